This is an optimization exercise on Yosys and OpenROAD, whose aim is small area, a short achievable clock period and few clock cycles per item, not a production implementation.
Only simulation tests tie the RTL to the original design; equivalence was not proved.
Runs are listed by start time; runs that overlapped did not see each other's results, and the first one shown may already differ from the original design.
Not every run is shown, and edits may drop behaviour that the tests do not exercise.

==> design/flow/design.v <==
package bffa_pkg;
  localparam int MAP_BITS  = 2048;
  localparam int WORD_BITS = 32;
  localparam int MAP_WORDS = MAP_BITS / WORD_BITS;
  localparam int ADDR_W    = $clog2(MAP_WORDS);
  localparam int BIT_W     = $clog2(WORD_BITS);
  localparam int FIELD_W   = 14;
  localparam int CODE_W    = 2;
  localparam logic [FIELD_W-1:0] COUNT_MAX = '1;
  localparam logic [FIELD_W-1:0] SIZE_MAX  = FIELD_W'(MAP_BITS);
  typedef enum logic [CODE_W-1:0] {
    CMD_ALLOC   = 2'd0,
    CMD_FREE    = 2'd1,
    CMD_PRELOAD = 2'd2,
    CMD_LOAD    = 2'd3
  } cmd_t;
  typedef enum logic [CODE_W-1:0] {
    STAT_OK    = 2'd0,
    STAT_FULL  = 2'd1,
    STAT_RANGE = 2'd2
  } status_t;
  typedef enum logic [1:0] {
    FSM_IDLE,
    FSM_SCAN,
    FSM_RMW,
    FSM_DONE
  } fsm_t;
  typedef struct packed {
    logic                 en;
    logic [ADDR_W-1:0]    addr;
    logic [WORD_BITS-1:0] data;
  } ram_wr_t;
endpackage
import bffa_pkg::*;
module bffa_ffz
(
  input  logic [WORD_BITS-1:0] word_i,
  output logic                 found,
  output logic [BIT_W-1:0]     bit_idx
);
  always_comb begin
    found   = 1'b0;
    bit_idx = '0;
    for (int i = WORD_BITS - 1; i >= 0; i--) begin
      if (!word_i[i]) begin
        found   = 1'b1;
        bit_idx = BIT_W'(i);
      end
    end
  end
endmodule
import bffa_pkg::*;
module bffa_ram
(
  input  logic                 clk,
  input  logic                 rst_n,
  input  logic                 wr_en,
  input  logic [ADDR_W-1:0]    wr_addr,
  input  logic [WORD_BITS-1:0] wr_data,
  input  logic [ADDR_W-1:0]    rd_addr,
  output logic [WORD_BITS-1:0] rd_data
);
  logic [WORD_BITS-1:0] mem [MAP_WORDS];
  logic [MAP_WORDS-1:0] valid_r;
  logic [WORD_BITS-1:0] rd_q_r;
  logic                 rd_vld_r;
  always_ff @(posedge clk) begin
    if (wr_en) begin
      mem[wr_addr] <= wr_data;
    end
    rd_q_r <= mem[rd_addr];
  end
  always_ff @(posedge clk) begin
    if (!rst_n) begin
      valid_r  <= '0;
      rd_vld_r <= 1'b0;
    end else begin
      if (wr_en) begin
        valid_r[wr_addr] <= 1'b1;
      end
      rd_vld_r <= valid_r[rd_addr];
    end
  end
  assign rd_data = rd_vld_r ? rd_q_r : '0;
endmodule
import bffa_pkg::*;
module bitmap_first_fit_allocator_top
(
  input  logic        clk,
  input  logic        rst_n,
  input  logic        in_tvalid,
  output logic        in_tready,
  input  logic [31:0] in_tdata,    
  input  logic [1:0]  in_tuser,    
  output logic        out_tvalid,
  input  logic        out_tready,
  output logic [31:0] out_tdata,   
  output logic [1:0]  out_tuser,   
  input  logic        cfg_wr_en,
  input  logic [13:0] cfg_wr_data
);
  bffa_pkg::fsm_t                 state_r;
  bffa_pkg::fsm_t                 state_nxt;
  bffa_pkg::cmd_t                 cmd_r;
  bffa_pkg::cmd_t                 cmd_nxt;
  logic [FIELD_W-1:0]   num_r, num_nxt;
  logic [ADDR_W-1:0]    idx_r, idx_nxt;
  logic [FIELD_W-1:0]   cnt_r, cnt_nxt;
  logic [FIELD_W-1:0]   map_size_r;
  logic [FIELD_W-1:0]   res_alloc_r, res_alloc_nxt;
  bffa_pkg::status_t              res_stat_r;
  bffa_pkg::status_t              res_stat_nxt;
  logic                 out_valid_r, out_valid_nxt;
  logic [FIELD_W-1:0]   out_alloc_r, out_alloc_nxt;
  bffa_pkg::status_t              out_stat_r;
  bffa_pkg::status_t              out_stat_nxt;
  logic [FIELD_W-1:0]   out_cnt_r, out_cnt_nxt;
  logic [FIELD_W-1:0]   in_number;
  logic [FIELD_W-1:0]   in_cval;
  bffa_pkg::cmd_t                 in_cmd;
  logic [FIELD_W-1:0]   in_num_m1;
  logic [FIELD_W-1:0]   num_m1;
  logic [FIELD_W-1:0]   size;
  logic [FIELD_W-1:0]   size_m1;
  logic [ADDR_W-1:0]    last_word;
  logic [FIELD_W-1:0]   lim;
  logic [WORD_BITS-1:0] mask;
  logic [WORD_BITS-1:0] rd_data;
  logic [ADDR_W-1:0]    rd_addr;
  bffa_pkg::ram_wr_t              wr;
  logic                 ffz_found;
  logic [BIT_W-1:0]     ffz_bit;
  logic [WORD_BITS-1:0] scan_bit;
  logic [WORD_BITS-1:0] num_bit;
  assign in_number = in_tdata[FIELD_W-1:0];
  assign in_cval   = in_tdata[2*FIELD_W-1:FIELD_W];
  assign in_cmd    = bffa_pkg::cmd_t'(in_tuser);
  assign in_num_m1 = in_number - FIELD_W'(1);
  assign num_m1    = num_r - FIELD_W'(1);
  assign size      = (map_size_r > SIZE_MAX) ? SIZE_MAX : map_size_r;
  assign size_m1   = size - FIELD_W'(1);
  assign last_word = size_m1[BIT_W+ADDR_W-1:BIT_W];
  assign lim       = size - FIELD_W'({idx_r, {BIT_W{1'b0}}});
  assign mask      = (|lim[FIELD_W-1:BIT_W]) ? '1
                   : ((WORD_BITS'(1) << lim[BIT_W-1:0]) - WORD_BITS'(1));
  assign scan_bit  = WORD_BITS'(1) << ffz_bit;
  assign num_bit   = WORD_BITS'(1) << num_m1[BIT_W-1:0];
  assign rd_addr = (state_r == FSM_SCAN) ? idx_r + ADDR_W'(1)
                 : (in_cmd == CMD_ALLOC) ? '0
                 : in_num_m1[BIT_W+ADDR_W-1:BIT_W];
  bffa_ram u_ram (
    .clk     (clk),
    .rst_n   (rst_n),
    .wr_en   (wr.en),
    .wr_addr (wr.addr),
    .wr_data (wr.data),
    .rd_addr (rd_addr),
    .rd_data (rd_data)
  );
  bffa_ffz u_ffz (
    .word_i  (rd_data | ~mask),
    .found   (ffz_found),
    .bit_idx (ffz_bit)
  );
  assign in_tready  = (state_r == FSM_IDLE);
  assign out_tvalid = out_valid_r;
  assign out_tdata  = {{(32 - 2*FIELD_W){1'b0}}, out_cnt_r, out_alloc_r};
  assign out_tuser  = out_stat_r;
  always_comb begin
    state_nxt     = state_r;
    cmd_nxt       = cmd_r;
    num_nxt       = num_r;
    idx_nxt       = idx_r;
    cnt_nxt       = cnt_r;
    res_alloc_nxt = res_alloc_r;
    res_stat_nxt  = res_stat_r;
    out_valid_nxt = out_valid_r && !out_tready;
    out_alloc_nxt = out_alloc_r;
    out_stat_nxt  = out_stat_r;
    out_cnt_nxt   = out_cnt_r;
    wr            = '0;
    case (state_r)
      FSM_IDLE: begin
        if (in_tvalid) begin
          cmd_nxt       = in_cmd;
          num_nxt       = in_number;
          idx_nxt       = '0;
          res_alloc_nxt = '0;
          res_stat_nxt  = STAT_OK;
          case (in_cmd)
            CMD_ALLOC: begin
              if (size == '0) begin
                res_stat_nxt = STAT_FULL;
                state_nxt    = FSM_DONE;
              end else begin
                state_nxt = FSM_SCAN;
              end
            end
            CMD_FREE, CMD_PRELOAD: begin
              if (in_number == '0 || in_number > size) begin
                res_stat_nxt = STAT_RANGE;
                state_nxt    = FSM_DONE;
              end else begin
                state_nxt = FSM_RMW;
              end
            end
            CMD_LOAD: begin
              cnt_nxt   = in_cval;
              state_nxt = FSM_DONE;
            end
            default: begin
              state_nxt = FSM_DONE;
            end
          endcase
        end
      end
      FSM_SCAN: begin
        if (ffz_found) begin
          wr.en         = 1'b1;
          wr.addr       = idx_r;
          wr.data       = rd_data | scan_bit;
          res_alloc_nxt = FIELD_W'({idx_r, ffz_bit}) + FIELD_W'(1);
          if (cnt_r != '0) begin
            cnt_nxt = cnt_r - FIELD_W'(1);
          end
          state_nxt = FSM_DONE;
        end else if (idx_r == last_word) begin
          res_stat_nxt = STAT_FULL;
          state_nxt    = FSM_DONE;
        end else begin
          idx_nxt = idx_r + ADDR_W'(1);
        end
      end
      FSM_RMW: begin
        wr.en   = 1'b1;
        wr.addr = num_m1[BIT_W+ADDR_W-1:BIT_W];
        if (cmd_r == CMD_FREE) begin
          wr.data = rd_data & ~num_bit;
          if (cnt_r != COUNT_MAX) begin
            cnt_nxt = cnt_r + FIELD_W'(1);
          end
        end else begin
          wr.data = rd_data | num_bit;
        end
        state_nxt = FSM_DONE;
      end
      FSM_DONE: begin
        if (!out_valid_r || out_tready) begin
          out_valid_nxt = 1'b1;
          out_alloc_nxt = res_alloc_r;
          out_stat_nxt  = res_stat_r;
          out_cnt_nxt   = cnt_r;
          state_nxt     = FSM_IDLE;
        end
      end
      default: begin
        state_nxt = FSM_IDLE;
      end
    endcase
  end
  always_ff @(posedge clk) begin
    if (!rst_n) begin
      state_r     <= FSM_IDLE;
      cnt_r       <= '0;
      map_size_r  <= SIZE_MAX;
      out_valid_r <= 1'b0;
      idx_r       <= '0;
    end else begin
      state_r     <= state_nxt;
      cnt_r       <= cnt_nxt;
      out_valid_r <= out_valid_nxt;
      idx_r       <= idx_nxt;
      if (cfg_wr_en) begin
        map_size_r <= cfg_wr_data;
      end
    end
  end
  always_ff @(posedge clk) begin
    cmd_r       <= cmd_nxt;
    num_r       <= num_nxt;
    res_alloc_r <= res_alloc_nxt;
    res_stat_r  <= res_stat_nxt;
    out_alloc_r <= out_alloc_nxt;
    out_stat_r  <= out_stat_nxt;
    out_cnt_r   <= out_cnt_nxt;
  end
endmodule
==> design/flow/run.sh <==
#!/bin/bash
# synth_recipe.tcl (not shown) runs the flow's synth.tcl, then flattens the netlist and writes it again
# the make line also repeats each setting of config.mk as NAME=value (left out here)
make -C /OpenROAD-flow-scripts/flow DESIGN_CONFIG=/design/flow/config.mk WORK_HOME=/design/flow/orfs CLKGATE_MAP_FILE= SYNTH_SCRIPT=/design/flow/synth_recipe.tcl finish
==> design/flow/config.mk <==
export PLATFORM = sky130hd
export DESIGN_NAME = bitmap_first_fit_allocator_top
export DESIGN_NICKNAME = bitmap_first_fit_allocator_top
export VERILOG_FILES = /design/flow/design.v
export SDC_FILE = /design/flow/constraint.sdc
export NUM_CORES = 4
export LEC_CHECK = 0
export CAP_MARGIN = 20
export CORE_MARGIN = 2
export CORE_UTILIZATION = 40
export SLEW_MARGIN = 20
==> design/flow/constraint.sdc <==
create_clock -name core_clock -period 6.0 [get_ports {clk}]
set_input_delay 1.2000 -clock core_clock [delete_from_list [all_inputs] [get_ports {clk}]]
set_output_delay 1.2000 -clock core_clock [all_outputs]
set_load 0.01 [all_outputs]
==> out/qor.csv, run 1 <==
stage,metric,value,unit
setup_path,cp_max_fo,25,
synth,postSynthAreaPerCell,11.9,um2
setup_path,path_class,register to register,
timing,slew_viol_final,0,
global_routing,grt_pass1_wl,406,mm
setup_path,timing.critical_path.to,u_ram.mem[48][23],
routing,vias_per_cell,5.78,
timing,clock_skew,68.7,ps
routing,ant_nets,0,
synth,ys_ff_latch,2237,
routing,highest_layer,met4,
synth,ys.flop_type,edfxtp_1,
floorplan,die_w,487,um
synth,netlist_area,93500,um2
routing,initialDrtViolationCount,7929,
placed_design,gp_congestion,0.887,
clock_tree,insertion_delay,890,ps
timing,finalHoldViolations,0,
routing,via_count,65200,
timing,worst_pin_slew,1220,ps
floorplan,die_h,487,um
setup_path,crit_family,compound AO/OA/AOI/OAI gates,
setup_path,cpMostUsedCell,ha_1,
timing,max_slew_margin,16.5,%
cells_and_area,fin_nets,8150,
timing,holdWs,420,ps
setup_path,worstSetupEndpointType,register,
setup_path,slowest_stage,or4_1,
clock_tree,cts_tree,done,
setup_path,critical-path-max-stage-delay,580,ps
setup_path,startpoint,map_size_r[13],
routing,drc_errors,0,
setup_path,rr_startpoint,map_size_r[13],
routing,drt_pass1_iterations,9,
timing,fin_crit_sh,96.0,%
clock_tree,clockRootBuffer,clkbuf_16,
clock_tree,cts_buffer_depth,3,
clock_tree,cts_buffers,222,
routing,routedWlPerCell,24.8,um
routing,wl_met2,127,mm
clock_tree,h-tree-depth,4,
job,drv_cap,0,
setup_path,required,6580,ps
global_routing,gr-usage-all-layers,22.9,%
setup_path,r2r_cells,20,
placed_design,placed_area,102000,um2
synth,synth_edf_count,2103,
synth,ys.warnings.count,3,
timing,fin_crit,5760,ps
run_status,status,no timing/DRC/antenna violations,
setup_path,cp_cell_sequence,"or3_4, clkinv_4, nand2_1, inv_1, ha_1, or4_1, a31oi_4, o211ai_4, a32o_1, or3_1, a31oi_1, o21ai_0, a41oi_1, o21ai_0, ha_1, ha_1, and2_1, a21oi_4, o22ai_4, buf_12",
cells_and_area,final_area,110000,um2
floorplan,ioPinCount,89,
setup_path,worstReg2RegEnd,u_ram.mem[48][23],
setup_path,regToRegSetupSlack,240,ps
clock_tree,clkTransAtPathRegs,60,ps
global_routing,grt.overflow.total,0,
synth,yosysUniqueCellTypes,98,
setup_path,worstPathArrival,6340,ps
timing,fmax,174,MHz
floorplan,core,233000,um2
synth,async_flop_share,0,%
global_routing,grt_pass1_vias,61300,
setup_path,start_kind,register,
placed_design,io_buffers,78,
cells_and_area,syn_to_final_growth,17.3,%
setup_path,cp.buffers_inverters,3,
synth,ys_seq_area_share,70.4,%
routing,wirelength_met1,119,mm
synth,syn_inst,7830,
setup_path,cp.depth,20,
global_routing,grt_max_degree,107,
floorplan,dieArea,238000,um2
clock_tree,clkSinkCount,2237,
floorplan,num_rows,177,
placed_design,dp_hpwl,161,mm
global_routing,grt_antenna_before_repair,10,
timing,setup_violations,0,
floorplan,start_util,40.2,%
routing,finalWirelength,280,mm
cells_and_area,drive_above_1_share,11.5,%
routing,met3_length,25.5,mm
min_path,hold_class,register to register,
## routing by layer
| layer | vias to the layer above | track usage, % |
|---|---|---|
| li1 | 29200 | - |
| met1 | 32500 | 32.7 |
| met2 | 3037 | 35.7 |
| met3 | 462 | 3.40 |
| met4 | 0 | 7.64 |
| met5 | - | 0 |
## synth_stat cells, types with 15 or more instances
| master | number | share of area (%) |
|---|---|---|
| inv_1 | 42 | 0.17 |
| o21a_1 | 20 | 0.16 |
| nand3_1 | 1079 | 5.8 |
| clkbuf_1 | 475 | 1.9 |
| mux2i_1 | 33 | 0.35 |
| nand4_1 | 24 | 0.16 |
| xnor2_1 | 33 | 0.31 |
| a311oi_1 | 335 | 3.1 |
| nor2_1 | 183 | 0.73 |
| and3_1 | 151 | 1.0 |
| a211oi_1 | 47 | 0.38 |
| ha_1 | 51 | 0.68 |
| o21ai_0 | 108 | 0.58 |
| o21ai_1 | 30 | 0.16 |
| nor3_1 | 38 | 0.20 |
| nor2b_1 | 21 | 0.14 |
| edfxtp_1 | 2103 | 68 |
| a21oi_1 | 180 | 0.96 |
| o31ai_1 | 17 | 0.14 |
| nand2b_1 | 24 | 0.16 |
| a31oi_1 | 83 | 0.56 |
| dfxtp_1 | 134 | 2.9 |
| buf_2 | 15 | 0.080 |
| nand2_1 | 2292 | 9.2 |
| a22o_1 | 23 | 0.22 |
| buf_1 | 46 | 0.18 |
| and2_1 | 19 | 0.13 |
## cells in the final DEF, fill, tap and decap left out, types with 65 or more instances in the layout
cell / instances
nand2_1: 2292
edfxtp_1: 2103
nand3_1: 1079
a311oi_1: 335
buf_4: 305
clkbuf_16: 224
a21oi_1: 177
and3_1: 150
buf_12: 148
dfxtp_1: 133
nor2_1: 118
o21ai_0: 88
a31oi_1: 83
clkdlybuf4s50_1: 77
nor2_4: 65
## metrics by stage
stage	util, %	TNS [ps]	cells	worst slack [ps]
after floorplan	-	-2111400	7836	-858
after global placement	43.9	0	10900	44.0
after detailed placement	43.9	-62.9	10900	-62.9
after CTS	47.1	0	11300	151
after global routing	47.2	-55.4	11300	-25.1
final	47.2	0	11300	241
## kinds of logic (layout without fill, tap and decap cells)
kind of cell               Yosys count  in the layout  share of synthesized area [%]
adders and majority gates           52             52                          0.704
muxes                               35             35                          0.377
other                                2              9                        0.00803
and+or+nand+nor                   3902           3902                           18.1
buffers and inverters              594            993                           2.47
AOI/OAI and AO/OA                  963            964                           7.46
xor gates and xnor gates            45             45                          0.458
DFF                               2237           2237                           70.4
## registers in the layout, indices dropped and copies added, names as in the netlist
register and count:
res_alloc_r 12, res_stat_r 2, out_alloc_r 12, u_ram.rd_vld_r 1, u_ram.rd_q_r 32, u_ram.mem 2048
cmd_r 2, out_cnt_r 14, num_r 11, state_r 2, out_stat_r 2, map_size_r 14
u_ram.valid_r 64, cnt_r 14, idx_r 6, out_valid_r 1
## area by class of cell
| class | count | area [um2] |
|---|---|---|
| tap | 3043 | 3810 |
| sequential | 2237 | 65800 |
| inverter | 46 | 178 |
| antenna | 1 | 2.50 |
| multi-input combinational | 5006 | 26400 |
| clock inverter | 134 | 1540 |
| timing repair buffer | 532 | 6040 |
| fill | 20400 | 123000 |
| clock buffer | 281 | 5870 |
## timing repair
| item | CTS | global route |
|---|---|---|
| pin swaps | 0 | 2 |
| setup buffers | 0 | 1 |
| setup endpoints to repair | 6 | 707 |
| gates cloned | 0 | 1 |
| hold buffers | 0 | 0 |
| endpoints found under the hold margin | 0 | 0 |
| gates resized for setup | 1 | 10 |
## worst min-delay path by stage
stage,slack [ps],endpoint,depth (start not counted),from
after floorplan,400,out_alloc_r[0],0,res_alloc_r[0]
after global placement,410,out_alloc_r[0],0,res_alloc_r[0]
after detailed placement,400,out_alloc_r[11],0,res_alloc_r[11]
after CTS,420,out_alloc_r[11],0,res_alloc_r[11]
after global routing,430,out_alloc_r[7],0,res_alloc_r[7]
final,420,out_alloc_r[11],0,res_alloc_r[11]
Testbench counts, summed over its fixed seeds: cycles 165,407, commands 12,000.
Power of run 1 is not shown: the default activity estimate is doubtful for this run.
==> run 2: changes to the inputs <==
==> design/flow/design.v (replaced) <==
package bffa_pkg;
  localparam int MAP_BITS  = 2048;
  localparam int WORD_BITS = 32;
  localparam int MAP_WORDS = MAP_BITS / WORD_BITS;
  localparam int ADDR_W    = $clog2(MAP_WORDS);
  localparam int BIT_W     = $clog2(WORD_BITS);
  localparam int FIELD_W   = 14;
  localparam int CODE_W    = 2;
  localparam logic [FIELD_W-1:0] COUNT_MAX = '1;
  localparam logic [FIELD_W-1:0] SIZE_MAX  = FIELD_W'(MAP_BITS);
  typedef enum logic [CODE_W-1:0] {
    CMD_ALLOC   = 2'd0,
    CMD_FREE    = 2'd1,
    CMD_PRELOAD = 2'd2,
    CMD_LOAD    = 2'd3
  } cmd_t;
  typedef enum logic [CODE_W-1:0] {
    STAT_OK    = 2'd0,
    STAT_FULL  = 2'd1,
    STAT_RANGE = 2'd2
  } status_t;
  typedef enum logic [1:0] {
    FSM_IDLE,
    FSM_SCAN,
    FSM_RMW,
    FSM_DONE
  } fsm_t;
  typedef struct packed {
    logic                 en;
    logic [ADDR_W-1:0]    addr;
    logic [WORD_BITS-1:0] data;
  } ram_wr_t;
endpackage
import bffa_pkg::*;
module bffa_ffz
(
  input  logic [WORD_BITS-1:0] word_i,
  output logic [WORD_BITS-1:0] onehot_o
);
  logic [WORD_BITS-1:0] below;
  always_comb begin
    logic [WORD_BITS-1:0] p;
    p = {word_i[WORD_BITS-2:0], 1'b1};
    for (int s = 1; s < WORD_BITS; s = s * 2) begin
      for (int i = WORD_BITS - 1; i >= s; i--) begin
        p[i] = p[i] & p[i-s];
      end
    end
    below = p;
  end
  assign onehot_o = below & ~word_i;
endmodule
import bffa_pkg::*;
module bffa_ram
(
  input  logic                 clk,
  input  logic [MAP_WORDS-1:0] sel_i,
  input  logic [WORD_BITS-1:0] wr_data,
  output logic [WORD_BITS-1:0] rd_data,
  output logic [MAP_WORDS-1:0] full_o
);
  logic [WORD_BITS-1:0] mem [MAP_WORDS];
  always_ff @(posedge clk) begin
    for (int w = 0; w < MAP_WORDS; w++) begin
      mem[w] <= (mem[w] & {WORD_BITS{~sel_i[w]}}) | (wr_data & {WORD_BITS{sel_i[w]}});
    end
  end
  always_comb begin
    rd_data = '0;
    for (int w = 0; w < MAP_WORDS; w++) begin
      rd_data = rd_data | (mem[w] & {WORD_BITS{sel_i[w]}});
    end
  end
  always_comb begin
    for (int w = 0; w < MAP_WORDS; w++) begin
      full_o[w] = &mem[w];
    end
  end
endmodule
import bffa_pkg::*;
module bitmap_first_fit_allocator_top
(
  input  logic        clk,
  input  logic        rst_n,
  input  logic        in_tvalid,
  output logic        in_tready,
  input  logic [31:0] in_tdata,    
  input  logic [1:0]  in_tuser,    
  output logic        out_tvalid,
  input  logic        out_tready,
  output logic [31:0] out_tdata,   
  output logic [1:0]  out_tuser,   
  input  logic        cfg_wr_en,
  input  logic [13:0] cfg_wr_data
);
  localparam int SZ_W = ADDR_W + BIT_W + 1;    
  logic [SZ_W-1:0]      size_r;
  logic [FIELD_W-1:0]   cnt_r;
  logic                 out_valid_r;
  logic [FIELD_W-1:0]   out_alloc_r;
  logic [CODE_W-1:0]    out_stat_r;
  logic [FIELD_W-1:0]   out_cnt_r;
  logic                 fire;
  logic [FIELD_W-1:0]   in_number;
  logic [FIELD_W-1:0]   in_cval;
  logic                 is_alloc, is_free, is_pre, is_load;
  logic                 num_ok;
  logic [FIELD_W-1:0]   num_m1;
  logic [MAP_WORDS-1:0] full;
  logic [MAP_WORDS-1:0] wsa;         
  logic                 any_free;
  logic [MAP_WORDS-1:0] wsn;         
  logic [WORD_BITS-1:0] bsn;         
  logic [MAP_WORDS-1:0] sel;
  logic [WORD_BITS-1:0] rd_data;
  logic [WORD_BITS-1:0] wr_data;
  logic [WORD_BITS-1:0] bsa;         
  logic [WORD_BITS-1:0] bsa_ok;      
  logic [WORD_BITS-1:0] part_mask;   
  logic                 w_below, w_at;
  logic                 alloc_ok;
  logic [ADDR_W-1:0]    wa_enc;
  logic [ADDR_W:0]      wa_enc_p1;
  logic [BIT_W-1:0]     ba_enc_p1;
  logic [FIELD_W-1:0]   alloc_num;
  logic [FIELD_W-1:0]   cnt_nxt;
  assign in_tready  = !out_valid_r || out_tready;
  assign fire       = in_tvalid && in_tready;
  assign in_number  = in_tdata[FIELD_W-1:0];
  assign in_cval    = in_tdata[2*FIELD_W-1:FIELD_W];
  assign is_alloc   = (in_tuser == CMD_ALLOC);
  assign is_free    = (in_tuser == CMD_FREE);
  assign is_pre     = (in_tuser == CMD_PRELOAD);
  assign is_load    = (in_tuser == CMD_LOAD);
  assign num_ok     = (in_number != '0) && (in_number <= FIELD_W'(size_r));
  assign num_m1     = in_number - FIELD_W'(1);
  always_comb begin
    logic [7:0] g_free;
    logic [7:0] g_first;
    logic       seen;
    for (int g = 0; g < 8; g++) begin
      g_free[g] = ~&full[g*8 +: 8];
    end
    seen = 1'b0;
    for (int g = 0; g < 8; g++) begin
      g_first[g] = g_free[g] & ~seen;
      seen       = seen | g_free[g];
    end
    any_free = seen;
    for (int g = 0; g < 8; g++) begin
      logic s2;
      s2 = 1'b0;
      for (int i = 0; i < 8; i++) begin
        wsa[g*8+i] = g_first[g] & ~full[g*8+i] & ~s2;
        s2         = s2 | ~full[g*8+i];
      end
    end
  end
  always_comb begin
    wa_enc = '0;
    for (int w = 0; w < MAP_WORDS; w++) begin
      if (wsa[w]) wa_enc = wa_enc | ADDR_W'(w);
    end
  end
  always_comb begin
    w_below = 1'b0;
    w_at    = 1'b0;
    for (int w = 0; w < MAP_WORDS; w++) begin
      if (wsa[w] && (SZ_W'(w) < (size_r >> BIT_W))) w_below = 1'b1;
      if (wsa[w] && (SZ_W'(w) == (size_r >> BIT_W))) w_at = 1'b1;
    end
    for (int b = 0; b < WORD_BITS; b++) begin
      part_mask[b] = (BIT_W'(b) < size_r[BIT_W-1:0]);
    end
  end
  always_comb begin
    for (int w = 0; w < MAP_WORDS; w++) begin
      wsn[w] = (num_m1[BIT_W+ADDR_W-1:BIT_W] == ADDR_W'(w));
    end
    for (int b = 0; b < WORD_BITS; b++) begin
      bsn[b] = (num_m1[BIT_W-1:0] == BIT_W'(b));
    end
  end
  always_comb begin
    if (!rst_n) begin
      sel = '1;
    end else if (!fire) begin
      sel = '0;
    end else if (is_alloc) begin
      sel = wsa;
    end else if ((is_free || is_pre) && num_ok) begin
      sel = wsn;
    end else begin
      sel = '0;
    end
  end
  bffa_ram u_ram (
    .clk     (clk),
    .sel_i   (sel),
    .wr_data (wr_data),
    .rd_data (rd_data),
    .full_o  (full)
  );
  bffa_ffz u_ffz (
    .word_i   (rd_data),
    .onehot_o (bsa)
  );
  assign bsa_ok = bsa & ({WORD_BITS{w_below}} | ({WORD_BITS{w_at}} & part_mask));
  always_comb begin
    if (!rst_n) begin
      wr_data = '0;
    end else if (is_alloc) begin
      wr_data = rd_data | bsa_ok;
    end else if (is_free) begin
      wr_data = rd_data & ~bsn;
    end else begin
      wr_data = rd_data | bsn;
    end
  end
  assign alloc_ok = |bsa_ok;
  always_comb begin
    ba_enc_p1 = '0;
    for (int b = 0; b < WORD_BITS; b++) begin
      if (bsa[b]) ba_enc_p1 = ba_enc_p1 | BIT_W'(b + 1);
    end
  end
  assign wa_enc_p1 = {1'b0, wa_enc} + (ADDR_W+1)'(1);
  assign alloc_num = bsa[WORD_BITS-1] ? FIELD_W'({wa_enc_p1, {BIT_W{1'b0}}})
                                      : FIELD_W'({wa_enc, ba_enc_p1});
  always_comb begin
    cnt_nxt = cnt_r;
    if (is_load) begin
      cnt_nxt = in_cval;
    end else if (is_alloc) begin
      if (alloc_ok && cnt_r != '0) cnt_nxt = cnt_r - FIELD_W'(1);
    end else if (is_free) begin
      if (num_ok && cnt_r != COUNT_MAX) cnt_nxt = cnt_r + FIELD_W'(1);
    end
  end
  assign out_tvalid = out_valid_r;
  assign out_tdata  = {{(32 - 2*FIELD_W){1'b0}}, out_cnt_r, out_alloc_r};
  assign out_tuser  = out_stat_r;
  always_ff @(posedge clk) begin
    if (!rst_n) begin
      size_r      <= SZ_W'(MAP_BITS);
      cnt_r       <= '0;
      out_valid_r <= 1'b0;
    end else begin
      if (cfg_wr_en) begin
        size_r <= (cfg_wr_data > SIZE_MAX) ? SZ_W'(MAP_BITS) : SZ_W'(cfg_wr_data);
      end
      if (fire) begin
        cnt_r       <= cnt_nxt;
        out_valid_r <= 1'b1;
      end else if (out_tready) begin
        out_valid_r <= 1'b0;
      end
    end
  end
  always_ff @(posedge clk) begin
    if (fire) begin
      out_cnt_r <= cnt_nxt;
      if (is_alloc) begin
        out_alloc_r <= alloc_ok ? alloc_num : '0;
        out_stat_r  <= alloc_ok ? STAT_OK : STAT_FULL;
      end else begin
        out_alloc_r <= '0;
        out_stat_r  <= ((is_free || is_pre) && !num_ok) ? STAT_RANGE : STAT_OK;
      end
    end
  end
endmodule
==> out/qor.csv, run 2 <==
stage,metric,value,unit,change
global_routing,grt.overflow.total,10800,,
placed_design,io_buffers,78,,unchanged
global_routing,gr-usage-all-layers,89.8,%,
floorplan,num_rows,183,,+3.4%
placed_design,gp_congestion,1.63,,+84%
synth,netlist_area,100000,um2,+7.4%
synth,postSynthAreaPerCell,12.6,um2,+5.5%
floorplan,die_h,505,um,+3.6%
run_status,status,stopped before the end,,
synth,ys_seq_area_share,62.6,%,-7.8 points
synth,syn_inst,7971,,+1.8%
clock_tree,cts_buffer_depth,3,,unchanged
synth,synth_top_area_share,62.1,%,-5.5 points
synth,synth.most_common_cell,edfxtp_1,,
floorplan,start_util,40.3,%,+0.095 points
clock_tree,clkSinkCount,2103,,-6.0%
synth,synth_compound_area_share,16.5,%,+9.0 points
clock_tree,cts_buffers,216,,-2.7%
global_routing,grt_pass1_wl,1580,mm,
synth,synth_top_cells_by_count,"2076 x edfxtp_1, 779 x nand4_1, 584 x nand2_1, 467 x nor4_1, 448 x a22oi_1",,
synth,synthAdderAreaFrac,0.244,%,-0.46 points
global_routing,grt_pass1_vias,147000,,
run_status,lastStage,global routing,,
synth,ys.flop_type,edfxtp_1,,
placed_design,placed_area,147000,um2,+44%
floorplan,die_w,505,um,+3.6%
synth,ys.warnings.count,4,,+1
synth,synth-xor-area-share,0.157,%,-0.30 points
synth,async_flop_share,0,%,unchanged
synth,synthMuxAreaShare,0.202,%,-0.18 points
synth,yosys.area.top_type,edfxtp_1,,
global_routing,grt_max_degree,65,,
placed_design,dp_hpwl,846,mm,+420%
clock_tree,clockRootBuffer,clkbuf_16,,
floorplan,ioPinCount,89,,unchanged
synth,synth_edf_count,2076,,-1.3%
synth,ys_ff_latch,2103,,-6.0%
synth,synth_area_leaders,"edfxtp_1 62%, nand4_1 4.9%, a22oi_1 3.3%, nor4_1 2.9%, a22o_1 2.3%",,
run_status,tool.error,[ERROR GRT-0116] Global routing finished with congestion. Check the congestion regions in the DRC Viewer.,,
synth,yosys.area_share.simple,18.2,%,+0.094 points
synth,synth_comb_area_leader,simple AND/OR/NAND/NOR gates,,
synth,yosysUniqueCellTypes,122,,+24%
placed_design,dp_slack,-3340,ps,-3270 ps
clock_tree,h-tree-depth,4,,unchanged
## run 2: changes by cell type after synthesis, sizes merged, moves of 129 or more
| cell | before | now |
|---|---|---|
| a221oi | 5 | 233 |
| a22o | 23 | 258 |
| a22oi | 10 | 449 |
| a311oi | 335 | 17 |
| clkbuf | 475 | 260 |
| nand2 | 2295 | 587 |
| nand3 | 1079 | 285 |
| nand4 | 24 | 784 |
| nor2 | 185 | 314 |
| nor3 | 47 | 224 |
| nor4 | 15 | 512 |
## run 2: cell families after synthesis
group                      count (synthesis)
and+or+nand+nor                         3212
muxes                                     20
AOI/OAI and AO/OA                       2114
adders and majority gates                 20
buffers and inverters                    483
other                                      1
xor gates and xnor gates                  18
DFF                                     2103
## run 2: stage by stage
step	hold WS [ps]	instances	setup TNS, ps	utilization, %
2_1_floorplan	571	7976	-2079320	-
3_3_place_gp	543	16100	-5184670	59.2
3_5_place_dp	555	16100	-4957620	59.2
4_1_cts	565	16600	-1280550	63.5
## run 2: routing by layer
| layer | overflow | track usage [%] |
|---|---|---|
| met3 | 207 | 76.4 |
| met5 | 36 | 53.5 |
| met1 | 247 | 87.9 |
| met4 | 2309 | 86.2 |
| met2 | 8040 | 108 |
## run 2: how the worst min path moves through the flow
stage	cells after the start	endpoint	slack, ps	startpoint
4_1_cts	2	cnt_r[13]	570	cnt_r[13]
3_5_place_dp	2	cnt_r[13]	560	cnt_r[13]
3_3_place_gp	2	cnt_r[13]	540	cnt_r[13]
2_1_floorplan	2	cnt_r[4]	570	cnt_r[4]
## run 2: repair_timing
action                     in CTS
pin swaps                     173
setup endpoints to repair    2089
gates resized for setup       445
setup buffers                 146
cloned                          7
hold buffers                    0
Testbench counts for the RTL of run 2, summed over its fixed seeds: cycles 12,004, commands 12,000.
==> run 3: changes to the inputs <==
==> design/flow/design.v (replaced) <==
package bffa_pkg;
  localparam int MAP_BITS  = 2048;
  localparam int WORD_BITS = 32;
  localparam int MAP_WORDS = MAP_BITS / WORD_BITS;
  localparam int ADDR_W    = $clog2(MAP_WORDS);
  localparam int BIT_W     = $clog2(WORD_BITS);
  localparam int FIELD_W   = 14;
  localparam int CODE_W    = 2;
  localparam logic [FIELD_W-1:0] COUNT_MAX = '1;
  localparam logic [FIELD_W-1:0] SIZE_MAX  = FIELD_W'(MAP_BITS);
  typedef enum logic [CODE_W-1:0] {
    CMD_ALLOC   = 2'd0,
    CMD_FREE    = 2'd1,
    CMD_PRELOAD = 2'd2,
    CMD_LOAD    = 2'd3
  } cmd_t;
  typedef enum logic [CODE_W-1:0] {
    STAT_OK    = 2'd0,
    STAT_FULL  = 2'd1,
    STAT_RANGE = 2'd2
  } status_t;
  typedef enum logic [1:0] {
    FSM_IDLE,
    FSM_SCAN,
    FSM_RMW,
    FSM_DONE
  } fsm_t;
  typedef struct packed {
    logic                 en;
    logic [ADDR_W-1:0]    addr;
    logic [WORD_BITS-1:0] data;
  } ram_wr_t;
endpackage
import bffa_pkg::*;
module bffa_ffz
(
  input  logic [WORD_BITS-1:0] word_i,
  output logic [WORD_BITS-1:0] onehot_o
);
  logic [WORD_BITS-1:0] below;
  always_comb begin
    logic [WORD_BITS-1:0] p;
    p = {word_i[WORD_BITS-2:0], 1'b1};
    for (int s = 1; s < WORD_BITS; s = s * 2) begin
      for (int i = WORD_BITS - 1; i >= s; i--) begin
        p[i] = p[i] & p[i-s];
      end
    end
    below = p;
  end
  assign onehot_o = below & ~word_i;
endmodule
import bffa_pkg::*;
module bffa_ram
(
  input  logic                 clk,
  input  logic [MAP_WORDS-1:0] rd_sel,
  output logic [WORD_BITS-1:0] rd_data,
  input  logic [MAP_WORDS-1:0] wr_sel,
  input  logic [WORD_BITS-1:0] wr_data,
  output logic [MAP_WORDS-1:0] full_o
);
  logic [WORD_BITS-1:0] mem [MAP_WORDS];
  logic [MAP_WORDS-1:0] full_r;
  logic                 wr_full;
  assign wr_full = &wr_data;
  always_ff @(posedge clk) begin
    for (int w = 0; w < MAP_WORDS; w++) begin
      if (wr_sel[w]) begin
        mem[w]    <= wr_data;
        full_r[w] <= wr_full;
      end
    end
  end
  always_comb begin
    rd_data = '0;
    for (int w = 0; w < MAP_WORDS; w++) begin
      rd_data = rd_data | (mem[w] & {WORD_BITS{rd_sel[w]}});
    end
  end
  assign full_o = full_r;
endmodule
import bffa_pkg::*;
module bitmap_first_fit_allocator_top
(
  input  logic        clk,
  input  logic        rst_n,
  input  logic        in_tvalid,
  output logic        in_tready,
  input  logic [31:0] in_tdata,    
  input  logic [1:0]  in_tuser,    
  output logic        out_tvalid,
  input  logic        out_tready,
  output logic [31:0] out_tdata,   
  output logic [1:0]  out_tuser,   
  input  logic        cfg_wr_en,
  input  logic [13:0] cfg_wr_data
);
  localparam int SZ_W  = ADDR_W + BIT_W + 1;    
  localparam int IDX_W = ADDR_W + BIT_W;        
  logic [SZ_W-1:0]      size_r;
  logic [FIELD_W-1:0]   cnt_r;
  logic                 c_valid_r;
  logic [CODE_W-1:0]    c_cmd_r;
  logic [IDX_W-1:0]     c_idx_r;       
  logic                 c_ok_r;        
  logic [FIELD_W-1:0]   c_cval_r;
  logic                 cw_v_r;
  logic [ADDR_W-1:0]    cw_r;
  logic [WORD_BITS-1:0] cwd_r;
  logic                 out_valid_r;
  logic [FIELD_W-1:0]   out_alloc_r;
  logic [CODE_W-1:0]    out_stat_r;
  logic [FIELD_W-1:0]   out_cnt_r;
  logic                 in_fire;
  logic                 exec;
  logic [FIELD_W-1:0]   in_number;
  logic [FIELD_W-1:0]   in_num_m1;
  logic                 is_alloc, is_free, is_pre, is_load;
  logic [ADDR_W-1:0]    n_word;
  logic [MAP_WORDS-1:0] wsn;
  logic [WORD_BITS-1:0] bsn;
  logic                 hit_cw;
  logic                 below_cw;
  logic [MAP_WORDS-1:0] full;
  logic [MAP_WORDS-1:0] nxt_cand;
  logic [MAP_WORDS-1:0] nxt;
  logic                 nxt_v;
  logic [ADDR_W-1:0]    nxt_idx;
  logic [MAP_WORDS-1:0] rd_sel;
  logic [WORD_BITS-1:0] rd_data;
  logic [MAP_WORDS-1:0] wr_sel;
  logic [ADDR_W-1:0]    wr_word;
  logic                 do_wr;
  logic [WORD_BITS-1:0] src;
  logic [WORD_BITS-1:0] set_m;
  logic [WORD_BITS-1:0] clr_m;
  logic [WORD_BITS-1:0] wr_data;
  logic                 wr_full;
  logic [WORD_BITS-1:0] bsa;
  logic [WORD_BITS-1:0] bsa_ok;
  logic [WORD_BITS-1:0] part_mask;
  logic                 cw_below, cw_at;
  logic                 alloc_ok;
  logic [BIT_W-1:0]     ba_enc_p1;
  logic [ADDR_W:0]      cw_p1;
  logic [FIELD_W-1:0]   alloc_num;
  logic [FIELD_W-1:0]   cnt_nxt;
  assign exec      = c_valid_r && (!out_valid_r || out_tready);
  assign in_tready = !c_valid_r || exec;
  assign in_fire   = in_tvalid && in_tready;
  assign in_number = in_tdata[FIELD_W-1:0];
  assign in_num_m1 = in_number - FIELD_W'(1);
  always_ff @(posedge clk) begin
    if (!rst_n) begin
      c_valid_r <= 1'b0;
    end else if (in_fire) begin
      c_valid_r <= 1'b1;
    end else if (exec) begin
      c_valid_r <= 1'b0;
    end
  end
  always_ff @(posedge clk) begin
    if (in_fire) begin
      c_cmd_r  <= in_tuser;
      c_idx_r  <= in_num_m1[IDX_W-1:0];
      c_ok_r   <= (in_number != '0) && (in_number <= FIELD_W'(size_r));
      c_cval_r <= in_tdata[2*FIELD_W-1:FIELD_W];
    end
  end
  assign is_alloc = (c_cmd_r == CMD_ALLOC);
  assign is_free  = (c_cmd_r == CMD_FREE);
  assign is_pre   = (c_cmd_r == CMD_PRELOAD);
  assign is_load  = (c_cmd_r == CMD_LOAD);
  assign n_word = c_idx_r[IDX_W-1:BIT_W];
  always_comb begin
    for (int w = 0; w < MAP_WORDS; w++) begin
      wsn[w] = (n_word == ADDR_W'(w));
    end
    for (int b = 0; b < WORD_BITS; b++) begin
      bsn[b] = (c_idx_r[BIT_W-1:0] == BIT_W'(b));
    end
  end
  assign hit_cw   = cw_v_r && (n_word == cw_r);
  assign below_cw = !cw_v_r || (n_word < cw_r);
  always_comb begin
    for (int w = 0; w < MAP_WORDS; w++) begin
      nxt_cand[w] = !full[w] && (ADDR_W'(w) != cw_r);
    end
  end
  always_comb begin
    logic [7:0] g_any;
    logic [7:0] g_first;
    logic       seen;
    for (int g = 0; g < 8; g++) begin
      g_any[g] = |nxt_cand[g*8 +: 8];
    end
    seen = 1'b0;
    for (int g = 0; g < 8; g++) begin
      g_first[g] = g_any[g] & ~seen;
      seen       = seen | g_any[g];
    end
    nxt_v = seen;
    for (int g = 0; g < 8; g++) begin
      logic s2;
      s2 = 1'b0;
      for (int i = 0; i < 8; i++) begin
        nxt[g*8+i] = g_first[g] & nxt_cand[g*8+i] & ~s2;
        s2         = s2 | nxt_cand[g*8+i];
      end
    end
  end
  always_comb begin
    nxt_idx = '0;
    for (int w = 0; w < MAP_WORDS; w++) begin
      if (nxt[w]) nxt_idx = nxt_idx | ADDR_W'(w);
    end
  end
  assign rd_sel = (is_alloc || hit_cw) ? nxt : wsn;
  always_comb begin
    if (!rst_n) begin
      wr_sel = '1;
    end else begin
      for (int w = 0; w < MAP_WORDS; w++) begin
        wr_sel[w] = do_wr && (wr_word == ADDR_W'(w));
      end
    end
  end
  bffa_ram u_ram (
    .clk     (clk),
    .rd_sel  (rd_sel),
    .rd_data (rd_data),
    .wr_sel  (wr_sel),
    .wr_data (wr_data),
    .full_o  (full)
  );
  bffa_ffz u_ffz (
    .word_i   (cwd_r),
    .onehot_o (bsa)
  );
  assign cw_below = cw_v_r && (SZ_W'(cw_r) <  (size_r >> BIT_W));
  assign cw_at    = cw_v_r && (SZ_W'(cw_r) == (size_r >> BIT_W));
  always_comb begin
    for (int b = 0; b < WORD_BITS; b++) begin
      part_mask[b] = (BIT_W'(b) < size_r[BIT_W-1:0]);
    end
  end
  assign bsa_ok   = bsa & ({WORD_BITS{cw_below}} | ({WORD_BITS{cw_at}} & part_mask));
  assign alloc_ok = |bsa_ok;
  always_comb begin
    ba_enc_p1 = '0;
    for (int b = 0; b < WORD_BITS; b++) begin
      if (bsa[b]) ba_enc_p1 = ba_enc_p1 | BIT_W'(b + 1);
    end
  end
  assign cw_p1     = {1'b0, cw_r} + (ADDR_W+1)'(1);
  assign alloc_num = bsa[WORD_BITS-1] ? FIELD_W'({cw_p1, {BIT_W{1'b0}}})
                                      : FIELD_W'({cw_r, ba_enc_p1});
  assign src   = (is_alloc || hit_cw) ? cwd_r : rd_data;
  assign set_m = is_alloc ? bsa_ok : (is_pre ? bsn : '0);
  assign clr_m = is_free ? bsn : '0;
  always_comb begin
    if (!rst_n) begin
      wr_data = '0;
    end else begin
      wr_data = (src & ~clr_m) | set_m;
    end
  end
  assign wr_full = &wr_data;
  assign wr_word = is_alloc ? cw_r : n_word;
  assign do_wr   = exec && (is_alloc ? alloc_ok : ((is_free || is_pre) && c_ok_r));
  always_ff @(posedge clk) begin
    if (!rst_n) begin
      cw_v_r <= 1'b1;
      cw_r   <= '0;
      cwd_r  <= '0;
    end else if (do_wr) begin
      if (is_alloc || hit_cw) begin
        if (wr_full) begin
          cw_v_r <= nxt_v;
          cw_r   <= nxt_idx;
          cwd_r  <= rd_data;
        end else begin
          cwd_r  <= wr_data;
        end
      end else if (is_free && below_cw) begin
        cw_v_r <= 1'b1;
        cw_r   <= n_word;
        cwd_r  <= wr_data;
      end
    end
  end
  always_comb begin
    cnt_nxt = cnt_r;
    if (is_load) begin
      cnt_nxt = c_cval_r;
    end else if (is_alloc) begin
      if (alloc_ok && cnt_r != '0) cnt_nxt = cnt_r - FIELD_W'(1);
    end else if (is_free) begin
      if (c_ok_r && cnt_r != COUNT_MAX) cnt_nxt = cnt_r + FIELD_W'(1);
    end
  end
  assign out_tvalid = out_valid_r;
  assign out_tdata  = {{(32 - 2*FIELD_W){1'b0}}, out_cnt_r, out_alloc_r};
  assign out_tuser  = out_stat_r;
  always_ff @(posedge clk) begin
    if (!rst_n) begin
      size_r      <= SZ_W'(MAP_BITS);
      cnt_r       <= '0;
      out_valid_r <= 1'b0;
    end else begin
      if (cfg_wr_en) begin
        size_r <= (cfg_wr_data > SIZE_MAX) ? SZ_W'(MAP_BITS) : SZ_W'(cfg_wr_data);
      end
      if (exec) begin
        cnt_r       <= cnt_nxt;
        out_valid_r <= 1'b1;
      end else if (out_tready) begin
        out_valid_r <= 1'b0;
      end
    end
  end
  always_ff @(posedge clk) begin
    if (exec) begin
      out_cnt_r <= cnt_nxt;
      if (is_alloc) begin
        out_alloc_r <= alloc_ok ? alloc_num : '0;
        out_stat_r  <= alloc_ok ? STAT_OK : STAT_FULL;
      end else begin
        out_alloc_r <= '0;
        out_stat_r  <= ((is_free || is_pre) && !c_ok_r) ? STAT_RANGE : STAT_OK;
      end
    end
  end
endmodule
--- a/design/flow/config.mk
+++ b/design/flow/config.mk
@@ -8,4 +8,4 @@
 export CAP_MARGIN = 20
 export CORE_MARGIN = 2
-export CORE_UTILIZATION = 40
+export CORE_UTILIZATION = 30
 export SLEW_MARGIN = 20
==> out/qor.csv, run 3 <==
stage,metric,value,unit,change
global_routing,grt_pass1_wl,1720,mm,
synth,ys_ff_latch,2235,,+6.3%
synth,postSynthAreaPerCell,12.8,um2,+2.0%
floorplan,num_rows,216,,+18%
placed_design,dp_hpwl,880,mm,+4.1%
floorplan,die_w,593,um,+17%
floorplan,die_h,593,um,+17%
placed_design,gp_congestion,1.47,,-10%
synth,synth_area_leaders,"edfxtp_1 63%, a22oi_1 3.8%, nand2_1 2.1%, a22o_1 2.0%, nand4_1 1.8%",,
global_routing,gr-usage-all-layers,73.5,%,
synth,ys.flop_type,edfxtp_1,,
synth,synth_top_cells_by_count,"2168 x edfxtp_1, 584 x nand2_1, 520 x a22oi_1, 448 x clkbuf_1, 348 x nand3_1",,
synth,ys_seq_area_share,63.9,%,+1.3 points
floorplan,ioPinCount,89,,unchanged
clock_tree,cts_buffers,268,,+24%
run_status,tool.error,[ERROR GRT-0116] Global routing finished with congestion. Check the congestion regions in the DRC Viewer.,,
synth,yosys.area.top_type,edfxtp_1,,
synth,async_flop_share,0,%,unchanged
clock_tree,h-tree-depth,5,,+1
synth,yosysUniqueCellTypes,103,,-16%
run_status,lastStage,global routing,,
synth,synth.most_common_cell,edfxtp_1,,
global_routing,grt.overflow.total,2823,,
run_status,status,stopped before the end,,
placed_design,dp_slack,-1940,ps,+1400 ps
global_routing,grt_max_degree,93,,
synth,ys.warnings.count,4,,unchanged
global_routing,grt_pass1_vias,142000,,
floorplan,start_util,30.1,%,-10 points
placed_design,io_buffers,78,,unchanged
synth,synth_top_area_share,62.6,%,+0.56 points
clock_tree,cts_buffer_depth,4,,+1
synth,synth_edf_count,2168,,+4.4%
synth,netlist_area,104000,um2,+3.5%
synth,syn_inst,8088,,+1.5%
clock_tree,clkSinkCount,2235,,+6.3%
clock_tree,clockRootBuffer,clkbuf_16,,
placed_design,placed_area,143000,um2,-2.8%
[run 3: changes by cell type after synthesis, moves of 49 or more]
cell,before,now
a211oi_1,47,132
a21oi_1,208,284
a221oi_1,233,169
a22oi_1,448,520
a32oi_1,60,109
clkbuf_1,259,448
edfxtp_1,2076,2168
nand3_1,284,348
nand4_1,779,298
nor4_1,467,141
o2111ai_1,11,66
o21ai_0,173,308
[run 3: metrics by stage]
step / hold WS [ps] / std cells
3_3_place_gp: 504 / 15400
3_5_place_dp: 510 / 15400
2_1_floorplan: 449 / 8093
4_1_cts: 499 / 16000
[run 3: layer usage]
metal / overflow / track usage, %
met5: 13 / 45.8
met1: 59 / 73.7
met3: 93 / 68.1
met2: 1658 / 82.2
met4: 1000 / 69.5
[run 3: what timing repair did]
item / CTS
setup buffers: 119
pin swaps: 105
hold buffers: 0
cloned: 18
resized for setup: 401
setup endpoints to repair: 2163
[run 3: worst max-delay path by stage]
stage               startpoint               end  cells after the start
detailed placement     cw_r[1]  u_ram.full_r[22]                     24
global placement       cw_r[1]         cwd_r[14]                     29
CTS                    cw_r[1]            cw_v_r                     28
floorplan             cwd_r[0]  u_ram.full_r[54]                     15
[run 3: logic make-up after synthesis]
logic type / Yosys count / share of synthesized area (%)
XOR/XNOR: 27 / 0.228
multiplexers: 69 / 0.725
adder cells (fa/ha/maj): 35 / 0.421
other: 1 / 0.00361
buffers and inverters: 653 / 2.53
AND/OR/NAND/NOR: 2454 / 13.1
AO/OA/AOI/OAI: 2614 / 19.0
flip-flops: 2235 / 63.9
Testbench counts for the RTL of run 3, summed over its fixed seeds: cycles 12,008, commands 12,000.
==> run 4: changes to the inputs <==
--- a/design/flow/config.mk
+++ b/design/flow/config.mk
@@ -10,2 +10,3 @@
 export CORE_UTILIZATION = 30
 export SLEW_MARGIN = 20
+export SYNTH_HIERARCHICAL = 1
==> out/qor.csv, run 4 <==
stage,metric,value,unit,change
run_status,status,finished with violations,,
clock_tree,cts_buffer_depth,3,,-1
clock_tree,cts_buffers,218,,-19%
routing,routedWlPerCell,28.5,um,
synth,synth.most_common_cell,edfxtp_1,,
global_routing,grt_pass1_wl,406,mm,
synth,ys_ff_latch,2235,,unchanged
global_routing,busiest_layer,met2,,
placed_design,gp_congestion,0.981,,-33%
routing,finalWirelength,293,mm,
setup_path,regToRegSetupSlack,-200,ps,
clock_tree,insertion_delay,900,ps,
floorplan,die_w,544,um,-8.2%
setup_path,cpMostUsedCell,buf_6,,
global_routing,grt_antenna_before_repair,16,,
synth,synth_top_cells_by_count,"2168 x edfxtp_1, 517 x a221oi_1, 515 x a22o_1, 203 x nand2_1, 191 x o21ai_0",,
floorplan,die_h,544,um,-8.2%
routing,drt_pass1_iterations,6,,
global_routing,use_met2,30.3,%,
setup_path,slowest_stage,nor4_4,,
cells_and_area,n_fill_cell,26400,,
setup_path,worstPathArrival,6890,ps,
cells_and_area,syn_to_final_growth,27.8,%,
global_routing,gr-usage-all-layers,19.1,%,
global_routing,grt_pass1_vias,54500,,
clock_tree,clockRootBuffer,clkbuf_16,,
cells_and_area,largest_reg_flops,2048,,
synth,ys_seq_area_share,76.0,%,+12 points
clock_tree,clkSinkCount,2235,,unchanged
setup_path,critical-path-max-stage-delay,400,ps,
synth,synth_area_leaders,"edfxtp_1 74%, a221oi_1 5.2%, a22o_1 5.2%, dfxtp_1 1.5%, nand4_1 1.2%",,
global_routing,gr-usage-met1,25.1,%,
timing,tns,-13060,ps,
min_path,hold_class,register to register,,
synth,ys.warnings.count,10,,+6
synth,postSynthAreaPerCell,16.6,um2,+29%
clock_tree,h-tree-depth,4,,-1
synth,ys.flop_type,edfxtp_1,,
cells_and_area,layout_commonest_cell,edfxtp_1,,
setup_path,crit_family,simple AND/OR/NAND/NOR gates,,
setup_path,rr_startpoint,cw_r[1],,
routing,vias_per_cell,5.45,,
synth,syn_inst,5266,,-35%
run_status,violatedChecks,setup timing,,
timing,rsz0062_at_grt,true,,
clock_tree,clkTransAtPathRegs,60,ps,
floorplan,core,291000,um2,
floorplan,start_util,30.1,%,about the same
floorplan,ioPinCount,89,,unchanged
routing,via_count,56200,,
synth,yosys.area.top_type,edfxtp_1,,
synth,async_flop_share,0,%,unchanged
timing,setup_violations,101,,
placed_design,dp_hpwl,197,mm,-78%
setup_path,path_class,register to register,,
timing,max_slew_margin,20.3,%,
timing,setup_slack,-195,ps,
timing,fmax,161,MHz,
setup_path,cp.buffers_inverters,10,,
cells_and_area,fin_nets,6300,,
setup_path,worstSetupEndpointType,register,,
timing,clock_skew,75.2,ps,
routing,drc_errors,0,,
clock_tree,cts_tree,done,,
min_path,hold_path.startpoint,cwd_r[3],,
cells_and_area,largestRegisters,"u_ram.mem (2048), u_ram.full_r (64), cwd_r (32)",,
timing,fin_crit,6200,ps,
synth,netlist_area,87400,um2,-16%
timing,slew_viol_final,0,,
global_routing,grt.overflow.total,0,,
global_routing,gr-usage-met3,3.37,%,
routing,initialDrtViolationCount,6515,,
setup_path,required,6700,ps,
floorplan,dieArea,296000,um2,
floorplan,num_rows,198,,-8.3%
cells_and_area,drive_above_1_share,27.2,%,
synth,synth_top_area_share,74.4,%,+12 points
placed_design,io_buffers,78,,unchanged
timing,worst_pin_slew,1180,ps,
timing,finalHoldViolations,0,,
global_routing,grt_max_degree,66,,
setup_path,startpoint,cw_r[1],,
setup_path,cp_max_fo,6,,
timing,fin_crit_sh,103,%,
job,drv_cap,0,,
synth,yosysUniqueCellTypes,113,,+9.7%
cells_and_area,top_register,u_ram.mem,,
synth,synth_edf_count,2168,,unchanged
cells_and_area,final_cell_mix,"2168 x edfxtp_1, 715 x buf_4, 515 x a22o_1",,
setup_path,start_kind,register,,
routing,ant_nets,0,,
-- run 4: metal layers --
| layer | part of all wire (%) | routed length [um] |
|---|---|---|
| met5 | 0.015 | 43 |
| met4 | 5.7 | 16700 |
| met3 | 7.6 | 22400 |
| met2 | 46 | 135000 |
| met1 | 40 | 119000 |
-- run 4: area by class of cell --
class / count / area, um2 / area share, %
Antenna cell: 8 / 20.0 / 0.0179
Clock inverter: 155 / 1590 / 1.42
Tap cell: 3900 / 4880 / 4.37
Inverter: 63 / 270 / 0.242
Clock buffer: 251 / 5600 / 5.01
Sequential cell: 2235 / 66500 / 59.5
Multi-Input combinational cell: 2645 / 22000 / 19.7
Timing Repair Buffer: 1049 / 11000 / 9.80
-- run 4: kinds of logic (layout without fill, tap and decap cells) --
logic type,after synthesis,after routing,synth area share (%)
flip-flops,2235,2235,76.0
AO/OA/AOI/OAI,1629,1630,14.7
AND/OR/NAND/NOR,913,913,5.81
buffers and inverters,392,1518,2.38
adder cells (fa/ha/maj),36,36,0.512
multiplexers,33,33,0.385
XOR/XNOR,27,27,0.270
other,1,14,0.00429
-- run 4: worst paths after layout --
kind | end | cells after the start
min | cwd_r[3] | 2
min reg2reg | cwd_r[3] | 2
max reg2reg | cwd_r[6] | 32
max | cwd_r[6] | 32
-- run 4: worst reg2reg max path: cells and delay by family, from the launching register on --
kind,cells,cell delay (ps)
adders and majority gates,1,180
buffers and inverters,10,1370
DFF,1,380
and+or+nand+nor,13,2990
AOI/OAI and AO/OA,8,1110
-- run 4: metrics by stage --
| stage | cells | hold WS, ps | utilization [%] | area [um2] | setup slack, ps |
|---|---|---|---|---|---|
| finish | 10300 | 498 | 38.5 | 112000 | -195 |
| floorplan | 5271 | 453 | - | 88000 | 2.28 |
| global placement | 9790 | 494 | 35.1 | 102000 | -684 |
| global route | 10300 | 529 | 38.5 | 112000 | -327 |
| CTS | 10300 | 498 | 38.1 | 111000 | -139 |
| detailed placement | 9790 | 490 | 35.1 | 102000 | -640 |
-- run 4: per-module statistics from Yosys (local to each module, per instance) --
module | flip-flops and latches | times used | cells inside
bitmap_first_fit_allocator_top | 123 | 1 | 1695
bffa_ram | 2112 | 1 | 3499
bffa_ffz | 0 | 1 | 72
-- run 4: timing repair --
item	CTS	global route
gates resized for setup	183	123
endpoints found under the setup margin	1538	996
hold buffers	0	0
pin swaps	66	63
setup buffers	57	34
gates cloned	6	11
Power of run 4 is not shown: the default activity estimate is doubtful for this run.
==> run 5: changes to the inputs <==
--- a/design/flow/design.v
+++ b/design/flow/design.v
@@ -51,4 +51,45 @@
   assign onehot_o = below & ~word_i;
 endmodule
+module bffa_pri
+(
+  input  logic [MAP_WORDS-1:0] vec_i,
+  output logic                 any_o,
+  output logic [ADDR_W-1:0]    idx_o
+);
+  localparam int G = 8;
+  localparam int NG = MAP_WORDS / G;
+  logic [NG-1:0]   g_any;
+  logic [NG-1:0]   g_first;
+  logic [G-1:0]    lo_first [NG];
+  logic [2:0]      lo_idx [NG];
+  always_comb begin
+    logic seen;
+    for (int g = 0; g < NG; g++) begin
+      g_any[g] = |vec_i[g*G +: G];
+    end
+    seen = 1'b0;
+    for (int g = 0; g < NG; g++) begin
+      g_first[g] = g_any[g] & ~seen;
+      seen       = seen | g_any[g];
+    end
+    any_o = seen;
+    for (int g = 0; g < NG; g++) begin
+      logic s2;
+      s2 = 1'b0;
+      for (int i = 0; i < G; i++) begin
+        lo_first[g][i] = vec_i[g*G+i] & ~s2;
+        s2             = s2 | vec_i[g*G+i];
+      end
+      lo_idx[g] = '0;
+      for (int i = 0; i < G; i++) begin
+        if (lo_first[g][i]) lo_idx[g] = lo_idx[g] | 3'(i);
+      end
+    end
+    idx_o = '0;
+    for (int g = 0; g < NG; g++) begin
+      if (g_first[g]) idx_o = idx_o | {3'(g), lo_idx[g]};
+    end
+  end
+endmodule
 import bffa_pkg::*;
 module bffa_ram
@@ -109,4 +150,6 @@
   logic [ADDR_W-1:0]    cw_r;
   logic [WORD_BITS-1:0] cwd_r;
+  logic                 nx_v_r;
+  logic [ADDR_W-1:0]    nx_r;
   logic                 out_valid_r;
   logic [FIELD_W-1:0]   out_alloc_r;
@@ -119,13 +162,13 @@
   logic                 is_alloc, is_free, is_pre, is_load;
   logic [ADDR_W-1:0]    n_word;
-  logic [MAP_WORDS-1:0] wsn;
   logic [WORD_BITS-1:0] bsn;
-  logic                 hit_cw;
-  logic                 below_cw;
+  logic                 hit_cw, hit_nx;
+  logic                 below_cw, below_nx;
   logic [MAP_WORDS-1:0] full;
-  logic [MAP_WORDS-1:0] nxt_cand;
-  logic [MAP_WORDS-1:0] nxt;
-  logic                 nxt_v;
-  logic [ADDR_W-1:0]    nxt_idx;
+  logic [MAP_WORDS-1:0] after_nx;
+  logic                 nx2_v;
+  logic [ADDR_W-1:0]    nx2;
+  logic                 use_nx;
+  logic [ADDR_W-1:0]    rd_word;
   logic [MAP_WORDS-1:0] rd_sel;
   logic [WORD_BITS-1:0] rd_data;
@@ -175,7 +218,4 @@
   assign n_word = c_idx_r[IDX_W-1:BIT_W];
   always_comb begin
-    for (int w = 0; w < MAP_WORDS; w++) begin
-      wsn[w] = (n_word == ADDR_W'(w));
-    end
     for (int b = 0; b < WORD_BITS; b++) begin
       bsn[b] = (c_idx_r[BIT_W-1:0] == BIT_W'(b));
@@ -183,46 +223,24 @@
   end
   assign hit_cw   = cw_v_r && (n_word == cw_r);
-  assign below_cw = !cw_v_r || (n_word < cw_r);
+  assign hit_nx   = nx_v_r && (n_word == nx_r);
+  assign below_cw = n_word < cw_r;
+  assign below_nx = n_word < nx_r;
   always_comb begin
     for (int w = 0; w < MAP_WORDS; w++) begin
-      nxt_cand[w] = !full[w] && (ADDR_W'(w) != cw_r);
-    end
-  end
-  always_comb begin
-    logic [7:0] g_any;
-    logic [7:0] g_first;
-    logic       seen;
-    for (int g = 0; g < 8; g++) begin
-      g_any[g] = |nxt_cand[g*8 +: 8];
-    end
-    seen = 1'b0;
-    for (int g = 0; g < 8; g++) begin
-      g_first[g] = g_any[g] & ~seen;
-      seen       = seen | g_any[g];
-    end
-    nxt_v = seen;
-    for (int g = 0; g < 8; g++) begin
-      logic s2;
-      s2 = 1'b0;
-      for (int i = 0; i < 8; i++) begin
-        nxt[g*8+i] = g_first[g] & nxt_cand[g*8+i] & ~s2;
-        s2         = s2 | nxt_cand[g*8+i];
-      end
+      after_nx[w] = !full[w] && (ADDR_W'(w) > nx_r);
     end
   end
+  bffa_pri u_pri (
+    .vec_i (after_nx),
+    .any_o (nx2_v),
+    .idx_o (nx2)
+  );
+  assign use_nx  = is_alloc || hit_cw;
+  assign rd_word = use_nx ? nx_r : n_word;
+  assign wr_word = is_alloc ? cw_r : n_word;
   always_comb begin
-    nxt_idx = '0;
     for (int w = 0; w < MAP_WORDS; w++) begin
-      if (nxt[w]) nxt_idx = nxt_idx | ADDR_W'(w);
-    end
-  end
-  assign rd_sel = (is_alloc || hit_cw) ? nxt : wsn;
-  always_comb begin
-    if (!rst_n) begin
-      wr_sel = '1;
-    end else begin
-      for (int w = 0; w < MAP_WORDS; w++) begin
-        wr_sel[w] = do_wr && (wr_word == ADDR_W'(w));
-      end
+      rd_sel[w] = (rd_word == ADDR_W'(w));
+      wr_sel[w] = !rst_n || (do_wr && (wr_word == ADDR_W'(w)));
     end
   end
@@ -257,5 +275,5 @@
   assign alloc_num = bsa[WORD_BITS-1] ? FIELD_W'({cw_p1, {BIT_W{1'b0}}})
                                       : FIELD_W'({cw_r, ba_enc_p1});
-  assign src   = (is_alloc || hit_cw) ? cwd_r : rd_data;
+  assign src   = use_nx ? cwd_r : rd_data;
   assign set_m = is_alloc ? bsa_ok : (is_pre ? bsn : '0);
   assign clr_m = is_free ? bsn : '0;
@@ -268,5 +286,4 @@
   end
   assign wr_full = &wr_data;
-  assign wr_word = is_alloc ? cw_r : n_word;
   assign do_wr   = exec && (is_alloc ? alloc_ok : ((is_free || is_pre) && c_ok_r));
   always_ff @(posedge clk) begin
@@ -275,17 +292,36 @@
       cw_r   <= '0;
       cwd_r  <= '0;
+      nx_v_r <= 1'b1;
+      nx_r   <= ADDR_W'(1);
     end else if (do_wr) begin
-      if (is_alloc || hit_cw) begin
+      if (use_nx) begin
         if (wr_full) begin
-          cw_v_r <= nxt_v;
-          cw_r   <= nxt_idx;
+          cw_v_r <= nx_v_r;
+          cw_r   <= nx_r;
           cwd_r  <= rd_data;
+          nx_v_r <= nx_v_r && nx2_v;
+          nx_r   <= nx2;
         end else begin
           cwd_r  <= wr_data;
         end
-      end else if (is_free && below_cw) begin
-        cw_v_r <= 1'b1;
-        cw_r   <= n_word;
-        cwd_r  <= wr_data;
+      end else if (is_pre) begin
+        if (hit_nx && wr_full) begin
+          nx_v_r <= nx2_v;
+          nx_r   <= nx2;
+        end
+      end else if (is_free) begin
+        if (!cw_v_r) begin
+          cw_v_r <= 1'b1;
+          cw_r   <= n_word;
+          cwd_r  <= wr_data;
+        end else if (below_cw) begin
+          cw_r   <= n_word;
+          cwd_r  <= wr_data;
+          nx_v_r <= 1'b1;
+          nx_r   <= cw_r;
+        end else if (!nx_v_r || below_nx) begin
+          nx_v_r <= 1'b1;
+          nx_r   <= n_word;
+        end
       end
     end
==> out/qor.csv, run 5 <==
stage,metric,value,unit,change
global_routing,grt_max_degree,69,,+4.5%
setup_path,required,6750,ps,+50 ps
placed_design,io_buffers,78,,unchanged
timing,slew_viol_final,0,,unchanged
routing,finalWirelength,287,mm,-2.1%
placed_design,placed_area,101000,um2,-0.80%
synth,ys.warnings.count,13,,+3
routing,initialDrtViolationCount,7695,,+18%
floorplan,core,290000,um2,about the same
clock_tree,cts_tree,done,,
setup_path,critical-path-max-stage-delay,620,ps,+220 ps
timing,setup_slack,-47.5,ps,+148 ps
synth,netlist_area,87300,um2,-0.11%
routing,ant_nets,0,,unchanged
synth,postSynthAreaPerCell,16.5,um2,-0.90%
clock_tree,clockRootBuffer,clkbuf_16,,
global_routing,grt_antenna_before_repair,23,,+7
global_routing,grt_pass1_vias,54300,,-0.30%
min_path,hold_class,register to register,,
setup_path,startpoint,c_idx_r[10],,
timing,rsz0062_at_grt,true,,
cells_and_area,fin_nets,6218,,-1.3%
timing,finalHoldViolations,0,,unchanged
run_status,violatedChecks,setup timing,,
setup_path,path_class,register to register,,
cells_and_area,largestRegisters,"u_ram.mem (2048), u_ram.full_r (63), cwd_r (32)",,
routing,vias_per_cell,5.52,,+1.1%
clock_tree,clkTransAtPathRegs,60,ps,about the same
floorplan,dieArea,295000,um2,-0.11%
placed_design,gp_congestion,0.993,,+1.2%
global_routing,gr-usage-all-layers,18.7,%,-0.38 points
setup_path,worstPathArrival,6800,ps,-90 ps
setup_path,rr_startpoint,c_idx_r[10],,
setup_path,cpMostUsedCell,buf_4,,
cells_and_area,final_cell_mix,"2167 x edfxtp_1, 573 x buf_4, 511 x a22o_1",,
routing,via_count,56400,,+0.33%
floorplan,start_util,30.1,%,about the same
timing,holdWs,507,ps,+8.59 ps
cells_and_area,post-route-util,38.1,%,-0.39 points
run_status,status,finished with violations,,
floorplan,ioPinCount,89,,unchanged
clock_tree,clkSinkCount,2241,,+0.27%
global_routing,grt.overflow.total,0,,unchanged
timing,fin_crit,6050,ps,-148 ps
routing,drc_errors,0,,unchanged
cells_and_area,largest_reg_flops,2048,,unchanged
cells_and_area,layout_commonest_cell,edfxtp_1,,
clock_tree,h-tree-depth,4,,unchanged
timing,setup_violations,6,,-94%
cells_and_area,multi_input_area,21300,um2,-3.0%
setup_path,slowest_stage,or4_4,,
floorplan,die_h,544,um,about the same
timing,clock_skew,100,ps,+24.8 ps
timing,fmax,165,MHz,+2.4%
timing,fin_crit_sh,101,%,-2.5 points
timing,max_slew_margin,24.2,%,+3.9 points
clock_tree,insertion_delay,900,ps,about the same
clock_tree,cts_buffer_depth,3,,unchanged
setup_path,cp_max_fo,12,,+6
cells_and_area,syn_to_final_growth,26.5,%,
job,drv_cap,0,,unchanged
cells_and_area,regArea,66600,um2,+0.14%
routing,drt_pass1_iterations,5,,-1
cells_and_area,top_register,u_ram.mem,,
setup_path,worstSetupEndpointType,register,,
placed_design,dp_hpwl,187,mm,-5.0%
synth,syn_inst,5308,,+0.80%
cells_and_area,final_area,111000,um2,-1.1%
min_path,hold_path.startpoint,cwd_r[2],,
timing,tns,-194,ps,+12860 ps
cells_and_area,drive_above_1_share,25.0,%,-2.3 points
cells_and_area,n_fill_cell,26800,,+1.5%
floorplan,num_rows,198,,unchanged
global_routing,grt_pass1_wl,401,mm,-1.3%
floorplan,die_w,544,um,about the same
clock_tree,cts_buffers,224,,+2.8%
setup_path,start_kind,register,,
routing,routedWlPerCell,28.1,um,-1.4%
timing,worst_pin_slew,1120,ps,-58.2 ps
==> run 5: final timing paths <==
path / endpoint / slack, ps / cells after the start
max: cw_r[0] / -50 / 29
min: cwd_r[2] / 510 / 2
max reg2reg: cw_r[0] / -50 / 29
min reg2reg: cwd_r[2] / 510 / 2
==> run 5: routing by layer <==
metal	wire length [um]	global-route usage, %	up-vias
met5	73	0	-
met4	12600	7.43	12
met3	26500	3.72	482
met2	130000	29.1	2879
met1	118000	25.7	29000
li1	-	-	24000
==> run 5: cell type report <==
cell class	count	share of cell area, %
timing repair buffer	912	9.04
tap	3900	4.41
inverter	79	0.274
sequential	2241	60.2
clock buffer	262	5.23
antenna	7	0.0158
multi-input combinational	2668	19.3
clock inverter	156	1.51
==> run 5: worst max-delay path, delay by kind of cell, from the launching register on <==
family	cells	cell delay [ps]
AND/OR/NAND/NOR	8	2030
flip-flops	1	430
adder cells (fa/ha/maj)	1	290
AO/OA/AOI/OAI	9	1290
buffers and inverters	11	1830
==> run 5: per-stage QoR <==
| stage | setup WS [ps] | instances |
|---|---|---|
| global placement | -958 | 9761 |
| finish | -47.5 | 10200 |
| floorplan | 4.98 | 5316 |
| global route | -114 | 10200 |
| CTS | -18.8 | 10200 |
| detailed placement | -969 | 9761 |
==> run 5: what timing repair did <==
| item | 4_1_cts | 5_1_grt |
|---|---|---|
| setup buffers | 12 | 25 |
| hold buffers | 0 | 0 |
| cloned | 4 | 3 |
| endpoints found under the setup margin | 1383 | 672 |
| resized for setup | 90 | 194 |
| pin swaps | 30 | 79 |
Testbench counts for the RTL of run 5, summed over its fixed seeds: cycles 12,008, commands 12,000.
Power of run 5 is not shown: the default activity estimate is doubtful for this run.
==> run 6: changes to the inputs <==
--- a/design/flow/design.v
+++ b/design/flow/design.v
@@ -114,9 +114,17 @@
     end
   end
+  logic [WORD_BITS-1:0] rd_l1 [MAP_WORDS/4];
+  logic [WORD_BITS-1:0] rd_l2 [MAP_WORDS/16];
   always_comb begin
-    rd_data = '0;
-    for (int w = 0; w < MAP_WORDS; w++) begin
-      rd_data = rd_data | (mem[w] & {WORD_BITS{rd_sel[w]}});
+    for (int k = 0; k < MAP_WORDS / 4; k++) begin
+      rd_l1[k] = (mem[4*k]   & {WORD_BITS{rd_sel[4*k]}})
+               | (mem[4*k+1] & {WORD_BITS{rd_sel[4*k+1]}})
+               | (mem[4*k+2] & {WORD_BITS{rd_sel[4*k+2]}})
+               | (mem[4*k+3] & {WORD_BITS{rd_sel[4*k+3]}});
+    end
+    for (int k = 0; k < MAP_WORDS / 16; k++) begin
+      rd_l2[k] = rd_l1[4*k] | rd_l1[4*k+1] | rd_l1[4*k+2] | rd_l1[4*k+3];
     end
+    rd_data = rd_l2[0] | rd_l2[1] | rd_l2[2] | rd_l2[3];
   end
   assign full_o = full_r;
@@ -143,8 +151,9 @@
   logic [FIELD_W-1:0]   cnt_r;
   logic                 c_valid_r;
-  logic [CODE_W-1:0]    c_cmd_r;
+  logic                 c_alloc_r, c_free_r, c_pre_r, c_load_r;
   logic [IDX_W-1:0]     c_idx_r;       
   logic                 c_ok_r;        
   logic [FIELD_W-1:0]   c_cval_r;
+  logic [MAP_WORDS-1:0] c_wsel_r;      
   logic                 cw_v_r;
   logic [ADDR_W-1:0]    cw_r;
@@ -152,4 +161,6 @@
   logic                 nx_v_r;
   logic [ADDR_W-1:0]    nx_r;
+  logic                 stale_r;       
+  logic                 rd_nx_r;       
   logic                 out_valid_r;
   logic [FIELD_W-1:0]   out_alloc_r;
@@ -170,9 +181,8 @@
   logic [ADDR_W-1:0]    nx2;
   logic                 use_nx;
-  logic [ADDR_W-1:0]    rd_word;
+  logic                 fill_a, fill_p;
   logic [MAP_WORDS-1:0] rd_sel;
   logic [WORD_BITS-1:0] rd_data;
   logic [MAP_WORDS-1:0] wr_sel;
-  logic [ADDR_W-1:0]    wr_word;
   logic                 do_wr;
   logic [WORD_BITS-1:0] src;
@@ -190,5 +200,5 @@
   logic [FIELD_W-1:0]   alloc_num;
   logic [FIELD_W-1:0]   cnt_nxt;
-  assign exec      = c_valid_r && (!out_valid_r || out_tready);
+  assign exec      = c_valid_r && !stale_r && (!out_valid_r || out_tready);
   assign in_tready = !c_valid_r || exec;
   assign in_fire   = in_tvalid && in_tready;
@@ -206,14 +216,20 @@
   always_ff @(posedge clk) begin
     if (in_fire) begin
-      c_cmd_r  <= in_tuser;
+      c_alloc_r <= (in_tuser == CMD_ALLOC);
+      c_free_r  <= (in_tuser == CMD_FREE);
+      c_pre_r   <= (in_tuser == CMD_PRELOAD);
+      c_load_r  <= (in_tuser == CMD_LOAD);
       c_idx_r  <= in_num_m1[IDX_W-1:0];
       c_ok_r   <= (in_number != '0) && (in_number <= FIELD_W'(size_r));
       c_cval_r <= in_tdata[2*FIELD_W-1:FIELD_W];
+      for (int w = 0; w < MAP_WORDS; w++) begin
+        c_wsel_r[w] <= (in_num_m1[IDX_W-1:BIT_W] == ADDR_W'(w));
+      end
     end
   end
-  assign is_alloc = (c_cmd_r == CMD_ALLOC);
-  assign is_free  = (c_cmd_r == CMD_FREE);
-  assign is_pre   = (c_cmd_r == CMD_PRELOAD);
-  assign is_load  = (c_cmd_r == CMD_LOAD);
+  assign is_alloc = c_alloc_r;
+  assign is_free  = c_free_r;
+  assign is_pre   = c_pre_r;
+  assign is_load  = c_load_r;
   assign n_word = c_idx_r[IDX_W-1:BIT_W];
   always_comb begin
@@ -236,11 +252,9 @@
     .idx_o (nx2)
   );
-  assign use_nx  = is_alloc || hit_cw;
-  assign rd_word = use_nx ? nx_r : n_word;
-  assign wr_word = is_alloc ? cw_r : n_word;
+  assign use_nx = rd_nx_r;
   always_comb begin
     for (int w = 0; w < MAP_WORDS; w++) begin
-      rd_sel[w] = (rd_word == ADDR_W'(w));
-      wr_sel[w] = !rst_n || (do_wr && (wr_word == ADDR_W'(w)));
+      rd_sel[w] = use_nx ? (nx_r == ADDR_W'(w)) : c_wsel_r[w];
+      wr_sel[w] = !rst_n || (do_wr && (is_alloc ? (cw_r == ADDR_W'(w)) : c_wsel_r[w]));
     end
   end
@@ -275,5 +289,5 @@
   assign alloc_num = bsa[WORD_BITS-1] ? FIELD_W'({cw_p1, {BIT_W{1'b0}}})
                                       : FIELD_W'({cw_r, ba_enc_p1});
-  assign src   = use_nx ? cwd_r : rd_data;
+  assign src   = is_alloc ? cwd_r : rd_data;
   assign set_m = is_alloc ? bsa_ok : (is_pre ? bsn : '0);
   assign clr_m = is_free ? bsn : '0;
@@ -286,15 +300,25 @@
   end
   assign wr_full = &wr_data;
-  assign do_wr   = exec && (is_alloc ? alloc_ok : ((is_free || is_pre) && c_ok_r));
+  assign fill_a  = &(cwd_r | bsa);
+  assign fill_p  = &(cwd_r | bsn);
+  assign do_wr   = exec && (is_alloc ? cw_v_r : ((is_free || is_pre) && c_ok_r));
   always_ff @(posedge clk) begin
     if (!rst_n) begin
-      cw_v_r <= 1'b1;
-      cw_r   <= '0;
-      cwd_r  <= '0;
-      nx_v_r <= 1'b1;
-      nx_r   <= ADDR_W'(1);
+      cw_v_r  <= 1'b1;
+      cw_r    <= '0;
+      cwd_r   <= '0;
+      nx_v_r  <= 1'b1;
+      nx_r    <= ADDR_W'(1);
+      stale_r <= 1'b0;
+    end else if (stale_r) begin
+      cw_v_r  <= nx_v_r;
+      cw_r    <= nx_r;
+      cwd_r   <= rd_data;
+      nx_v_r  <= nx_v_r && nx2_v;
+      nx_r    <= nx2;
+      stale_r <= 1'b0;
     end else if (do_wr) begin
-      if (use_nx) begin
-        if (wr_full) begin
+      if (is_alloc) begin
+        if (fill_a && alloc_ok) begin
           cw_v_r <= nx_v_r;
           cw_r   <= nx_r;
@@ -305,4 +329,10 @@
           cwd_r  <= wr_data;
         end
+      end else if (hit_cw) begin
+        if (is_pre && fill_p) begin
+          stale_r <= 1'b1;
+        end else begin
+          cwd_r   <= wr_data;
+        end
       end else if (is_pre) begin
         if (hit_nx && wr_full) begin
@@ -327,4 +357,12 @@
     end
   end
+  always_ff @(posedge clk) begin
+    if (!rst_n) begin
+      rd_nx_r <= 1'b0;
+    end else begin
+      rd_nx_r <= (!stale_r && do_wr && !is_alloc && hit_cw && is_pre && fill_p)
+              || (in_fire ? (in_tuser == CMD_ALLOC) : c_alloc_r);
+    end
+  end
   always_comb begin
     cnt_nxt = cnt_r;
--- a/design/flow/config.mk
+++ b/design/flow/config.mk
@@ -8,5 +8,6 @@
 export CAP_MARGIN = 20
 export CORE_MARGIN = 2
-export CORE_UTILIZATION = 30
+export CORE_UTILIZATION = 50
+export SETUP_SLACK_MARGIN = 1.5
 export SLEW_MARGIN = 20
 export SYNTH_HIERARCHICAL = 1
==> out/qor.csv, run 6 <==
stage,metric,value,unit,change
run_status,status,no timing/DRC/antenna violations,,
floorplan,dieArea,186000,um2,-37%
global_routing,grt_pass1_vias,58000,,+6.8%
setup_path,regToRegSetupSlack,1080,ps,+1130 ps
routing,ant_nets,0,,unchanged
cells_and_area,layout_commonest_cell,edfxtp_1,,
cells_and_area,top_register,u_ram.mem,,
setup_path,cpMostUsedCell,buf_12,,
min_path,hold_class,register to register,,
cells_and_area,final_cell_mix,"2232 x edfxtp_1, 576 x buf_4, 509 x a22o_1",,
global_routing,grt.overflow.total,0,,unchanged
setup_path,slowest_stage,or4_4,,
routing,drt_pass1_iterations,6,,+1
job,drv_cap,0,,unchanged
setup_path,worstPathArrival,5500,ps,-1300 ps
setup_path,cp.buffers_inverters,13,,+2
global_routing,grt_max_degree,66,,-4.3%
clock_tree,h-tree-depth,4,,unchanged
clock_tree,clkTransAtPathRegs,70,ps,about the same
routing,drc_errors,0,,unchanged
placed_design,gp_congestion,1.04,,+4.6%
floorplan,die_w,431,um,-21%
setup_path,start_kind,register,,
global_routing,gr-usage-all-layers,35.1,%,+16 points
cells_and_area,final_area,113000,um2,+2.6%
timing,setup_slack,1080,ps,+1130 ps
placed_design,dp_slack,350,ps,+1320 ps
routing,initialDrtViolationCount,8299,,+7.8%
floorplan,num_rows,156,,-21%
placed_design,io_buffers,78,,unchanged
floorplan,ioPinCount,89,,unchanged
setup_path,required,6580,ps,-170 ps
routing,vias_per_cell,6.80,,+23%
routing,via_count,61500,,+9.1%
timing,fin_crit_sh,82.0,%,-19 points
setup_path,critical-path-max-stage-delay,660,ps,+40 ps
routing,routedWlPerCell,36.8,um,+31%
clock_tree,hold_buffers,0,,unchanged
routing,finalWirelength,333,mm,+16%
clock_tree,cts_buffer_depth,3,,unchanged
clock_tree,insertion_delay,920,ps,+20 ps
floorplan,die_h,431,um,-21%
clock_tree,clkSinkCount,2309,,+3.0%
floorplan,start_util,50.4,%,+20 points
synth,netlist_area,91300,um2,+4.5%
timing,fin_crit,4920,ps,-1130 ps
clock_tree,clockRootBuffer,clkbuf_16,,
setup_path,cp_max_fo,8,,-4
setup_path,worstReg2RegEnd,u_ram.full_r[32],,
cells_and_area,largestRegisters,"u_ram.mem (2048), c_wsel_r (64), u_ram.full_r (63)",,
clock_tree,cts_buffers,227,,+1.3%
timing,slew_viol_final,0,,unchanged
timing,clock_skew,118,ps,+18.1 ps
cells_and_area,syn_to_final_growth,24.3,%,
global_routing,grt_antenna_before_repair,19,,-17%
min_path,hold_end,cwd_r[20],,
setup_path,r2r_cells,27,,-6.9%
placed_design,dp_hpwl,208,mm,+11%
timing,worst_pin_slew,1370,ps,+242 ps
timing,setup_violations,0,,-6
setup_path,worstSetupEndpointType,register,,
synth,ys.warnings.count,15,,+2
cells_and_area,drive_above_1_share,25.4,%,+0.41 points
timing,tns,0,ps,+194 ps
min_path,hold_path.startpoint,cwd_r[20],,
timing,fmax,203,MHz,+23%
placed_design,placed_area,100000,um2,-0.84%
clock_tree,cts_tree,done,,
timing,rsz0062_at_grt,true,,
setup_path,crit_family,buffers and inverters,,
synth,syn_inst,5666,,+6.7%
global_routing,grt_pass1_wl,457,mm,+14%
timing,finalHoldViolations,0,,unchanged
cells_and_area,fin_nets,6565,,+5.6%
synth,postSynthAreaPerCell,16.1,um2,-2.1%
timing,max_slew_margin,8.18,%,-16 points
floorplan,core,181000,um2,-38%
min_path,hold_path_depth,2,,unchanged
setup_path,rr_startpoint,rd_nx_r,,
setup_path,path_class,register to register,,
cells_and_area,largest_reg_flops,2048,,unchanged
==> run 6: worst max-delay path by stage <==
stage | startpoint | end | depth (start not counted)
floorplan | out_tready | u_ram.full_r[11] | 7
global placement | nx_r[3] | nx_r[3] | 18
detailed placement | nx_r[3] | nx_r[3] | 18
CTS | rd_nx_r | u_ram.full_r[32] | 22
global route | nx_r[2] | u_ram.full_r[32] | 25
finish | rd_nx_r | u_ram.full_r[32] | 27
==> run 6: what timing repair did <==
| action | CTS | global route |
|---|---|---|
| setup buffers | 218 | 41 |
| resized for setup | 382 | 137 |
| endpoints found under the hold margin | 0 | 0 |
| gates cloned | 26 | 12 |
| pin swaps | 95 | 71 |
| endpoints found under the setup margin | 2158 | 1543 |
==> run 6: layout make-up <==
type	instances	area, um2
antenna	4	10.0
multi-input combinational	2874	24000
inverter	136	543
sequential	2309	68600
clock buffer	286	5940
clock inverter	137	1360
tap	2370	2970
fill	13200	67700
timing repair buffer	927	10000
==> run 6: metrics by stage <==
step                      util (%)  instances  hold slack [ps]
after CTS                     61.9       8984              459
after detailed placement      55.4       8317              450
after floorplan                  -       5674              456
final                         62.6       9043              457
after global placement        55.4       8315              446
after global routing          62.6       9040              478
==> run 6: worst register-to-register path, stage by stage, from the launching register on <==
cell and delay (ps):
dfxtp_4 390, buf_6 150, buf_12 130, buf_8 130, nand2_4 50, buf_6 110
o22ai_4 100, buf_12 150, buf_4 130, buf_4 120, buf_4 120, a22o_1 200
a221oi_2 190, nand4_1 280, or4_4 660, or2_4 270, o221ai_2 60, o21ai_2 110
a311oi_2 280, buf_4 190, buf_12 110, nor2_4 30, nand4_1 90, or4_4 140
nor2_4 40, buf_12 150, buf_12 140, buf_16 130
==> run 6: metal layers <==
metal  up-vias  wire length (um)  GRT usage, %
met4        14             20100          17.2
met2      3609            150000          53.8
met1     31700            127000          47.4
met5         -                93             0
li1      25500                 -             -
met3       708             35800          8.38
Testbench counts for the RTL of run 6, summed over its fixed seeds: cycles 12,008, commands 12,000.
Power of run 6 is not shown: the default activity estimate is doubtful for this run.
==> run 7: changes to the inputs <==
--- a/design/flow/design.v
+++ b/design/flow/design.v
@@ -100,15 +100,17 @@
   input  logic [MAP_WORDS-1:0] wr_sel,
   input  logic [WORD_BITS-1:0] wr_data,
+  input  logic [MAP_WORDS-1:0] full_sel,
+  input  logic                 full_d,
   output logic [MAP_WORDS-1:0] full_o
 );
   logic [WORD_BITS-1:0] mem [MAP_WORDS];
   logic [MAP_WORDS-1:0] full_r;
-  logic                 wr_full;
-  assign wr_full = &wr_data;
   always_ff @(posedge clk) begin
     for (int w = 0; w < MAP_WORDS; w++) begin
       if (wr_sel[w]) begin
-        mem[w]    <= wr_data;
-        full_r[w] <= wr_full;
+        mem[w] <= wr_data;
+      end
+      if (full_sel[w]) begin
+        full_r[w] <= full_d;
       end
     end
@@ -155,5 +157,5 @@
   logic                 c_ok_r;        
   logic [FIELD_W-1:0]   c_cval_r;
-  logic [MAP_WORDS-1:0] c_wsel_r;      
+  logic [MAP_WORDS-1:0] rd_sel_r;      
   logic                 cw_v_r;
   logic [ADDR_W-1:0]    cw_r;
@@ -161,6 +163,4 @@
   logic                 nx_v_r;
   logic [ADDR_W-1:0]    nx_r;
-  logic                 stale_r;       
-  logic                 rd_nx_r;       
   logic                 out_valid_r;
   logic [FIELD_W-1:0]   out_alloc_r;
@@ -174,5 +174,5 @@
   logic [ADDR_W-1:0]    n_word;
   logic [WORD_BITS-1:0] bsn;
-  logic                 hit_cw, hit_nx;
+  logic                 hit_cw;
   logic                 below_cw, below_nx;
   logic [MAP_WORDS-1:0] full;
@@ -181,6 +181,13 @@
   logic [ADDR_W-1:0]    nx2;
   logic                 use_nx;
-  logic                 fill_a, fill_p;
+  logic                 fill_a;
+  logic                 bubble;
+  logic [MAP_WORDS-1:0] cw_dec;
+  logic [MAP_WORDS-1:0] full_sel;
+  logic                 full_d;
   logic [MAP_WORDS-1:0] rd_sel;
+  logic                 cw_v_n, nx_v_n;
+  logic [ADDR_W-1:0]    cw_n, nx_n;
+  logic [WORD_BITS-1:0] cwd_n;
   logic [WORD_BITS-1:0] rd_data;
   logic [MAP_WORDS-1:0] wr_sel;
@@ -190,5 +197,4 @@
   logic [WORD_BITS-1:0] clr_m;
   logic [WORD_BITS-1:0] wr_data;
-  logic                 wr_full;
   logic [WORD_BITS-1:0] bsa;
   logic [WORD_BITS-1:0] bsa_ok;
@@ -200,5 +206,6 @@
   logic [FIELD_W-1:0]   alloc_num;
   logic [FIELD_W-1:0]   cnt_nxt;
-  assign exec      = c_valid_r && !stale_r && (!out_valid_r || out_tready);
+  assign bubble    = c_valid_r && c_alloc_r && cw_v_r && (&cwd_r);
+  assign exec      = c_valid_r && !bubble && (!out_valid_r || out_tready);
   assign in_tready = !c_valid_r || exec;
   assign in_fire   = in_tvalid && in_tready;
@@ -223,7 +230,4 @@
       c_ok_r   <= (in_number != '0) && (in_number <= FIELD_W'(size_r));
       c_cval_r <= in_tdata[2*FIELD_W-1:FIELD_W];
-      for (int w = 0; w < MAP_WORDS; w++) begin
-        c_wsel_r[w] <= (in_num_m1[IDX_W-1:BIT_W] == ADDR_W'(w));
-      end
     end
   end
@@ -239,5 +243,4 @@
   end
   assign hit_cw   = cw_v_r && (n_word == cw_r);
-  assign hit_nx   = nx_v_r && (n_word == nx_r);
   assign below_cw = n_word < cw_r;
   assign below_nx = n_word < nx_r;
@@ -252,11 +255,15 @@
     .idx_o (nx2)
   );
-  assign use_nx = rd_nx_r;
+  assign use_nx = is_alloc;
   always_comb begin
     for (int w = 0; w < MAP_WORDS; w++) begin
-      rd_sel[w] = use_nx ? (nx_r == ADDR_W'(w)) : c_wsel_r[w];
-      wr_sel[w] = !rst_n || (do_wr && (is_alloc ? (cw_r == ADDR_W'(w)) : c_wsel_r[w]));
+      cw_dec[w]   = (cw_r == ADDR_W'(w));
+      rd_sel[w]   = rd_sel_r[w];
+      wr_sel[w]   = !rst_n || (do_wr && (is_alloc ? cw_dec[w] : rd_sel_r[w]));
+      full_sel[w] = !rst_n || (is_alloc ? cw_dec[w] && (bubble || (do_wr && alloc_ok && fill_a))
+                                        : rd_sel_r[w] && exec && is_free && c_ok_r);
     end
   end
+  assign full_d = rst_n && !is_free;
   bffa_ram u_ram (
     .clk     (clk),
@@ -265,4 +272,6 @@
     .wr_sel  (wr_sel),
     .wr_data (wr_data),
+    .full_sel(full_sel),
+    .full_d  (full_d),
     .full_o  (full)
   );
@@ -299,58 +308,40 @@
     end
   end
-  assign wr_full = &wr_data;
   assign fill_a  = &(cwd_r | bsa);
-  assign fill_p  = &(cwd_r | bsn);
   assign do_wr   = exec && (is_alloc ? cw_v_r : ((is_free || is_pre) && c_ok_r));
-  always_ff @(posedge clk) begin
+  always_comb begin
+    cw_v_n = cw_v_r;
+    cw_n   = cw_r;
+    cwd_n  = cwd_r;
+    nx_v_n = nx_v_r;
+    nx_n   = nx_r;
     if (!rst_n) begin
-      cw_v_r  <= 1'b1;
-      cw_r    <= '0;
-      cwd_r   <= '0;
-      nx_v_r  <= 1'b1;
-      nx_r    <= ADDR_W'(1);
-      stale_r <= 1'b0;
-    end else if (stale_r) begin
-      cw_v_r  <= nx_v_r;
-      cw_r    <= nx_r;
-      cwd_r   <= rd_data;
-      nx_v_r  <= nx_v_r && nx2_v;
-      nx_r    <= nx2;
-      stale_r <= 1'b0;
+      cw_v_n = 1'b1;
+      cw_n   = '0;
+      cwd_n  = '0;
+      nx_v_n = 1'b1;
+      nx_n   = ADDR_W'(1);
+    end else if (bubble || (do_wr && is_alloc && alloc_ok && fill_a)) begin
+      cw_v_n = nx_v_r;
+      cw_n   = nx_r;
+      cwd_n  = rd_data;
+      nx_v_n = nx_v_r && nx2_v;
+      nx_n   = nx2;
     end else if (do_wr) begin
-      if (is_alloc) begin
-        if (fill_a && alloc_ok) begin
-          cw_v_r <= nx_v_r;
-          cw_r   <= nx_r;
-          cwd_r  <= rd_data;
-          nx_v_r <= nx_v_r && nx2_v;
-          nx_r   <= nx2;
-        end else begin
-          cwd_r  <= wr_data;
-        end
-      end else if (hit_cw) begin
-        if (is_pre && fill_p) begin
-          stale_r <= 1'b1;
-        end else begin
-          cwd_r   <= wr_data;
-        end
-      end else if (is_pre) begin
-        if (hit_nx && wr_full) begin
-          nx_v_r <= nx2_v;
-          nx_r   <= nx2;
-        end
+      if (is_alloc || hit_cw) begin
+        cwd_n  = wr_data;
       end else if (is_free) begin
         if (!cw_v_r) begin
-          cw_v_r <= 1'b1;
-          cw_r   <= n_word;
-          cwd_r  <= wr_data;
+          cw_v_n = 1'b1;
+          cw_n   = n_word;
+          cwd_n  = wr_data;
         end else if (below_cw) begin
-          cw_r   <= n_word;
-          cwd_r  <= wr_data;
-          nx_v_r <= 1'b1;
-          nx_r   <= cw_r;
+          cw_n   = n_word;
+          cwd_n  = wr_data;
+          nx_v_n = 1'b1;
+          nx_n   = cw_r;
         end else if (!nx_v_r || below_nx) begin
-          nx_v_r <= 1'b1;
-          nx_r   <= n_word;
+          nx_v_n = 1'b1;
+          nx_n   = n_word;
         end
       end
@@ -358,9 +349,17 @@
   end
   always_ff @(posedge clk) begin
-    if (!rst_n) begin
-      rd_nx_r <= 1'b0;
-    end else begin
-      rd_nx_r <= (!stale_r && do_wr && !is_alloc && hit_cw && is_pre && fill_p)
-              || (in_fire ? (in_tuser == CMD_ALLOC) : c_alloc_r);
+    cw_v_r <= cw_v_n;
+    cw_r   <= cw_n;
+    cwd_r  <= cwd_n;
+    nx_v_r <= nx_v_n;
+    nx_r   <= nx_n;
+  end
+  always_ff @(posedge clk) begin
+    for (int w = 0; w < MAP_WORDS; w++) begin
+      if (in_fire ? (in_tuser == CMD_ALLOC) : c_alloc_r) begin
+        rd_sel_r[w] <= (nx_n == ADDR_W'(w));
+      end else if (in_fire) begin
+        rd_sel_r[w] <= (in_num_m1[IDX_W-1:BIT_W] == ADDR_W'(w));
+      end
     end
   end
--- a/design/flow/config.mk
+++ b/design/flow/config.mk
@@ -9,5 +9,5 @@
 export CORE_MARGIN = 2
 export CORE_UTILIZATION = 50
-export SETUP_SLACK_MARGIN = 1.5
+export SETUP_SLACK_MARGIN = 2.0
 export SLEW_MARGIN = 20
 export SYNTH_HIERARCHICAL = 1
==> out/qor.csv, run 7 <==
stage,metric,value,unit,change
routing,met3_length,34.1,mm,-4.6%
timing,slew_viol_final,0,,unchanged
job,drv_cap,0,,unchanged
clock_tree,cts_tree,done,,
global_routing,grt_max_degree,69,,+4.5%
cells_and_area,fin_nets,6311,,-3.9%
clock_tree,clockRootBuffer,clkbuf_16,,
routing,wirelength_met1,122,mm,-3.8%
synth,postSynthAreaPerCell,16.1,um2,about the same
global_routing,grt_pass1_vias,55300,,-4.7%
timing,fin_crit,4160,ps,-759 ps
floorplan,die_h,430,um,-0.25%
routing,ant_nets,0,,unchanged
cells_and_area,n_fill_cell,13400,,+0.82%
routing,via_count,59800,,-2.8%
floorplan,die_w,430,um,-0.25%
clock_tree,cts_buffer_depth,3,,unchanged
setup_path,required,6560,ps,-20 ps
clock_tree,clkTransAtPathRegs,60,ps,about the same
timing,clock_skew,79.7,ps,-38.4 ps
setup_path,start_kind,register,,
cells_and_area,final_cell_mix,"2232 x edfxtp_1, 512 x a22o_1, 452 x buf_4",,
placed_design,dp_hpwl,191,mm,-8.3%
setup_path,critical-path-max-stage-delay,760,ps,+100 ps
run_status,status,no timing/DRC/antenna violations,,
floorplan,ioPinCount,89,,unchanged
synth,ys.warnings.count,15,,unchanged
cells_and_area,layout_commonest_cell,edfxtp_1,,
setup_path,worstSetupEndpointType,register,,
setup_path,path_class,register to register,,
clock_tree,insertion_delay,880,ps,-40 ps
setup_path,cp_max_fo,16,,+8
floorplan,dieArea,185000,um2,-0.50%
setup_path,slowest_stage,or4_4,,
min_path,hold_class,register to register,,
clock_tree,hold_buffers,0,,unchanged
clock_tree,cts_buffers,225,,-0.88%
floorplan,num_rows,156,,unchanged
global_routing,grt_antenna_before_repair,11,,-8
routing,drt_pass1_iterations,9,,+3
timing,finalHoldViolations,0,,unchanged
timing,rsz0062_at_grt,true,,
routing,routedWlPerCell,35.2,um,-4.3%
cells_and_area,drive_above_1_share,22.3,%,-3.1 points
floorplan,core,181000,um2,-0.32%
global_routing,gr-usage-all-layers,32.2,%,-2.9 points
cells_and_area,largestRegisters,"u_ram.mem (2048), rd_sel_r (64), u_ram.full_r (63)",,
setup_path,worstPathArrival,4720,ps,-780 ps
setup_path,cp_cell_sequence,"buf_6, buf_12, buf_4, buf_4, a22o_1, a221oi_1, nand4_1, or4_4, mux2i_1, a21oi_1, a21oi_2, a21oi_4, buf_4",,
setup_path,cp.buffers_inverters,5,,-8
clock_tree,clkSinkCount,2307,,-0.087%
timing,setup_violations,0,,unchanged
routing,vias_per_cell,6.81,,about the same
synth,netlist_area,90800,um2,-0.50%
placed_design,gp_congestion,0.981,,-5.5%
timing,tns,0,ps,unchanged
clock_tree,h-tree-depth,4,,unchanged
routing,highest_layer,met5,,
global_routing,grt.overflow.total,0,,unchanged
cells_and_area,largest_reg_flops,2048,,unchanged
timing,fin_crit_sh,69.4,%,-13 points
routing,initialDrtViolationCount,8727,,+5.2%
timing,worst_pin_slew,1190,ps,-175 ps
routing,drc_errors,0,,unchanged
setup_path,crit_family,simple AND/OR/NAND/NOR gates,,
cells_and_area,syn_to_final_growth,20.4,%,
floorplan,start_util,50.3,%,-0.091 points
routing,finalWirelength,310,mm,-7.0%
global_routing,grt_pass1_wl,422,mm,-7.6%
timing,max_slew_margin,20.5,%,+12 points
placed_design,io_buffers,78,,unchanged
routing,wl_met2,136,mm,-9.1%
setup_path,cpMostUsedCell,buf_4,,
timing,fmax,240,MHz,+18%
synth,syn_inst,5643,,-0.41%
cells_and_area,top_register,u_ram.mem,,
-- run 7: layer usage --
layer | track usage [%] | vias up
met1 | 46.2 | 30700
met2 | 47.8 | 3648
li1 | - | 24800
met3 | 6.32 | 676
met4 | 14.6 | 4
met5 | 0 | -
-- run 7: final cells by class --
type / instances / area [um2] / area share [%]
timing repair buffer: 687 / 6850 / 6.26
antenna: 3 / 7.51 / 0.00686
multi-input combinational: 2928 / 23400 / 21.4
clock inverter: 142 / 1310 / 1.19
clock buffer: 279 / 5900 / 5.39
tap: 2370 / 2970 / 2.71
inverter: 73 / 293 / 0.268
sequential: 2307 / 68600 / 62.7
-- run 7: path summary, 6_finish.rpt --
kind,from,to,slack [ps],cells after the start
hold reg to reg,cwd_r[0],cwd_r[0],540,2
setup reg to reg,rd_sel_r[31],u_ram.mem[53][29],1840,13
hold / removal,cwd_r[0],cwd_r[0],540,2
setup / recovery,rd_sel_r[31],u_ram.mem[53][29],1840,13
-- run 7: stage by stage --
step | setup WS [ps] | utilization, % | hold slack, ps | instance area (um2) | instances
2_1_floorplan | 1020 | - | 488 | 90900 | 5651
3_3_place_gp | 1020 | 53.5 | 543 | 96500 | 8067
3_5_place_dp | 1060 | 53.5 | 536 | 96600 | 8071
4_1_cts | 1890 | 59.0 | 537 | 106000 | 8645
5_1_grt | 1770 | 60.6 | 564 | 109000 | 8786
6_report | 1840 | 60.6 | 541 | 109000 | 8789
-- run 7: worst min-delay path: stages, from the launching register on --
cell and delay (ps):
dfxtp_4 360, nor2_1 100, a311oi_1 50
-- run 7: repair_timing --
item,4_1_cts,5_1_grt
endpoints found under the setup margin,2571,1359
cloned,13,23
setup buffers,140,117
resized for setup,279,340
pin swaps,95,134
Testbench counts for the RTL of run 7, summed over its fixed seeds: cycles 12,008, commands 12,000.
Power of run 7 is not shown: the default activity estimate is doubtful for this run.
==> run 8: changes to the inputs <==
--- a/design/flow/config.mk
+++ b/design/flow/config.mk
@@ -9,4 +9,5 @@
 export CORE_MARGIN = 2
 export CORE_UTILIZATION = 50
+export CTS_BUF_LIST = sky130_fd_sc_hd__clkbuf_8
 export SETUP_SLACK_MARGIN = 2.0
 export SLEW_MARGIN = 20
==> out/qor.csv, run 8 <==
stage,metric,value,unit,change
cells_and_area,largest_reg_flops,2048,,unchanged
timing,setup_violations,0,,unchanged
cells_and_area,syn_to_final_growth,19.4,%,
floorplan,num_rows,156,,unchanged
setup_path,crit_family,simple AND/OR/NAND/NOR gates,,
global_routing,grt_antenna_before_repair,20,,+9
routing,finalWirelength,313,mm,+1.2%
placed_design,io_buffers,78,,unchanged
setup_path,path_class,register to register,,
timing,fmax,238,MHz,-0.94%
routing,vias_per_cell,6.70,,-1.6%
setup_path,regToRegSetupSlack,1800,ps,-40 ps
routing,drc_errors,0,,unchanged
job,drv_cap,0,,unchanged
global_routing,grt.overflow.total,0,,unchanged
cells_and_area,drive_above_1_share,22.5,%,+0.25 points
timing,slew_viol_final,0,,unchanged
cells_and_area,layout_commonest_cell,edfxtp_1,,
timing,fin_crit_sh,70.0,%,+0.66 points
setup_path,worstPathArrival,5080,ps,+360 ps
timing,clock_skew,109,ps,+29.0 ps
setup_path,critical-path-max-stage-delay,590,ps,-170 ps
global_routing,grt_max_degree,69,,unchanged
timing,tns,0,ps,unchanged
global_routing,grt_pass1_vias,56600,,+2.2%
setup_path,start_kind,register,,
synth,postSynthAreaPerCell,16.1,um2,unchanged
timing,worst_pin_slew,1160,ps,-29.1 ps
cells_and_area,final_cells,9012,,+2.5%
clock_tree,h-tree-depth,5,,+1
synth,syn_inst,5643,,unchanged
cells_and_area,final_cell_mix,"2232 x edfxtp_1, 512 x a22o_1, 451 x a221oi_1",,
routing,initialDrtViolationCount,8375,,-4.0%
clock_tree,clkSinkCount,2307,,unchanged
setup_path,slowest_stage,or4_4,,
routing,via_count,60300,,+0.88%
placed_design,dp_hpwl,191,mm,unchanged
setup_path,worstSetupEndpointType,register,,
routing,ant_nets,0,,unchanged
floorplan,die_h,430,um,unchanged
placed_design,dp_cells,8071,,unchanged
cells_and_area,top_register,u_ram.mem,,
floorplan,ioPinCount,89,,unchanged
cells_and_area,n_fill_cell,13600,,+1.5%
setup_path,cpMostUsedCell,nor4_4,,
timing,fin_crit,4200,ps,+39.4 ps
timing,rsz0062_at_grt,true,,
floorplan,dieArea,185000,um2,unchanged
clock_tree,clkTransAtPathRegs,60,ps,about the same
clock_tree,insertion_delay,1070,ps,+190 ps
floorplan,start_util,50.3,%,unchanged
clock_tree,cts_tree,done,,
synth,ys.warnings.count,15,,unchanged
clock_tree,cts_buffers,384,,+71%
clock_tree,hold_buffers,0,,unchanged
floorplan,die_w,430,um,unchanged
clock_tree,clockRootBuffer,clkbuf_8,,
routing,drt_pass1_iterations,9,,unchanged
setup_path,cp_cell_sequence,"buf_6, and3_4, nand4_1, buf_4, nor4_4, buf_4, nor4_4, nand2_2, nor4_4, o2111ai_2, or4_4, buf_6, o21ai_4, buf_12, nor4_4, buf_6, mux2_2, or3b_4, a31oi_4",,
global_routing,gr-usage-all-layers,32.4,%,+0.22 points
clock_tree,cts_buffer_depth,4,,+1
cells_and_area,fin_nets,6458,,+2.3%
setup_path,cp.buffers_inverters,6,,+1
timing,finalHoldViolations,0,,unchanged
placed_design,gp_congestion,0.981,,unchanged
cells_and_area,largestRegisters,"u_ram.mem (2048), rd_sel_r (64), u_ram.full_r (63)",,
synth,netlist_area,90800,um2,unchanged
global_routing,grt_pass1_wl,426,mm,+0.86%
setup_path,cp_max_fo,7,,-9
routing,routedWlPerCell,34.8,um,-1.3%
floorplan,core,181000,um2,unchanged
timing,max_slew_margin,22.1,%,+1.5 points
min_path,hold_class,register to register,,
setup_path,required,6880,ps,+320 ps
run_status,status,no timing/DRC/antenna violations,,
[run 8: layout make-up]
type / count / area, um2 / share of cell area [%]
multi-input combinational: 2928 / 23300 / 21.5
timing repair buffer: 675 / 6720 / 6.20
inverter: 73 / 287 / 0.264
antenna: 9 / 22.5 / 0.0208
clock inverter: 255 / 1080 / 0.999
sequential: 2307 / 68600 / 63.3
tap: 2370 / 2970 / 2.74
clock buffer: 395 / 5440 / 5.01
[run 8: worst paths after layout]
kind / start / end / depth (start not counted)
hold reg to reg: cwd_r[3] / cwd_r[3] / 2
setup / recovery: cwd_r[15] / cnt_r[3] / 19
hold / removal: cwd_r[3] / cwd_r[3] / 2
setup reg to reg: cwd_r[15] / cnt_r[3] / 19
[run 8: per-layer routing]
layer	track usage (%)	share of wire, %	vias to the layer above
met2	47.4	44	3705
met3	7.00	11	707
met4	16.8	5.9	8
met1	45.9	40	30800
met5	0	0.012	-
li1	-	-	25100
[run 8: metrics by stage]
step | worst slack (ps) | cell area, um2 | hold slack (ps) | utilization (%)
2_1_floorplan | 1020 | 90900 | 488 | -
3_3_place_gp | 1020 | 96500 | 543 | 53.5
3_5_place_dp | 1060 | 96600 | 536 | 53.5
4_1_cts | 1920 | 106000 | 471 | 58.7
5_1_grt | 1750 | 108000 | 512 | 60.0
6_report | 1800 | 108000 | 547 | 60.1
[run 8: worst reg2reg max path: stages (launching register included)]
cell and delay [ps]:
dfxtp_2 320, buf_6 130, and3_4 200, nand4_1 130, buf_4 150, nor4_4 40, buf_4 160, nor4_4 230
nand2_2 110, nor4_4 280, o2111ai_2 170, or4_4 590, buf_6 160, o21ai_4 160, buf_12 150, nor4_4 50
buf_6 150, mux2_2 290, or3b_4 400, a31oi_4 180
[run 8: timing repair]
action                                  in CTS  in global routing
setup buffers                              160                 82
gates resized for setup                    312                241
endpoints found under the setup margin    2504               1305
gates cloned                                10                 29
pin swaps                                  114                 93
Power of run 8 is not shown: the default activity estimate is doubtful for this run.
==> run 9: changes to the inputs <==
--- a/design/flow/design.v
+++ b/design/flow/design.v
@@ -166,5 +166,4 @@
   logic [FIELD_W-1:0]   out_alloc_r;
   logic [CODE_W-1:0]    out_stat_r;
-  logic [FIELD_W-1:0]   out_cnt_r;
   logic                 in_fire;
   logic                 exec;
@@ -193,7 +192,9 @@
   logic [MAP_WORDS-1:0] wr_sel;
   logic                 do_wr;
-  logic [WORD_BITS-1:0] src;
-  logic [WORD_BITS-1:0] set_m;
-  logic [WORD_BITS-1:0] clr_m;
+  logic [WORD_BITS-1:0] cw_mod;        
+  logic [WORD_BITS-1:0] rd_mod;        
+  logic [WORD_BITS-1:0] rd_clr;
+  logic                 move_on;
+  logic                 take_rd;
   logic [WORD_BITS-1:0] wr_data;
   logic [WORD_BITS-1:0] bsa;
@@ -298,16 +299,19 @@
   assign alloc_num = bsa[WORD_BITS-1] ? FIELD_W'({cw_p1, {BIT_W{1'b0}}})
                                       : FIELD_W'({cw_r, ba_enc_p1});
-  assign src   = is_alloc ? cwd_r : rd_data;
-  assign set_m = is_alloc ? bsa_ok : (is_pre ? bsn : '0);
-  assign clr_m = is_free ? bsn : '0;
+  assign cw_mod = is_alloc ? (cwd_r | bsa_ok) : (is_free ? (cwd_r & ~bsn) : (cwd_r | bsn));
+  assign rd_clr = is_free ? bsn : '0;
+  assign rd_mod = (rd_data & ~rd_clr) | (is_pre ? bsn : '0);
   always_comb begin
     if (!rst_n) begin
       wr_data = '0;
     end else begin
-      wr_data = (src & ~clr_m) | set_m;
+      wr_data = is_alloc ? (cwd_r | bsa_ok) : rd_mod;
     end
   end
   assign fill_a  = &(cwd_r | bsa);
-  assign do_wr   = exec && (is_alloc ? cw_v_r : ((is_free || is_pre) && c_ok_r));
+  assign do_wr   = c_valid_r && (!out_valid_r || out_tready)
+                && (is_alloc ? cw_v_r : ((is_free || is_pre) && c_ok_r));
+  assign move_on = bubble || (do_wr && is_alloc && alloc_ok && fill_a);
+  assign take_rd = rst_n && (move_on || (do_wr && is_free && !hit_cw && (!cw_v_r || below_cw)));
   always_comb begin
     cw_v_n = cw_v_r;
@@ -322,21 +326,18 @@
       nx_v_n = 1'b1;
       nx_n   = ADDR_W'(1);
-    end else if (bubble || (do_wr && is_alloc && alloc_ok && fill_a)) begin
+    end else if (move_on) begin
       cw_v_n = nx_v_r;
       cw_n   = nx_r;
-      cwd_n  = rd_data;
       nx_v_n = nx_v_r && nx2_v;
       nx_n   = nx2;
     end else if (do_wr) begin
       if (is_alloc || hit_cw) begin
-        cwd_n  = wr_data;
+        cwd_n  = cw_mod;
       end else if (is_free) begin
         if (!cw_v_r) begin
           cw_v_n = 1'b1;
           cw_n   = n_word;
-          cwd_n  = wr_data;
         end else if (below_cw) begin
           cw_n   = n_word;
-          cwd_n  = wr_data;
           nx_v_n = 1'b1;
           nx_n   = cw_r;
@@ -351,5 +352,5 @@
     cw_v_r <= cw_v_n;
     cw_r   <= cw_n;
-    cwd_r  <= cwd_n;
+    cwd_r  <= take_rd ? (rd_data & ~rd_clr) : cwd_n;
     nx_v_r <= nx_v_n;
     nx_r   <= nx_n;
@@ -375,5 +376,5 @@
   end
   assign out_tvalid = out_valid_r;
-  assign out_tdata  = {{(32 - 2*FIELD_W){1'b0}}, out_cnt_r, out_alloc_r};
+  assign out_tdata  = {{(32 - 2*FIELD_W){1'b0}}, cnt_r, out_alloc_r};
   assign out_tuser  = out_stat_r;
   always_ff @(posedge clk) begin
@@ -396,5 +397,4 @@
   always_ff @(posedge clk) begin
     if (exec) begin
-      out_cnt_r <= cnt_nxt;
       if (is_alloc) begin
         out_alloc_r <= alloc_ok ? alloc_num : '0;
==> out/qor.csv, run 9 <==
stage,metric,value,unit,change
global_routing,grt_pass1_vias,55700,,-1.4%
timing,worst_pin_slew,1190,ps,+27.5 ps
cells_and_area,post-route-util,59.0,%,-1.1 points
setup_path,required,6830,ps,-50 ps
clock_tree,h-tree-depth,5,,unchanged
synth,syn_inst,5543,,-1.8%
timing,slew_viol_final,0,,unchanged
cells_and_area,drive_above_1_share,20.5,%,-2.0 points
clock_tree,clockRootBuffer,clkbuf_8,,
global_routing,gr-usage-all-layers,31.7,%,-0.66 points
timing,fin_crit,4260,ps,+56.8 ps
floorplan,num_rows,156,,unchanged
clock_tree,hold_buffers,0,,unchanged
global_routing,grt_pass1_wl,419,mm,-1.6%
floorplan,core,181000,um2,+0.11%
timing,tns,0,ps,unchanged
routing,drc_errors,0,,unchanged
cells_and_area,top_register,u_ram.mem,,
timing,clock_skew,108,ps,-0.567 ps
global_routing,grt_antenna_before_repair,18,,-10%
clock_tree,insertion_delay,1090,ps,+20 ps
floorplan,die_w,430,um,about the same
run_status,violatedChecks,antenna rules,,
timing,fmax,235,MHz,-1.3%
synth,netlist_area,90900,um2,about the same
cells_and_area,syn_to_final_growth,17.3,%,
timing,finalHoldViolations,0,,unchanged
cells_and_area,fin_nets,6299,,-2.5%
setup_path,path_class,register to register,,
cells_and_area,largest_reg_flops,2048,,unchanged
timing,setup_violations,0,,unchanged
placed_design,io_buffers,78,,unchanged
clock_tree,clkSinkCount,2293,,-0.61%
cells_and_area,largestRegisters,"u_ram.mem (2048), rd_sel_r (64), u_ram.full_r (63)",,
routing,via_count,59600,,-1.2%
timing,fin_crit_sh,71.0,%,+0.95 points
placed_design,gp_congestion,0.932,,-5.0%
global_routing,grt.overflow.total,0,,unchanged
timing,max_slew_margin,20.4,%,-1.7 points
routing,finalWirelength,303,mm,-3.3%
setup_path,cp_max_fo,16,,+9
job,drv_cap,0,,unchanged
routing,initialDrtViolationCount,7949,,-5.1%
setup_path,start_kind,register,,
global_routing,grt_max_degree,69,,unchanged
routing,routedWlPerCell,34.2,um,-1.7%
clock_tree,clkTransAtPathRegs,70,ps,about the same
placed_design,dp_hpwl,183,mm,-4.3%
min_path,hold_class,register to register,,
setup_path,worstSetupEndpointType,register,,
cells_and_area,layout_commonest_cell,edfxtp_1,,
min_path,hold_path_depth,2,,unchanged
setup_path,r2r_cells,19,,unchanged
floorplan,dieArea,185000,um2,about the same
cells_and_area,final_area,107000,um2,-1.6%
clock_tree,cts_tree,done,,
clock_tree,cts_buffer_depth,4,,unchanged
placed_design,placed_area,96300,um2,-0.35%
cells_and_area,final_cell_mix,"2250 x edfxtp_1, 516 x a221oi_1, 510 x a22o_1",,
floorplan,ioPinCount,89,,unchanged
synth,postSynthAreaPerCell,16.4,um2,+1.9%
floorplan,start_util,50.3,%,about the same
timing,rsz0062_at_grt,true,,
routing,drt_pass1_iterations,8,,-1
run_status,status,finished with violations,,
setup_path,worstPathArrival,5090,ps,about the same
synth,ys.warnings.count,15,,unchanged
routing,vias_per_cell,6.72,,+0.39%
routing,ant_nets,1,,+1
floorplan,die_h,430,um,about the same
clock_tree,cts_buffers,383,,-0.26%
## run 9: cell count changes in the layout (fill, tap and decap cells not counted), sizes merged, moves of 29 or more
cell    previous run  this run
o211ai            82         8
a21boi             7        70
dfxtp             75        43
o221ai             2        66
a311oi            40         1
a21oi            248       135
nor2b             78        16
o21ai            127       159
a211oi            30        64
nor3              93       133
buf              579       514
clkinv           103       132
nor2             223       193
## run 9: cell type report
type                            instances  area (um2)
Fill cell                           13900       74100
Sequential cell                      2293       68400
Multi-Input combinational cell       2849       22700
Timing Repair Buffer                  601        5680
Clock buffer                          388        5340
Tap cell                             2370        2970
Clock inverter                        266        1130
Inverter                               71         290
Antenna cell                           31        77.6
## run 9: worst max-delay path, stage by stage, from the launching register on
cell,delay [ps]
edfxtp_1,480
buf_4,180
and4_4,200
nand4_1,120
buf_6,140
nor4_4,50
buf_6,130
and3_4,170
or4_4,410
a221oi_2,250
a41o_1,230
and4b_2,290
a31oi_4,100
buf_12,170
buf_8,130
buf_4,130
mux2i_1,220
a22oi_2,110
buf_12,220
nor4_1,300
## run 9: final timing paths
path,to,start,slack [ps]
worst max-delay path,rd_sel_r[7],cwd_r[3],1740
worst min-delay path,nx_v_r,nx_v_r,560
worst max register to register,rd_sel_r[7],cwd_r[3],1740
worst min register to register,nx_v_r,nx_v_r,560
## run 9: timing repair
item	in CTS	in global routing
pin swaps	52	67
cloned	3	15
resized for setup	128	180
setup endpoints to repair	1999	986
setup buffers	157	66
## run 9: routing by layer
| metal | global-route usage, % | up-vias | wire length (um) |
|---|---|---|---|
| li1 | - | 24800 | - |
| met2 | 48.3 | 3606 | 136000 |
| met4 | 14.2 | 6 | 15600 |
| met1 | 44.7 | 30600 | 120000 |
| met5 | 0 | - | 46 |
| met3 | 6.12 | 644 | 31500 |
## run 9: through the flow
stage | hold WS, ps | setup WS (ps) | std cells
CTS | 546 | 1910 | 8756
global route | 579 | 1700 | 8857
finish | 562 | 1740 | 8869
detailed placement | 547 | 866 | 7942
floorplan | 495 | 853 | 5551
global placement | 552 | 885 | 7938
Testbench counts for the RTL of run 9, summed over its fixed seeds: cycles 12,008, commands 12,000.
Power of run 9 is not shown: the default activity estimate is doubtful for this run.
==> run 10: changes to the inputs <==
--- a/design/flow/config.mk
+++ b/design/flow/config.mk
@@ -10,5 +10,6 @@
 export CORE_UTILIZATION = 50
 export CTS_BUF_LIST = sky130_fd_sc_hd__clkbuf_8
-export SETUP_SLACK_MARGIN = 2.0
+export SETUP_SLACK_MARGIN = 2.5
 export SLEW_MARGIN = 20
 export SYNTH_HIERARCHICAL = 1
+export TNS_END_PERCENT = 20
==> out/qor.csv, run 10 <==
stage,metric,value,unit,change
run_status,status,no timing/DRC/antenna violations,,
setup_path,start_kind,register,,
timing,setup_violations,0,,unchanged
timing,fmax,233,MHz,-0.61%
min_path,hold_end,nx_v_r,,
cells_and_area,fin_nets,6521,,+3.5%
global_routing,grt_antenna_before_repair,33,,+15
setup_path,worstReg2RegEnd,u_ram.mem[46][14],,
cells_and_area,final_cells,9059,,+2.1%
clock_tree,cts_buffer_depth,4,,unchanged
placed_design,gp_congestion,0.979,,+5.1%
routing,routedWlPerCell,37.4,um,+9.3%
synth,postSynthAreaPerCell,16.4,um2,unchanged
synth,netlist_area,90900,um2,unchanged
synth,ys.warnings.count,15,,unchanged
min_path,hold_class,register to register,,
placed_design,io_buffers,78,,unchanged
synth,syn_inst,5543,,unchanged
floorplan,die_h,430,um,unchanged
routing,ant_nets,0,,-1
floorplan,start_util,50.3,%,unchanged
setup_path,regToRegSetupSlack,1720,ps,-30 ps
clock_tree,h-tree-depth,5,,unchanged
routing,vias_per_cell,6.86,,+2.1%
timing,max_slew_margin,6.80,%,-14 points
min_path,hold_path_depth,2,,unchanged
cells_and_area,syn_to_final_growth,23.3,%,
timing,slew_viol_final,0,,unchanged
floorplan,dieArea,185000,um2,unchanged
global_routing,gr-usage-all-layers,33.6,%,+1.9 points
clock_tree,cts_tree,done,,
timing,tns,0,ps,unchanged
setup_path,r2r_cells,9,,-10
timing,finalHoldViolations,0,,unchanged
global_routing,grt_pass1_vias,57900,,+3.8%
cells_and_area,final_area,112000,um2,+5.1%
setup_path,rr_startpoint,rd_sel_r[47],,
clock_tree,clockRootBuffer,clkbuf_8,,
routing,via_count,62200,,+4.3%
floorplan,ioPinCount,89,,unchanged
routing,drt_pass1_iterations,6,,-2
floorplan,core,181000,um2,unchanged
clock_tree,clkSinkCount,2293,,unchanged
setup_path,path_class,register to register,,
timing,fin_crit,4280,ps,+26.2 ps
timing,fin_crit_sh,71.4,%,+0.44 points
placed_design,dp_hpwl,182,mm,-0.31%
floorplan,num_rows,156,,unchanged
setup_path,worstPathArrival,4970,ps,-120 ps
floorplan,die_w,430,um,unchanged
job,drv_cap,0,,unchanged
cells_and_area,top_register,u_ram.mem,,
clock_tree,cts_buffers,384,,+0.26%
cells_and_area,largest_reg_flops,2048,,unchanged
placed_design,placed_area,96400,um2,about the same
routing,drc_errors,0,,unchanged
placed_design,dp_cells,7938,,-0.050%
cells_and_area,layout_commonest_cell,edfxtp_1,,
timing,rsz0062_at_grt,true,,
global_routing,grt_pass1_wl,439,mm,+4.9%
global_routing,grt_max_degree,115,,+67%
clock_tree,clkTransAtPathRegs,60,ps,about the same
clock_tree,insertion_delay,1080,ps,about the same
cells_and_area,largestRegisters,"u_ram.mem (2048), rd_sel_r (64), u_ram.full_r (63)",,
timing,worst_pin_slew,1400,ps,+208 ps
cells_and_area,final_cell_mix,"2250 x edfxtp_1, 508 x a22o_1, 451 x a221oi_1",,
routing,initialDrtViolationCount,8412,,+5.8%
setup_path,cp_max_fo,48,,+32
cells_and_area,drive_above_1_share,24.9,%,+4.4 points
setup_path,required,6690,ps,-140 ps
routing,finalWirelength,339,mm,+12%
min_path,hold_path.startpoint,nx_v_r,,
global_routing,grt.overflow.total,0,,unchanged
setup_path,worstSetupEndpointType,register,,
timing,clock_skew,103,ps,-4.69 ps
==> run 10: how the worst max path moves through the flow <==
stage | from | endpoint | slack, ps | cells after the start
2_1_floorplan | cwd_r[0] | cwd_r[0] | 1580 | 15
3_3_place_gp | nx_r[4] | rd_sel_r[27] | 840 | 14
6_report | rd_sel_r[47] | u_ram.mem[46][14] | 1720 | 9
3_5_place_dp | cw_r[5] | rd_sel_r[13] | 900 | 12
5_1_grt | cwd_r[13] | rd_sel_r[13] | 1770 | 17
4_1_cts | cwd_r[13] | rd_sel_r[13] | 1890 | 17
==> run 10: layout make-up <==
class / instances / area (um2)
fillers: 13200 / 68700
flip-flops and latches: 2293 / 68400
multi-input cells: 2849 / 23800
repair buffers: 822 / 10100
clock inverters: 251 / 1070
well taps: 2370 / 2970
inverters: 71 / 289
diodes: 10 / 25.0
clock buffers: 393 / 5410
==> run 10: worst max-delay path, stage by stage (launching register included) <==
cell,delay [ps]
edfxtp_1,350
buf_4,190
buf_4,180
a22o_1,190
a221oi_1,460
nand4_1,730
or4_1,800
a221oi_1,450
nor3_4,190
buf_6,340
==> run 10: what timing repair did <==
item                       4_1_cts  5_1_grt
setup buffers                  262       80
setup endpoints to repair     2312     2505
cloned                          55       70
pin swaps                       98      140
hold buffers                     0        0
resized for setup              393      362
==> run 10: stage by stage <==
stage | utilization [%] | setup slack [ps] | hold slack, ps
after floorplan | - | 1580 | 495
final | 62.0 | 1720 | 547
after global routing | 62.0 | 1770 | 502
after detailed placement | 53.3 | 899 | 539
after global placement | 53.2 | 836 | 537
after CTS | 59.9 | 1890 | 454
==> run 10: routing by layer <==
metal,wire (um),part of all wire [%],global-route usage (%)
met5,337,0.10,0
met1,125000,37,44.6
met3,42000,12,9.36
met2,147000,44,50.3
met4,24000,7.1,18.6
Power of run 10 is not shown: the default activity estimate is doubtful for this run.
==> run 11: changes to the inputs <==
--- a/design/flow/design.v
+++ b/design/flow/design.v
@@ -55,5 +55,6 @@
   input  logic [MAP_WORDS-1:0] vec_i,
   output logic                 any_o,
-  output logic [ADDR_W-1:0]    idx_o
+  output logic [ADDR_W-1:0]    idx_o,
+  output logic [MAP_WORDS-1:0] oh_o
 );
   localparam int G = 8;
@@ -89,4 +90,7 @@
     for (int g = 0; g < NG; g++) begin
       if (g_first[g]) idx_o = idx_o | {3'(g), lo_idx[g]};
+      for (int i = 0; i < G; i++) begin
+        oh_o[g*G+i] = g_first[g] & lo_first[g][i];
+      end
     end
   end
@@ -179,4 +183,7 @@
   logic                 nx2_v;
   logic [ADDR_W-1:0]    nx2;
+  logic [MAP_WORDS-1:0] nx2_oh;
+  logic [MAP_WORDS-1:0] nx_oh_n;       
+  logic [MAP_WORDS-1:0] nx_dec;
   logic                 use_nx;
   logic                 fill_a;
@@ -207,4 +214,6 @@
   logic [FIELD_W-1:0]   alloc_num;
   logic [FIELD_W-1:0]   cnt_nxt;
+  logic [FIELD_W-1:0]   cnt_dec;
+  logic [FIELD_W-1:0]   cnt_inc;
   assign bubble    = c_valid_r && c_alloc_r && cw_v_r && (&cwd_r);
   assign exec      = c_valid_r && !bubble && (!out_valid_r || out_tready);
@@ -254,5 +263,6 @@
     .vec_i (after_nx),
     .any_o (nx2_v),
-    .idx_o (nx2)
+    .idx_o (nx2),
+    .oh_o  (nx2_oh)
   );
   assign use_nx = is_alloc;
@@ -289,5 +299,5 @@
   end
   assign bsa_ok   = bsa & ({WORD_BITS{cw_below}} | ({WORD_BITS{cw_at}} & part_mask));
-  assign alloc_ok = |bsa_ok;
+  assign alloc_ok = (cw_below && !(&cwd_r)) || (cw_at && !(&(cwd_r | ~part_mask)));
   always_comb begin
     ba_enc_p1 = '0;
@@ -309,5 +319,16 @@
     end
   end
-  assign fill_a  = &(cwd_r | bsa);
+  always_comb begin
+    logic [3:0] g_any;
+    logic [3:0] g_two;
+    for (int g = 0; g < 4; g++) begin
+      logic [7:0] z;
+      z        = ~cwd_r[g*8 +: 8];
+      g_any[g] = |z;
+      g_two[g] = |(z & (z - 8'd1));
+    end
+    fill_a = !((|g_two) || (g_any[0] && |g_any[3:1]) || (g_any[1] && |g_any[3:2])
+               || (g_any[2] && g_any[3]));
+  end
   assign do_wr   = c_valid_r && (!out_valid_r || out_tready)
                 && (is_alloc ? cw_v_r : ((is_free || is_pre) && c_ok_r));
@@ -356,8 +377,24 @@
     nx_r   <= nx_n;
   end
+  always_comb begin
+    for (int w = 0; w < MAP_WORDS; w++) begin
+      nx_dec[w] = (nx_r == ADDR_W'(w));
+    end
+    if (!rst_n) begin
+      nx_oh_n = MAP_WORDS'(2);
+    end else if (move_on) begin
+      nx_oh_n = nx2_oh;
+    end else if (do_wr && is_free && !hit_cw && cw_v_r && below_cw) begin
+      nx_oh_n = cw_dec;
+    end else if (do_wr && is_free && !hit_cw && cw_v_r && (!nx_v_r || below_nx)) begin
+      nx_oh_n = rd_sel_r;              
+    end else begin
+      nx_oh_n = nx_dec;
+    end
+  end
   always_ff @(posedge clk) begin
     for (int w = 0; w < MAP_WORDS; w++) begin
       if (in_fire ? (in_tuser == CMD_ALLOC) : c_alloc_r) begin
-        rd_sel_r[w] <= (nx_n == ADDR_W'(w));
+        rd_sel_r[w] <= nx_oh_n[w];
       end else if (in_fire) begin
         rd_sel_r[w] <= (in_num_m1[IDX_W-1:BIT_W] == ADDR_W'(w));
@@ -365,4 +402,6 @@
     end
   end
+  assign cnt_dec = (cnt_r != '0)       ? cnt_r - FIELD_W'(1) : cnt_r;
+  assign cnt_inc = (cnt_r != COUNT_MAX) ? cnt_r + FIELD_W'(1) : cnt_r;
   always_comb begin
     cnt_nxt = cnt_r;
@@ -370,7 +409,7 @@
       cnt_nxt = c_cval_r;
     end else if (is_alloc) begin
-      if (alloc_ok && cnt_r != '0) cnt_nxt = cnt_r - FIELD_W'(1);
+      if (alloc_ok) cnt_nxt = cnt_dec;
     end else if (is_free) begin
-      if (c_ok_r && cnt_r != COUNT_MAX) cnt_nxt = cnt_r + FIELD_W'(1);
+      if (c_ok_r) cnt_nxt = cnt_inc;
     end
   end
--- a/design/flow/config.mk
+++ b/design/flow/config.mk
@@ -10,6 +10,5 @@
 export CORE_UTILIZATION = 50
 export CTS_BUF_LIST = sky130_fd_sc_hd__clkbuf_8
-export SETUP_SLACK_MARGIN = 2.5
+export SETUP_SLACK_MARGIN = 2.0
 export SLEW_MARGIN = 20
 export SYNTH_HIERARCHICAL = 1
-export TNS_END_PERCENT = 20
==> out/qor.csv, run 11 <==
stage,metric,value,unit,change
timing,fin_crit_sh,67.9,%,-3.5 points
cells_and_area,n_fill_cell,14500,,+9.9%
setup_path,critical-path-max-stage-delay,730,ps,-70 ps
floorplan,die_w,435,um,+1.0%
cells_and_area,largestRegisters,"u_ram.mem (2048), rd_sel_r (64), u_ram.full_r (63)",,
global_routing,grt_max_degree,85,,-26%
timing,fin_crit,4070,ps,-210 ps
global_routing,grt.overflow.total,0,,unchanged
setup_path,crit_family,simple AND/OR/NAND/NOR gates,,
routing,vias_per_cell,6.81,,-0.84%
setup_path,worstReg2RegEnd,u_ram.mem[18][26],,
synth,netlist_area,92800,um2,+2.1%
clock_tree,insertion_delay,1080,ps,about the same
synth,postSynthAreaPerCell,15.6,um2,-5.0%
synth,syn_inst,5955,,+7.4%
setup_path,rr_startpoint,rd_sel_r[47],,
timing,rsz0062_at_grt,true,,
setup_path,cp_max_fo,64,,+33%
timing,max_slew_margin,20.3,%,+14 points
clock_tree,cts_tree,done,,
setup_path,worstPathArrival,4750,ps,-220 ps
min_path,hold_path_depth,2,,unchanged
min_path,hold_path.startpoint,rst_n,,
clock_tree,clockRootBuffer,clkbuf_8,,
setup_path,slowest_stage,or4_4,,
routing,routedWlPerCell,35.5,um,-5.1%
clock_tree,h-tree-depth,5,,unchanged
routing,drt_pass1_iterations,6,,unchanged
timing,worst_pin_slew,1190,ps,-213 ps
setup_path,required,6670,ps,-20 ps
floorplan,num_rows,158,,+1.3%
setup_path,cp.buffers_inverters,2,,-1
setup_path,regToRegSetupSlack,1930,ps,+210 ps
global_routing,grt_pass1_wl,453,mm,+3.1%
global_routing,grt_pass1_vias,59300,,+2.5%
cells_and_area,top_register,u_ram.mem,,
placed_design,gp_congestion,1.02,,+4.1%
setup_path,r2r_cells,8,,-1
placed_design,dp_hpwl,199,mm,+9.5%
job,drv_cap,0,,unchanged
floorplan,ioPinCount,89,,unchanged
min_path,hold_class,input pin to register,,
clock_tree,clkSinkCount,2293,,unchanged
setup_path,path_class,register to register,,
setup_path,start_kind,register,,
cells_and_area,syn_to_final_growth,14.7,%,
timing,clock_skew,123,ps,+19.8 ps
timing,setup_violations,0,,unchanged
global_routing,grt_antenna_before_repair,16,,-52%
routing,initialDrtViolationCount,8660,,+2.9%
floorplan,start_util,50.2,%,-0.084 points
cells_and_area,largest_reg_flops,2048,,unchanged
timing,tns,0,ps,unchanged
floorplan,die_h,435,um,+1.0%
global_routing,gr-usage-all-layers,33.7,%,+0.067 points
clock_tree,cts_buffers,384,,unchanged
clock_tree,cts_buffer_depth,4,,unchanged
cells_and_area,final_cell_mix,"2250 x edfxtp_1, 525 x a221oi_1, 509 x a22o_1",,
floorplan,dieArea,189000,um2,+2.1%
cells_and_area,fin_nets,6543,,+0.34%
synth,ys.warnings.count,15,,unchanged
timing,slew_viol_final,0,,unchanged
cells_and_area,multi_input_area,23800,um2,-0.30%
setup_path,cp_cell_sequence,"buf_6, a22o_1, a221oi_1, nand4_1, or4_4, a221oi_1, nor2_4, buf_4",,
timing,finalHoldViolations,0,,unchanged
floorplan,core,185000,um2,+2.3%
placed_design,io_buffers,78,,unchanged
clock_tree,clkTransAtPathRegs,60,ps,about the same
routing,finalWirelength,326,mm,-3.7%
setup_path,worstSetupEndpointType,register,,
run_status,status,no timing/DRC/antenna violations,,
min_path,hold_end,nx_v_r,,
cells_and_area,regArea,68400,um2,about the same
routing,ant_nets,0,,unchanged
cells_and_area,layout_commonest_cell,edfxtp_1,,
setup_path,cpMostUsedCell,a221oi_1,,
cells_and_area,drive_above_1_share,16.4,%,-8.5 points
routing,drc_errors,0,,unchanged
timing,fmax,245,MHz,+5.1%
routing,via_count,62600,,+0.63%
-- run 11: how the worst max path moves through the flow --
stage	start	endpoint	slack, ps	depth (start not counted)
finish	rd_sel_r[47]	u_ram.mem[18][26]	1930	8
global route	rd_sel_r[47]	u_ram.mem[18][26]	1870	8
CTS	cwd_r[1]	in_tready	1790	6
detailed placement	in_tdata[4]	rd_sel_r[8]	980	8
global placement	in_tdata[5]	rd_sel_r[8]	1020	8
floorplan	out_tready	u_ram.mem[10][0]	1380	6
-- run 11: worst register-to-register path: stages (launching register included) --
cell and delay (ps):
edfxtp_1 560, buf_6 290, a22o_1 300, a221oi_1 360, nand4_1 570, or4_4 730
a221oi_1 460, nor2_4 50, buf_4 350
-- run 11: stage by stage --
step                cell area [um2]  hold WS, ps  utilization, %  worst slack, ps  std cells
detailed placement            98200          536            53.1              982       8430
CTS                          106000          458            57.3             1790       9165
finish                       106000          538            57.6             1930       9194
global route                 106000          500            57.6             1870       9190
global placement              98100          533            53.1             1020       8426
floorplan                     92900          483               -             1380       5967
-- run 11: layout make-up --
type | count | share of cell area, %
tap | 2480 | 2.92
sequential | 2293 | 64.3
clock buffer | 387 | 5.01
clock inverter | 262 | 1.13
multi-input combinational | 3212 | 22.3
antenna | 8 | 0.0188
inverter | 76 | 0.285
timing repair buffer | 476 | 4.01
-- run 11: repair_timing --
action,in CTS,in global routing
setup buffers,82,20
cloned,4,0
setup endpoints to repair,2176,1227
gates resized for setup,66,65
hold buffers,0,0
pin swaps,33,33
-- run 11: layer usage --
metal	GRT usage [%]	part of all wire [%]	vias up
met3	7.35	11	690
met2	50.6	45	3946
met5	0	0.026	-
met1	46.7	39	32100
li1	-	-	25900
met4	16.5	5.3	14
Testbench counts for the RTL of run 11, summed over its fixed seeds: cycles 12,008, commands 12,000.
Power of run 11 is not shown: the default activity estimate is doubtful for this run.
==> run 12: changes to the inputs <==
--- a/design/flow/config.mk
+++ b/design/flow/config.mk
@@ -9,5 +9,6 @@
 export CORE_MARGIN = 2
 export CORE_UTILIZATION = 50
-export CTS_BUF_LIST = sky130_fd_sc_hd__clkbuf_8
+export CTS_BUF_LIST = sky130_fd_sc_hd__clkbuf_8 sky130_fd_sc_hd__clkbuf_16
+export CTS_CLUSTER_SIZE = 30
 export SETUP_SLACK_MARGIN = 2.0
 export SLEW_MARGIN = 20
==> out/qor.csv, run 12 <==
stage,metric,value,unit,change
run_status,status,no timing/DRC/antenna violations,,
timing,slew_viol_final,0,,unchanged
min_path,hold_path.startpoint,c_cval_r[11],,
setup_path,cp_cell_sequence,"clkdlybuf4s50_1, or4_1, or2_2, xor2_1, inv_1, nor3_2, nand2_1, o21ai_0",,
setup_path,cp.buffers_inverters,2,,unchanged
synth,ys.warnings.count,15,,unchanged
setup_path,required,6580,ps,-90 ps
cells_and_area,n_fill_cell,14200,,-1.8%
global_routing,grt_max_degree,85,,unchanged
cells_and_area,top_register,u_ram.mem,,
clock_tree,clockRootBuffer,clkbuf_16,,
placed_design,gp_congestion,1.02,,unchanged
setup_path,worstSetupEndpointType,register,,
setup_path,start_kind,input pin,,
routing,initialDrtViolationCount,8830,,+2.0%
clock_tree,clkTransAtPathRegs,60,ps,about the same
routing,drc_errors,0,,unchanged
synth,postSynthAreaPerCell,15.6,um2,unchanged
setup_path,rr_startpoint,rd_sel_r[8],,
clock_tree,clkSinkCount,2293,,unchanged
routing,ant_nets,0,,unchanged
cells_and_area,drive_above_1_share,15.2,%,-1.2 points
timing,finalHoldViolations,0,,unchanged
cells_and_area,final_cell_mix,"2250 x edfxtp_1, 519 x a221oi_1, 509 x a22o_1",,
global_routing,gr-usage-all-layers,33.5,%,-0.19 points
clock_tree,h-tree-depth,4,,-1
global_routing,grt.overflow.total,0,,unchanged
setup_path,path_class,input pin to register,,
setup_path,worstPathArrival,4680,ps,-70 ps
timing,tns,0,ps,unchanged
cells_and_area,syn_to_final_growth,15.3,%,
cells_and_area,largestRegisters,"u_ram.mem (2048), rd_sel_r (64), u_ram.full_r (63)",,
clock_tree,insertion_delay,910,ps,-170 ps
routing,routedWlPerCell,36.2,um,+2.2%
global_routing,grt_pass1_vias,57900,,-2.3%
min_path,hold_class,register to register,,
synth,syn_inst,5955,,unchanged
synth,netlist_area,92800,um2,unchanged
timing,fin_crit_sh,68.3,%,+0.39 points
timing,fmax,244,MHz,-0.57%
floorplan,ioPinCount,89,,unchanged
routing,drt_pass1_iterations,6,,unchanged
cells_and_area,largest_reg_flops,2048,,unchanged
floorplan,core,185000,um2,unchanged
timing,setup_violations,0,,unchanged
global_routing,grt_antenna_before_repair,19,,+3
timing,max_slew_margin,22.5,%,+2.2 points
setup_path,cp_max_fo,4,,-94%
setup_path,critical-path-max-stage-delay,580,ps,-150 ps
setup_path,slowest_stage,or4_1,,
timing,rsz0062_at_grt,true,,
cells_and_area,fin_nets,6376,,-2.6%
routing,via_count,61900,,-1.1%
clock_tree,cts_buffer_depth,3,,-1
cells_and_area,regArea,68400,um2,about the same
floorplan,dieArea,189000,um2,unchanged
routing,vias_per_cell,6.91,,+1.5%
routing,finalWirelength,325,mm,-0.41%
global_routing,grt_pass1_wl,450,mm,-0.72%
floorplan,num_rows,158,,unchanged
placed_design,dp_hpwl,199,mm,unchanged
cells_and_area,layout_commonest_cell,edfxtp_1,,
placed_design,io_buffers,78,,unchanged
timing,worst_pin_slew,1160,ps,-22.3 ps
timing,fin_crit,4100,ps,+23.4 ps
floorplan,die_h,435,um,unchanged
setup_path,crit_family,simple AND/OR/NAND/NOR gates,,
clock_tree,cts_tree,done,,
setup_path,startpoint,in_tdata[4],,
floorplan,die_w,435,um,unchanged
timing,clock_skew,89.2,ps,-34.1 ps
cells_and_area,multi_input_area,23900,um2,+0.41%
clock_tree,cts_buffers,223,,-42%
floorplan,start_util,50.2,%,unchanged
job,drv_cap,0,,unchanged
==> run 12: cell types whose count changed in the layout (fill, tap and decap cells not counted), moves of 4 or more <==
| cell | previous run | this run |
|---|---|---|
| clkinvlp_4 | 7 | 11 |
| buf_4 | 351 | 345 |
| clkinv_4 | 1 | 5 |
| clkbuf_16 | 0 | 225 |
| clkbuf_8 | 388 | 3 |
| inv_1 | 197 | 112 |
| a221oi_1 | 525 | 519 |
| clkinv_1 | 97 | 69 |
| bufinv_16 | 5 | 12 |
| a221oi_2 | 22 | 26 |
| clkinv_2 | 25 | 38 |
| clkinv_16 | 0 | 8 |
==> run 12: worst paths after layout <==
check	endpoint	slack, ps	depth (start not counted)
worst max-delay path	rd_sel_r[8]	1900	8
worst min-delay path	cnt_r[11]	540	2
worst max register to register	u_ram.mem[54][13]	1940	8
worst min register to register	cnt_r[11]	540	2
==> run 12: tightest hold or removal path: cells and delay by family (launching register included) <==
family	cells	cell delay, ps
DFF	1	320
AOI/OAI and AO/OA	1	120
muxes	1	60
==> run 12: area by class of cell <==
type	count	area share [%]
clock inverters	191	1.35
inverters	76	0.282
repair buffers	468	3.90
multi-input cells	3214	22.3
clock buffers	227	5.29
diodes	10	0.0234
flip-flops and latches	2293	64.0
well taps	2480	2.90
==> run 12: timing repair <==
action,in CTS,in global routing
hold buffers,0,0
cloned,3,3
resized for setup,66,78
setup buffers,76,18
setup endpoints to repair,2172,1341
pin swaps,36,36
==> run 12: stage by stage <==
stage                     instances  hold WS, ps  instance area, um2  worst slack, ps  util [%]
final                          8959          543              107000             1900      57.9
after global routing           8951          566              107000             1940      57.9
after CTS                      8927          547              106000             1770      57.6
after detailed placement       8430          536               98200              982      53.1
after global placement         8426          533               98100             1020      53.1
after floorplan                5967          483               92900             1380         -
==> run 12: routing by layer <==
layer,share of wire (%),vias to the layer above,GRT usage (%)
li1,-,25500,-
met2,45,3897,50.4
met3,11,677,7.43
met5,0.033,-,0
met4,5.4,16,15.8
met1,39,31800,46.6
Power of run 12 is not shown: the default activity estimate is doubtful for this run.
==> run 13: changes to the inputs <==
--- a/design/flow/config.mk
+++ b/design/flow/config.mk
@@ -8,7 +8,6 @@
 export CAP_MARGIN = 20
 export CORE_MARGIN = 2
-export CORE_UTILIZATION = 50
-export CTS_BUF_LIST = sky130_fd_sc_hd__clkbuf_8 sky130_fd_sc_hd__clkbuf_16
-export CTS_CLUSTER_SIZE = 30
+export CORE_UTILIZATION = 65
+export CTS_BUF_LIST = sky130_fd_sc_hd__clkbuf_8
 export SETUP_SLACK_MARGIN = 2.0
 export SLEW_MARGIN = 20
==> out/qor.csv, run 13 <==
stage,metric,value,unit,change
cells_and_area,largestRegisters,"u_ram.mem (2048), rd_sel_r (64), u_ram.full_r (63)",,
synth,syn_inst,5955,,unchanged
floorplan,dieArea,146000,um2,-23%
clock_tree,cts_tree,done,,
setup_path,start_kind,register,,
setup_path,cp.buffers_inverters,2,,unchanged
min_path,hold_path.startpoint,rst_n,,
synth,ys.warnings.count,15,,unchanged
timing,rsz0062_at_grt,true,,
cells_and_area,post-route-util,74.4,%,+17 points
cells_and_area,final_cell_mix,"2250 x edfxtp_1, 523 x a221oi_1, 509 x a22o_1",,
cells_and_area,largest_reg_flops,2048,,unchanged
synth,netlist_area,92800,um2,unchanged
floorplan,start_util,65.5,%,+15 points
run_status,status,no timing/DRC/antenna violations,,
timing,tns,0,ps,unchanged
clock_tree,cts_buffers,363,,+63%
setup_path,worstPathArrival,4830,ps,+150 ps
global_routing,grt_pass1_vias,60900,,+5.1%
routing,drc_errors,0,,unchanged
min_path,hold_end,cw_v_r,,
routing,wl_met2,139,mm,-3.7%
floorplan,die_w,382,um,-12%
floorplan,num_rows,138,,-13%
timing,max_slew_margin,14.0,%,-8.4 points
global_routing,grt_antenna_before_repair,20,,+1
clock_tree,clkTransAtPathRegs,60,ps,about the same
global_routing,grt.overflow.total,0,,unchanged
cells_and_area,final_cells,8551,,-4.6%
timing,worst_pin_slew,1290,ps,+123 ps
routing,drt_pass1_iterations,8,,+2
global_routing,gr-usage-all-layers,43.0,%,+9.5 points
routing,highest_layer,met5,,
global_routing,grt_pass1_wl,440,mm,-2.1%
cells_and_area,top_register,u_ram.mem,,
setup_path,required,6660,ps,+80 ps
placed_design,io_buffers,78,,unchanged
setup_path,worstSetupEndpointType,register,,
setup_path,slowest_stage,or4_4,,
timing,finalHoldViolations,0,,unchanged
clock_tree,clkSinkCount,2293,,unchanged
job,drv_cap,0,,unchanged
cells_and_area,drive_above_1_share,16.6,%,+1.4 points
min_path,hold_path_depth,2,,unchanged
timing,slew_viol_final,0,,unchanged
routing,ant_nets,0,,unchanged
global_routing,grt_max_degree,80,,-5.9%
cells_and_area,fin_nets,6492,,+1.8%
cells_and_area,n_fill_cell,8539,,-40%
setup_path,cpMostUsedCell,buf_4,,
cells_and_area,layout_commonest_cell,edfxtp_1,,
placed_design,dp_cells,7808,,-7.4%
setup_path,regToRegSetupSlack,1830,ps,-110 ps
setup_path,path_class,register to register,,
setup_path,crit_family,simple AND/OR/NAND/NOR gates,,
clock_tree,cts_buffer_depth,4,,+1
floorplan,die_h,382,um,-12%
timing,fmax,240,MHz,-1.8%
routing,initialDrtViolationCount,10400,,+18%
floorplan,ioPinCount,89,,unchanged
routing,via_count,64300,,+3.9%
setup_path,r2r_cells,8,,unchanged
placed_design,gp_congestion,1.01,,-0.54%
setup_path,cp_max_fo,64,,+60
routing,met3_length,49.5,mm,+39%
clock_tree,h-tree-depth,5,,+1
clock_tree,insertion_delay,1080,ps,+170 ps
routing,wirelength_met1,109,mm,-14%
routing,vias_per_cell,7.52,,+8.9%
routing,routedWlPerCell,37.5,um,+3.4%
setup_path,worstReg2RegEnd,u_ram.mem[4][13],,
timing,fin_crit,4170,ps,+73.0 ps
setup_path,critical-path-max-stage-delay,880,ps,+300 ps
timing,clock_skew,132,ps,+42.9 ps
clock_tree,clockRootBuffer,clkbuf_8,,
placed_design,dp_hpwl,187,mm,-6.0%
cells_and_area,syn_to_final_growth,13.5,%,
routing,finalWirelength,320,mm,-1.3%
setup_path,cp_cell_sequence,"buf_4, a22o_1, a221oi_1, nand4_1, or4_4, a221oi_2, nor2_4, buf_4",,
timing,setup_violations,0,,unchanged
timing,fin_crit_sh,69.5,%,+1.2 points
min_path,hold_class,input pin to register,,
setup_path,rr_startpoint,rd_sel_r[35],,
floorplan,core,142000,um2,-23%
synth,postSynthAreaPerCell,15.6,um2,unchanged
## run 13: how the worst max path moves through the flow
stage / startpoint / cells after the start / end
after floorplan: out_tready / 6 / u_ram.mem[10][0]
after global placement: in_tdata[5] / 9 / rd_sel_r[57]
after detailed placement: in_tdata[5] / 7 / rd_sel_r[25]
after CTS: cw_r[4] / 10 / u_ram.mem[18][21]
after global routing: cwd_r[1] / 7 / in_tready
final: rd_sel_r[35] / 8 / u_ram.mem[4][13]
## run 13: stage by stage
stage | hold WS [ps] | setup slack [ps] | instance area, um2
6_report | 503 | 1830 | 105000
3_5_place_dp | 549 | 1150 | 97100
4_1_cts | 525 | 1740 | 105000
3_3_place_gp | 530 | 1200 | 97100
5_1_grt | 519 | 1900 | 105000
2_1_floorplan | 483 | 1380 | 92900
## run 13: layout make-up
class | count | area (um2) | area share, %
inverter | 76 | 310 | 0.295
clock buffer | 374 | 5150 | 4.89
clock inverter | 250 | 1280 | 1.21
timing repair buffer | 434 | 3700 | 3.52
sequential | 2293 | 68400 | 65.0
multi-input combinational | 3224 | 24100 | 22.9
tap | 1890 | 2360 | 2.24
antenna | 10 | 25.0 | 0.0238
## run 13: per-layer routing
metal,track usage [%],up-vias
met5,0.0331,-
met4,26.3,10
met3,14.6,1146
met2,62.0,5630
met1,56.8,31800
li1,-,25800
## run 13: repair_timing
item / 4_1_cts / 5_1_grt
hold buffers: 0 / 0
pin swaps: 30 / 38
setup endpoints to repair: 1825 / 1682
resized for setup: 84 / 85
cloned: 13 / 3
setup buffers: 63 / 28
Power of run 13 is not shown: the default activity estimate is doubtful for this run.
==> run 14: changes to the inputs <==
--- a/design/flow/config.mk
+++ b/design/flow/config.mk
@@ -6,9 +6,10 @@
 export NUM_CORES = 4
 export LEC_CHECK = 0
-export CAP_MARGIN = 20
+export CAP_MARGIN = 5
 export CORE_MARGIN = 2
-export CORE_UTILIZATION = 65
+export CORE_UTILIZATION = 50
 export CTS_BUF_LIST = sky130_fd_sc_hd__clkbuf_8
 export SETUP_SLACK_MARGIN = 2.0
-export SLEW_MARGIN = 20
+export SLEW_MARGIN = 5
 export SYNTH_HIERARCHICAL = 1
+export TNS_END_PERCENT = 5
==> out/qor.csv, run 14 <==
stage,metric,value,unit,change
placed_design,dp_hpwl,199,mm,+6.3%
routing,drt_pass1_iterations,8,,unchanged
routing,finalWirelength,326,mm,+1.7%
cells_and_area,drive_above_1_share,15.8,%,-0.77 points
timing,setup_violations,0,,unchanged
floorplan,core,185000,um2,+31%
timing,holdWs,527,ps,+23.7 ps
setup_path,worstSetupEndpointType,register,,
placed_design,io_buffers,78,,unchanged
global_routing,grt_max_degree,85,,+6.3%
timing,fin_crit_sh,70.4,%,+0.90 points
floorplan,die_h,435,um,+14%
cells_and_area,largestRegisters,"u_ram.mem (2048), rd_sel_r (64), u_ram.full_r (63)",,
timing,worst_pin_slew,1330,ps,+47.7 ps
cells_and_area,top_register,u_ram.mem,,
job,drv_cap,0,,unchanged
routing,via_count,62600,,-2.7%
cells_and_area,fin_nets,6529,,+0.57%
clock_tree,clkSinkCount,2293,,unchanged
timing,fmax,237,MHz,-1.3%
synth,postSynthAreaPerCell,15.6,um2,unchanged
cells_and_area,largest_reg_flops,2048,,unchanged
global_routing,grt_pass1_vias,59100,,-2.9%
clock_tree,clockRootBuffer,clkbuf_8,,
clock_tree,cts_tree,done,,
timing,slew_viol_final,0,,unchanged
global_routing,grt_antenna_before_repair,23,,+15%
floorplan,dieArea,189000,um2,+30%
setup_path,required,6590,ps,-70 ps
clock_tree,hold_buffers,0,,unchanged
setup_path,critical-path-max-stage-delay,820,ps,-60 ps
cells_and_area,layout_commonest_cell,edfxtp_1,,
routing,routedWlPerCell,35.4,um,-5.5%
clock_tree,insertion_delay,1100,ps,+20 ps
floorplan,start_util,50.2,%,-15 points
setup_path,cpMostUsedCell,a221oi_1,,
synth,netlist_area,92800,um2,unchanged
timing,rsz0062_at_grt,true,,
run_status,status,no timing/DRC/antenna violations,,
routing,drc_errors,0,,unchanged
setup_path,start_kind,register,,
cells_and_area,final_cell_mix,"2250 x edfxtp_1, 537 x a221oi_1, 509 x a22o_1",,
timing,tns,0,ps,unchanged
placed_design,gp_congestion,1.02,,+0.54%
cells_and_area,syn_to_final_growth,14.3,%,
timing,fin_crit,4220,ps,+54.2 ps
timing,clock_skew,128,ps,-4.12 ps
synth,syn_inst,5955,,unchanged
cells_and_area,n_fill_cell,14600,,+71%
global_routing,gr-usage-all-layers,33.5,%,-9.5 points
timing,finalHoldViolations,0,,unchanged
timing,max_slew_margin,11.1,%,-3.0 points
global_routing,grt.overflow.total,0,,unchanged
routing,initialDrtViolationCount,8718,,-16%
routing,ant_nets,0,,unchanged
clock_tree,cts_buffers,385,,+6.1%
min_path,hold_class,input pin to register,,
clock_tree,h-tree-depth,5,,unchanged
floorplan,ioPinCount,89,,unchanged
setup_path,cp_cell_sequence,"buf_12, buf_4, a22o_1, a221oi_1, nand4_1, or4_4, a221oi_1, nor2_4, buf_6",,
floorplan,die_w,435,um,+14%
setup_path,slowest_stage,or4_4,,
global_routing,grt_pass1_wl,450,mm,+2.2%
setup_path,path_class,register to register,,
routing,vias_per_cell,6.80,,-9.6%
setup_path,cp_max_fo,64,,unchanged
synth,ys.warnings.count,15,,unchanged
floorplan,num_rows,158,,+14%
clock_tree,cts_buffer_depth,4,,unchanged
clock_tree,clkTransAtPathRegs,60,ps,about the same
setup_path,worstPathArrival,4810,ps,-20 ps
## run 14: final timing paths
path	from	endpoint	slack, ps	depth (start not counted)
min	rst_n	cw_v_r	530	2
max reg2reg	rd_sel_r[24]	u_ram.mem[22][31]	1780	9
max	rd_sel_r[24]	u_ram.mem[22][31]	1780	9
min reg2reg	c_cval_r[11]	cnt_r[11]	540	2
## run 14: critical path: cells and delay by family, from the launching register on
kind	cells	cell delay (ps)
compound gates	3	980
flops	1	430
simple gates	3	1630
buf+inv	3	570
## run 14: metal layers
layer  global-route usage, %  wire [um]  vias up
li1                        -          -    25800
met1                    46.2     126000    31900
met2                    50.2     146000     4068
met3                    7.69      36500      744
met4                    16.6      17200       12
met5                       0         75        -
## run 14: cell type report
type                       count  area [um2]  share of cell area, %
multi-input combinational   3212       23600                   22.2
sequential                  2293       68400                   64.5
antenna                       27        67.6                 0.0637
clock inverter               253        1130                   1.07
tap                         2480        3100                   2.92
inverter                      76         303                  0.285
clock buffer                 395        5440                   5.12
timing repair buffer         461        4040                   3.80
## run 14: through the flow
step | cell area, um2 | setup WS [ps] | util [%] | instances
final | 106000 | 1780 | 57.4 | 9197
after global routing | 106000 | 1770 | 57.4 | 9181
after CTS | 106000 | 1790 | 57.2 | 9152
after detailed placement | 98100 | 985 | 53.1 | 8426
after global placement | 98100 | 1020 | 53.1 | 8426
after floorplan | 92900 | 1380 | - | 5967
## run 14: what timing repair did
item,in CTS,in global routing
setup endpoints to repair,2185,1587
gates resized for setup,44,45
setup buffers,77,15
cloned,1,3
pin swaps,19,18
Power of run 14 is not shown: the default activity estimate is doubtful for this run.
==> run 15: changes to the inputs <==
--- a/design/flow/config.mk
+++ b/design/flow/config.mk
@@ -6,10 +6,9 @@
 export NUM_CORES = 4
 export LEC_CHECK = 0
-export CAP_MARGIN = 5
+export CAP_MARGIN = 20
 export CORE_MARGIN = 2
 export CORE_UTILIZATION = 50
 export CTS_BUF_LIST = sky130_fd_sc_hd__clkbuf_8
-export SETUP_SLACK_MARGIN = 2.0
-export SLEW_MARGIN = 5
+export SETUP_SLACK_MARGIN = 1.75
+export SLEW_MARGIN = 20
 export SYNTH_HIERARCHICAL = 1
-export TNS_END_PERCENT = 5
==> out/qor.csv, run 15 <==
stage,metric,value,unit,change
floorplan,ioPinCount,89,,unchanged
cells_and_area,regArea,68400,um2,about the same
synth,ys.warnings.count,15,,unchanged
cells_and_area,top_register,u_ram.mem,,
setup_path,worstSetupEndpointType,primary output,,
clock_tree,clkSinkCount,2293,,unchanged
setup_path,start_kind,register,,
placed_design,dp_hpwl,202,mm,+1.5%
timing,worst_pin_slew,1260,ps,-72.4 ps
clock_tree,h-tree-depth,5,,unchanged
setup_path,cp_cell_sequence,"buf_4, inv_1, or3_1, or2_1, nor3_4, o21ai_1, dlygate4sd2_1",,
cells_and_area,n_fill_cell,14600,,+0.22%
clock_tree,hold_buffers,0,,unchanged
setup_path,critical-path-max-stage-delay,460,ps,-360 ps
global_routing,gr-usage-met3,8.70,%,+1.0 points
global_routing,gr-usage-all-layers,33.8,%,+0.37 points
timing,max_slew_margin,14.8,%,+3.8 points
setup_path,required,4800,ps,-1790 ps
timing,fin_crit,4350,ps,+127 ps
setup_path,regToRegSetupSlack,1660,ps,-120 ps
floorplan,core,185000,um2,unchanged
placed_design,gp_congestion,1.04,,+2.4%
global_routing,grt_pass1_wl,454,mm,+0.95%
timing,clock_skew,79.4,ps,-48.6 ps
global_routing,grt.overflow.total,0,,unchanged
routing,vias_per_cell,6.80,,about the same
global_routing,use_met2,50.7,%,+0.57 points
clock_tree,clockRootBuffer,clkbuf_8,,
global_routing,grt_max_degree,84,,-1.2%
global_routing,grt_antenna_before_repair,25,,+8.7%
floorplan,num_rows,158,,unchanged
cells_and_area,post-route-util,57.4,%,about the same
cells_and_area,largest_reg_flops,2048,,unchanged
setup_path,cp_max_fo,10,,-84%
routing,finalWirelength,329,mm,+0.93%
global_routing,busiest_layer,met2,,
timing,holdWs,472,ps,-54.6 ps
floorplan,start_util,50.2,%,unchanged
cells_and_area,fin_nets,6556,,+0.41%
timing,rsz0062_at_grt,true,,
cells_and_area,final_cell_mix,"2250 x edfxtp_1, 537 x a221oi_1, 509 x a22o_1",,
job,drv_cap,0,,unchanged
routing,via_count,62800,,+0.32%
floorplan,dieArea,189000,um2,unchanged
clock_tree,insertion_delay,1110,ps,about the same
setup_path,worstPathArrival,3150,ps,-1660 ps
placed_design,dp_slack,1020,ps,+38.4 ps
floorplan,die_h,435,um,unchanged
synth,postSynthAreaPerCell,15.6,um2,unchanged
cells_and_area,multi_input_area,23400,um2,-0.64%
global_routing,grt_pass1_vias,59100,,-0.15%
routing,drc_errors,0,,unchanged
routing,ant_nets,0,,unchanged
cells_and_area,drive_above_1_share,15.6,%,-0.22 points
run_status,status,no timing/DRC/antenna violations,,
timing,tns,0,ps,unchanged
setup_path,path_class,register to primary output,,
timing,setup_violations,0,,unchanged
timing,slew_viol_final,0,,unchanged
clock_tree,cts_buffer_depth,4,,unchanged
routing,drt_pass1_iterations,8,,unchanged
min_path,hold_class,input pin to register,,
setup_path,slowest_stage,or3_1,,
timing,fin_crit_sh,72.5,%,+2.1 points
timing,finalHoldViolations,0,,unchanged
global_routing,gr-usage-met1,46.7,%,+0.51 points
timing,fmax,230,MHz,-2.9%
routing,routedWlPerCell,35.6,um,+0.57%
timing,setup_slack,1650,ps,-127 ps
routing,initialDrtViolationCount,8859,,+1.6%
clock_tree,cts_tree,done,,
synth,syn_inst,5955,,unchanged
synth,netlist_area,92800,um2,unchanged
cells_and_area,syn_to_final_growth,14.3,%,about the same
clock_tree,cts_buffers,390,,+1.3%
floorplan,die_w,435,um,unchanged
cells_and_area,largestRegisters,"u_ram.mem (2048), rd_sel_r (64), u_ram.full_r (63)",,
clock_tree,clkTransAtPathRegs,50,ps,about the same
cells_and_area,layout_commonest_cell,edfxtp_1,,
placed_design,io_buffers,78,,unchanged
[run 15: area by class of cell]
type | instances | area share [%]
Antenna cell | 23 | 0.0543
Tap cell | 2480 | 2.93
Inverter | 76 | 0.287
Sequential cell | 2293 | 64.5
Clock inverter | 268 | 1.16
Multi-Input combinational cell | 3211 | 22.1
Clock buffer | 395 | 5.13
Timing Repair Buffer | 484 | 3.84
[run 15: final timing paths]
| path | startpoint | to | cells past startpoint |
|---|---|---|---|
| max | cwd_r[4] | in_tready | 7 |
| min | rst_n | cw_v_r | 2 |
| max reg2reg | rd_sel_r[22] | u_ram.mem[60][11] | 7 |
| min reg2reg | c_cval_r[0] | cnt_r[0] | 2 |
[run 15: what timing repair did]
item | 4_1_cts | 5_1_grt
setup endpoints to repair | 1535 | 775
cloned | 0 | 3
resized for setup | 29 | 38
setup buffers | 63 | 29
hold endpoints to repair | 0 | 0
pin swaps | 23 | 19
[run 15: metrics by stage]
step | cells | area [um2]
2_1_floorplan | 5967 | 92900
3_3_place_gp | 8446 | 98200
3_5_place_dp | 8448 | 98200
4_1_cts | 9174 | 106000
5_1_grt | 9214 | 106000
6_report | 9230 | 106000
[run 15: critical path, delay by kind of cell (launching register included)]
family          cells  cell delay, ps
compound gates      1             160
flops               1             310
simple gates        3             920
buf+inv             3             690
[run 15: per-layer routing]
layer	share of wire, %	vias up
li1	-	25900
met1	39	32200
met2	45	3930
met3	11	694
met4	4.8	16
met5	0.033	-
Power of run 15 is not shown: the default activity estimate is doubtful for this run.

[static timing again, ports no longer ideal]
The results above use ideal ports. As a check the final layouts listed here were re-extracted and re-timed, cells and wires unchanged. Step 1 (the two cells are an assumption about what drives the block):
set clk [get_ports {clk}]
set_driving_cell -lib_cell sky130_fd_sc_hd__clkbuf_16 $clk
set_driving_cell -lib_cell sky130_fd_sc_hd__buf_2 [delete_from_list [all_inputs] $clk]
Step 2 also shifts input and output timing later by t, the mid clock arrival at the registers, as if the neighbouring blocks saw the same clock. Three values: ideal, step 1, step 2; two values: the first two.
run	shift t [ns]	setup WS [ns]	worst hold slack (ns)
run 1	0.953	0.241 / 0.241 / 0.141	0.420 / 0.420 / 0.420
run 4	0.963	-0.195 / -0.195 / -0.195	0.498 / 0.498 / 0.498
run 5	0.944	-0.048 / -0.047 / -0.047	0.507 / 0.507 / 0.507
run 6	0.942	1.080 / 1.080 / 0.898	0.457 / 0.457 / 0.457
run 7	0.932	1.839 / 1.839 / 1.212	0.541 / 0.541 / 0.541
run 8	1.095	1.799 / 1.799 / 1.260	0.547 / 0.521 / 0.547
run 9	1.109	1.743 / 1.743 / 1.034	0.562 / 0.562 / 0.562
run 10	1.114	1.716 / 1.716 / 0.987	0.547 / 0.509 / 0.547
run 11	1.100	1.926 / 1.926 / 0.904	0.538 / 0.498 / 0.548
run 12	0.949	1.903 / 1.936 / 1.017	0.543 / 0.543 / 0.543
run 13	1.089	1.830 / 1.830 / 1.012	0.503 / 0.468 / 0.559
run 14	1.113	1.776 / 1.776 / 0.955	0.527 / 0.485 / 0.543
run 15	1.148	1.649 / 1.568 / 0.862	0.472 / 0.433 / 0.551
For run 11, which loses most, drivers alone change the setup slack by 0.000 ns; drivers and shift together by -1.022 ns.
